Background: an optimization exercise with open tools, aiming at a short achievable clock period and few clock cycles. Do not read the settings as production practice. RTL that was checked went through simulation tests only; none was proved equivalent to the original. The runs stand in the order in which they began. Some may have run side by side, so a run need not build on the results above it, and the first need not be the original design. Not every run is shown, and edits may drop behaviour that the tests do not exercise. Function not checked in runs 1 to 4, 6, 8 to 10, 13 and 16 to 19: the RTL went through the layout flow alone. No activity file was given, so power comes from the tool's default toggle rates.

==> flow/design.v <==
package cpu_pkg;
    parameter int WORD_W    = 16;
    parameter int BYTE_W    = 8;
    parameter int PADDR_W   = 20;
    parameter int REG_IDX_W = 3;
endpackage
`timescale 1ns/100ps
module core_top (
    input  logic        clk,
    input  logic        rst,
    output logic [19:0] rom_addr,
    input  logic [7:0]  rom_data,
    output logic        mem_en,
    output logic        mem_we,
    output logic [19:0] mem_addr,
    output logic [15:0] mem_wdata,
    input  logic [15:0] mem_rdata,
    output logic        halted
);
    localparam logic [1:0] R_OP    = 2'd0;
    localparam logic [1:0] R_MODRM = 2'd1;
    localparam logic [1:0] R_D0    = 2'd2;
    localparam logic [1:0] R_D1    = 2'd3;
    localparam logic [15:0] K_DATA = 16'h1000;
    localparam logic [15:0] K_PUSH = 16'h1FFE;   
    localparam logic [15:0] K_POP  = 16'h2000;
    logic [15:0] pc;
    logic [1:0]  role;       
    logic        fe_done;    
    logic [7:0]  op_r;
    logic [7:0]  m_r;
    logic [7:0]  lo_r;
    logic        need2;      
    logic        u_valid;
    logic        u_imm, u_mov, u_load, u_store, u_push, u_pop, u_halt;
    logic        u_word;
    logic [2:0]  u_dst, u_src;
    logic [15:0] u_k;
    logic        u_bx, u_bp, u_si, u_di, u_sp, u_stack;
    logic [7:0]  u_rmask;    
    logic [15:0] regs [8];
    logic [7:0]  ld1_m;      
    logic [7:0]  ld2_m;      
    logic        stall;
    logic        go;
    assign rom_addr = {4'h0, pc};
    logic [7:0]  x;
    assign x = rom_data;
    logic        n_valid, n_imm, n_mov, n_load, n_store, n_push, n_pop, n_halt;
    logic        n_word;
    logic [2:0]  n_dst, n_src;
    logic [15:0] n_k;
    logic        n_bx, n_bp, n_si, n_di, n_sp, n_stack;
    logic [7:0]  n_rmask;
    logic [1:0]  role_n;
    logic        need2_n;
    logic [1:0]  skip;
    logic        fe_hlt;
    function automatic logic [7:0] onehot(input logic [2:0] i);
        onehot = 8'd1 << i;
    endfunction
    function automatic logic [1:0] disp_n(input logic [7:0] m);
        case (m[7:6])
            2'b00:   disp_n = (m[2:0] == 3'b110) ? 2'd2 : 2'd0;
            2'b01:   disp_n = 2'd1;
            2'b10:   disp_n = 2'd2;
            default: disp_n = 2'd0;
        endcase
    endfunction
    function automatic logic [3:0] bases(input logic [7:0] m);
        case (m[2:0])
            3'd0:    bases = 4'b1010;
            3'd1:    bases = 4'b1001;
            3'd2:    bases = 4'b0110;
            3'd3:    bases = 4'b0101;
            3'd4:    bases = 4'b0010;
            3'd5:    bases = 4'b0001;
            3'd6:    bases = (m[7:6] == 2'b00) ? 4'b0000 : 4'b0100;
            default: bases = 4'b1000;
        endcase
    endfunction
    function automatic logic [7:0] base_mask(input logic [3:0] b);
        base_mask = {b[0], b[1], b[2], 1'b0, b[3], 3'b000};
    endfunction
    always_comb begin
        n_valid = 1'b0;
        n_imm   = 1'b0;
        n_mov   = 1'b0;
        n_load  = 1'b0;
        n_store = 1'b0;
        n_push  = 1'b0;
        n_pop   = 1'b0;
        n_halt  = 1'b0;
        n_word  = 1'b1;
        n_dst   = 3'd0;
        n_src   = 3'd0;
        n_k     = K_DATA;
        n_bx    = 1'b0;
        n_bp    = 1'b0;
        n_si    = 1'b0;
        n_di    = 1'b0;
        n_sp    = 1'b0;
        n_stack = 1'b0;
        n_rmask = 8'h00;
        role_n  = R_OP;
        need2_n = need2;
        skip    = 2'd0;
        fe_hlt  = 1'b0;
        case (role)
            R_OP: begin
                casez (x)
                    8'b1011_0???: begin
                        role_n  = R_D0;
                        need2_n = 1'b0;
                    end
                    8'b1011_1???, 8'hA1, 8'hA3: begin
                        role_n  = R_D0;
                        need2_n = 1'b1;
                    end
                    8'b1000_10??: begin
                        role_n = R_MODRM;
                    end
                    8'b0101_0???: begin
                        n_valid = 1'b1;
                        n_push  = 1'b1;
                        n_src   = x[2:0];
                        n_sp    = 1'b1;
                        n_stack = 1'b1;
                        n_k     = K_PUSH;
                        n_rmask = onehot(x[2:0]) | 8'h10;
                    end
                    8'b0101_1???: begin
                        n_valid = 1'b1;
                        n_pop   = 1'b1;
                        n_dst   = x[2:0];
                        n_sp    = 1'b1;
                        n_stack = 1'b1;
                        n_k     = K_POP;
                        n_rmask = 8'h10;
                    end
                    8'hF4: begin
                        n_valid = 1'b1;
                        n_halt  = 1'b1;
                        fe_hlt  = 1'b1;
                    end
                    default: begin
                    end
                endcase
            end
            R_MODRM: begin
                if (x[7:6] == 2'b11) begin
                    n_valid = 1'b1;
                    n_mov   = 1'b1;
                    n_word  = op_r[0];
                    n_dst   = op_r[1] ? x[5:3] : x[2:0];
                    n_src   = op_r[1] ? x[2:0] : x[5:3];
                    n_rmask = onehot(op_r[0] ? n_src : {1'b0, n_src[1:0]});
                end else if (!op_r[0]) begin
                    skip = disp_n(x);
                end else if (disp_n(x) == 2'd0) begin
                    n_valid = 1'b1;
                    n_load  = op_r[1];
                    n_store = !op_r[1];
                    n_dst   = x[5:3];
                    n_src   = x[5:3];
                    {n_bx, n_bp, n_si, n_di} = bases(x);
                    n_rmask = base_mask(bases(x)) |
                              (op_r[1] ? 8'h00 : onehot(x[5:3]));
                end else begin
                    role_n  = R_D0;
                    need2_n = (disp_n(x) == 2'd2);
                end
            end
            R_D0: begin
                if (need2) begin
                    role_n = R_D1;
                end else if (op_r[7:4] == 4'hB) begin
                    n_valid = 1'b1;
                    n_imm   = 1'b1;
                    n_word  = 1'b0;
                    n_dst   = op_r[2:0];
                    n_k     = {x, x};
                end else begin
                    n_valid = 1'b1;
                    n_load  = op_r[1];
                    n_store = !op_r[1];
                    n_dst   = m_r[5:3];
                    n_src   = m_r[5:3];
                    {n_bx, n_bp, n_si, n_di} = bases(m_r);
                    n_rmask = base_mask(bases(m_r)) |
                              (op_r[1] ? 8'h00 : onehot(m_r[5:3]));
                    n_k     = {x[7] ? 8'h0F : 8'h10, x};
                end
            end
            default: begin
                n_valid = 1'b1;
                if (op_r[7:4] == 4'hB) begin
                    n_imm   = 1'b1;
                    n_dst   = op_r[2:0];
                    n_k     = {x, lo_r};
                end else if (op_r[7:4] == 4'hA) begin
                    n_load  = !op_r[1];
                    n_store = op_r[1];
                    n_dst   = 3'd0;
                    n_src   = 3'd0;
                    n_rmask = op_r[1] ? 8'h01 : 8'h00;
                    n_k     = {x + 8'h10, lo_r};
                end else begin
                    n_load  = op_r[1];
                    n_store = !op_r[1];
                    n_dst   = m_r[5:3];
                    n_src   = m_r[5:3];
                    {n_bx, n_bp, n_si, n_di} = bases(m_r);
                    n_rmask = base_mask(bases(m_r)) |
                              (op_r[1] ? 8'h00 : onehot(m_r[5:3]));
                    n_k     = {x + 8'h10, lo_r};
                end
            end
        endcase
    end
    logic        u_mem;
    assign u_mem = u_load | u_store | u_push | u_pop;
    assign stall = u_valid & (|(u_rmask & (ld1_m | ld2_m)));
    assign go    = u_valid & !stall;
    logic [15:0] rs_w;
    logic [15:0] rs_l;
    logic [7:0]  rs_b;
    logic [15:0] ewv;
    logic        ew;
    logic [15:0] sp;
    logic [15:0] sp_n;
    logic        sp_step;
    logic [15:0] a1, a2, t;
    logic        early_hlt;
    assign rs_w    = regs[u_src];
    assign rs_l    = regs[{1'b0, u_src[1:0]}];
    assign rs_b    = u_src[2] ? rs_l[15:8] : rs_l[7:0];
    assign ewv     = u_imm ? u_k : (u_word ? rs_w : {rs_b, rs_b});
    assign ew      = go & (u_imm | u_mov);
    assign sp      = regs[4];
    assign sp_step = go & (u_push | u_pop);
    assign sp_n    = u_push ? sp - 16'd2 : sp + 16'd2;
    assign a1 = ({16{u_bx}} & regs[3]) | ({16{u_bp}} & regs[5]) | ({16{u_sp}} & regs[4]);
    assign a2 = ({16{u_si}} & regs[6]) | ({16{u_di}} & regs[7]);
    assign t  = a1 + a2 + u_k;
    assign early_hlt = !fe_done && role == R_OP && x == 8'hF4 && !stall &&
                       !(u_valid && u_mem);
    always_ff @(posedge clk or negedge rst) begin
        if (!rst) begin
            for (int i = 0; i < 8; i++) begin
                regs[i] <= (i == 4) ? 16'h0100 : 16'h0000;
            end
        end else begin
            for (int i = 0; i < 8; i++) begin
                if (ew && (u_word ? u_dst == 3'(i) : (i < 4 && u_dst == 3'(i)))) begin
                    regs[i][7:0] <= ewv[7:0];
                end else if (ld2_m[i]) begin
                    regs[i][7:0] <= mem_rdata[7:0];
                end else if (i == 4 && sp_step) begin
                    regs[i][7:0] <= sp_n[7:0];
                end
                if (ew && (u_word ? u_dst == 3'(i) : (i < 4 && u_dst == 3'(i + 4)))) begin
                    regs[i][15:8] <= ewv[15:8];
                end else if (ld2_m[i]) begin
                    regs[i][15:8] <= mem_rdata[15:8];
                end else if (i == 4 && sp_step) begin
                    regs[i][15:8] <= sp_n[15:8];
                end
            end
        end
    end
    always_ff @(posedge clk or negedge rst) begin
        if (!rst) begin
            pc      <= 16'h0000;
            role    <= R_OP;
            fe_done <= 1'b0;
            u_valid <= 1'b0;
            ld1_m   <= 8'h00;
            ld2_m   <= 8'h00;
            mem_en  <= 1'b0;
            halted  <= 1'b0;
        end else begin
            if (!stall) begin
                pc      <= pc + 16'd1 + 16'(skip);
                role    <= role_n;
                u_valid <= n_valid && !fe_done;
                if (fe_hlt) begin
                    fe_done <= 1'b1;
                end
            end
            ld1_m  <= (go && (u_load || u_pop)) ? onehot(u_dst) : 8'h00;
            ld2_m  <= ld1_m;
            mem_en <= go && u_mem;
            if ((go && u_halt) || early_hlt) begin
                halted <= 1'b1;
            end
        end
    end
    always_ff @(posedge clk) begin
        if (!stall) begin
            need2 <= need2_n;
            if (role == R_OP) begin
                op_r <= x;
            end
            if (role == R_MODRM) begin
                m_r <= x;
            end
            if (role == R_D0) begin
                lo_r <= x;
            end
            u_imm   <= n_imm;
            u_mov   <= n_mov;
            u_load  <= n_load;
            u_store <= n_store;
            u_push  <= n_push;
            u_pop   <= n_pop;
            u_halt  <= n_halt;
            u_word  <= n_word;
            u_dst   <= n_dst;
            u_src   <= n_src;
            u_k     <= n_k;
            u_bx    <= n_bx;
            u_bp    <= n_bp;
            u_si    <= n_si;
            u_di    <= n_di;
            u_sp    <= n_sp;
            u_stack <= n_stack;
            u_rmask <= n_rmask;
        end
        mem_we    <= u_store | u_push;
        mem_addr  <= {3'b000, u_stack ? (t[15:13] == 3'b000) : (t[15:12] == 4'h0), t};
        mem_wdata <= rs_w;
    end
endmodule
==> flow/run.sh <==
#!/bin/bash
# synth_recipe.tcl (not shown) runs the flow's synth.tcl, then flattens the netlist and writes it again
# the make line also repeats each setting of config.mk as NAME=value (left out here)
make -C /OpenROAD-flow-scripts/flow DESIGN_CONFIG=/design/flow/config.mk WORK_HOME=/design/flow/orfs CLKGATE_MAP_FILE= SYNTH_SCRIPT=/design/flow/synth_recipe.tcl finish
==> flow/config.mk <==
export PLATFORM = sky130hd
export DESIGN_NAME = core_top
export DESIGN_NICKNAME = core_top
export VERILOG_FILES = /design/flow/design.v
export SDC_FILE = /design/flow/constraint.sdc
export NUM_CORES = 4
export LEC_CHECK = 0
export ABC_CLOCK_PERIOD_IN_PS = 2500
export CAP_MARGIN = 20
export CORE_MARGIN = 2
export CORE_UTILIZATION = 40
export SETUP_SLACK_MARGIN = 5
export SLEW_MARGIN = 20
==> flow/constraint.sdc <==
create_clock -name core_clock -period 8.0 [get_ports {clk}]
set_input_delay 1.6000 -clock core_clock [delete_from_list [all_inputs] [get_ports {clk}]]
set_output_delay 1.6000 -clock core_clock [all_outputs]
set_load 0.01 [all_outputs]
==> impl_metrics.json, run 1 <==
{
  "chipHeight_um": 202.3,
  "cts_root_buf": "clkbuf_16",
  "drtPass1Iterations": 8,
  "place_hpwl_um": 34020,
  "synthFlopType": "dfrtp_1",
  "postCtsHoldBufs": 0,
  "worstPathArrival_ns": 3.95,
  "power_density_nw_per_um2": 238.6,
  "htreeDepth": 1,
  "fin_ws_ns": 4.523,
  "clockBufferDepth": 3,
  "core_um2": 38740,
  "multiInputGateArea_um2": 8534,
  "crit_path_start_kind": "flip-flop",
  "finalInstanceArea_um2": 18740,
  "yosysSeqAreaShare": 0.4352,
  "yosys_register_bits": 267,
  "drtIter0Drc": 1326,
  "antenna_cells": 0,
  "pre_cts_slack_ns": 3.475,
  "hold_path.class": "reg2reg",
  "dpl-instance-area_um2": 16860,
  "antenna_found_initial": 0,
  "status": "finished clean",
  "vias_per_cell": 5.957,
  "dieArea_um2": 40940,
  "vias": 13010,
  "drt-total-wl_um": 50760,
  "crit_required_ns": 8.47,
  "vdd_drop_max_mv": 0.1515,
  "route.antenna.remaining_nets": 0,
  "core.rowCount": 72,
  "worstPathMaxFanout": 4,
  "syn_area_um2": 15740,
  "clock.fmax_mhz": 287.6,
  "seq_area_um2": 6854,
  "setup_violations": 0,
  "worst_skew_pair.late_latency_ns": 0.60,
  "synth_edf_count": 67,
  "io_pins": 85,
  "drive_gt1_frac": 0.2161,
  "clock_sink_count": 267,
  "yosys_warnings": 2,
  "wl_per_cell_um": 23.24,
  "grt_pass1_wl_um": 77670,
  "n_fill_cell": 3674,
  "yosys.cell_types.count": 91,
  "grt_start_max_net_pins": 98,
  "dpl.cell_count": 2075,
  "clk_pin_slew_ns": 0.07,
  "rsz0062_at_grt": "true",
  "tightestPinTransition_ns": 0.9692,
  "finalClockSkew_ns": 0.02017,
  "worst_setup_path_end_kind": "flip-flop",
  "portBuffers": 77,
  "nNetsFinal": 1721,
  "numCtsBuffers": 31,
  "grtUsageTotal": 0.2462,
  "slew_violations": 0,
  "grt_pass1_vias": 12624,
  "die_w_um": 202.3,
  "timing_hold_violations_final": 0,
  "synth.avg_cell_area_um2": 10.04,
  "setup_tns_ns": 0,
  "leakage_nw": 7.737,
  "finalWeightedCongestion": 0.9636,
  "drv_cap": 0,
  "drc": 0,
  "tritoncts": "built",
  "ys_async_sr_fraction": 0.6217,
  "start_util": 0.4062,
  "layout-area-overhead-vs-synth_pct": 19.10,
  "crit_type": "reg2reg",
  "post-route-period-util": 0.4347,
  "layout_min_cycle_time_ns": 3.477,
  "grt_overflow_total": 0,
  "fin_cells": 2184,
  "syn_inst": 1568,
  "slew_headroom": 0.3539
}
-- sequential cells by signal, summed over array words and instances, names as in the netlist, 2 cells and up --
register / flops
u_k: 16
role: 2
u_rmask: 8
op_r: 7
u_dst: 3
m_r: 8
mem_addr: 17
ld1_m: 8
ld2_m: 8
pc: 16
lo_r: 8
regs: 128
u_src: 3
mem_wdata: 16
-- metrics by stage --
| stage | power (W) | util | hold slack [ns] |
|---|---|---|---|
| floorplan | 0.002446 | - | 0.3541 |
| global placement | 0.002917 | 0.4352 | 0.3609 |
| detailed placement | 0.002930 | 0.4353 | 0.3644 |
| CTS | 0.004479 | 0.4780 | 0.3854 |
| global route | 0.004675 | 0.4838 | 0.3984 |
| finish | 0.004472 | 0.4838 | 0.3838 |
-- layer usage --
| metal | up-vias | GRT usage | wire [um] |
|---|---|---|---|
| li1 | 5950 | - | - |
| met1 | 6368 | 0.3209 | 20920 |
| met2 | 562 | 0.3976 | 23830 |
| met3 | 130 | 0.04595 | 3458 |
| met4 | 0 | 0.1142 | 2544 |
| met5 | - | 0 | 0 |
-- cell families after synthesis --
| group | after synthesis | synth area share |
|---|---|---|
| flip-flops | 267 | 0.4352 |
| XOR/XNOR | 35 | 0.01948 |
| adder cells (fa/ha/maj) | 54 | 0.05152 |
| AND/OR/NAND/NOR | 419 | 0.1290 |
| AO/OA/AOI/OAI | 480 | 0.2020 |
| multiplexers | 135 | 0.1121 |
| buffers and inverters | 177 | 0.05041 |
| other | 1 | 0.0002383 |
-- cell usage after synthesis, drive strengths merged (11+ instances only) --
master | instances | share of area
nand2 | 187 | 0.045
o21ai | 166 | 0.055
dfrtp | 165 | 0.26
mux2 | 100 | 0.072
a21oi | 88 | 0.028
clkbuf | 72 | 0.017
inv | 68 | 0.016
edfxtp | 67 | 0.13
nor2 | 64 | 0.015
buf | 37 | 0.017
ha | 36 | 0.029
a211oi | 35 | 0.017
dfxtp | 34 | 0.043
nor2b | 33 | 0.013
nand3 | 31 | 0.0099
nor3 | 27 | 0.0089
xnor2 | 27 | 0.015
mux4 | 23 | 0.033
a22oi | 22 | 0.012
o22ai | 20 | 0.0080
a222oi | 19 | 0.012
a21o | 18 | 0.0086
fa | 18 | 0.023
and3 | 14 | 0.0056
mux2i | 12 | 0.0076
a31oi | 11 | 0.0044
o211ai | 11 | 0.0052
-- critical path, stage by stage (launching register included) --
cell and delay (ns):
edfxtp_1 0.38, buf_6 0.15, a222oi_1 0.42, fa_2 0.60
inv_2 0.10, ha_4 0.13, inv_2 0.03, fa_2 0.36
nor2b_4 0.15, o31ai_4 0.08, a211o_1 0.29, and2b_1 0.19
xnor2_2 0.14, a2111oi_2 0.33
-- layout make-up --
type	count	area share
Multi-Input combinational cell	1130	0.4554
Sequential cell	267	0.3657
Timing Repair Buffer	143	0.07083
Clock buffer	36	0.04453
Tap cell	518	0.03458
Clock inverter	22	0.01535
Inverter	68	0.01362
-- placed cells by master, fill, tap and decap left out, types with 8 or more instances in the layout --
cell and n:
xnor2_1 25, a21o_1 18, a22o_1 9, inv_1 62
nand2b_1 9, ha_4 10, nor3_1 24, ha_1 25
o31ai_1 8, o22ai_1 20, o21ai_0 152, o211ai_1 11
a21oi_2 8, clkbuf_16 31, mux4_2 23, a222oi_1 19
o21ai_2 8, dlygate4sd2_1 53, xor2_1 8, dfxtp_1 34
buf_6 11, a22oi_1 18, and2_1 9, edfxtp_1 67
mux2i_1 12, mux2_2 97, a211oi_1 34, nand3_1 25
a21oi_1 79, nor2_1 61, a31oi_1 10, clkdlybuf4s50_1 16
dfrtp_1 160, buf_4 48, nor2b_1 32, fa_1 11
and3_1 12, nand2_1 184
-- where the power goes --
part	internal, W	switching, W	leakage, nW
clock	0.000941	0.000614	0.532
combinational	0.000510	0.000691	4.30
sequential	0.00158	0.000134	2.90
-- timing repair --
action,in CTS,in global routing
endpoints found under the setup margin,195,97
pin swaps,14,29
gates resized for setup,127,46
gates cloned,2,0
setup buffers,36,13
-- final timing paths --
path,startpoint,to,slack [ns],cells after the start
max reg2reg,u_bx$_DFFE_PN_,mem_addr[16]$_DFF_P_,4.52,13
max in group asynchronous,rst,pc[10]$_DFFE_PN0N_,5.64,2
min in group asynchronous,rst,regs[1][8]$_DFFE_PN0P_,1.11,1
max,u_bx$_DFFE_PN_,mem_addr[16]$_DFF_P_,4.52,13
min,ld1_m[0]$_DFF_PN0_,ld2_m[0]$_DFF_PN0_,0.38,0
min reg2reg,ld1_m[0]$_DFF_PN0_,ld2_m[0]$_DFF_PN0_,0.38,0
==> run 2, diff against run 1 <==
==> flow/design.v (replaced) <==
package cpu_pkg;
    parameter int WORD_W    = 16;
    parameter int BYTE_W    = 8;
    parameter int PADDR_W   = 20;
    parameter int REG_IDX_W = 3;
endpackage
`timescale 1ns/100ps
module core_top (
    input  logic        clk,
    input  logic        rst,
    output logic [19:0] rom_addr,
    input  logic [7:0]  rom_data,
    output logic        mem_en,
    output logic        mem_we,
    output logic [19:0] mem_addr,
    output logic [15:0] mem_wdata,
    input  logic [15:0] mem_rdata,
    output logic        halted
);
    localparam logic [1:0] R_OP    = 2'd0;
    localparam logic [1:0] R_MODRM = 2'd1;
    localparam logic [1:0] R_D0    = 2'd2;
    localparam logic [1:0] R_D1    = 2'd3;
    localparam logic [15:0] K_DATA = 16'h1000;
    localparam logic [15:0] K_PUSH = 16'h1FFE;   
    localparam logic [15:0] K_POP  = 16'h2000;
    logic [15:0] pc;
    logic [7:0]  b;          
    logic [1:0]  role;       
    logic        disc;       
    logic        need2;      
    logic        fe_done;    
    logic [7:0]  op_r;
    logic [7:0]  m_r;
    logic [7:0]  lo_r;
    logic        hlt_seen;
    logic        u_valid;
    logic        u_imm, u_mov, u_load, u_store, u_push, u_pop;
    logic        u_word;
    logic [2:0]  u_dst, u_src;
    logic [15:0] u_k;
    logic        u_bx, u_bp, u_si, u_di, u_sp, u_stack;
    logic [7:0]  u_rmask;    
    logic [7:0]  u_wmask;    
    logic [15:0] regs [8];
    logic [7:0]  ld1_m, ld2_m, ld3_m;    
    logic        m_mem, m_we, m_stack;
    logic [15:0] m_s, m_c, m_wdata;
    logic        stall;
    logic        go;
    assign rom_addr = {4'h0, pc};
    logic        n_valid, n_imm, n_mov, n_load, n_store, n_push, n_pop;
    logic        n_word;
    logic [2:0]  n_dst, n_src;
    logic [15:0] n_k;
    logic        n_bx, n_bp, n_si, n_di, n_sp, n_stack;
    logic [7:0]  n_rmask, n_wmask;
    logic [1:0]  role_n;
    logic        disc_n;
    logic        need2_n;
    logic        skip;
    logic        d_hlt;
    function automatic logic [7:0] onehot(input logic [2:0] i);
        onehot = 8'd1 << i;
    endfunction
    function automatic logic [1:0] disp_n(input logic [7:0] m);
        case (m[7:6])
            2'b00:   disp_n = (m[2:0] == 3'b110) ? 2'd2 : 2'd0;
            2'b01:   disp_n = 2'd1;
            2'b10:   disp_n = 2'd2;
            default: disp_n = 2'd0;
        endcase
    endfunction
    function automatic logic [3:0] bases(input logic [7:0] m);
        case (m[2:0])
            3'd0:    bases = 4'b1010;
            3'd1:    bases = 4'b1001;
            3'd2:    bases = 4'b0110;
            3'd3:    bases = 4'b0101;
            3'd4:    bases = 4'b0010;
            3'd5:    bases = 4'b0001;
            3'd6:    bases = (m[7:6] == 2'b00) ? 4'b0000 : 4'b0100;
            default: bases = 4'b1000;
        endcase
    endfunction
    function automatic logic [7:0] base_mask(input logic [3:0] bs);
        base_mask = {bs[0], bs[1], bs[2], 1'b0, bs[3], 3'b000};
    endfunction
    task automatic mem_uop(input logic [7:0] op, input logic [7:0] m);
        n_valid = 1'b1;
        n_load  = op[1];
        n_store = !op[1];
        n_dst   = m[5:3];
        n_src   = m[5:3];
        {n_bx, n_bp, n_si, n_di} = bases(m);
        n_rmask = base_mask(bases(m)) | (op[1] ? 8'h00 : onehot(m[5:3]));
    endtask
    always_comb begin
        n_valid = 1'b0;
        n_imm   = 1'b0;
        n_mov   = 1'b0;
        n_load  = 1'b0;
        n_store = 1'b0;
        n_push  = 1'b0;
        n_pop   = 1'b0;
        n_word  = 1'b1;
        n_dst   = 3'd0;
        n_src   = 3'd0;
        n_k     = K_DATA;
        n_bx    = 1'b0;
        n_bp    = 1'b0;
        n_si    = 1'b0;
        n_di    = 1'b0;
        n_sp    = 1'b0;
        n_stack = 1'b0;
        n_rmask = 8'h00;
        n_wmask = 8'h00;
        role_n  = R_OP;
        disc_n  = 1'b0;
        need2_n = need2;
        skip    = 1'b0;
        d_hlt   = 1'b0;
        case (role)
            R_OP: begin
                casez (b)
                    8'b1011_0???: begin
                        role_n  = R_D0;
                        need2_n = 1'b0;
                    end
                    8'b1011_1???, 8'hA1, 8'hA3: begin
                        role_n  = R_D0;
                        need2_n = 1'b1;
                    end
                    8'b1000_10??: begin
                        role_n = R_MODRM;
                    end
                    8'b0101_0???: begin
                        n_valid = 1'b1;
                        n_push  = 1'b1;
                        n_src   = b[2:0];
                        n_sp    = 1'b1;
                        n_stack = 1'b1;
                        n_k     = K_PUSH;
                        n_rmask = onehot(b[2:0]) | 8'h10;
                        n_wmask = 8'h10;
                    end
                    8'b0101_1???: begin
                        n_valid = 1'b1;
                        n_pop   = 1'b1;
                        n_dst   = b[2:0];
                        n_sp    = 1'b1;
                        n_stack = 1'b1;
                        n_k     = K_POP;
                        n_rmask = 8'h10;
                        n_wmask = 8'h10;
                    end
                    8'hF4: begin
                        d_hlt = 1'b1;
                    end
                    default: begin
                    end
                endcase
            end
            R_MODRM: begin
                if (b[7:6] == 2'b11) begin
                    n_valid = 1'b1;
                    n_mov   = 1'b1;
                    n_word  = op_r[0];
                    n_dst   = op_r[1] ? b[5:3] : b[2:0];
                    n_src   = op_r[1] ? b[2:0] : b[5:3];
                    n_rmask = onehot(op_r[0] ? n_src : {1'b0, n_src[1:0]});
                    n_wmask = onehot(op_r[0] ? n_dst : {1'b0, n_dst[1:0]});
                end else if (!op_r[0]) begin
                    case (disp_n(b))
                        2'd1: begin
                            role_n  = R_D0;
                            disc_n  = 1'b1;
                            need2_n = 1'b0;
                        end
                        2'd2: begin
                            role_n = R_D1;
                            disc_n = 1'b1;
                            skip   = 1'b1;
                        end
                        default: begin
                        end
                    endcase
                end else if (disp_n(b) == 2'd0) begin
                    mem_uop(op_r, b);
                end else begin
                    role_n  = R_D0;
                    need2_n = (disp_n(b) == 2'd2);
                end
            end
            R_D0: begin
                if (need2) begin
                    role_n = R_D1;
                end else if (disc) begin
                end else if (op_r[7:4] == 4'hB) begin
                    n_valid = 1'b1;
                    n_imm   = 1'b1;
                    n_word  = 1'b0;
                    n_dst   = op_r[2:0];
                    n_k     = {b, b};
                    n_wmask = onehot({1'b0, op_r[1:0]});
                end else begin
                    mem_uop(op_r, m_r);
                    n_k = {b[7] ? 8'h0F : 8'h10, b};
                end
            end
            default: begin
                if (disc) begin
                end else if (op_r[7:4] == 4'hB) begin
                    n_valid = 1'b1;
                    n_imm   = 1'b1;
                    n_dst   = op_r[2:0];
                    n_k     = {b, lo_r};
                    n_wmask = onehot(op_r[2:0]);
                end else if (op_r[7:4] == 4'hA) begin
                    n_valid = 1'b1;
                    n_load  = !op_r[1];
                    n_store = op_r[1];
                    n_rmask = op_r[1] ? 8'h01 : 8'h00;
                    n_k     = {b + 8'h10, lo_r};
                end else begin
                    mem_uop(op_r, m_r);
                    n_k = {b + 8'h10, lo_r};
                end
            end
        endcase
        if (fe_done) begin
            n_valid = 1'b0;
        end
    end
    logic        u_mem;
    logic        d_mem;
    assign u_mem = u_load | u_store | u_push | u_pop;
    assign d_mem = n_valid & (n_load | n_store | n_push | n_pop);
    assign stall = u_valid & (|((u_rmask & (ld1_m | ld2_m | ld3_m)) |
                                (u_wmask & (ld1_m | ld2_m))));
    assign go    = u_valid & !stall;
    logic [15:0] rs_w;
    logic [15:0] rs_l;
    logic [7:0]  rs_b;
    logic [15:0] ewv;
    logic        ew;
    logic [15:0] sp;
    logic [15:0] sp_n;
    logic        sp_step;
    logic [15:0] a1, a2;
    logic [15:0] t;
    logic        hlt_now;
    assign rs_w    = regs[u_src];
    assign rs_l    = regs[{1'b0, u_src[1:0]}];
    assign rs_b    = u_src[2] ? rs_l[15:8] : rs_l[7:0];
    assign ewv     = u_imm ? u_k : (u_word ? rs_w : {rs_b, rs_b});
    assign ew      = go & (u_imm | u_mov);
    assign sp      = regs[4];
    assign sp_step = go & (u_push | u_pop);
    assign sp_n    = u_push ? sp - 16'd2 : sp + 16'd2;
    assign a1 = ({16{u_bx}} & regs[3]) | ({16{u_bp}} & regs[5]) | ({16{u_sp}} & regs[4]);
    assign a2 = ({16{u_si}} & regs[6]) | ({16{u_di}} & regs[7]);
    assign t  = m_s + m_c;
    assign hlt_now = !fe_done && role_n == R_OP && rom_data == 8'hF4;
    always_ff @(posedge clk or negedge rst) begin
        if (!rst) begin
            for (int i = 0; i < 8; i++) begin
                regs[i] <= (i == 4) ? 16'h0100 : 16'h0000;
            end
        end else begin
            for (int i = 0; i < 8; i++) begin
                if (ew && (u_word ? u_dst == 3'(i) : (i < 4 && u_dst == 3'(i)))) begin
                    regs[i][7:0] <= ewv[7:0];
                end else if (ld3_m[i]) begin
                    regs[i][7:0] <= mem_rdata[7:0];
                end else if (i == 4 && sp_step) begin
                    regs[i][7:0] <= sp_n[7:0];
                end
                if (ew && (u_word ? u_dst == 3'(i) : (i < 4 && u_dst == 3'(i + 4)))) begin
                    regs[i][15:8] <= ewv[15:8];
                end else if (ld3_m[i]) begin
                    regs[i][15:8] <= mem_rdata[15:8];
                end else if (i == 4 && sp_step) begin
                    regs[i][15:8] <= sp_n[15:8];
                end
            end
        end
    end
    always_ff @(posedge clk or negedge rst) begin
        if (!rst) begin
            pc       <= 16'h0000;
            role     <= R_D1;
            disc     <= 1'b1;
            fe_done  <= 1'b0;
            hlt_seen <= 1'b0;
            u_valid  <= 1'b0;
            ld1_m    <= 8'h00;
            ld2_m    <= 8'h00;
            ld3_m    <= 8'h00;
            m_mem    <= 1'b0;
            mem_en   <= 1'b0;
            halted   <= 1'b0;
        end else begin
            if (!stall) begin
                pc      <= pc + (skip ? 16'd2 : 16'd1);
                role    <= role_n;
                disc    <= disc_n;
                u_valid <= n_valid;
                if (d_hlt) begin
                    fe_done <= 1'b1;
                end
            end
            if (hlt_now) begin
                hlt_seen <= 1'b1;
            end
            ld1_m  <= (go && (u_load || u_pop)) ? onehot(u_dst) : 8'h00;
            ld2_m  <= ld1_m;
            ld3_m  <= ld2_m;
            m_mem  <= go && u_mem;
            mem_en <= m_mem;
            if ((hlt_now || hlt_seen) && !d_mem && !(u_valid && u_mem) && !m_mem) begin
                halted <= 1'b1;
            end
        end
    end
    always_ff @(posedge clk) begin
        if (!stall) begin
            b     <= rom_data;
            need2 <= need2_n;
            if (role == R_OP) begin
                op_r <= b;
            end
            if (role == R_MODRM) begin
                m_r <= b;
            end
            if (role == R_D0) begin
                lo_r <= b;
            end
            u_imm   <= n_imm;
            u_mov   <= n_mov;
            u_load  <= n_load;
            u_store <= n_store;
            u_push  <= n_push;
            u_pop   <= n_pop;
            u_word  <= n_word;
            u_dst   <= n_dst;
            u_src   <= n_src;
            u_k     <= n_k;
            u_bx    <= n_bx;
            u_bp    <= n_bp;
            u_si    <= n_si;
            u_di    <= n_di;
            u_sp    <= n_sp;
            u_stack <= n_stack;
            u_rmask <= n_rmask;
            u_wmask <= n_wmask;
        end
        m_we      <= u_store | u_push;
        m_stack   <= u_stack;
        m_s       <= a1 ^ a2 ^ u_k;
        m_c       <= {(a1[14:0] & a2[14:0]) | (a1[14:0] & u_k[14:0]) | (a2[14:0] & u_k[14:0]), 1'b0};
        m_wdata   <= rs_w;
        mem_we    <= m_we;
        mem_addr  <= {3'b000, m_stack ? (t[15:13] == 3'b000) : (t[15:12] == 4'h0), t};
        mem_wdata <= m_wdata;
    end
endmodule
==> impl_metrics.json, run 2 <==
{
  "power_density_nw_per_um2": 257.3,
  "synth_area_leaders": "dfrtp_1 25%, edfxtp_1 14%, dfxtp_1 9.4%, a211oi_1 5.5%, a21oi_1 5.2%",
  "post-route-period-util": 0.3718,
  "clock.fmax_mhz": 336.2,
  "grt_overflow_total": 0,
  "regToRegStartpoint": "u_src[2]$_DFFE_PN_",
  "tightestPinTransition_ns": 0.9715,
  "io_pins": 85,
  "finalWeightedCongestion": 0.9225,
  "synth-xor-area-share": 0.01886,
  "yosys_warnings": 2,
  "layout-area-overhead-vs-synth_pct": 15.90,
  "synth_compound_area_frac": 0.2197,
  "rsz0062_at_grt": "false",
  "yosys.cell_types.count": 80,
  "worst_setup_path_end_kind": "output pin",
  "vias_per_cell": 6.046,
  "syn_inst": 1741,
  "worst_r2r_endpoint": "regs[4][12]$_DFFE_PN0P_",
  "hp-start": "m_s[0]$_DFF_P_",
  "synth_common_cells": "182 x a21oi_1, 173 x dfrtp_1, 129 x a211oi_1",
  "worst_skew_pair.late_latency_ns": 0.56,
  "final_cell_mix": "175 x a21oi_1, 165 x dfrtp_1, 128 x a211oi_1",
  "yosys.area_share.simple": 0.1343,
  "synth_comb_area_leader": "compound AO/OA/AOI/OAI gates",
  "syn_area_um2": 17650,
  "synth_edf_count": 82,
  "wl_per_cell_um": 23.32,
  "min_path_cells": 0,
  "clk_pin_slew_ns": 0.06,
  "timing_hold_violations_final": 0,
  "holdWs_ns": 0.3229,
  "grt_pass1_vias": 13937,
  "drtIter0Drc": 1588,
  "setup_tns_ns": 0,
  "grt_pass1_wl_um": 83480,
  "top_register": "regs",
  "drc": 0,
  "drt-total-wl_um": 55760,
  "vdd_drop_max_mv": 0.1445,
  "largest_register_ff_count": 128,
  "top_regs": "regs: 128 flops, mem_addr: 17 flops",
  "clock_sink_count": 342,
  "antenna_cells": 0,
  "path_cells": "clkdlybuf4s50_1",
  "tritoncts": "built",
  "core_um2": 43360,
  "min_to": "mem_addr[0]$_DFF_P_",
  "crit_type": "reg2out",
  "finalClockSkew_ns": 0.02090,
  "place_hpwl_um": 37730,
  "numCtsBuffers": 38,
  "final_common_cell": "a21oi_1",
  "synthFlopType": "dfrtp_1",
  "clockBufferDepth": 3,
  "start_util": 0.4071,
  "dieArea_um2": 45820,
  "max_stage_delay_ns": 0.52,
  "slew_headroom": 0.3499,
  "muxShareOfSynthArea": 0.04983,
  "critPathBufInv": 1,
  "postCtsHoldBufs": 0,
  "worstPathMaxFanout": 1,
  "chipHeight_um": 214.1,
  "hold_path.class": "reg2reg",
  "synth_top_area_cell": "dfrtp_1",
  "die_w_um": 214.1,
  "crit_family": "buffers and inverters",
  "crit_path_start_kind": "flip-flop",
  "ys_async_sr_fraction": 0.5175,
  "route.antenna.remaining_nets": 0,
  "yosysSeqAreaShare": 0.4849,
  "grtUsageTotal": 0.2347,
  "crit_path_top_delay_cell": "clkdlybuf4s50_1",
  "grt_start_max_net_pins": 74,
  "leakage_nw": 9.041,
  "antenna_found_initial": 0,
  "yosys_register_bits": 342,
  "vias": 14456,
  "r2r_slack_ns": 5.12,
  "cts_root_buf": "clkbuf_16",
  "htreeDepth": 2,
  "drive_gt1_frac": 0.1080,
  "synth_adder_area_share": 0.04806,
  "nNetsFinal": 1859,
  "portBuffers": 77,
  "core.rowCount": 76,
  "setup_violations": 0,
  "layout_min_cycle_time_ns": 2.974,
  "r2r_cells": 7,
  "worstPathArrival_ns": 1.37,
  "crit_required_ns": 6.40,
  "status": "finished clean",
  "synth.avg_cell_area_um2": 10.14,
  "synth_most_common_cell": "a21oi_1",
  "drv_cap": 0,
  "synth_top_area_frac": 0.2453,
  "slew_violations": 0,
  "drtPass1Iterations": 9
}
==> run 2: cell types whose count changed in the layout (fill, tap and decap cells not counted), sizes merged, moves of 12 or more <==
cell,delta
buf,-24
o21ai,-81
nand2,-88
clkbuf,+23
a21oi,+94
dfxtp,+49
a211oi,+94
inv,-12
o22ai,+13
nor2b,+92
a22oi,-20
edfxtp,+15
nor2,+43
mux2,-87
==> run 2: stage by stage <==
stage | util | power [W] | setup WS (ns) | area, um2 | instances
after floorplan | - | 0.002961 | 5.072 | 17680 | 1747
after CTS | 0.4664 | 0.005270 | 4.968 | 20220 | 2378
after detailed placement | 0.4334 | 0.003509 | 4.241 | 18790 | 2294
final | 0.4718 | 0.005264 | 5.026 | 20460 | 2391
after global placement | 0.4332 | 0.003490 | 4.355 | 18780 | 2293
after global routing | 0.4718 | 0.005483 | 4.999 | 20460 | 2391
==> run 2: logic make-up after synthesis <==
family / Yosys count
AO/OA/AOI/OAI: 593
multiplexers: 55
XOR/XNOR: 38
AND/OR/NAND/NOR: 462
other: 1
buffers and inverters: 193
flip-flops: 342
adder cells (fa/ha/maj): 57
==> run 2: layer usage <==
metal | routed length, um | GRT usage
met1 | 21690 | 0.2896
met2 | 26810 | 0.3943
met5 | 0 | 0
met3 | 3943 | 0.03348
met4 | 3317 | 0.1354
==> run 2: cell type report <==
type / instances / area, um2
clock buffer: 59 / 1196
clock inverter: 11 / 58.81
fill: 4069 / 22900
inverter: 58 / 217.7
multi-input combinational: 1213 / 8517
sequential: 342 / 8583
tap: 585 / 732.0
timing repair buffer: 123 / 1152
==> run 2: how the worst max path moves through the flow <==
stage,end,from,cells past startpoint,slack [ns]
3_3_place_gp,pc[11]$_DFFE_PN0N_,ld3_m[1]$_DFF_PN0_,8,4.35
5_1_grt,pc[8]$_DFFE_PN0N_,ld3_m[0]$_DFF_PN0_,9,5.00
4_1_cts,pc[8]$_DFFE_PN0N_,ld3_m[1]$_DFF_PN0_,8,4.97
3_5_place_dp,pc[11]$_DFFE_PN0N_,ld3_m[1]$_DFF_PN0_,8,4.24
2_1_floorplan,lo_r[0]$_DFFE_PP_,ld3_m[3]$_DFF_PN0_,5,5.07
6_report,mem_wdata[4],mem_wdata[4]$_DFF_P_,1,5.03
==> run 2: where the power goes <==
group          switching [W]  leakage [nW]  internal (W)
sequential          0.000189          3.96       0.00202
clock               0.000720         0.625       0.00103
combinational       0.000797          4.46      0.000506
==> run 2: repair_timing <==
| item | 4_1_cts | 5_1_grt |
|---|---|---|
| gates cloned | 1 | 2 |
| endpoints found under the setup margin | 279 | 155 |
| pin swaps | 4 | 3 |
| resized for setup | 81 | 28 |
| setup buffers | 13 | 11 |
==> run 3, diff against run 2 <==
--- a/flow/design.v
+++ b/flow/design.v
@@ -236,8 +236,8 @@
     logic        d_mem;
     assign u_mem = u_load | u_store | u_push | u_pop;
     assign d_mem = n_valid & (n_load | n_store | n_push | n_pop);
-    assign stall = u_valid & (|((u_rmask & (ld1_m | ld2_m | ld3_m)) |
-                                (u_wmask & (ld1_m | ld2_m))));
+    assign stall = u_valid & ((|((u_rmask | u_wmask) & (ld1_m | ld2_m))) |
+                              (u_sp & ld3_m[4]));
     assign go    = u_valid & !stall;
     logic [15:0] rs_w;
     logic [15:0] rs_l;
@@ -250,16 +250,28 @@
     logic [15:0] a1, a2;
     logic [15:0] t;
     logic        hlt_now;
+    logic        fw_w, fw_b, fw_a1, fw_a2;
+    logic [7:0]  ld_b;
+    logic [15:0] mv;
+    assign fw_w    = ld3_m[u_src];
+    assign fw_b    = ld3_m[{1'b0, u_src[1:0]}];
+    assign ld_b    = u_src[2] ? mem_rdata[15:8] : mem_rdata[7:0];
     assign rs_w    = regs[u_src];
     assign rs_l    = regs[{1'b0, u_src[1:0]}];
     assign rs_b    = u_src[2] ? rs_l[15:8] : rs_l[7:0];
-    assign ewv     = u_imm ? u_k : (u_word ? rs_w : {rs_b, rs_b});
+    assign mv      = u_word ? (fw_w ? mem_rdata : rs_w) : (fw_b ? {ld_b, ld_b} : {rs_b, rs_b});
+    assign ewv     = u_imm ? u_k : mv;
     assign ew      = go & (u_imm | u_mov);
     assign sp      = regs[4];
     assign sp_step = go & (u_push | u_pop);
     assign sp_n    = u_push ? sp - 16'd2 : sp + 16'd2;
-    assign a1 = ({16{u_bx}} & regs[3]) | ({16{u_bp}} & regs[5]) | ({16{u_sp}} & regs[4]);
-    assign a2 = ({16{u_si}} & regs[6]) | ({16{u_di}} & regs[7]);
+    logic [15:0] a1r, a2r;
+    assign a1r   = ({16{u_bx}} & regs[3]) | ({16{u_bp}} & regs[5]) | ({16{u_sp}} & regs[4]);
+    assign a2r   = ({16{u_si}} & regs[6]) | ({16{u_di}} & regs[7]);
+    assign fw_a1 = (u_bx & ld3_m[3]) | (u_bp & ld3_m[5]);
+    assign fw_a2 = (u_si & ld3_m[6]) | (u_di & ld3_m[7]);
+    assign a1    = fw_a1 ? mem_rdata : a1r;
+    assign a2    = fw_a2 ? mem_rdata : a2r;
     assign t  = m_s + m_c;
     assign hlt_now = !fe_done && role_n == R_OP && rom_data == 8'hF4;
     always_ff @(posedge clk or negedge rst) begin
@@ -359,7 +371,7 @@
         m_stack   <= u_stack;
         m_s       <= a1 ^ a2 ^ u_k;
         m_c       <= {(a1[14:0] & a2[14:0]) | (a1[14:0] & u_k[14:0]) | (a2[14:0] & u_k[14:0]), 1'b0};
-        m_wdata   <= rs_w;
+        m_wdata   <= fw_w ? mem_rdata : rs_w;
         mem_we    <= m_we;
         mem_addr  <= {3'b000, m_stack ? (t[15:13] == 3'b000) : (t[15:12] == 4'h0), t};
         mem_wdata <= m_wdata;
==> flow/flow/run.sh (new file) <==
#!/bin/bash
# The standard layout, with timing repair aimed at a setup slack of 6.0 ns.
set -euo pipefail
bash standard.sh SETUP_SLACK_MARGIN=6.0 finish > make_finish.log 2>&1
==> flow/standard.sh (new file) <==
#!/bin/bash
# synth_recipe.tcl (not shown) runs the flow's synth.tcl, then flattens the netlist and writes it again
# the make line also repeats each setting of config.mk as NAME=value (left out here)
make -C /OpenROAD-flow-scripts/flow DESIGN_CONFIG=/design/flow/config.mk WORK_HOME=/design/flow/orfs CLKGATE_MAP_FILE= SYNTH_SCRIPT=/design/flow/synth_recipe.tcl "${@:-finish}"
--- a/flow/config.mk
+++ b/flow/config.mk
@@ -9,5 +9,4 @@
 export CAP_MARGIN = 20
 export CORE_MARGIN = 2
 export CORE_UTILIZATION = 40
-export SETUP_SLACK_MARGIN = 5
 export SLEW_MARGIN = 20
removed: flow/run.sh
==> impl_metrics.json, run 3 <==
{
  "status": "finished clean",
  "worstPathMaxFanout": 3,
  "fin_ws_ns": 5.274,
  "wl_per_cell_um": 27.64,
  "worst_skew_pair.late_latency_ns": 0.57,
  "synth_top_area_frac": 0.2360,
  "clockBufferDepth": 3,
  "worst_r2r_endpoint": "regs[4][15]$_DFFE_PN0P_",
  "timing_hold_violations_final": 0,
  "vias_per_cell": 6.287,
  "layout_min_cycle_time_ns": 2.726,
  "synth_most_common_cell": "nand2_1",
  "hp-start": "m_wdata[14]$_DFF_P_",
  "drive_gt1_frac": 0.4258,
  "synth_adder_area_share": 0.04624,
  "route.antenna.remaining_nets": 0,
  "clock_sink_count": 342,
  "place_hpwl_um": 39260,
  "synth_edf_count": 82,
  "largest_register_ff_count": 128,
  "rsz0062_at_grt": "true",
  "nNetsFinal": 2209,
  "worst_setup_path_end_kind": "output pin",
  "finalClockSkew_ns": 0.03385,
  "path_cells": "buf_6",
  "r2r_cells": 10,
  "start_util": 0.4051,
  "yosys_warnings": 2,
  "max_stage_delay_ns": 0.42,
  "synthFlopType": "dfrtp_1",
  "ys_async_sr_fraction": 0.5175,
  "portBuffers": 77,
  "final_common_cell": "nand2_1",
  "min_path_cells": 0,
  "yosysSeqAreaShare": 0.4665,
  "crit_path_start_kind": "flip-flop",
  "slew_violations": 0,
  "top_regs": "regs: 128 flops, mem_addr: 17 flops",
  "grt_start_max_net_pins": 50,
  "synth_area_leaders": "dfrtp_1 24%, edfxtp_1 13%, dfxtp_1 9.1%, mux2i_1 6.1%, nand2_1 4.7%",
  "crit_type": "reg2out",
  "vias": 17333,
  "postCtsHoldBufs": 0,
  "synth-xor-area-share": 0.02196,
  "leakage_nw": 10.73,
  "cts_root_buf": "clkbuf_16",
  "min_to": "mem_wdata[14]$_DFF_P_",
  "layout-area-overhead-vs-synth_pct": 45.36,
  "yosys.cell_types.count": 86,
  "muxShareOfSynthArea": 0.1205,
  "drt-total-wl_um": 76200,
  "yosys.area_share.simple": 0.1268,
  "finalPower_w": 0.005786,
  "dieArea_um2": 47590,
  "tightestPinTransition_ns": 0.8401,
  "finalWeightedCongestion": 0.8905,
  "synth_common_cells": "229 x nand2_1, 173 x dfrtp_1, 143 x o21ai_0",
  "yosys_register_bits": 342,
  "setup_violations": 0,
  "drtIter0Drc": 2243,
  "grt_overflow_total": 0,
  "slew_headroom": 0.4399,
  "numCtsBuffers": 39,
  "hold_path.class": "reg2reg",
  "startpoint": "pc[10]$_DFFE_PN0N_",
  "regToRegStartpoint": "u_src[0]$_DFFE_PN_",
  "grtUsageTotal": 0.3042,
  "vdd_drop_max_mv": 0.1747,
  "syn_inst": 1816,
  "syn_area_um2": 18350,
  "drtPass1Iterations": 7,
  "chipHeight_um": 218.2,
  "die_w_um": 218.2,
  "grt_pass1_wl_um": 106400,
  "tritoncts": "built",
  "crit_required_ns": 6.40,
  "htreeDepth": 2,
  "antenna_found_initial": 6,
  "final_cell_mix": "188 x nand2_1, 167 x dfrtp_1, 157 x buf_4",
  "synth_compound_area_frac": 0.1739,
  "setup_tns_ns": 0,
  "clock.fmax_mhz": 366.9,
  "pre_cts_slack_ns": 4.170,
  "grt_pass1_vias": 16289,
  "r2r_slack_ns": 5.31,
  "synth_top_area_cell": "dfrtp_1",
  "synth_comb_area_leader": "compound AO/OA/AOI/OAI gates",
  "drv_cap": 0,
  "top_register": "regs",
  "worstPathArrival_ns": 1.13,
  "holdWs_ns": 0.3241,
  "io_pins": 85,
  "cp_num_cells": 1,
  "critPathBufInv": 1,
  "post-route-period-util": 0.3407,
  "drc": 0,
  "crit_family": "flip-flops",
  "clk_pin_slew_ns": 0.07,
  "power_density_nw_per_um2": 217.0,
  "core_um2": 45280,
  "crit_path_top_delay_cell": "dfrtp_1",
  "core.rowCount": 78,
  "synth.avg_cell_area_um2": 10.10
}
[run 3: how the worst max path moves through the flow]
| stage | end | slack, ns |
|---|---|---|
| 3_5_place_dp | regs[6][8]$_DFFE_PN0P_ | 4.17 |
| 3_3_place_gp | regs[6][8]$_DFFE_PN0P_ | 4.20 |
| 4_1_cts | rom_addr[10] | 5.26 |
| 5_1_grt | regs[4][13]$_DFFE_PN0P_ | 5.22 |
| 2_1_floorplan | regs[4][15]$_DFFE_PN0P_ | 5.11 |
| 6_report | rom_addr[10] | 5.27 |
[run 3: layer usage]
layer  part of all wire  GRT usage  vias up
met5            0.00079          0        -
met1               0.36     0.3853     8457
met3               0.11    0.07196      394
met2               0.44     0.4590     1209
li1                   -          -     7263
met4              0.087     0.2132       10
[run 3: cell type report]
cell class / instances / area (um2)
fillers: 3612 / 18620
flip-flops and latches: 342 / 8589
well taps: 600 / 750.7
multi-input cells: 1306 / 11190
inverters: 42 / 170.2
repair buffers: 395 / 4642
clock inverters: 11 / 81.33
clock buffers: 60 / 1241
diodes: 1 / 2.502
[run 3: kinds of logic (layout without fill, tap and decap cells)]
group                    Yosys count  count (layout)
AO/OA/AOI/OAI                    502             502
XOR/XNOR                          46              46
adder cells (fa/ha/maj)           57              57
buffers and inverters            182             508
flip-flops                       342             342
multiplexers                     171             172
other                              1               8
AND/OR/NAND/NOR                  515             522
[run 3: per-stage QoR]
step / util / cells / area [um2]
detailed placement: 0.4409 / 2390 / 19970
global route: 0.5888 / 2756 / 26660
CTS: 0.5464 / 2659 / 24740
global placement: 0.4405 / 2389 / 19950
floorplan: - / 1822 / 19180
finish: 0.5889 / 2757 / 26670
[run 3: what timing repair did]
item                                    4_1_cts  5_1_grt
gates cloned                                 26        7
gates resized for setup                     727      279
endpoints found under the setup margin      465      373
pin swaps                                   142      121
setup buffers                               172       90
[run 3: power by group]
part / internal, W / total, W / leakage [nW] / switching [W]
clock network: 0.00110 / 0.00186 / 0.663 / 0.000753
logic: 0.000833 / 0.00177 / 6.11 / 0.000939
registers: 0.00200 / 0.00216 / 3.96 / 0.000162
==> run 4, diff against run 3 <==
==> flow/flow/run.sh (replaced) <==
#!/bin/bash
# The standard layout, with timing repair aimed at a setup slack of 5.5 ns.
set -euo pipefail
bash standard.sh SETUP_SLACK_MARGIN=5.5 finish > make_finish.log 2>&1
==> impl_metrics.json, run 4 <==
{
  "core_um2": 45280,
  "synth_area_leaders": "dfrtp_1 24%, edfxtp_1 13%, dfxtp_1 9.1%, mux2i_1 6.1%, nand2_1 4.7%",
  "start_util": 0.4051,
  "tightestPinTransition_ns": 1.074,
  "tritoncts": "built",
  "route.antenna.remaining_nets": 0,
  "synth_most_common_cell": "nand2_1",
  "cpMostUsedCell": "buf_6",
  "cts_root_buf": "clkbuf_16",
  "layout-area-overhead-vs-synth_pct": 28.79,
  "top_register": "regs",
  "layout_min_cycle_time_ns": 2.808,
  "die_w_um": 218.2,
  "finalWeightedCongestion": 0.8924,
  "slew_violations": 0,
  "hold_path.class": "reg2reg",
  "post-route-period-util": 0.3510,
  "nNetsFinal": 2096,
  "drtPass1Iterations": 7,
  "grt_overflow_total": 0,
  "path_cells": "buf_12 -> buf_16 -> mux4_2 -> buf_6 -> buf_6 -> buf_6 -> mux4_2 -> nor2b_4 -> a21oi_2 -> nor2_2 -> a21oi_4 -> mux2i_1",
  "fin_util": 0.5217,
  "synth_edf_count": 82,
  "crit_path_start_kind": "flip-flop",
  "yosys_warnings": 2,
  "drc": 0,
  "grt_pass1_vias": 15622,
  "yosys.cell_types.count": 86,
  "vdd_drop_max_mv": 0.1943,
  "crit_type": "reg2reg",
  "place_hpwl_um": 39390,
  "seq_area_um2": 8576,
  "leakage_nw": 9.552,
  "top_regs": "regs: 128 flops, mem_addr: 17 flops",
  "crit_required_ns": 8.43,
  "drt-total-wl_um": 66750,
  "drive_gt1_frac": 0.3206,
  "final_cell_mix": "191 x nand2_1, 173 x dfrtp_1, 135 x buf_4",
  "grt_pass1_wl_um": 98700,
  "clock_sink_count": 342,
  "grt_start_max_net_pins": 101,
  "synthFlopType": "dfrtp_1",
  "dpl.cell_count": 2387,
  "crit_path_top_delay_cell": "mux4_2",
  "drtIter0Drc": 1980,
  "worst_skew_pair.late_latency_ns": 0.58,
  "htreeDepth": 2,
  "io_pins": 85,
  "slew_headroom": 0.2840,
  "yosysSeqAreaShare": 0.4665,
  "antenna_found_initial": 1,
  "yosys_register_bits": 342,
  "timing_hold_violations_final": 0,
  "worst_setup_path_end_kind": "flip-flop",
  "rsz0062_at_grt": "true",
  "max_stage_delay_ns": 0.59,
  "core.rowCount": 78,
  "largest_register_ff_count": 128,
  "synth_top_area_frac": 0.2360,
  "portBuffers": 77,
  "final_common_cell": "nand2_1",
  "chipHeight_um": 218.2,
  "status": "finished clean",
  "numCtsBuffers": 39,
  "synth.avg_cell_area_um2": 10.10,
  "worstPathArrival_ns": 3.24,
  "dieArea_um2": 47590,
  "ys_async_sr_fraction": 0.5175,
  "clk_pin_slew_ns": 0.06,
  "synth_top_area_cell": "dfrtp_1",
  "syn_inst": 1816,
  "grtUsageTotal": 0.2781,
  "fin_ws_ns": 5.192,
  "worstPathMaxFanout": 8,
  "power_density_nw_per_um2": 232.9,
  "clockBufferDepth": 3,
  "pre_cts_slack_ns": 4.120,
  "vias": 16072,
  "setup_tns_ns": 0,
  "wl_per_cell_um": 25.24,
  "vias_per_cell": 6.079,
  "fin_cells": 2644,
  "n_fill_cell": 4016,
  "clock.fmax_mhz": 356.1,
  "synth_common_cells": "229 x nand2_1, 173 x dfrtp_1, 143 x o21ai_0",
  "multiInputGateArea_um2": 10270,
  "syn_area_um2": 18350,
  "drv_cap": 0,
  "setup_violations": 0,
  "finalClockSkew_ns": 0.03062
}
==> run 4: changes by cell type in the layout (fill, tap and decap cells not counted), sizes merged, moves of 2 or more <==
cell,change
buf,-101
bufbuf,-5
clkbuf,-4
clkinv,-3
nand2b,-2
==> run 4: critical path, delay by kind of cell, from the launching register on <==
family | cells | cell delay (ns)
buf+inv | 5 | 0.65
mux | 3 | 0.98
compound gates | 2 | 0.43
simple gates | 2 | 0.22
flops | 1 | 0.40
==> run 4: area by class of cell <==
class	instances	area share
clock inverters	9	0.002807
multi-input cells	1304	0.4348
inverters	42	0.006990
diodes	1	0.0001059
repair buffers	284	0.1112
well taps	600	0.03177
flip-flops and latches	342	0.3630
clock buffers	62	0.04930
==> run 4: what timing repair did <==
| action | in CTS | in global routing |
|---|---|---|
| endpoints found under the setup margin | 307 | 314 |
| endpoints found under the hold margin | 0 | 0 |
| pin swaps | 81 | 51 |
| cloned | 12 | 0 |
| setup buffers | 130 | 43 |
| hold buffers | 0 | 0 |
| resized for setup | 523 | 143 |
==> run 4: layer usage <==
layer,global-route usage,share of wire,vias up
met5,0,0,-
met4,0.1891,0.073,0
met3,0.05832,0.097,267
met2,0.4202,0.44,993
met1,0.3589,0.39,7793
li1,-,-,7019
==> run 4: metrics by stage <==
step / power (W) / instance area, um2 / hold WS [ns]
final: 0.005503 / 23630 / 0.3240
after global routing: 0.005718 / 23620 / 0.3295
after CTS: 0.005369 / 22750 / 0.3253
after detailed placement: 0.003356 / 19660 / 0.3121
after global placement: 0.003345 / 19660 / 0.3110
after floorplan: 0.002891 / 18600 / 0.3096
==> run 4: kinds of logic (layout without fill, tap and decap cells) <==
| group | count (synthesis) | in the layout | share of synthesized area |
|---|---|---|---|
| flip-flops | 342 | 342 | 0.4665 |
| other | 1 | 8 | 0.0002044 |
| adder cells (fa/ha/maj) | 57 | 57 | 0.04624 |
| multiplexers | 171 | 172 | 0.1205 |
| buffers and inverters | 182 | 397 | 0.04385 |
| AND/OR/NAND/NOR | 515 | 520 | 0.1268 |
| AO/OA/AOI/OAI | 502 | 502 | 0.1739 |
| XOR/XNOR | 46 | 46 | 0.02196 |
==> run 4: path summary, 6_finish.rpt <==
check                              startpoint                     end  slack [ns]  cells after the start
setup / recovery           u_src[0]$_DFFE_PN_  regs[6][8]$_DFFE_PN0P_        5.19                     12
hold / removal             m_wdata[6]$_DFF_P_    mem_wdata[6]$_DFF_P_        0.32                      0
setup reg to reg           u_src[0]$_DFFE_PN_  regs[6][8]$_DFFE_PN0P_        5.19                     12
hold reg to reg            m_wdata[6]$_DFF_P_    mem_wdata[6]$_DFF_P_        0.32                      0
max in group asynchronous                 rst  regs[0][1]$_DFFE_PN0P_        5.76                      2
min in group asynchronous                 rst     fe_done$_DFFE_PN0P_        1.07                      1
==> run 4: power breakdown <==
part / internal (W) / switching, W / total, W
combinational: 0.000738 / 0.000864 / 0.00160
clock: 0.00100 / 0.000740 / 0.00174
sequential: 0.00200 / 0.000162 / 0.00216
total: 0.00374 / 0.00177 / 0.00550
==> run 5, diff against run 4 <==
--- a/flow/design.v
+++ b/flow/design.v
@@ -35,11 +35,14 @@
     logic [7:0]  lo_r;
     logic        hlt_seen;
     logic        u_valid;
-    logic        u_imm, u_mov, u_load, u_store, u_push, u_pop;
-    logic        u_word;
-    logic [2:0]  u_dst, u_src;
+    logic        u_load, u_store, u_push, u_pop, u_imm;
+    logic [2:0]  u_dst;
     logic [15:0] u_k;
     logic        u_bx, u_bp, u_si, u_di, u_sp, u_stack;
+    logic [7:0]  u_selw;     
+    logic [7:0]  u_selb;     
+    logic [7:0]  u_wlo;      
+    logic [7:0]  u_whi;      
     logic [7:0]  u_rmask;    
     logic [7:0]  u_wmask;    
     logic [15:0] regs [8];
@@ -49,11 +52,11 @@
     logic        stall;
     logic        go;
     assign rom_addr = {4'h0, pc};
-    logic        n_valid, n_imm, n_mov, n_load, n_store, n_push, n_pop;
-    logic        n_word;
-    logic [2:0]  n_dst, n_src;
+    logic        n_valid, n_load, n_store, n_push, n_pop, n_imm;
+    logic [2:0]  n_dst;
     logic [15:0] n_k;
     logic        n_bx, n_bp, n_si, n_di, n_sp, n_stack;
+    logic [7:0]  n_selw, n_selb, n_wlo, n_whi;
     logic [7:0]  n_rmask, n_wmask;
     logic [1:0]  role_n;
     logic        disc_n;
@@ -91,21 +94,23 @@
         n_load  = op[1];
         n_store = !op[1];
         n_dst   = m[5:3];
-        n_src   = m[5:3];
+        n_selw  = op[1] ? 8'h00 : onehot(m[5:3]);
         {n_bx, n_bp, n_si, n_di} = bases(m);
-        n_rmask = base_mask(bases(m)) | (op[1] ? 8'h00 : onehot(m[5:3]));
+        n_rmask = base_mask(bases(m)) | n_selw;
+    endtask
+    task automatic byte_write(input logic [2:0] d);
+        n_wlo   = d[2] ? 8'h00 : onehot({1'b0, d[1:0]});
+        n_whi   = d[2] ? onehot({1'b0, d[1:0]}) : 8'h00;
+        n_wmask = onehot({1'b0, d[1:0]});
     endtask
     always_comb begin
         n_valid = 1'b0;
-        n_imm   = 1'b0;
-        n_mov   = 1'b0;
         n_load  = 1'b0;
         n_store = 1'b0;
         n_push  = 1'b0;
         n_pop   = 1'b0;
-        n_word  = 1'b1;
+        n_imm   = 1'b0;
         n_dst   = 3'd0;
-        n_src   = 3'd0;
         n_k     = K_DATA;
         n_bx    = 1'b0;
         n_bp    = 1'b0;
@@ -113,6 +118,10 @@
         n_di    = 1'b0;
         n_sp    = 1'b0;
         n_stack = 1'b0;
+        n_selw  = 8'h00;
+        n_selb  = 8'h00;
+        n_wlo   = 8'h00;
+        n_whi   = 8'h00;
         n_rmask = 8'h00;
         n_wmask = 8'h00;
         role_n  = R_OP;
@@ -137,7 +146,7 @@
                     8'b0101_0???: begin
                         n_valid = 1'b1;
                         n_push  = 1'b1;
-                        n_src   = b[2:0];
+                        n_selw  = onehot(b[2:0]);
                         n_sp    = 1'b1;
                         n_stack = 1'b1;
                         n_k     = K_PUSH;
@@ -164,12 +173,17 @@
             R_MODRM: begin
                 if (b[7:6] == 2'b11) begin
                     n_valid = 1'b1;
-                    n_mov   = 1'b1;
-                    n_word  = op_r[0];
-                    n_dst   = op_r[1] ? b[5:3] : b[2:0];
-                    n_src   = op_r[1] ? b[2:0] : b[5:3];
-                    n_rmask = onehot(op_r[0] ? n_src : {1'b0, n_src[1:0]});
-                    n_wmask = onehot(op_r[0] ? n_dst : {1'b0, n_dst[1:0]});
+                    if (op_r[0]) begin
+                        n_selw  = onehot(op_r[1] ? b[2:0] : b[5:3]);
+                        n_wlo   = onehot(op_r[1] ? b[5:3] : b[2:0]);
+                        n_whi   = n_wlo;
+                        n_wmask = n_wlo;
+                        n_rmask = n_selw;
+                    end else begin
+                        n_selb  = onehot(op_r[1] ? b[2:0] : b[5:3]);
+                        byte_write(op_r[1] ? b[5:3] : b[2:0]);
+                        n_rmask = onehot({1'b0, op_r[1] ? b[1:0] : b[4:3]});
+                    end
                 end else if (!op_r[0]) begin
                     case (disp_n(b))
                         2'd1: begin
@@ -199,10 +213,8 @@
                 end else if (op_r[7:4] == 4'hB) begin
                     n_valid = 1'b1;
                     n_imm   = 1'b1;
-                    n_word  = 1'b0;
-                    n_dst   = op_r[2:0];
                     n_k     = {b, b};
-                    n_wmask = onehot({1'b0, op_r[1:0]});
+                    byte_write(op_r[2:0]);
                 end else begin
                     mem_uop(op_r, m_r);
                     n_k = {b[7] ? 8'h0F : 8'h10, b};
@@ -213,14 +225,16 @@
                 end else if (op_r[7:4] == 4'hB) begin
                     n_valid = 1'b1;
                     n_imm   = 1'b1;
-                    n_dst   = op_r[2:0];
                     n_k     = {b, lo_r};
-                    n_wmask = onehot(op_r[2:0]);
+                    n_wlo   = onehot(op_r[2:0]);
+                    n_whi   = n_wlo;
+                    n_wmask = n_wlo;
                 end else if (op_r[7:4] == 4'hA) begin
                     n_valid = 1'b1;
                     n_load  = !op_r[1];
                     n_store = op_r[1];
-                    n_rmask = op_r[1] ? 8'h01 : 8'h00;
+                    n_selw  = op_r[1] ? 8'h01 : 8'h00;
+                    n_rmask = n_selw;
                     n_k     = {b + 8'h10, lo_r};
                 end else begin
                     mem_uop(op_r, m_r);
@@ -231,6 +245,10 @@
         if (fe_done) begin
             n_valid = 1'b0;
         end
+        if (!n_valid) begin
+            n_wlo = 8'h00;
+            n_whi = 8'h00;
+        end
     end
     logic        u_mem;
     logic        d_mem;
@@ -239,40 +257,44 @@
     assign stall = u_valid & ((|((u_rmask | u_wmask) & (ld1_m | ld2_m))) |
                               (u_sp & ld3_m[4]));
     assign go    = u_valid & !stall;
-    logic [15:0] rs_w;
-    logic [15:0] rs_l;
-    logic [7:0]  rs_b;
+    logic        fw_w, fw_bl, fw_bh;
+    logic [7:0]  sw, sb;
+    logic [15:0] wv;
+    logic [7:0]  bv;
     logic [15:0] ewv;
-    logic        ew;
+    assign fw_w  = |(u_selw & ld3_m);
+    assign fw_bl = |(u_selb[3:0] & ld3_m[3:0]);
+    assign fw_bh = |(u_selb[7:4] & ld3_m[3:0]);
+    assign sw    = u_selw & ~ld3_m;
+    assign sb    = u_selb & ~{ld3_m[3:0], ld3_m[3:0]};
+    always_comb begin
+        wv = {16{fw_w}} & mem_rdata;
+        bv = ({8{fw_bl}} & mem_rdata[7:0]) | ({8{fw_bh}} & mem_rdata[15:8]);
+        for (int j = 0; j < 8; j++) begin
+            wv = wv | ({16{sw[j]}} & regs[j]);
+        end
+        for (int j = 0; j < 4; j++) begin
+            bv = bv | ({8{sb[j]}} & regs[j][7:0]) | ({8{sb[j + 4]}} & regs[j][15:8]);
+        end
+        ewv = wv | {bv, bv} | ({16{u_imm}} & u_k);
+    end
     logic [15:0] sp;
     logic [15:0] sp_n;
     logic        sp_step;
-    logic [15:0] a1, a2;
+    logic [15:0] a1r, a2r, a1, a2;
+    logic        fw_a1, fw_a2;
     logic [15:0] t;
     logic        hlt_now;
-    logic        fw_w, fw_b, fw_a1, fw_a2;
-    logic [7:0]  ld_b;
-    logic [15:0] mv;
-    assign fw_w    = ld3_m[u_src];
-    assign fw_b    = ld3_m[{1'b0, u_src[1:0]}];
-    assign ld_b    = u_src[2] ? mem_rdata[15:8] : mem_rdata[7:0];
-    assign rs_w    = regs[u_src];
-    assign rs_l    = regs[{1'b0, u_src[1:0]}];
-    assign rs_b    = u_src[2] ? rs_l[15:8] : rs_l[7:0];
-    assign mv      = u_word ? (fw_w ? mem_rdata : rs_w) : (fw_b ? {ld_b, ld_b} : {rs_b, rs_b});
-    assign ewv     = u_imm ? u_k : mv;
-    assign ew      = go & (u_imm | u_mov);
     assign sp      = regs[4];
     assign sp_step = go & (u_push | u_pop);
     assign sp_n    = u_push ? sp - 16'd2 : sp + 16'd2;
-    logic [15:0] a1r, a2r;
     assign a1r   = ({16{u_bx}} & regs[3]) | ({16{u_bp}} & regs[5]) | ({16{u_sp}} & regs[4]);
     assign a2r   = ({16{u_si}} & regs[6]) | ({16{u_di}} & regs[7]);
     assign fw_a1 = (u_bx & ld3_m[3]) | (u_bp & ld3_m[5]);
     assign fw_a2 = (u_si & ld3_m[6]) | (u_di & ld3_m[7]);
     assign a1    = fw_a1 ? mem_rdata : a1r;
     assign a2    = fw_a2 ? mem_rdata : a2r;
-    assign t  = m_s + m_c;
+    assign t     = m_s + m_c;
     assign hlt_now = !fe_done && role_n == R_OP && rom_data == 8'hF4;
     always_ff @(posedge clk or negedge rst) begin
         if (!rst) begin
@@ -281,14 +303,14 @@
             end
         end else begin
             for (int i = 0; i < 8; i++) begin
-                if (ew && (u_word ? u_dst == 3'(i) : (i < 4 && u_dst == 3'(i)))) begin
+                if (u_wlo[i]) begin
                     regs[i][7:0] <= ewv[7:0];
                 end else if (ld3_m[i]) begin
                     regs[i][7:0] <= mem_rdata[7:0];
                 end else if (i == 4 && sp_step) begin
                     regs[i][7:0] <= sp_n[7:0];
                 end
-                if (ew && (u_word ? u_dst == 3'(i) : (i < 4 && u_dst == 3'(i + 4)))) begin
+                if (u_whi[i]) begin
                     regs[i][15:8] <= ewv[15:8];
                 end else if (ld3_m[i]) begin
                     regs[i][15:8] <= mem_rdata[15:8];
@@ -306,6 +328,8 @@
             fe_done  <= 1'b0;
             hlt_seen <= 1'b0;
             u_valid  <= 1'b0;
+            u_wlo    <= 8'h00;
+            u_whi    <= 8'h00;
             ld1_m    <= 8'h00;
             ld2_m    <= 8'h00;
             ld3_m    <= 8'h00;
@@ -318,6 +342,8 @@
                 role    <= role_n;
                 disc    <= disc_n;
                 u_valid <= n_valid;
+                u_wlo   <= n_wlo;
+                u_whi   <= n_whi;
                 if (d_hlt) begin
                     fe_done <= 1'b1;
                 end
@@ -348,15 +374,12 @@
             if (role == R_D0) begin
                 lo_r <= b;
             end
-            u_imm   <= n_imm;
-            u_mov   <= n_mov;
             u_load  <= n_load;
             u_store <= n_store;
             u_push  <= n_push;
             u_pop   <= n_pop;
-            u_word  <= n_word;
+            u_imm   <= n_imm;
             u_dst   <= n_dst;
-            u_src   <= n_src;
             u_k     <= n_k;
             u_bx    <= n_bx;
             u_bp    <= n_bp;
@@ -364,6 +387,8 @@
             u_di    <= n_di;
             u_sp    <= n_sp;
             u_stack <= n_stack;
+            u_selw  <= n_selw;
+            u_selb  <= n_selb;
             u_rmask <= n_rmask;
             u_wmask <= n_wmask;
         end
@@ -371,7 +396,7 @@
         m_stack   <= u_stack;
         m_s       <= a1 ^ a2 ^ u_k;
         m_c       <= {(a1[14:0] & a2[14:0]) | (a1[14:0] & u_k[14:0]) | (a2[14:0] & u_k[14:0]), 1'b0};
-        m_wdata   <= fw_w ? mem_rdata : rs_w;
+        m_wdata   <= ewv;
         mem_we    <= m_we;
         mem_addr  <= {3'b000, m_stack ? (t[15:13] == 3'b000) : (t[15:12] == 4'h0), t};
         mem_wdata <= m_wdata;
==> flow/flow/run.sh (replaced) <==
#!/bin/bash
# The standard layout, with timing repair aimed at a setup slack of 6.5 ns.
set -euo pipefail
bash standard.sh SETUP_SLACK_MARGIN=6.5 finish > make_finish.log 2>&1
==> impl_metrics.json, run 5 <==
{
  "status": "finished clean",
  "hold_path.class": "reg2reg",
  "muxShareOfSynthArea": 0.004287,
  "top_layer": "met5",
  "wl_met1_um": 32330,
  "synth_top_area_frac": 0.2440,
  "core_um2": 46650,
  "synth_compound_area_frac": 0.2492,
  "rsz0062_at_grt": "true",
  "largest_register_ff_count": 128,
  "post-route-period-util": 0.3417,
  "multiInputGateArea_um2": 12090,
  "slew_headroom": 0.08191,
  "route.antenna.remaining_nets": 0,
  "ys_async_sr_fraction": 0.5178,
  "path_cells": "buf_12 -> nand2_8 -> nor2_4 -> nor2_2 -> or2_4 -> inv_2 -> ha_4 -> nand3_4 -> buf_4 -> buf_6 -> inv_4 -> ha_4 -> a21o_1 -> nand2_2 -> nor4b_4 -> buf_6 -> nand3_2 -> xnor2_1",
  "wl_met2_um": 40180,
  "synthFlopType": "dfrtp_1",
  "r2r_slack_ns": 5.27,
  "leakage_nw": 12.35,
  "grt_start_max_net_pins": 36,
  "yosysSeqAreaShare": 0.4844,
  "synth_edf_count": 93,
  "antenna_found_initial": 11,
  "clock.fmax_mhz": 365.9,
  "synth_common_cells": "211 x a21oi_1, 185 x dfrtp_1, 132 x nor2b_1",
  "io_pins": 85,
  "wl_per_cell_um": 32.02,
  "n_fill_cell": 3325,
  "pre_cts_slack_ns": 3.924,
  "syn_inst": 1920,
  "vdd_drop_max_mv": 0.2094,
  "max_stage_delay_ns": 0.40,
  "portBuffers": 77,
  "startpoint": "b[1]$_DFFE_PN_",
  "grt_overflow_total": 0,
  "synth_comb_area_leader": "compound AO/OA/AOI/OAI gates",
  "core.rowCount": 79,
  "dieArea_um2": 49180,
  "layout_min_cycle_time_ns": 2.733,
  "worstPathArrival_ns": 3.19,
  "fin_util": 0.6408,
  "synth.avg_cell_area_um2": 9.881,
  "synth_most_common_cell": "a21oi_1",
  "clock_sink_count": 365,
  "layout-area-overhead-vs-synth_pct": 57.60,
  "slew_violations": 0,
  "place_hpwl_um": 44720,
  "r2r_cells": 18,
  "power_density_nw_per_um2": 195.6,
  "setup_tns_ns": 0,
  "numCtsBuffers": 42,
  "crit_family": "simple AND/OR/NAND/NOR gates",
  "final_cell_mix": "208 x buf_4, 174 x dfrtp_1, 147 x buf_6",
  "clockBufferDepth": 3,
  "grt_pass1_vias": 19172,
  "drtPass1Iterations": 22,
  "yosys.cell_types.count": 79,
  "holdWs_ns": 0.3206,
  "start_util": 0.4066,
  "yosys.area_share.simple": 0.1517,
  "synth_adder_area_share": 0.04274,
  "postCtsHoldBufs": 0,
  "seq_area_um2": 9268,
  "hp-start": "m_wdata[9]$_DFF_P_",
  "dpl.cell_count": 2471,
  "worst_setup_path_end_kind": "flip-flop",
  "grtUsageTotal": 0.3633,
  "nNetsFinal": 2376,
  "top_register": "regs",
  "drt-total-wl_um": 94310,
  "htreeDepth": 2,
  "yosys_warnings": 2,
  "drive_gt1_frac": 0.4869,
  "syn_area_um2": 18970,
  "crit_type": "reg2reg",
  "critPathBufInv": 6,
  "die_w_um": 221.8,
  "min_path_cells": 0,
  "drc": 0,
  "worstPathMaxFanout": 5,
  "synth_area_leaders": "dfrtp_1 24%, edfxtp_1 15%, dfxtp_1 8.8%, a21oi_1 5.6%, a211oi_1 4.8%",
  "cts_root_buf": "clkbuf_16",
  "regToRegStartpoint": "b[1]$_DFFE_PN_",
  "fin_cells": 2945,
  "finalWeightedCongestion": 0.9763,
  "drtIter0Drc": 2895,
  "crit_required_ns": 8.45,
  "timing_hold_violations_final": 0,
  "tightestPinTransition_ns": 1.377,
  "finalClockSkew_ns": 0.02150,
  "clk_pin_slew_ns": 0.06,
  "drv_cap": 0,
  "grt_pass1_wl_um": 130700,
  "vias": 20074,
  "setup_violations": 0,
  "vias_per_cell": 6.816,
  "crit_path_start_kind": "flip-flop",
  "chipHeight_um": 221.8,
  "fin_ws_ns": 5.267,
  "top_regs": "regs: 128 flops, mem_addr: 17 flops",
  "wl_met3_um": 12350,
  "final_common_cell": "buf_4",
  "min_to": "mem_wdata[9]$_DFF_P_",
  "synth-xor-area-share": 0.01754,
  "crit_path_top_delay_cell": "edfxtp_1",
  "tritoncts": "built",
  "worst_skew_pair.late_latency_ns": 0.59,
  "worst_r2r_endpoint": "pc[13]$_DFFE_PN0N_",
  "yosys_register_bits": 365,
  "synth_top_area_cell": "dfrtp_1"
}
[run 5: cell count changes after synthesis, moves of 23 or more]
cell	change
clkbuf_1	+24
a211oi_1	+99
o21ai_1	-33
a21oi_1	+96
o21ai_0	-86
nor2b_1	+97
mux2i_1	-104
mux2_2	-23
nand2_1	-127
mux4_2	-27
a22oi_1	+69
nand3b_1	+29
[run 5: final cells by class]
| cell class | count | area share |
|---|---|---|
| timing repair buffer | 498 | 0.2035 |
| tap | 607 | 0.02540 |
| multi-input combinational | 1338 | 0.4044 |
| sequential | 365 | 0.3100 |
| clock buffer | 57 | 0.04076 |
| inverter | 51 | 0.008579 |
| clock inverter | 20 | 0.006612 |
| antenna | 9 | 0.0007533 |
[run 5: cell families after synthesis]
logic type / count (synthesis)
AOI/OAI and AO/OA: 688
buffers and inverters: 226
muxes: 8
adders and majority gates: 54
and+or+nand+nor: 540
xor gates and xnor gates: 38
DFF: 365
other: 1
[run 5: worst max-delay path by stage]
stage / endpoint / depth (start not counted)
after floorplan: regs[4][3]$_DFFE_PN0P_ / 5
after global placement: regs[4][4]$_DFFE_PN0P_ / 6
after detailed placement: regs[4][4]$_DFFE_PN0P_ / 6
after CTS: rom_addr[6] / 1
after global routing: pc[12]$_DFFE_PN0N_ / 16
final: pc[13]$_DFFE_PN0N_ / 18
[run 5: worst register-to-register path, delay by kind of cell (launching register included)]
kind / cells / cell delay, ns
fa+ha+maj: 2 / 0.26
flops: 1 / 0.40
compound gates: 1 / 0.11
xor+xnor: 1 / 0.13
buf+inv: 6 / 0.69
simple gates: 8 / 1.01
[run 5: per-layer routing]
layer	track usage	vias up
met5	0	-
met4	0.2642	8
met2	0.5421	1713
met3	0.1423	682
li1	-	7959
met1	0.4257	9712
[run 5: power by group]
group / internal (W) / switching [W] / total [W] / leakage (nW)
logic: 0.000721 / 0.000750 / 0.00147 / 7.40
registers: 0.00213 / 0.000251 / 0.00238 / 4.27
clock network: 0.00117 / 0.000830 / 0.00200 / 0.688
[run 5: through the flow]
step,instance area [um2],power [W]
2_1_floorplan,20620,0.002963
3_3_place_gp,21070,0.003266
3_5_place_dp,21070,0.003288
4_1_cts,28330,0.005640
5_1_grt,29870,0.006035
6_report,29900,0.005847
[run 5: what timing repair did]
action                     in CTS  in global routing
gates cloned                   37                  5
setup endpoints to repair     578                442
pin swaps                     189                124
resized for setup             961                158
hold endpoints to repair        0                  0
setup buffers                 266                 80
Testbench counts for the RTL of run 5, summed over its fixed seeds: cycles 31,983.
==> run 6, diff against run 5 <==
--- a/flow/design.v
+++ b/flow/design.v
@@ -34,6 +34,11 @@
     logic [7:0]  m_r;
     logic [7:0]  lo_r;
     logic        hlt_seen;
+    logic        inst_mem;   
+    logic        p_mr, p_d1, p_d2, p_push, p_pop, p_hlt;
+    logic        p_mod11, p_nd1, p_nd2;
+    logic        o_imm, o_a;
+    logic [15:0] rom_pc;     
     logic        u_valid;
     logic        u_load, u_store, u_push, u_pop, u_imm;
     logic [2:0]  u_dst;
@@ -51,7 +56,7 @@
     logic [15:0] m_s, m_c, m_wdata;
     logic        stall;
     logic        go;
-    assign rom_addr = {4'h0, pc};
+    assign rom_addr = {4'h0, rom_pc};
     logic        n_valid, n_load, n_store, n_push, n_pop, n_imm;
     logic [2:0]  n_dst;
     logic [15:0] n_k;
@@ -131,47 +136,36 @@
         d_hlt   = 1'b0;
         case (role)
             R_OP: begin
-                casez (b)
-                    8'b1011_0???: begin
-                        role_n  = R_D0;
-                        need2_n = 1'b0;
-                    end
-                    8'b1011_1???, 8'hA1, 8'hA3: begin
-                        role_n  = R_D0;
-                        need2_n = 1'b1;
-                    end
-                    8'b1000_10??: begin
-                        role_n = R_MODRM;
-                    end
-                    8'b0101_0???: begin
-                        n_valid = 1'b1;
-                        n_push  = 1'b1;
-                        n_selw  = onehot(b[2:0]);
-                        n_sp    = 1'b1;
-                        n_stack = 1'b1;
-                        n_k     = K_PUSH;
-                        n_rmask = onehot(b[2:0]) | 8'h10;
-                        n_wmask = 8'h10;
-                    end
-                    8'b0101_1???: begin
-                        n_valid = 1'b1;
-                        n_pop   = 1'b1;
-                        n_dst   = b[2:0];
-                        n_sp    = 1'b1;
-                        n_stack = 1'b1;
-                        n_k     = K_POP;
-                        n_rmask = 8'h10;
-                        n_wmask = 8'h10;
-                    end
-                    8'hF4: begin
-                        d_hlt = 1'b1;
-                    end
-                    default: begin
-                    end
-                endcase
+                if (p_mr) begin
+                    role_n = R_MODRM;
+                end else if (p_d1 | p_d2) begin
+                    role_n  = R_D0;
+                    need2_n = p_d2;
+                end
+                if (p_push) begin
+                    n_valid = 1'b1;
+                    n_push  = 1'b1;
+                    n_selw  = onehot(b[2:0]);
+                    n_sp    = 1'b1;
+                    n_stack = 1'b1;
+                    n_k     = K_PUSH;
+                    n_rmask = onehot(b[2:0]) | 8'h10;
+                    n_wmask = 8'h10;
+                end
+                if (p_pop) begin
+                    n_valid = 1'b1;
+                    n_pop   = 1'b1;
+                    n_dst   = b[2:0];
+                    n_sp    = 1'b1;
+                    n_stack = 1'b1;
+                    n_k     = K_POP;
+                    n_rmask = 8'h10;
+                    n_wmask = 8'h10;
+                end
+                d_hlt = p_hlt;
             end
             R_MODRM: begin
-                if (b[7:6] == 2'b11) begin
+                if (p_mod11) begin
                     n_valid = 1'b1;
                     if (op_r[0]) begin
                         n_selw  = onehot(op_r[1] ? b[2:0] : b[5:3]);
@@ -185,32 +179,28 @@
                         n_rmask = onehot({1'b0, op_r[1] ? b[1:0] : b[4:3]});
                     end
                 end else if (!op_r[0]) begin
-                    case (disp_n(b))
-                        2'd1: begin
-                            role_n  = R_D0;
-                            disc_n  = 1'b1;
-                            need2_n = 1'b0;
-                        end
-                        2'd2: begin
-                            role_n = R_D1;
-                            disc_n = 1'b1;
-                            skip   = 1'b1;
-                        end
-                        default: begin
-                        end
-                    endcase
-                end else if (disp_n(b) == 2'd0) begin
+                    if (p_nd1) begin
+                        role_n  = R_D0;
+                        disc_n  = 1'b1;
+                        need2_n = 1'b0;
+                    end
+                    if (p_nd2) begin
+                        role_n = R_D1;
+                        disc_n = 1'b1;
+                        skip   = 1'b1;
+                    end
+                end else if (!p_nd1 && !p_nd2) begin
                     mem_uop(op_r, b);
                 end else begin
                     role_n  = R_D0;
-                    need2_n = (disp_n(b) == 2'd2);
+                    need2_n = p_nd2;
                 end
             end
             R_D0: begin
                 if (need2) begin
                     role_n = R_D1;
                 end else if (disc) begin
-                end else if (op_r[7:4] == 4'hB) begin
+                end else if (o_imm) begin
                     n_valid = 1'b1;
                     n_imm   = 1'b1;
                     n_k     = {b, b};
@@ -222,14 +212,14 @@
             end
             default: begin
                 if (disc) begin
-                end else if (op_r[7:4] == 4'hB) begin
+                end else if (o_imm) begin
                     n_valid = 1'b1;
                     n_imm   = 1'b1;
                     n_k     = {b, lo_r};
                     n_wlo   = onehot(op_r[2:0]);
                     n_whi   = n_wlo;
                     n_wmask = n_wlo;
-                end else if (op_r[7:4] == 4'hA) begin
+                end else if (o_a) begin
                     n_valid = 1'b1;
                     n_load  = !op_r[1];
                     n_store = op_r[1];
@@ -253,7 +243,8 @@
     logic        u_mem;
     logic        d_mem;
     assign u_mem = u_load | u_store | u_push | u_pop;
-    assign d_mem = n_valid & (n_load | n_store | n_push | n_pop);
+    assign d_mem = (role == R_OP)    ? (p_push | p_pop) :
+                   (role == R_MODRM) ? (op_r[0] & !p_mod11) : inst_mem;
     assign stall = u_valid & ((|((u_rmask | u_wmask) & (ld1_m | ld2_m))) |
                               (u_sp & ld3_m[4]));
     assign go    = u_valid & !stall;
@@ -285,6 +276,9 @@
     logic        fw_a1, fw_a2;
     logic [15:0] t;
     logic        hlt_now;
+    logic [15:0] pc_1, pc_2;
+    assign pc_1 = pc + 16'd1;
+    assign pc_2 = pc + 16'd2;
     assign sp      = regs[4];
     assign sp_step = go & (u_push | u_pop);
     assign sp_n    = u_push ? sp - 16'd2 : sp + 16'd2;
@@ -295,7 +289,12 @@
     assign a1    = fw_a1 ? mem_rdata : a1r;
     assign a2    = fw_a2 ? mem_rdata : a2r;
     assign t     = m_s + m_c;
-    assign hlt_now = !fe_done && role_n == R_OP && rom_data == 8'hF4;
+    logic        b_last;
+    assign b_last  = (role == R_OP    && !(p_mr | p_d1 | p_d2)) ||
+                     (role == R_MODRM && !(p_nd1 | p_nd2)) ||
+                     (role == R_D0    && !need2) ||
+                     (role == R_D1);
+    assign hlt_now = !fe_done && b_last && rom_data == 8'hF4;
     always_ff @(posedge clk or negedge rst) begin
         if (!rst) begin
             for (int i = 0; i < 8; i++) begin
@@ -323,6 +322,7 @@
     always_ff @(posedge clk or negedge rst) begin
         if (!rst) begin
             pc       <= 16'h0000;
+            rom_pc   <= 16'h0000;
             role     <= R_D1;
             disc     <= 1'b1;
             fe_done  <= 1'b0;
@@ -338,7 +338,8 @@
             halted   <= 1'b0;
         end else begin
             if (!stall) begin
-                pc      <= pc + (skip ? 16'd2 : 16'd1);
+                pc      <= skip ? pc_2 : pc_1;
+                rom_pc  <= skip ? pc_2 : pc_1;
                 role    <= role_n;
                 disc    <= disc_n;
                 u_valid <= n_valid;
@@ -363,7 +364,25 @@
     end
     always_ff @(posedge clk) begin
         if (!stall) begin
-            b     <= rom_data;
+            b       <= rom_data;
+            p_mr    <= rom_data[7:2] == 6'b100010;
+            p_d1    <= rom_data[7:3] == 5'b10110;
+            p_d2    <= rom_data[7:3] == 5'b10111 || rom_data == 8'hA1 || rom_data == 8'hA3;
+            p_push  <= rom_data[7:3] == 5'b01010;
+            p_pop   <= rom_data[7:3] == 5'b01011;
+            p_hlt   <= rom_data == 8'hF4;
+            p_mod11 <= rom_data[7:6] == 2'b11;
+            p_nd1   <= disp_n(rom_data) == 2'd1;
+            p_nd2   <= disp_n(rom_data) == 2'd2;
+            if (role == R_OP) begin
+                o_imm <= p_d1 | b[7:3] == 5'b10111;
+                o_a   <= b[7:4] == 4'hA;
+            end
+            if (role == R_OP) begin
+                inst_mem <= p_d2 & b[7:4] == 4'hA;
+            end else if (role == R_MODRM) begin
+                inst_mem <= op_r[0] & !p_mod11;
+            end
             need2 <= need2_n;
             if (role == R_OP) begin
                 op_r <= b;
==> flow/flow/run.sh (replaced) <==
#!/bin/bash
# The standard layout, with timing repair aimed at a setup slack of 6.0 ns.
set -euo pipefail
bash standard.sh SETUP_SLACK_MARGIN=6.0 finish > make_finish.log 2>&1
--- a/flow/config.mk
+++ b/flow/config.mk
@@ -8,5 +8,6 @@
 export ABC_CLOCK_PERIOD_IN_PS = 2500
 export CAP_MARGIN = 20
 export CORE_MARGIN = 2
-export CORE_UTILIZATION = 40
+export CORE_UTILIZATION = 65
+export PLACE_DENSITY = 0.75
 export SLEW_MARGIN = 20
==> impl_metrics.json, run 6 <==
{
  "synth_common_cells": "185 x dfrtp_1, 177 x a21oi_1, 128 x clkbuf_1",
  "finalWeightedCongestion": 0.9814,
  "dpl-instance-area_um2": 20510,
  "syn_inst": 1903,
  "firstError": "[ERROR GRT-0232] Routing congestion too high. Check the congestion heatmap in the GUI.",
  "postCtsHoldBufs": 0,
  "grt_overflow_total": 1953,
  "start_util": 0.6649,
  "yosys_register_bits": 373,
  "clock_sink_count": 373,
  "core.rowCount": 62,
  "synth_most_common_cell": "dfrtp_1",
  "yosys_warnings": 2,
  "synth_compound_area_frac": 0.2433,
  "yosysSeqAreaShare": 0.4914,
  "chipHeight_um": 175.8,
  "synth_top_area_frac": 0.2413,
  "htreeDepth": 2,
  "synth_comb_area_leader": "compound AO/OA/AOI/OAI gates",
  "numCtsBuffers": 40,
  "synth_edf_count": 101,
  "synth-xor-area-share": 0.01826,
  "ys_async_sr_fraction": 0.5067,
  "place_hpwl_um": 39970,
  "grt_start_max_net_pins": 128,
  "pre_cts_slack_ns": 4.147,
  "worst_endpoint": "rom_addr[9]",
  "stop_stage": "global routing (5_1_grt)",
  "io_pins": 85,
  "synthFlopType": "dfrtp_1",
  "muxShareOfSynthArea": 0.009977,
  "cts_root_buf": "clkbuf_16",
  "synth_area_leaders": "dfrtp_1 24%, edfxtp_1 16%, dfxtp_1 8.7%, a21oi_1 4.6%, a211oi_1 4.1%",
  "synth_adder_area_share": 0.03795,
  "yosys.area_share.simple": 0.1551,
  "synth.avg_cell_area_um2": 10.08,
  "grtUsageTotal": 0.9785,
  "portBuffers": 77,
  "worst_endpoint_kind": "top-level output",
  "clockBufferDepth": 3,
  "status": "stopped before the end",
  "yosys.cell_types.count": 91,
  "synth_top_area_cell": "dfrtp_1",
  "die_w_um": 175.8,
  "syn_area_um2": 19190
}
-- run 6: stage by stage --
step                power (W)  std cells    util
CTS                  0.005317       2538  0.8966
detailed placement   0.003174       2238  0.7108
global placement     0.003149       2238  0.7108
floorplan            0.002801       1909       -
-- run 6: timing repair --
| action | CTS |
|---|---|
| endpoints found under the setup margin | 531 |
| gates cloned | 16 |
| setup buffers | 211 |
| pin swaps | 108 |
| resized for setup | 853 |
-- run 6: worst max-delay path by stage --
stage                          startpoint  cells after the start                       to  slack, ns
floorplan              u_sp$_SDFFCE_PN0N_                      8     u_whi[0]$_DFFE_PN0N_       5.18
global placement            mem_rdata[15]                      7  regs[4][15]$_DFFE_PN0P_       4.17
detailed placement          mem_rdata[15]                      7  regs[4][15]$_DFFE_PN0P_       4.15
CTS                 rom_pc[9]$_DFFE_PN0N_                      1              rom_addr[9]       5.32
-- run 6: metal layers --
layer / overflow / global-route usage
met5: 10 / 0.5369
met4: 478 / 1.079
met3: 98 / 0.8030
met2: 1267 / 1.182
met1: 100 / 0.9130
-- run 6: cell families after synthesis --
family          Yosys count
compound gates          656
simple gates            558
flops                   373
buf+inv                 208
fa+ha+maj                48
xor+xnor                 40
mux                      19
other cells               1
-- run 6: power by group through the flow --
stage,Sequential (W),Combinational (W),Clock (W)
CTS,0.00231,0.00113,0.00188
detailed placement,0.00240,0.000773,0
global placement,0.00239,0.000755,0
floorplan,0.00231,0.000494,0
==> run 7, diff against run 6 <==
==> flow/design.v: back to that of run 5 <==
--- a/flow/config.mk
+++ b/flow/config.mk
@@ -8,6 +8,5 @@
 export ABC_CLOCK_PERIOD_IN_PS = 2500
 export CAP_MARGIN = 20
 export CORE_MARGIN = 2
-export CORE_UTILIZATION = 65
-export PLACE_DENSITY = 0.75
+export CORE_UTILIZATION = 40
 export SLEW_MARGIN = 20
==> impl_metrics.json, run 7 <==
{
  "critPathBufInv": 1,
  "final_common_cell": "buf_4",
  "nNetsFinal": 2286,
  "path_cells": "buf_2",
  "grtUsageTotal": 0.3347,
  "vdd_drop_max_mv": 0.1967,
  "core_um2": 46650,
  "finalClockSkew_ns": 0.02611,
  "clock.fmax_mhz": 367.7,
  "setup_violations": 0,
  "holdWs_ns": 0.3075,
  "start_util": 0.4066,
  "grt_overflow_total": 0,
  "n_fill_cell": 3733,
  "crit_path_start_kind": "flip-flop",
  "slew_headroom": 0.1884,
  "worstPathMaxFanout": 3,
  "synth_top_area_cell": "dfrtp_1",
  "min_path_cells": 0,
  "post-route-period-util": 0.3399,
  "htreeDepth": 2,
  "antenna_found_initial": 13,
  "dpl.cell_count": 2467,
  "worst_setup_path_end_kind": "output pin",
  "worst_r2r_endpoint": "halted$_DFFE_PN0P_",
  "vias_per_cell": 6.652,
  "ys_async_sr_fraction": 0.5178,
  "synth_most_common_cell": "a21oi_1",
  "setup_tns_ns": 0,
  "drt-total-wl_um": 86930,
  "place_hpwl_um": 44470,
  "top_register": "regs",
  "drive_gt1_frac": 0.4161,
  "yosys.cell_types.count": 79,
  "synth_top_area_frac": 0.2440,
  "timing_hold_violations_final": 0,
  "drv_cap": 0,
  "die_w_um": 221.8,
  "min_to": "mem_wdata[9]$_DFF_P_",
  "clockBufferDepth": 3,
  "crit_required_ns": 6.40,
  "drc": 0,
  "tritoncts": "built",
  "crit_type": "reg2out",
  "finalWeightedCongestion": 0.9344,
  "grt_pass1_vias": 18368,
  "layout_min_cycle_time_ns": 2.719,
  "largest_register_ff_count": 128,
  "route.antenna.remaining_nets": 0,
  "power_density_nw_per_um2": 209.8,
  "final_cell_mix": "187 x buf_4, 175 x dfrtp_1, 138 x a21oi_2",
  "core.rowCount": 79,
  "wl_per_cell_um": 30.47,
  "fin_cells": 2853,
  "finalPower_w": 0.005792,
  "syn_inst": 1920,
  "synth_edf_count": 93,
  "top_regs": "regs: 128 flops, mem_addr: 17 flops",
  "dieArea_um2": 49180,
  "chipHeight_um": 221.8,
  "clk_pin_slew_ns": 0.06,
  "numCtsBuffers": 43,
  "regToRegStartpoint": "b[1]$_DFFE_PN_",
  "r2r_cells": 15,
  "worst_skew_pair.late_latency_ns": 0.59,
  "io_pins": 85,
  "rsz0062_at_grt": "true",
  "synth.avg_cell_area_um2": 9.881,
  "r2r_slack_ns": 5.32,
  "tightestPinTransition_ns": 1.217,
  "drtPass1Iterations": 19,
  "yosys_register_bits": 365,
  "worstPathArrival_ns": 1.12,
  "crit_path_top_delay_cell": "dfrtp_1",
  "grt_pass1_wl_um": 121900,
  "max_stage_delay_ns": 0.40,
  "layout-area-overhead-vs-synth_pct": 45.53,
  "yosysSeqAreaShare": 0.4844,
  "vias": 18978,
  "slew_violations": 0,
  "crit_family": "flip-flops",
  "synthFlopType": "dfrtp_1",
  "synth_area_leaders": "dfrtp_1 24%, edfxtp_1 15%, dfxtp_1 8.8%, a21oi_1 5.6%, a211oi_1 4.8%",
  "fin_util": 0.5917,
  "hp-start": "m_wdata[9]$_DFF_P_",
  "cts_root_buf": "clkbuf_16",
  "syn_area_um2": 18970,
  "hold_path.class": "reg2reg",
  "synth_common_cells": "211 x a21oi_1, 185 x dfrtp_1, 132 x nor2b_1",
  "drtIter0Drc": 2733,
  "leakage_nw": 11.49,
  "status": "finished clean",
  "clock_sink_count": 365,
  "yosys_warnings": 2,
  "grt_start_max_net_pins": 108,
  "portBuffers": 77
}
[run 7: changes by cell type after synthesis, moves of 11 or more]
cell	change
mux2i_1	-11
xor2_1	-12
a22o_1	-14
a211oi_1	+17
a22oi_1	+11
o21a_1	-13
nor2b_1	+19
a21oi_1	+34
[run 7: timing repair]
item / CTS / global route
hold buffers: 0 / 0
setup buffers: 218 / 54
gates cloned: 22 / 7
pin swaps: 147 / 121
gates resized for setup: 781 / 152
endpoints found under the setup margin: 532 / 407
[run 7: routing by layer]
| metal | track usage | share of wire | vias up |
|---|---|---|---|
| met3 | 0.1124 | 0.13 | 546 |
| met2 | 0.5077 | 0.43 | 1482 |
| met1 | 0.4058 | 0.35 | 9147 |
| met4 | 0.2221 | 0.095 | 8 |
| met5 | 0 | 0.00059 | - |
| li1 | - | - | 7795 |
[run 7: kinds of logic after synthesis]
family | Yosys count | share of synthesized area
DFF | 365 | 0.4844
and+or+nand+nor | 540 | 0.1517
xor gates and xnor gates | 38 | 0.01754
other | 1 | 0.0001977
muxes | 8 | 0.004287
adders and majority gates | 54 | 0.04274
AOI/OAI and AO/OA | 688 | 0.2492
buffers and inverters | 226 | 0.04993
[run 7: area by class of cell]
| class | instances | area [um2] | share of cell area |
|---|---|---|---|
| inverter | 51 | 237.7 | 0.008611 |
| multi-input combinational | 1339 | 11280 | 0.4087 |
| antenna | 6 | 15.01 | 0.0005438 |
| clock buffer | 67 | 1393 | 0.05044 |
| tap | 607 | 759.5 | 0.02751 |
| sequential | 365 | 9230 | 0.3343 |
| timing repair buffer | 406 | 4561 | 0.1652 |
| clock inverter | 12 | 130.1 | 0.004713 |
[run 7: power by group]
group	internal [W]	switching [W]
logic	0.000645	0.000694
registers	0.00212	0.000235
clock network	0.00127	0.000826
total	0.00404	0.00176
[run 7: worst max path at each step]
stage / startpoint / endpoint / slack [ns] / cells after the start
final: pc[13]$_DFFE_PN0N_ / rom_addr[13] / 5.28 / 1
after global routing: b[1]$_DFFE_PN_ / pc[13]$_DFFE_PN0N_ / 5.18 / 15
after CTS: pc[13]$_DFFE_PN0N_ / rom_addr[13] / 5.25 / 1
after detailed placement: mem_rdata[14] / regs[4][6]$_DFFE_PN0P_ / 3.91 / 6
after global placement: mem_rdata[14] / regs[4][6]$_DFFE_PN0P_ / 4.02 / 6
after floorplan: mem_rdata[11] / regs[4][3]$_DFFE_PN0P_ / 5.12 / 5
[run 7: per-stage QoR]
| step | worst slack [ns] | instance area (um2) |
|---|---|---|
| after floorplan | 5.122 | 20150 |
| after global placement | 4.023 | 20750 |
| after detailed placement | 3.914 | 20750 |
| after CTS | 5.252 | 26330 |
| after global routing | 5.185 | 27590 |
| final | 5.281 | 27610 |
Testbench counts for the RTL of run 7, summed over its fixed seeds: cycles 31,983.
==> run 8, diff against run 7 <==
--- a/flow/design.v
+++ b/flow/design.v
@@ -34,6 +34,11 @@
     logic [7:0]  m_r;
     logic [7:0]  lo_r;
     logic        hlt_seen;
+    logic        inst_mem;   
+    logic        p_mr, p_d1, p_d2, p_push, p_pop, p_hlt;
+    logic        p_mod11, p_nd1, p_nd2;
+    logic        o_imm, o_a;
+    logic [15:0] rom_pc;     
     logic        u_valid;
     logic        u_load, u_store, u_push, u_pop, u_imm;
     logic [2:0]  u_dst;
@@ -51,7 +56,7 @@
     logic [15:0] m_s, m_c, m_wdata;
     logic        stall;
     logic        go;
-    assign rom_addr = {4'h0, pc};
+    assign rom_addr = {4'h0, rom_pc};
     logic        n_valid, n_load, n_store, n_push, n_pop, n_imm;
     logic [2:0]  n_dst;
     logic [15:0] n_k;
@@ -131,47 +136,36 @@
         d_hlt   = 1'b0;
         case (role)
             R_OP: begin
-                casez (b)
-                    8'b1011_0???: begin
-                        role_n  = R_D0;
-                        need2_n = 1'b0;
-                    end
-                    8'b1011_1???, 8'hA1, 8'hA3: begin
-                        role_n  = R_D0;
-                        need2_n = 1'b1;
-                    end
-                    8'b1000_10??: begin
-                        role_n = R_MODRM;
-                    end
-                    8'b0101_0???: begin
-                        n_valid = 1'b1;
-                        n_push  = 1'b1;
-                        n_selw  = onehot(b[2:0]);
-                        n_sp    = 1'b1;
-                        n_stack = 1'b1;
-                        n_k     = K_PUSH;
-                        n_rmask = onehot(b[2:0]) | 8'h10;
-                        n_wmask = 8'h10;
-                    end
-                    8'b0101_1???: begin
-                        n_valid = 1'b1;
-                        n_pop   = 1'b1;
-                        n_dst   = b[2:0];
-                        n_sp    = 1'b1;
-                        n_stack = 1'b1;
-                        n_k     = K_POP;
-                        n_rmask = 8'h10;
-                        n_wmask = 8'h10;
-                    end
-                    8'hF4: begin
-                        d_hlt = 1'b1;
-                    end
-                    default: begin
-                    end
-                endcase
+                if (p_mr) begin
+                    role_n = R_MODRM;
+                end else if (p_d1 | p_d2) begin
+                    role_n  = R_D0;
+                    need2_n = p_d2;
+                end
+                if (p_push) begin
+                    n_valid = 1'b1;
+                    n_push  = 1'b1;
+                    n_selw  = onehot(b[2:0]);
+                    n_sp    = 1'b1;
+                    n_stack = 1'b1;
+                    n_k     = K_PUSH;
+                    n_rmask = onehot(b[2:0]) | 8'h10;
+                    n_wmask = 8'h10;
+                end
+                if (p_pop) begin
+                    n_valid = 1'b1;
+                    n_pop   = 1'b1;
+                    n_dst   = b[2:0];
+                    n_sp    = 1'b1;
+                    n_stack = 1'b1;
+                    n_k     = K_POP;
+                    n_rmask = 8'h10;
+                    n_wmask = 8'h10;
+                end
+                d_hlt = p_hlt;
             end
             R_MODRM: begin
-                if (b[7:6] == 2'b11) begin
+                if (p_mod11) begin
                     n_valid = 1'b1;
                     if (op_r[0]) begin
                         n_selw  = onehot(op_r[1] ? b[2:0] : b[5:3]);
@@ -185,32 +179,28 @@
                         n_rmask = onehot({1'b0, op_r[1] ? b[1:0] : b[4:3]});
                     end
                 end else if (!op_r[0]) begin
-                    case (disp_n(b))
-                        2'd1: begin
-                            role_n  = R_D0;
-                            disc_n  = 1'b1;
-                            need2_n = 1'b0;
-                        end
-                        2'd2: begin
-                            role_n = R_D1;
-                            disc_n = 1'b1;
-                            skip   = 1'b1;
-                        end
-                        default: begin
-                        end
-                    endcase
-                end else if (disp_n(b) == 2'd0) begin
+                    if (p_nd1) begin
+                        role_n  = R_D0;
+                        disc_n  = 1'b1;
+                        need2_n = 1'b0;
+                    end
+                    if (p_nd2) begin
+                        role_n = R_D1;
+                        disc_n = 1'b1;
+                        skip   = 1'b1;
+                    end
+                end else if (!p_nd1 && !p_nd2) begin
                     mem_uop(op_r, b);
                 end else begin
                     role_n  = R_D0;
-                    need2_n = (disp_n(b) == 2'd2);
+                    need2_n = p_nd2;
                 end
             end
             R_D0: begin
                 if (need2) begin
                     role_n = R_D1;
                 end else if (disc) begin
-                end else if (op_r[7:4] == 4'hB) begin
+                end else if (o_imm) begin
                     n_valid = 1'b1;
                     n_imm   = 1'b1;
                     n_k     = {b, b};
@@ -222,14 +212,14 @@
             end
             default: begin
                 if (disc) begin
-                end else if (op_r[7:4] == 4'hB) begin
+                end else if (o_imm) begin
                     n_valid = 1'b1;
                     n_imm   = 1'b1;
                     n_k     = {b, lo_r};
                     n_wlo   = onehot(op_r[2:0]);
                     n_whi   = n_wlo;
                     n_wmask = n_wlo;
-                end else if (op_r[7:4] == 4'hA) begin
+                end else if (o_a) begin
                     n_valid = 1'b1;
                     n_load  = !op_r[1];
                     n_store = op_r[1];
@@ -253,7 +243,8 @@
     logic        u_mem;
     logic        d_mem;
     assign u_mem = u_load | u_store | u_push | u_pop;
-    assign d_mem = n_valid & (n_load | n_store | n_push | n_pop);
+    assign d_mem = (role == R_OP)    ? (p_push | p_pop) :
+                   (role == R_MODRM) ? (op_r[0] & !p_mod11) : inst_mem;
     assign stall = u_valid & ((|((u_rmask | u_wmask) & (ld1_m | ld2_m))) |
                               (u_sp & ld3_m[4]));
     assign go    = u_valid & !stall;
@@ -285,9 +276,15 @@
     logic        fw_a1, fw_a2;
     logic [15:0] t;
     logic        hlt_now;
+    logic [15:0] pc_1, pc_2;
+    assign pc_1 = pc + 16'd1;
+    assign pc_2 = pc + 16'd2;
     assign sp      = regs[4];
     assign sp_step = go & (u_push | u_pop);
-    assign sp_n    = u_push ? sp - 16'd2 : sp + 16'd2;
+    logic [15:0] sp_m2, sp_p2;
+    assign sp_m2   = sp - 16'd2;
+    assign sp_p2   = sp + 16'd2;
+    assign sp_n    = u_push ? sp_m2 : sp_p2;
     assign a1r   = ({16{u_bx}} & regs[3]) | ({16{u_bp}} & regs[5]) | ({16{u_sp}} & regs[4]);
     assign a2r   = ({16{u_si}} & regs[6]) | ({16{u_di}} & regs[7]);
     assign fw_a1 = (u_bx & ld3_m[3]) | (u_bp & ld3_m[5]);
@@ -295,7 +292,12 @@
     assign a1    = fw_a1 ? mem_rdata : a1r;
     assign a2    = fw_a2 ? mem_rdata : a2r;
     assign t     = m_s + m_c;
-    assign hlt_now = !fe_done && role_n == R_OP && rom_data == 8'hF4;
+    logic        b_last;
+    assign b_last  = (role == R_OP    && !(p_mr | p_d1 | p_d2)) ||
+                     (role == R_MODRM && !(p_nd1 | p_nd2)) ||
+                     (role == R_D0    && !need2) ||
+                     (role == R_D1);
+    assign hlt_now = !fe_done && b_last && rom_data == 8'hF4;
     always_ff @(posedge clk or negedge rst) begin
         if (!rst) begin
             for (int i = 0; i < 8; i++) begin
@@ -303,19 +305,19 @@
             end
         end else begin
             for (int i = 0; i < 8; i++) begin
-                if (u_wlo[i]) begin
-                    regs[i][7:0] <= ewv[7:0];
-                end else if (ld3_m[i]) begin
-                    regs[i][7:0] <= mem_rdata[7:0];
-                end else if (i == 4 && sp_step) begin
-                    regs[i][7:0] <= sp_n[7:0];
-                end
-                if (u_whi[i]) begin
-                    regs[i][15:8] <= ewv[15:8];
-                end else if (ld3_m[i]) begin
-                    regs[i][15:8] <= mem_rdata[15:8];
-                end else if (i == 4 && sp_step) begin
-                    regs[i][15:8] <= sp_n[15:8];
+                if (i == 4 && sp_step) begin
+                    regs[i] <= sp_n;
+                end else begin
+                    if (u_wlo[i]) begin
+                        regs[i][7:0] <= ewv[7:0];
+                    end else if (ld3_m[i]) begin
+                        regs[i][7:0] <= mem_rdata[7:0];
+                    end
+                    if (u_whi[i]) begin
+                        regs[i][15:8] <= ewv[15:8];
+                    end else if (ld3_m[i]) begin
+                        regs[i][15:8] <= mem_rdata[15:8];
+                    end
                 end
             end
         end
@@ -323,6 +325,7 @@
     always_ff @(posedge clk or negedge rst) begin
         if (!rst) begin
             pc       <= 16'h0000;
+            rom_pc   <= 16'h0000;
             role     <= R_D1;
             disc     <= 1'b1;
             fe_done  <= 1'b0;
@@ -338,7 +341,8 @@
             halted   <= 1'b0;
         end else begin
             if (!stall) begin
-                pc      <= pc + (skip ? 16'd2 : 16'd1);
+                pc      <= skip ? pc_2 : pc_1;
+                rom_pc  <= skip ? pc_2 : pc_1;
                 role    <= role_n;
                 disc    <= disc_n;
                 u_valid <= n_valid;
@@ -363,7 +367,25 @@
     end
     always_ff @(posedge clk) begin
         if (!stall) begin
-            b     <= rom_data;
+            b       <= rom_data;
+            p_mr    <= rom_data[7:2] == 6'b100010;
+            p_d1    <= rom_data[7:3] == 5'b10110;
+            p_d2    <= rom_data[7:3] == 5'b10111 || rom_data == 8'hA1 || rom_data == 8'hA3;
+            p_push  <= rom_data[7:3] == 5'b01010;
+            p_pop   <= rom_data[7:3] == 5'b01011;
+            p_hlt   <= rom_data == 8'hF4;
+            p_mod11 <= rom_data[7:6] == 2'b11;
+            p_nd1   <= disp_n(rom_data) == 2'd1;
+            p_nd2   <= disp_n(rom_data) == 2'd2;
+            if (role == R_OP) begin
+                o_imm <= p_d1 | b[7:3] == 5'b10111;
+                o_a   <= b[7:4] == 4'hA;
+            end
+            if (role == R_OP) begin
+                inst_mem <= p_d2 & b[7:4] == 4'hA;
+            end else if (role == R_MODRM) begin
+                inst_mem <= op_r[0] & !p_mod11;
+            end
             need2 <= need2_n;
             if (role == R_OP) begin
                 op_r <= b;
==> impl_metrics.json, run 8 <==
{
  "die_w_um": 225.0,
  "pre_cts_slack_ns": 4.194,
  "seq_area_um2": 9490,
  "start_util": 0.4074,
  "synth_area_leaders": "dfrtp_1 24%, edfxtp_1 16%, dfxtp_1 8.5%, a211oi_1 5.5%, nor2b_1 5.0%",
  "slew_headroom": 0.1198,
  "core_um2": 47950,
  "finalClockSkew_ns": 0.04042,
  "layout_min_cycle_time_ns": 2.738,
  "final_cell_mix": "184 x buf_4, 172 x dfrtp_1, 143 x nor2b_1",
  "worstPathMaxFanout": 2,
  "syn_area_um2": 19530,
  "drive_gt1_frac": 0.4244,
  "worst_setup_path_end_kind": "output pin",
  "core.rowCount": 80,
  "top_regs": "regs: 128 flops, mem_addr: 17 flops",
  "path_cells": "buf_6",
  "leakage_nw": 11.80,
  "yosys.cell_types.count": 80,
  "grtUsageTotal": 0.3396,
  "post-route-period-util": 0.3422,
  "drv_cap": 0,
  "yosys_register_bits": 373,
  "crit_type": "reg2out",
  "crit_required_ns": 6.40,
  "grt_overflow_total": 0,
  "crit_family": "flip-flops",
  "htreeDepth": 2,
  "multiInputGateArea_um2": 11610,
  "final_common_cell": "buf_4",
  "crit_path_top_delay_cell": "dfrtp_1",
  "vias": 19192,
  "io_pins": 85,
  "clk_pin_slew_ns": 0.06,
  "place_hpwl_um": 45640,
  "syn_inst": 1910,
  "synthFlopType": "dfrtp_1",
  "chipHeight_um": 225.0,
  "setup_tns_ns": 0,
  "yosysSeqAreaShare": 0.4828,
  "rsz0062_at_grt": "true",
  "grt_start_max_net_pins": 101,
  "hold_path.class": "reg2reg",
  "clock_sink_count": 373,
  "critPathBufInv": 1,
  "yosys_warnings": 2,
  "status": "finished clean",
  "antenna_found_initial": 11,
  "dpl-instance-area_um2": 21110,
  "synth_top_area_frac": 0.2370,
  "crit_path_start_kind": "flip-flop",
  "cts_root_buf": "clkbuf_16",
  "finalWeightedCongestion": 0.9582,
  "worstPathArrival_ns": 1.14,
  "tritoncts": "built",
  "numCtsBuffers": 42,
  "route.antenna.remaining_nets": 0,
  "portBuffers": 77,
  "grt_pass1_vias": 18471,
  "fin_ws_ns": 5.262,
  "clock.fmax_mhz": 365.3,
  "worst_skew_pair.late_latency_ns": 0.61,
  "drtPass1Iterations": 7,
  "dieArea_um2": 50610,
  "synth_most_common_cell": "a21oi_1",
  "drt-total-wl_um": 89450,
  "slew_violations": 0,
  "finalPower_w": 0.004808,
  "largest_register_ff_count": 128,
  "timing_hold_violations_final": 0,
  "wl_per_cell_um": 31.36,
  "layout-area-overhead-vs-synth_pct": 43.49,
  "synth_common_cells": "188 x a21oi_1, 185 x dfrtp_1, 157 x nor2b_1",
  "n_fill_cell": 3900,
  "vdd_drop_max_mv": 0.2173,
  "grt_pass1_wl_um": 124600,
  "clockBufferDepth": 3,
  "vias_per_cell": 6.729,
  "max_stage_delay_ns": 0.41,
  "ys_async_sr_fraction": 0.5067,
  "tightestPinTransition_ns": 1.320,
  "drc": 0,
  "top_register": "regs",
  "synth_top_area_cell": "dfrtp_1",
  "drtIter0Drc": 2769,
  "synth_edf_count": 101,
  "setup_violations": 0,
  "nNetsFinal": 2274,
  "finalInstanceArea_um2": 28020,
  "power_density_nw_per_um2": 171.6,
  "synth.avg_cell_area_um2": 10.23
}
run 8: cell types whose count changed in the layout (fill, tap and decap cells not counted), moves of 14 or more:
cell      before  now
nor2b_1      123  143
a22oi_1       87   55
nand3b_1      37   11
a211oi_1     118  135
and3_1        18    4
and3b_1        2   16
a21oi_1       64   35
run 8: kinds of logic (layout without fill, tap and decap cells):
group / count (synthesis) / in the layout / synth area share
DFF: 373 / 373 / 0.4828
adders and majority gates: 48 / 48 / 0.03728
and+or+nand+nor: 543 / 544 / 0.1549
other: 1 / 10 / 0.0001920
xor gates and xnor gates: 41 / 41 / 0.01839
AOI/OAI and AO/OA: 690 / 691 / 0.2595
buffers and inverters: 204 / 520 / 0.04170
muxes: 10 / 10 / 0.005317
run 8: area by class of cell:
cell class              instances  area share
repair inverters                1   0.0003125
inverters                      42    0.006340
repair buffers                399      0.1624
diodes                          3   0.0002679
multi-input cells            1341      0.4142
well taps                     615     0.02746
clock inverters                23    0.007858
flip-flops and latches        373      0.3386
clock buffers                  55     0.04250
run 8: report_power, final:
group	internal, W	switching (W)	leakage, nW
clock network	0.00115	0.000842	0.695
registers	0.00204	0.0000761	4.35
logic	0.000311	0.000391	6.75
total	0.00350	0.00131	11.8
run 8: path summary, 6_finish.rpt:
path	start	end	slack, ns	cells after the start
min in group asynchronous	rst	regs[5][3]$_DFFE_PN0P_	0.94	1
hold / removal	m_wdata[7]$_DFF_P_	mem_wdata[7]$_DFF_P_	0.33	0
hold reg to reg	m_wdata[7]$_DFF_P_	mem_wdata[7]$_DFF_P_	0.33	0
setup reg to reg	u_push$_SDFFCE_PN0N_	regs[4][14]$_DFFE_PN0P_	5.58	8
max in group asynchronous	rst	disc$_DFFE_PN1N_	6.24	2
setup / recovery	rom_pc[2]$_DFFE_PN0N_	rom_addr[2]	5.26	1
run 8: per-stage QoR:
step                      hold WS (ns)  instances  utilization
after floorplan                 0.3096       1916            -
after CTS                       0.3285       2761       0.5421
final                           0.3262       2852       0.5845
after detailed placement        0.3143       2480       0.4402
after global placement          0.3108       2480       0.4401
after global routing            0.3296       2849       0.5843
run 8: repair_timing:
action                     in CTS  in global routing
resized for setup             773                238
pin swaps                     108                145
setup buffers                 183                 79
hold buffers                    0                  0
setup endpoints to repair     535                432
gates cloned                   20                  8
run 8: metal layers:
layer  track usage  vias to the layer above  wire length [um]
li1              -                     7774                 -
met3        0.1107                      531             11430
met1        0.4117                     9343             31520
met5             0                        -                77
met2        0.4898                     1532             37430
met4        0.2841                       12              8997
==> run 9, diff against run 8 <==
--- a/flow/design.v
+++ b/flow/design.v
@@ -277,6 +277,9 @@
     logic [15:0] t;
     logic        hlt_now;
     logic [15:0] pc_1, pc_2;
+    logic        halted_n;
+    assign halted_n = halted ||
+                      ((hlt_now || hlt_seen) && !d_mem && !(u_valid && u_mem) && !m_mem);
     assign pc_1 = pc + 16'd1;
     assign pc_2 = pc + 16'd2;
     assign sp      = regs[4];
@@ -342,7 +345,6 @@
         end else begin
             if (!stall) begin
                 pc      <= skip ? pc_2 : pc_1;
-                rom_pc  <= skip ? pc_2 : pc_1;
                 role    <= role_n;
                 disc    <= disc_n;
                 u_valid <= n_valid;
@@ -355,14 +357,13 @@
             if (hlt_now) begin
                 hlt_seen <= 1'b1;
             end
+            rom_pc <= stall ? pc : (skip ? pc_2 : pc_1);
             ld1_m  <= (go && (u_load || u_pop)) ? onehot(u_dst) : 8'h00;
             ld2_m  <= ld1_m;
             ld3_m  <= ld2_m;
             m_mem  <= go && u_mem;
             mem_en <= m_mem;
-            if ((hlt_now || hlt_seen) && !d_mem && !(u_valid && u_mem) && !m_mem) begin
-                halted <= 1'b1;
-            end
+            halted   <= halted_n;
         end
     end
     always_ff @(posedge clk) begin
--- a/flow/config.mk
+++ b/flow/config.mk
@@ -8,5 +8,5 @@
 export ABC_CLOCK_PERIOD_IN_PS = 2500
 export CAP_MARGIN = 20
 export CORE_MARGIN = 2
-export CORE_UTILIZATION = 40
+export CORE_UTILIZATION = 50
 export SLEW_MARGIN = 20
==> impl_metrics.json, run 9 <==
{
  "place_hpwl_um": 43330,
  "post-route-period-util": 0.3463,
  "slew_violations": 0,
  "route.antenna.remaining_nets": 0,
  "drtPass1Iterations": 9,
  "numCtsBuffers": 43,
  "min_to": "mem_wdata[7]$_DFF_P_",
  "antenna_found_initial": 4,
  "io_pins": 85,
  "crit_type": "reg2reg",
  "status": "finished clean",
  "yosys_register_bits": 373,
  "regToRegStartpoint": "u_push$_SDFFCE_PN0N_",
  "vias": 19260,
  "top_register": "regs",
  "pre_cts_slack_ns": 3.947,
  "synth_edf_count": 101,
  "dpl-instance-area_um2": 20360,
  "synth_common_cells": "194 x a21oi_1, 185 x dfrtp_1, 133 x nor2b_1",
  "grt_start_max_net_pins": 70,
  "core_um2": 37400,
  "dieArea_um2": 39310,
  "finalWeightedCongestion": 0.9348,
  "synth_area_leaders": "dfrtp_1 25%, edfxtp_1 16%, dfxtp_1 8.8%, a21oi_1 5.1%, a211oi_1 5.0%",
  "drtIter0Drc": 2798,
  "r2r_slack_ns": 5.23,
  "leakage_nw": 12.13,
  "layout-area-overhead-vs-synth_pct": 52.41,
  "syn_area_um2": 18870,
  "syn_inst": 1906,
  "fin_util": 0.7690,
  "multiInputGateArea_um2": 11410,
  "drc": 0,
  "clk_pin_slew_ns": 0.06,
  "synth_most_common_cell": "a21oi_1",
  "dpl.cell_count": 2368,
  "crit_required_ns": 8.49,
  "clockBufferDepth": 3,
  "yosys_warnings": 2,
  "finalInstanceArea_um2": 28760,
  "tightestPinTransition_ns": 1.317,
  "drive_gt1_frac": 0.4588,
  "drt-total-wl_um": 89220,
  "clock.fmax_mhz": 360.9,
  "htreeDepth": 2,
  "timing_hold_violations_final": 0,
  "finalClockSkew_ns": 0.01950,
  "power_density_nw_per_um2": 170.2,
  "r2r_cells": 10,
  "worst_skew_pair.late_latency_ns": 0.60,
  "hold_path.class": "reg2reg",
  "start_util": 0.5046,
  "top_regs": "regs: 128 flops, mem_addr: 17 flops",
  "die_w_um": 198.3,
  "seq_area_um2": 9478,
  "min_path_cells": 0,
  "worst_r2r_endpoint": "regs[4][15]$_DFFE_PN0P_",
  "grt_pass1_wl_um": 123900,
  "chipHeight_um": 198.3,
  "layout_min_cycle_time_ns": 2.771,
  "final_cell_mix": "188 x buf_4, 171 x dfrtp_1, 144 x a21oi_2",
  "portBuffers": 77,
  "wl_per_cell_um": 31.90,
  "worstPathMaxFanout": 7,
  "cts_root_buf": "clkbuf_16",
  "n_fill_cell": 2348,
  "worst_setup_path_end_kind": "flip-flop",
  "vias_per_cell": 6.886,
  "slew_headroom": 0.1218,
  "grt_pass1_vias": 18177,
  "setup_violations": 0,
  "hp-start": "m_wdata[7]$_DFF_P_",
  "synthFlopType": "dfrtp_1",
  "grtUsageTotal": 0.4425,
  "yosysSeqAreaShare": 0.4997,
  "fin_ws_ns": 5.229,
  "largest_register_ff_count": 128,
  "drv_cap": 0,
  "synth_top_area_frac": 0.2453,
  "yosys.cell_types.count": 77,
  "synth.avg_cell_area_um2": 9.901,
  "fin_cells": 2797,
  "worstPathArrival_ns": 3.26,
  "nNetsFinal": 2321,
  "rsz0062_at_grt": "true",
  "tritoncts": "built",
  "final_common_cell": "buf_4",
  "synth_top_area_cell": "dfrtp_1",
  "crit_path_start_kind": "flip-flop",
  "clock_sink_count": 373,
  "core.rowCount": 71,
  "vdd_drop_max_mv": 0.2204,
  "ys_async_sr_fraction": 0.5067,
  "setup_tns_ns": 0,
  "grt_overflow_total": 0
}
==> run 9: changes by cell type after synthesis, moves of 18 or more <==
cell,before,now
o21ai_0,70,47
and3b_1,19,0
nor2b_1,157,133
nand3b_1,11,38
nor2_1,104,131
a211oi_1,144,126
a2111oi_4,18,0
==> run 9: how the worst max path moves through the flow <==
stage / start / to / slack, ns / depth (start not counted)
after detailed placement: mem_rdata[11] / regs[4][3]$_DFFE_PN0P_ / 3.95 / 8
after global routing: u_push$_SDFFCE_PN0N_ / regs[4][15]$_DFFE_PN0P_ / 5.15 / 12
after global placement: mem_rdata[11] / regs[4][3]$_DFFE_PN0P_ / 3.97 / 8
after CTS: rom_pc[7]$_DFFE_PN0N_ / rom_addr[7] / 5.19 / 1
final: u_push$_SDFFCE_PN0N_ / regs[4][15]$_DFFE_PN0P_ / 5.23 / 10
after floorplan: mem_rdata[15] / regs[4][15]$_DFFE_PN0P_ / 5.04 / 7
==> run 9: report_power, final <==
group | internal [W] | switching (W)
clock network | 0.00124 | 0.000857
registers | 0.00203 | 0.0000744
logic | 0.000308 | 0.000386
total | 0.00358 | 0.00132
==> run 9: cell families after synthesis <==
family / Yosys count / share of synthesized area
compound gates: 659 / 0.2399
simple gates: 567 / 0.1559
flops: 373 / 0.4997
buf+inv: 214 / 0.04489
fa+ha+maj: 48 / 0.03859
xor+xnor: 39 / 0.01810
mux: 5 / 0.002719
other cells: 1 / 0.0001987
==> run 9: what timing repair did <==
| action | 4_1_cts | 5_1_grt |
|---|---|---|
| hold buffers | 0 | 0 |
| pin swaps | 174 | 131 |
| setup endpoints to repair | 549 | 396 |
| setup buffers | 217 | 93 |
| gates cloned | 31 | 4 |
| resized for setup | 945 | 254 |
==> run 9: metal layers <==
| metal | GRT usage | vias up | share of wire |
|---|---|---|---|
| met1 | 0.5101 | 9262 | 0.34 |
| met2 | 0.6417 | 1591 | 0.43 |
| li1 | - | 7807 | - |
| met3 | 0.1664 | 600 | 0.13 |
| met5 | 0 | - | 0 |
| met4 | 0.3946 | 0 | 0.11 |
==> run 9: layout make-up <==
cell class	count	area share
antenna	4	0.0003480
clock buffer	61	0.04516
clock inverter	19	0.007004
inverter	48	0.007700
multi-input combinational	1325	0.3968
sequential	373	0.3295
tap	511	0.02223
timing repair buffer	454	0.1901
timing repair inverter	2	0.001131
==> run 9: metrics by stage <==
stage / hold WS, ns / power (W)
finish: 0.3245 / 0.004895
global route: 0.3363 / 0.005026
CTS: 0.3247 / 0.004774
detailed placement: 0.3121 / 0.002566
global placement: 0.3095 / 0.002562
floorplan: 0.3096 / 0.002370
==> run 9: worst max-delay path: stages, from the launching register on <==
cell and delay, ns:
edfxtp_1 0.41, buf_6 0.17, buf_12 0.15, ha_4 0.17, or3_4 0.38, o211ai_1 0.29
a31oi_2 0.19, a31oi_4 0.34, xnor2_2 0.14, a32oi_1 0.18, a21bo_2 0.24
==> run 10, diff against run 9 <==
--- a/flow/config.mk
+++ b/flow/config.mk
@@ -8,5 +8,5 @@
 export ABC_CLOCK_PERIOD_IN_PS = 2500
 export CAP_MARGIN = 20
 export CORE_MARGIN = 2
-export CORE_UTILIZATION = 50
+export CORE_UTILIZATION = 40
 export SLEW_MARGIN = 20
==> impl_metrics.json, run 10 <==
{
  "status": "finished clean",
  "vdd_drop_max_mv": 0.1932,
  "finalClockSkew_ns": 0.02153,
  "clk_pin_slew_ns": 0.06,
  "synth_adder_area_share": 0.03859,
  "min_to": "mem_wdata[14]$_DFF_P_",
  "synth.avg_cell_area_um2": 9.901,
  "crit_path_start_kind": "flip-flop",
  "top_regs": "regs: 128 flops, mem_addr: 17 flops",
  "htreeDepth": 2,
  "core.rowCount": 79,
  "dieArea_um2": 48930,
  "r2r_cells": 14,
  "worst_skew_pair.late_latency_ns": 0.59,
  "route.antenna.remaining_nets": 0,
  "drtPass1Iterations": 10,
  "yosys.cell_types.count": 77,
  "worstPathArrival_ns": 3.21,
  "start_util": 0.4053,
  "grt_start_max_net_pins": 98,
  "clock.fmax_mhz": 366.1,
  "setup_violations": 0,
  "final_cell_mix": "225 x buf_4, 173 x dfrtp_1, 123 x a21oi_2",
  "synth_edf_count": 101,
  "numCtsBuffers": 43,
  "synth_common_cells": "194 x a21oi_1, 185 x dfrtp_1, 133 x nor2b_1",
  "p_int_w": 0.003488,
  "final_common_cell": "buf_4",
  "power_frac_seq": 0.440,
  "drt-total-wl_um": 91740,
  "postCtsHoldBufs": 0,
  "grt_overflow_total": 0,
  "min_path_cells": 0,
  "worst_setup_path_end_kind": "flip-flop",
  "largest_register_ff_count": 128,
  "grt_pass1_vias": 18907,
  "muxShareOfSynthArea": 0.002718,
  "slew_headroom": 0.1622,
  "p_switching_w": 0.001292,
  "synth_most_common_cell": "a21oi_1",
  "grt_pass1_wl_um": 127000,
  "tightestPinTransition_ns": 1.257,
  "power_density_nw_per_um2": 163.5,
  "yosys_register_bits": 373,
  "io_pins": 85,
  "drive_gt1_frac": 0.4651,
  "wl_per_cell_um": 31.16,
  "synth_area_leaders": "dfrtp_1 25%, edfxtp_1 16%, dfxtp_1 8.8%, a21oi_1 5.1%, a211oi_1 5.0%",
  "crit_type": "reg2reg",
  "post-route-period-util": 0.3414,
  "tritoncts": "built",
  "worst_r2r_endpoint": "regs[4][9]$_DFFE_PN0P_",
  "die_w_um": 221.2,
  "layout-area-overhead-vs-synth_pct": 54.90,
  "ys_async_sr_fraction": 0.5067,
  "core_um2": 46560,
  "synth-xor-area-share": 0.01810,
  "clockBufferDepth": 3,
  "drtIter0Drc": 3100,
  "synth_top_area_cell": "dfrtp_1",
  "leakage_nw": 12.28,
  "yosys_warnings": 2,
  "drc": 0,
  "regToRegStartpoint": "u_push$_SDFFCE_PN0N_",
  "synth_top_area_frac": 0.2453,
  "finalWeightedCongestion": 0.9344,
  "nNetsFinal": 2373,
  "synthFlopType": "dfrtp_1",
  "layout_min_cycle_time_ns": 2.731,
  "setup_tns_ns": 0,
  "vias_per_cell": 6.707,
  "clock_sink_count": 373,
  "hold_path.class": "reg2reg",
  "slew_violations": 0,
  "yosys.area_share.simple": 0.1559,
  "syn_area_um2": 18870,
  "pwr-share-clk": 0.410,
  "comb_power_share": 0.150,
  "syn_inst": 1906,
  "synth_compound_area_frac": 0.2399,
  "portBuffers": 77,
  "p_sw_frac": 0.2703,
  "timing_hold_violations_final": 0,
  "cts_root_buf": "clkbuf_16",
  "chipHeight_um": 221.2,
  "hp-start": "m_wdata[14]$_DFF_P_",
  "drv_cap": 0,
  "crit_required_ns": 8.48,
  "grtUsageTotal": 0.3525,
  "r2r_slack_ns": 5.27,
  "synth_comb_area_leader": "compound AO/OA/AOI/OAI gates",
  "worstPathMaxFanout": 3,
  "top_register": "regs",
  "rsz0062_at_grt": "true",
  "fin_cells": 2944,
  "antenna_found_initial": 8,
  "yosysSeqAreaShare": 0.4997,
  "vias": 19744,
  "place_hpwl_um": 43700,
  "dpl.cell_count": 2463
}
==> run 10: worst max-delay path by stage <==
stage	endpoint	depth (start not counted)	from	slack (ns)
after floorplan	regs[4][15]$_DFFE_PN0P_	7	mem_rdata[15]	5.04
final	regs[4][9]$_DFFE_PN0P_	14	u_push$_SDFFCE_PN0N_	5.27
after global routing	rom_addr[1]	1	rom_pc[1]$_DFFE_PN0N_	5.24
after CTS	rom_addr[8]	1	rom_pc[8]$_DFFE_PN0N_	5.25
after global placement	regs[4][3]$_DFFE_PN0P_	8	mem_rdata[11]	3.93
after detailed placement	regs[4][3]$_DFFE_PN0P_	8	mem_rdata[11]	3.90
==> run 10: power groups by stage <==
stage / sequential (W) / clock [W] / combinational [W]
3_3_place_gp: 0.00215 / 0 / 0.000405
2_1_floorplan: 0.00213 / 0 / 0.000243
3_5_place_dp: 0.00215 / 0 / 0.000410
4_1_cts: 0.00210 / 0.00197 / 0.000606
5_1_grt: 0.00211 / 0.00205 / 0.000754
6_report: 0.00210 / 0.00196 / 0.000718
==> run 10: cells by family after synthesis <==
family,count (synthesis)
other cells,1
buf+inv,214
compound gates,659
simple gates,567
mux,5
fa+ha+maj,48
flops,373
xor+xnor,39
==> run 10: layout make-up <==
class / count / area [um2]
Clock buffer: 65 / 1231
Inverter: 48 / 209.0
Antenna cell: 4 / 10.01
Timing Repair Buffer: 506 / 5879
Tap cell: 607 / 759.5
Sequential cell: 373 / 9473
Timing Repair inverter: 2 / 32.53
Clock inverter: 14 / 131.4
Multi-Input combinational cell: 1325 / 11500
Fill cell: 3475 / 17330
==> run 10: worst max-delay path, stage by stage, from the launching register on <==
cell and delay (ns):
edfxtp_1 0.45, buf_12 0.16, inv_4 0.03, fa_2 0.38, nand2b_4 0.16, a21oi_4 0.24
buf_6 0.14, buf_6 0.08, buf_6 0.08, buf_6 0.12, o21a_1 0.16, a21oi_2 0.07
xnor2_1 0.18, a21oi_1 0.11, a21oi_1 0.27
==> run 10: repair_timing <==
item                                    in CTS  in global routing
cloned                                      24                  9
gates resized for setup                    993                245
pin swaps                                  161                134
endpoints found under the setup margin     531                434
endpoints found under the hold margin        0                  0
setup buffers                              276                 89
==> run 10: per-stage QoR <==
| step | area, um2 | total power [W] | hold slack [ns] | util | worst slack, ns |
|---|---|---|---|---|---|
| 5_1_grt | 29220 | 0.004915 | 0.3311 | 0.6277 | 5.244 |
| 4_1_cts | 27240 | 0.004674 | 0.3260 | 0.5852 | 5.255 |
| 6_report | 29230 | 0.004780 | 0.3245 | 0.6279 | 5.269 |
| 3_3_place_gp | 20480 | 0.002556 | 0.3112 | 0.4399 | 3.932 |
| 3_5_place_dp | 20480 | 0.002562 | 0.3121 | 0.4399 | 3.904 |
| 2_1_floorplan | 19710 | 0.002370 | 0.3096 | - | 5.043 |
==> run 10: metal layers <==
layer | wire [um] | global-route usage | up-vias
met1 | 31410 | 0.4095 | 9526
met4 | 9672 | 0.2871 | 8
met5 | 123 | 0.009775 | -
li1 | - | - | 7924
met2 | 38010 | 0.5000 | 1681
met3 | 12530 | 0.1571 | 605
==> run 11, diff against run 10 <==
--- a/flow/design.v
+++ b/flow/design.v
@@ -277,6 +277,9 @@
     logic [15:0] t;
     logic        hlt_now;
     logic [15:0] pc_1, pc_2;
+    logic [15:0] rom_pc_1, rom_pc_2;
+    assign rom_pc_1 = {pc[15:1] + 15'(pc[0]), !pc[0]};
+    assign rom_pc_2 = {pc[15:1] + 15'd1, pc[0]};
     logic        halted_n;
     assign halted_n = halted ||
                       ((hlt_now || hlt_seen) && !d_mem && !(u_valid && u_mem) && !m_mem);
@@ -287,7 +290,7 @@
     logic [15:0] sp_m2, sp_p2;
     assign sp_m2   = sp - 16'd2;
     assign sp_p2   = sp + 16'd2;
-    assign sp_n    = u_push ? sp_m2 : sp_p2;
+    assign sp_n    = ({16{u_push}} & sp_m2) | ({16{!u_push}} & sp_p2);
     assign a1r   = ({16{u_bx}} & regs[3]) | ({16{u_bp}} & regs[5]) | ({16{u_sp}} & regs[4]);
     assign a2r   = ({16{u_si}} & regs[6]) | ({16{u_di}} & regs[7]);
     assign fw_a1 = (u_bx & ld3_m[3]) | (u_bp & ld3_m[5]);
@@ -357,7 +360,7 @@
             if (hlt_now) begin
                 hlt_seen <= 1'b1;
             end
-            rom_pc <= stall ? pc : (skip ? pc_2 : pc_1);
+            rom_pc <= stall ? pc : (skip ? rom_pc_2 : rom_pc_1);
             ld1_m  <= (go && (u_load || u_pop)) ? onehot(u_dst) : 8'h00;
             ld2_m  <= ld1_m;
             ld3_m  <= ld2_m;
==> impl_metrics.json, run 11 <==
{
  "yosys_warnings": 2,
  "place_hpwl_um": 44160,
  "final_common_cell": "buf_4",
  "n_fill_cell": 3783,
  "max_stage_delay_ns": 0.40,
  "worst_skew_pair.late_latency_ns": 0.60,
  "slew_violations": 0,
  "start_util": 0.4073,
  "vias_per_cell": 6.557,
  "synthFlopType": "dfrtp_1",
  "status": "finished clean",
  "nNetsFinal": 2327,
  "syn_area_um2": 19530,
  "synth_most_common_cell": "dfrtp_1",
  "core_um2": 47950,
  "clockBufferDepth": 3,
  "htreeDepth": 2,
  "yosys_register_bits": 389,
  "fin_cells": 2913,
  "synth_top_area_cell": "dfrtp_1",
  "synth.avg_cell_area_um2": 10.11,
  "largest_register_ff_count": 128,
  "worst_setup_path_end_kind": "output pin",
  "synth_top_area_frac": 0.2576,
  "crit_type": "reg2out",
  "top_register": "regs",
  "hold_path.class": "reg2reg",
  "drive_gt1_frac": 0.4201,
  "clock.fmax_mhz": 366.9,
  "critPathBufInv": 1,
  "synth_area_leaders": "dfrtp_1 26%, edfxtp_1 16%, dfxtp_1 8.5%, a21oi_1 4.4%, a211oi_1 4.0%",
  "seq_area_um2": 9874,
  "crit_family": "flip-flops",
  "worstPathArrival_ns": 1.13,
  "crit_path_top_delay_cell": "dfrtp_1",
  "worstPathMaxFanout": 1,
  "grt_pass1_wl_um": 121200,
  "antenna_found_initial": 4,
  "postCtsHoldBufs": 0,
  "setup_violations": 0,
  "tightestPinTransition_ns": 1.310,
  "finalWeightedCongestion": 0.9597,
  "setup_tns_ns": 0,
  "finalClockSkew_ns": 0.02720,
  "grt_overflow_total": 0,
  "ys_async_sr_fraction": 0.5270,
  "numCtsBuffers": 42,
  "vdd_drop_max_mv": 0.1874,
  "layout_min_cycle_time_ns": 2.725,
  "route.antenna.remaining_nets": 0,
  "leakage_nw": 12.16,
  "rsz0062_at_grt": "true",
  "yosysSeqAreaShare": 0.5033,
  "syn_inst": 1931,
  "io_pins": 85,
  "post-route-period-util": 0.3407,
  "crit_path_start_kind": "flip-flop",
  "power_density_nw_per_um2": 202.1,
  "slew_headroom": 0.1266,
  "crit_required_ns": 6.40,
  "drc": 0,
  "layout-area-overhead-vs-synth_pct": 46.53,
  "path_cells": "buf_2",
  "core.rowCount": 80,
  "dpl.cell_count": 2485,
  "clk_pin_slew_ns": 0.06,
  "drtIter0Drc": 3033,
  "finalPower_w": 0.005785,
  "yosys.cell_types.count": 90,
  "dieArea_um2": 50600,
  "wl_per_cell_um": 29.75,
  "clock_sink_count": 389,
  "grtUsageTotal": 0.3280,
  "chipHeight_um": 225.0,
  "drtPass1Iterations": 11,
  "timing_hold_violations_final": 0,
  "vias": 19101,
  "die_w_um": 225.0,
  "top_regs": "regs: 128 flops, mem_addr: 17 flops",
  "synth_edf_count": 101,
  "synth_common_cells": "201 x dfrtp_1, 172 x a21oi_1, 134 x nand2_1",
  "cts_root_buf": "clkbuf_16",
  "final_cell_mix": "195 x buf_4, 189 x dfrtp_1, 112 x nand2_1",
  "grt_pass1_vias": 18138,
  "grt_start_max_net_pins": 83,
  "portBuffers": 77,
  "drt-total-wl_um": 86660,
  "multiInputGateArea_um2": 11170,
  "tritoncts": "built",
  "drv_cap": 0
}
-- run 11: changes by cell type in the layout (fill, tap and decap cells not counted), sizes merged, moves of 8 or more --
cell / change
buf: -55
a21oi: -29
nand2: +27
a22oi: +25
mux2i: +24
a211oi: -21
nor2: -18
o21ai: +18
dfrtp: +16
or3: -11
ha: -9
nor2b: -9
nand2b: +8
o22ai: -8
-- run 11: logic make-up (layout without fill, tap and decap cells) --
| kind of cell | Yosys count | in the layout | share of synthesized area |
|---|---|---|---|
| buffers and inverters | 221 | 578 | 0.04812 |
| XOR/XNOR | 39 | 39 | 0.01749 |
| multiplexers | 30 | 30 | 0.01550 |
| adder cells (fa/ha/maj) | 38 | 38 | 0.03050 |
| other | 1 | 8 | 0.0001920 |
| AND/OR/NAND/NOR | 575 | 577 | 0.1566 |
| AO/OA/AOI/OAI | 638 | 639 | 0.2282 |
| flip-flops | 389 | 389 | 0.5033 |
-- run 11: power by group --
part           internal, W  switching (W)
logic             0.000622       0.000728
registers          0.00226       0.000201
clock network      0.00112       0.000850
-- run 11: what timing repair did --
item,in CTS,in global routing
setup buffers,220,98
resized for setup,785,281
pin swaps,113,108
cloned,22,9
endpoints found under the setup margin,615,428
-- run 11: routing by layer --
metal	vias to the layer above	wire, um	global-route usage
met1	9269	30780	0.4062
met3	490	11340	0.1126
li1	7852	-	-
met2	1488	36660	0.4784
met4	2	7876	0.2324
met5	-	10	0
-- run 11: through the flow --
stage               utilization  hold WS [ns]  worst slack (ns)  cell area (um2)
finish                   0.5968        0.3278             5.275            28620
global route             0.5968        0.3341             5.256            28610
CTS                      0.5514        0.3288             5.241            26440
detailed placement       0.4397        0.3143             4.010            21080
global placement         0.4397        0.3101             4.033            21080
floorplan                     -        0.3096             5.220            20450
-- run 11: cell type report --
type	instances	share of cell area
Clock buffer	61	0.04350
Timing Repair Buffer	450	0.1811
Timing Repair inverter	1	0.0001749
Antenna cell	1	0.00008745
Inverter	49	0.007958
Sequential cell	389	0.3451
Clock inverter	17	0.004810
Tap cell	615	0.02689
Multi-Input combinational cell	1330	0.3904
-- run 11: path summary, 6_finish.rpt --
check / end / slack [ns] / start / cells past startpoint
min in group asynchronous: regs[6][5]$_DFFE_PN0P_ / 0.94 / rst / 1
max reg2reg: regs[1][15]$_DFFE_PN0P_ / 5.62 / ld3_m[0]$_DFF_PN0_ / 10
min: mem_wdata[0]$_DFF_P_ / 0.33 / m_wdata[0]$_DFF_P_ / 0
min reg2reg: mem_wdata[0]$_DFF_P_ / 0.33 / m_wdata[0]$_DFF_P_ / 0
max in group asynchronous: role[0]$_DFFE_PN1N_ / 6.20 / rst / 2
max: mem_en / 5.27 / mem_en$_DFF_PN0_ / 1
Testbench counts for the RTL of run 11, summed over its fixed seeds: cycles 31,983.
==> run 12, diff against run 11 <==
--- a/flow/config.mk
+++ b/flow/config.mk
@@ -8,5 +8,5 @@
 export ABC_CLOCK_PERIOD_IN_PS = 2500
 export CAP_MARGIN = 20
 export CORE_MARGIN = 2
-export CORE_UTILIZATION = 40
+export CORE_UTILIZATION = 50
 export SLEW_MARGIN = 20
==> impl_metrics.json, run 12 <==
{
  "core.rowCount": 72,
  "start_util": 0.5065,
  "cts_root_buf": "clkbuf_16",
  "numCtsBuffers": 43,
  "io_pins": 85,
  "final_cell_mix": "191 x dfrtp_1, 180 x buf_4, 109 x nand2_1",
  "yosys.cell_types.count": 90,
  "portBuffers": 77,
  "die_w_um": 201.6,
  "fin_cells": 2776,
  "ys_async_sr_fraction": 0.5270,
  "antenna_found_initial": 4,
  "setup_violations": 0,
  "vias_per_cell": 6.689,
  "clk_pin_slew_ns": 0.06,
  "multiInputGateArea_um2": 10930,
  "final_common_cell": "dfrtp_1",
  "drive_gt1_frac": 0.4017,
  "grt_overflow_total": 0,
  "top_regs": "regs: 128 flops, mem_addr: 17 flops",
  "fin_ws_ns": 5.286,
  "pre_cts_slack_ns": 3.957,
  "core_um2": 38560,
  "worst_setup_path_end_kind": "output pin",
  "synth_top_area_frac": 0.2576,
  "finalClockSkew_ns": 0.01377,
  "route.antenna.remaining_nets": 0,
  "holdWs_ns": 0.3236,
  "synth_top_area_cell": "dfrtp_1",
  "hold_path.class": "reg2reg",
  "synth_most_common_cell": "dfrtp_1",
  "wl_per_cell_um": 30.25,
  "dpl-instance-area_um2": 21030,
  "leakage_nw": 11.95,
  "clock_sink_count": 389,
  "nNetsFinal": 2289,
  "slew_headroom": 0.08463,
  "clockBufferDepth": 3,
  "worstPathMaxFanout": 1,
  "synth_area_leaders": "dfrtp_1 26%, edfxtp_1 16%, dfxtp_1 8.5%, a21oi_1 4.4%, a211oi_1 4.0%",
  "max_stage_delay_ns": 0.39,
  "crit_required_ns": 6.40,
  "crit_path_start_kind": "flip-flop",
  "grt_pass1_vias": 17881,
  "n_fill_cell": 2756,
  "place_hpwl_um": 43710,
  "grt_start_max_net_pins": 92,
  "postCtsHoldBufs": 0,
  "chipHeight_um": 201.6,
  "drtPass1Iterations": 10,
  "finalInstanceArea_um2": 27920,
  "layout_min_cycle_time_ns": 2.714,
  "vdd_drop_max_mv": 0.2649,
  "clock.fmax_mhz": 368.4,
  "finalWeightedCongestion": 0.9525,
  "tritoncts": "built",
  "power_density_nw_per_um2": 206.8,
  "grt_pass1_wl_um": 120200,
  "post-route-period-util": 0.3393,
  "slew_violations": 0,
  "dpl.cell_count": 2398,
  "crit_path_top_delay_cell": "dfrtp_1",
  "worstPathArrival_ns": 1.11,
  "top_register": "regs",
  "yosysSeqAreaShare": 0.5033,
  "largest_register_ff_count": 128,
  "drtIter0Drc": 2693,
  "rsz0062_at_grt": "true",
  "setup_tns_ns": 0,
  "crit_family": "flip-flops",
  "synth.avg_cell_area_um2": 10.11,
  "crit_type": "reg2out",
  "tightestPinTransition_ns": 1.373,
  "synthFlopType": "dfrtp_1",
  "worst_skew_pair.late_latency_ns": 0.58,
  "synth_common_cells": "201 x dfrtp_1, 172 x a21oi_1, 134 x nand2_1",
  "layout-area-overhead-vs-synth_pct": 42.97,
  "path_cells": "buf_2",
  "dieArea_um2": 40650,
  "yosys_register_bits": 389,
  "critPathBufInv": 1,
  "seq_area_um2": 9868,
  "htreeDepth": 2,
  "vias": 18568,
  "syn_inst": 1931,
  "timing_hold_violations_final": 0,
  "grtUsageTotal": 0.4050,
  "yosys_warnings": 2,
  "drc": 0,
  "syn_area_um2": 19530,
  "drv_cap": 0,
  "drt-total-wl_um": 83970,
  "synth_edf_count": 101,
  "antenna_cells": 0,
  "status": "finished clean"
}
## run 12: path summary, 6_finish.rpt
kind	slack (ns)	endpoint	startpoint	depth (start not counted)
hold reg to reg	0.32	mem_we$_DFF_P_	m_we$_DFF_P_	0
max in group asynchronous	6.12	ld3_m[2]$_DFF_PN0_	rst	2
setup reg to reg	5.56	regs[4][4]$_DFFE_PN0P_	ld3_m[3]$_DFF_PN0_	10
setup / recovery	5.29	rom_addr[0]	rom_pc[0]$_DFF_PN0_	1
min in group asynchronous	0.98	regs[7][5]$_DFFE_PN0P_	rst	1
hold / removal	0.32	mem_we$_DFF_P_	m_we$_DFF_P_	0
## run 12: cell type report
type | count | area share
multi-input combinational | 1329 | 0.3916
tap | 518 | 0.02321
sequential | 389 | 0.3535
timing repair buffer | 410 | 0.1707
inverter | 49 | 0.007663
clock inverter | 21 | 0.008380
clock buffer | 57 | 0.04334
timing repair inverter | 3 | 0.001569
## run 12: kinds of logic after synthesis
family | share of synthesized area
xor+xnor | 0.01749
mux | 0.01550
buf+inv | 0.04812
flops | 0.5033
compound gates | 0.2282
simple gates | 0.1566
fa+ha+maj | 0.03050
other cells | 0.0001920
## run 12: repair_timing
action / 4_1_cts / 5_1_grt
cloned: 23 / 5
endpoints found under the hold margin: 0 / 0
resized for setup: 770 / 228
pin swaps: 104 / 87
setup buffers: 204 / 68
endpoints found under the setup margin: 557 / 396
## run 12: stage by stage
step	utilization	total power [W]
CTS	0.6838	0.005585
floorplan	-	0.002924
global placement	0.5454	0.003302
detailed placement	0.5454	0.003310
finish	0.7241	0.005774
global route	0.7241	0.005959
## run 12: routing by layer
metal / wire (um) / global-route usage / vias up
met5: 75 / 0 / -
met1: 30410 / 0.4962 / 9019
met3: 9791 / 0.1291 / 440
met4: 7681 / 0.3204 / 6
li1: - / - / 7779
met2: 36010 / 0.5906 / 1324
## run 12: report_power, final
part	total [W]	leakage (nW)	internal, W	switching, W
sequential	0.00245	4.57	0.00226	0.000192
combinational	0.00128	6.68	0.000577	0.000708
clock	0.00203	0.695	0.00120	0.000837
total	0.00577	11.9	0.00404	0.00174
==> run 13, diff against run 12 <==
--- a/flow/design.v
+++ b/flow/design.v
@@ -44,6 +44,7 @@
     logic [2:0]  u_dst;
     logic [15:0] u_k;
     logic        u_bx, u_bp, u_si, u_di, u_sp, u_stack;
+    logic        u_easy;     
     logic [7:0]  u_selw;     
     logic [7:0]  u_selb;     
     logic [7:0]  u_wlo;      
@@ -61,6 +62,7 @@
     logic [2:0]  n_dst;
     logic [15:0] n_k;
     logic        n_bx, n_bp, n_si, n_di, n_sp, n_stack;
+    logic        n_easy;
     logic [7:0]  n_selw, n_selb, n_wlo, n_whi;
     logic [7:0]  n_rmask, n_wmask;
     logic [1:0]  role_n;
@@ -101,6 +103,7 @@
         n_dst   = m[5:3];
         n_selw  = op[1] ? 8'h00 : onehot(m[5:3]);
         {n_bx, n_bp, n_si, n_di} = bases(m);
+        n_easy  = bases(m) == 4'b0000;
         n_rmask = base_mask(bases(m)) | n_selw;
     endtask
     task automatic byte_write(input logic [2:0] d);
@@ -123,6 +126,7 @@
         n_di    = 1'b0;
         n_sp    = 1'b0;
         n_stack = 1'b0;
+        n_easy  = 1'b0;
         n_selw  = 8'h00;
         n_selb  = 8'h00;
         n_wlo   = 8'h00;
@@ -148,6 +152,7 @@
                     n_selw  = onehot(b[2:0]);
                     n_sp    = 1'b1;
                     n_stack = 1'b1;
+                    n_easy  = 1'b1;
                     n_k     = K_PUSH;
                     n_rmask = onehot(b[2:0]) | 8'h10;
                     n_wmask = 8'h10;
@@ -158,6 +163,7 @@
                     n_dst   = b[2:0];
                     n_sp    = 1'b1;
                     n_stack = 1'b1;
+                    n_easy  = 1'b1;
                     n_k     = K_POP;
                     n_rmask = 8'h10;
                     n_wmask = 8'h10;
@@ -225,6 +231,7 @@
                     n_store = op_r[1];
                     n_selw  = op_r[1] ? 8'h01 : 8'h00;
                     n_rmask = n_selw;
+                    n_easy  = 1'b1;
                     n_k     = {b + 8'h10, lo_r};
                 end else begin
                     mem_uop(op_r, m_r);
@@ -244,7 +251,7 @@
     logic        d_mem;
     assign u_mem = u_load | u_store | u_push | u_pop;
     assign d_mem = (role == R_OP)    ? (p_push | p_pop) :
-                   (role == R_MODRM) ? (op_r[0] & !p_mod11) : inst_mem;
+                   (role == R_MODRM) ? (op_r[0] & !p_mod11) : (inst_mem & !disc);
     assign stall = u_valid & ((|((u_rmask | u_wmask) & (ld1_m | ld2_m))) |
                               (u_sp & ld3_m[4]));
     assign go    = u_valid & !stall;
@@ -291,6 +298,13 @@
     assign sp_m2   = sp - 16'd2;
     assign sp_p2   = sp + 16'd2;
     assign sp_n    = ({16{u_push}} & sp_m2) | ({16{!u_push}} & sp_p2);
+    logic        byp;
+    logic [15:0] so;         
+    logic [16:0] ea17;       
+    assign byp  = go & u_mem & u_easy & !m_mem;
+    assign so   = u_push ? sp_m2 : sp;
+    assign ea17 = u_stack ? {so[15:13] == 3'b111, so[15:13] + 3'd1, so[12:0]}
+                          : {u_k[15:12] == 4'h0, u_k};
     assign a1r   = ({16{u_bx}} & regs[3]) | ({16{u_bp}} & regs[5]) | ({16{u_sp}} & regs[4]);
     assign a2r   = ({16{u_si}} & regs[6]) | ({16{u_di}} & regs[7]);
     assign fw_a1 = (u_bx & ld3_m[3]) | (u_bp & ld3_m[5]);
@@ -361,11 +375,11 @@
                 hlt_seen <= 1'b1;
             end
             rom_pc <= stall ? pc : (skip ? rom_pc_2 : rom_pc_1);
-            ld1_m  <= (go && (u_load || u_pop)) ? onehot(u_dst) : 8'h00;
-            ld2_m  <= ld1_m;
+            ld1_m  <= (go && !byp && (u_load || u_pop)) ? onehot(u_dst) : 8'h00;
+            ld2_m  <= ld1_m | ((byp && (u_load || u_pop)) ? onehot(u_dst) : 8'h00);
             ld3_m  <= ld2_m;
-            m_mem  <= go && u_mem;
-            mem_en <= m_mem;
+            m_mem  <= go && u_mem && !byp;
+            mem_en <= m_mem || byp;
             halted   <= halted_n;
         end
     end
@@ -413,6 +427,7 @@
             u_di    <= n_di;
             u_sp    <= n_sp;
             u_stack <= n_stack;
+            u_easy  <= n_easy;
             u_selw  <= n_selw;
             u_selb  <= n_selb;
             u_rmask <= n_rmask;
@@ -423,8 +438,14 @@
         m_s       <= a1 ^ a2 ^ u_k;
         m_c       <= {(a1[14:0] & a2[14:0]) | (a1[14:0] & u_k[14:0]) | (a2[14:0] & u_k[14:0]), 1'b0};
         m_wdata   <= ewv;
-        mem_we    <= m_we;
-        mem_addr  <= {3'b000, m_stack ? (t[15:13] == 3'b000) : (t[15:12] == 4'h0), t};
-        mem_wdata <= m_wdata;
+        if (byp) begin
+            mem_we    <= u_store | u_push;
+            mem_addr  <= {3'b000, ea17};
+            mem_wdata <= ewv;
+        end else begin
+            mem_we    <= m_we;
+            mem_addr  <= {3'b000, m_stack ? (t[15:13] == 3'b000) : (t[15:12] == 4'h0), t};
+            mem_wdata <= m_wdata;
+        end
     end
 endmodule
==> flow/flow/run.sh (replaced) <==
#!/bin/bash
# The standard layout, with timing repair aimed at a setup slack of 5.5 ns.
set -euo pipefail
bash standard.sh SETUP_SLACK_MARGIN=5.5 finish > make_finish.log 2>&1
--- a/flow/config.mk
+++ b/flow/config.mk
@@ -8,5 +8,5 @@
 export ABC_CLOCK_PERIOD_IN_PS = 2500
 export CAP_MARGIN = 20
 export CORE_MARGIN = 2
-export CORE_UTILIZATION = 50
+export CORE_UTILIZATION = 60
 export SLEW_MARGIN = 20
==> impl_metrics.json, run 13 <==
{
  "status": "finished clean",
  "grt_pass1_wl_um": 112900,
  "vias_per_cell": 7.094,
  "synth_common_cells": "201 x dfrtp_1, 184 x a21oi_1, 149 x nand2_1",
  "yosys.cell_types.count": 99,
  "yosysSeqAreaShare": 0.4827,
  "io_pins": 85,
  "worstPathMaxFanout": 1,
  "drv_cap": 0,
  "tritoncts": "built",
  "r2r_cells": 10,
  "worstPathArrival_ns": 1.18,
  "synth_edf_count": 102,
  "max_stage_delay_ns": 0.44,
  "multiInputGateArea_um2": 10420,
  "top_register": "regs",
  "tightestPinTransition_ns": 1.150,
  "crit_family": "flip-flops",
  "finalClockSkew_ns": 0.02896,
  "min_to": "ld3_m[2]$_DFF_PN0_",
  "yosys_register_bits": 390,
  "die_w_um": 188.5,
  "worst_skew_pair.late_latency_ns": 0.61,
  "clockBufferDepth": 3,
  "drtPass1Iterations": 12,
  "crit_required_ns": 6.40,
  "portBuffers": 77,
  "synth-xor-area-share": 0.02273,
  "vias": 18871,
  "seq_area_um2": 9926,
  "drc": 0,
  "synth_area_leaders": "dfrtp_1 25%, edfxtp_1 15%, dfxtp_1 8.1%, a21oi_1 4.5%, a211oi_1 4.2%",
  "crit_path_start_kind": "flip-flop",
  "critPathBufInv": 1,
  "worst_setup_path_end_kind": "output pin",
  "final_cell_mix": "190 x dfrtp_1, 146 x a21oi_1, 144 x nand2_1",
  "drive_gt1_frac": 0.2315,
  "yosys.area_share.simple": 0.1524,
  "post-route-period-util": 0.3475,
  "top_regs": "regs: 128 flops, mem_addr: 17 flops",
  "synth_adder_area_share": 0.03161,
  "worst_r2r_endpoint": "mem_addr[15]$_DFF_P_",
  "numCtsBuffers": 43,
  "synth_comb_area_leader": "compound AO/OA/AOI/OAI gates",
  "largest_register_ff_count": 128,
  "synth_compound_area_frac": 0.2494,
  "layout-area-overhead-vs-synth_pct": 20.93,
  "grt_pass1_vias": 17497,
  "nNetsFinal": 2245,
  "htreeDepth": 2,
  "pre_cts_slack_ns": 4.021,
  "layout_min_cycle_time_ns": 2.780,
  "route.antenna.remaining_nets": 0,
  "min_path_cells": 0,
  "antenna_cells": 0,
  "power_density_nw_per_um2": 194.1,
  "crit_path_top_delay_cell": "dfxtp_4",
  "core_um2": 33530,
  "crit_type": "reg2out",
  "timing_hold_violations_final": 0,
  "cts_root_buf": "clkbuf_16",
  "r2r_slack_ns": 5.31,
  "path_cells": "buf_6",
  "final_common_cell": "dfrtp_1",
  "fin_ws_ns": 5.220,
  "drt-total-wl_um": 78980,
  "vdd_drop_max_mv": 0.2380,
  "dpl-instance-area_um2": 21500,
  "grt_overflow_total": 0,
  "muxShareOfSynthArea": 0.01391,
  "syn_inst": 2075,
  "drtIter0Drc": 3197,
  "regToRegStartpoint": "regs[4][1]$_DFFE_PN0P_",
  "leakage_nw": 10.42,
  "core.rowCount": 67,
  "fin_util": 0.7366,
  "hold_path.class": "reg2reg",
  "clock.fmax_mhz": 359.7,
  "start_util": 0.6091,
  "place_hpwl_um": 47280,
  "dieArea_um2": 35530,
  "synth_most_common_cell": "dfrtp_1",
  "synthFlopType": "dfrtp_1",
  "finalWeightedCongestion": 0.9993,
  "slew_violations": 0,
  "finalInstanceArea_um2": 24700,
  "grtUsageTotal": 0.4327,
  "hp-start": "ld2_m[2]$_DFF_PN0_",
  "grt_start_max_net_pins": 76,
  "ys_async_sr_fraction": 0.5256,
  "chipHeight_um": 188.5,
  "setup_violations": 0,
  "clock_sink_count": 390,
  "clk_pin_slew_ns": 0.06,
  "setup_tns_ns": 0,
  "synth_top_area_cell": "dfrtp_1",
  "wl_per_cell_um": 29.69,
  "synth_top_area_frac": 0.2463,
  "syn_area_um2": 20420,
  "slew_headroom": 0.2330,
  "n_fill_cell": 2427,
  "antenna_found_initial": 2,
  "synth.avg_cell_area_um2": 9.843,
  "yosys_warnings": 2,
  "finalPower_w": 0.004793,
  "rsz0062_at_grt": "true"
}
[run 13: cell count changes after synthesis, sizes merged, moves of 12 or more]
cell	before	now
nand2	135	150
xor2	16	29
clkbuf	112	132
o22ai	23	36
o21ai	67	96
a21oi	181	193
nor2	113	133
[run 13: where the power goes]
group	internal, W	total, W	leakage, nW	switching [W]
clock	0.00119	0.00205	0.707	0.000861
combinational	0.000189	0.000508	5.13	0.000319
sequential	0.00214	0.00224	4.58	0.0000938
total	0.00352	0.00479	10.4	0.00127
[run 13: stage by stage]
stage / hold slack (ns) / std cells
floorplan: 0.3427 / 2081
global placement: 0.3631 / 2447
detailed placement: 0.3607 / 2447
CTS: 0.3743 / 2591
global route: 0.3947 / 2660
finish: 0.3722 / 2660
[run 13: cell families after synthesis]
| group | count (synthesis) |
|---|---|
| AOI/OAI and AO/OA | 732 |
| xor gates and xnor gates | 53 |
| adders and majority gates | 42 |
| buffers and inverters | 236 |
| DFF | 390 |
| muxes | 28 |
| other | 1 |
| and+or+nand+nor | 593 |
[run 13: metal layers]
| metal | wire (um) | track usage | up-vias |
|---|---|---|---|
| li1 | - | - | 7901 |
| met1 | 28170 | 0.5556 | 8892 |
| met2 | 32660 | 0.6258 | 1582 |
| met3 | 10320 | 0.1237 | 494 |
| met4 | 7822 | 0.3167 | 2 |
| met5 | 8 | 0.009615 | - |
[run 13: area by class of cell]
class	count	share of cell area
multi-input combinational	1458	0.4217
sequential	390	0.4019
timing repair buffer	238	0.08728
clock buffer	57	0.04818
tap	448	0.02270
clock inverter	23	0.01028
inverter	46	0.007953
[run 13: worst max path at each step]
stage | cells past startpoint | slack, ns | to | from
finish | 1 | 5.22 | mem_wdata[2] | mem_wdata[2]$_DFF_P_
CTS | 1 | 5.23 | mem_wdata[0] | mem_wdata[0]$_DFF_P_
detailed placement | 7 | 4.02 | regs[4][7]$_DFFE_PN0P_ | mem_rdata[15]
global route | 1 | 5.21 | mem_wdata[0] | mem_wdata[0]$_DFF_P_
global placement | 7 | 4.09 | regs[4][7]$_DFFE_PN0P_ | mem_rdata[15]
floorplan | 8 | 5.06 | regs[4][13]$_DFFE_PN0P_ | mem_rdata[13]
[run 13: what timing repair did]
item                       in CTS  in global routing
hold buffers                    0                  0
gates cloned                    4                  4
resized for setup             410                102
pin swaps                      30                 32
setup buffers                  60                 65
setup endpoints to repair     512                302
==> run 14, diff against run 13 <==
--- a/flow/design.v
+++ b/flow/design.v
@@ -299,11 +299,9 @@
     assign sp_p2   = sp + 16'd2;
     assign sp_n    = ({16{u_push}} & sp_m2) | ({16{!u_push}} & sp_p2);
     logic        byp;
-    logic [15:0] so;         
     logic [16:0] ea17;       
-    assign byp  = go & u_mem & u_easy & !m_mem;
-    assign so   = u_push ? sp_m2 : sp;
-    assign ea17 = u_stack ? {so[15:13] == 3'b111, so[15:13] + 3'd1, so[12:0]}
+    assign byp  = go & (u_load | u_pop) & u_easy & !m_mem;
+    assign ea17 = u_stack ? {sp[15:13] == 3'b111, sp[15:13] + 3'd1, sp[12:0]}
                           : {u_k[15:12] == 4'h0, u_k};
     assign a1r   = ({16{u_bx}} & regs[3]) | ({16{u_bp}} & regs[5]) | ({16{u_sp}} & regs[4]);
     assign a2r   = ({16{u_si}} & regs[6]) | ({16{u_di}} & regs[7]);
@@ -438,14 +436,9 @@
         m_s       <= a1 ^ a2 ^ u_k;
         m_c       <= {(a1[14:0] & a2[14:0]) | (a1[14:0] & u_k[14:0]) | (a2[14:0] & u_k[14:0]), 1'b0};
         m_wdata   <= ewv;
-        if (byp) begin
-            mem_we    <= u_store | u_push;
-            mem_addr  <= {3'b000, ea17};
-            mem_wdata <= ewv;
-        end else begin
-            mem_we    <= m_we;
-            mem_addr  <= {3'b000, m_stack ? (t[15:13] == 3'b000) : (t[15:12] == 4'h0), t};
-            mem_wdata <= m_wdata;
-        end
+        mem_we    <= m_we & !byp;
+        mem_addr  <= byp ? {3'b000, ea17}
+                         : {3'b000, m_stack ? (t[15:13] == 3'b000) : (t[15:12] == 4'h0), t};
+        mem_wdata <= m_wdata;
     end
 endmodule
==> flow/flow/run.sh (replaced) <==
#!/bin/bash
# The standard layout, with timing repair aimed at a setup slack of 6.0 ns.
set -euo pipefail
bash standard.sh SETUP_SLACK_MARGIN=6.0 finish > make_finish.log 2>&1
--- a/flow/config.mk
+++ b/flow/config.mk
@@ -8,5 +8,5 @@
 export ABC_CLOCK_PERIOD_IN_PS = 2500
 export CAP_MARGIN = 20
 export CORE_MARGIN = 2
-export CORE_UTILIZATION = 60
+export CORE_UTILIZATION = 50
 export SLEW_MARGIN = 20
==> impl_metrics.json, run 14 <==
{
  "synth_common_cells": "201 x dfrtp_1, 189 x a21oi_1, 141 x clkbuf_1",
  "numCtsBuffers": 44,
  "slew_violations": 0,
  "clockBufferDepth": 3,
  "pre_cts_slack_ns": 3.993,
  "grtUsageTotal": 0.4295,
  "crit_path_start_kind": "flip-flop",
  "yosys.area_share.simple": 0.1606,
  "drive_gt1_frac": 0.4278,
  "critPathBufInv": 1,
  "synth_edf_count": 102,
  "yosys_warnings": 2,
  "synth_top_area_cell": "dfrtp_1",
  "synth-xor-area-share": 0.01823,
  "crit_type": "reg2out",
  "layout-area-overhead-vs-synth_pct": 47.80,
  "setup_tns_ns": 0,
  "die_w_um": 204.6,
  "grt_start_max_net_pins": 102,
  "crit_family": "flip-flops",
  "top_regs": "regs: 128 flops, mem_addr: 17 flops",
  "worst_skew_pair.late_latency_ns": 0.60,
  "core.rowCount": 73,
  "synth.avg_cell_area_um2": 9.877,
  "crit_path_top_delay_cell": "dfrtp_1",
  "status": "finished clean",
  "wl_per_cell_um": 32.20,
  "power_density_nw_per_um2": 170.6,
  "syn_inst": 2036,
  "dieArea_um2": 41840,
  "timing_hold_violations_final": 0,
  "slew_headroom": 0.09044,
  "rsz0062_at_grt": "true",
  "finalClockSkew_ns": 0.02898,
  "core_um2": 39730,
  "synthFlopType": "dfrtp_1",
  "drv_cap": 0,
  "vdd_drop_max_mv": 0.2385,
  "yosys.cell_types.count": 88,
  "vias": 20356,
  "holdWs_ns": 0.3210,
  "crit_required_ns": 6.40,
  "io_pins": 85,
  "fin_ws_ns": 5.292,
  "route.antenna.remaining_nets": 0,
  "clock_sink_count": 390,
  "chipHeight_um": 204.6,
  "leakage_nw": 12.42,
  "synth_compound_area_frac": 0.2358,
  "top_register": "regs",
  "grt_overflow_total": 0,
  "clk_pin_slew_ns": 0.06,
  "max_stage_delay_ns": 0.38,
  "syn_area_um2": 20110,
  "clock.fmax_mhz": 369.2,
  "finalWeightedCongestion": 0.9712,
  "post-route-period-util": 0.3385,
  "cts_root_buf": "clkbuf_16",
  "drt-total-wl_um": 93860,
  "path_cells": "buf_2",
  "muxShareOfSynthArea": 0.01730,
  "setup_violations": 0,
  "yosys_register_bits": 390,
  "layout_min_cycle_time_ns": 2.708,
  "start_util": 0.5062,
  "vias_per_cell": 6.983,
  "portBuffers": 77,
  "largest_register_ff_count": 128,
  "grt_pass1_vias": 18929,
  "synth_comb_area_leader": "compound AO/OA/AOI/OAI gates",
  "place_hpwl_um": 47870,
  "drc": 0,
  "synth_adder_area_share": 0.03210,
  "yosysSeqAreaShare": 0.4903,
  "ys_async_sr_fraction": 0.5256,
  "final_cell_mix": "191 x buf_4, 187 x dfrtp_1, 124 x a21oi_2",
  "worstPathArrival_ns": 1.11,
  "tritoncts": "built",
  "synth_area_leaders": "dfrtp_1 25%, edfxtp_1 15%, dfxtp_1 8.3%, a21oi_1 4.7%, a211oi_1 4.4%",
  "synth_most_common_cell": "dfrtp_1",
  "grt_pass1_wl_um": 129300,
  "worst_setup_path_end_kind": "output pin",
  "worstPathMaxFanout": 1,
  "tightestPinTransition_ns": 1.364,
  "nNetsFinal": 2421,
  "finalPower_w": 0.005070,
  "antenna_found_initial": 3,
  "hold_path.class": "reg2reg",
  "final_common_cell": "buf_4",
  "drtIter0Drc": 3217,
  "htreeDepth": 2,
  "drtPass1Iterations": 9,
  "synth_top_area_frac": 0.2501
}
[run 14: cell count changes after synthesis, sizes merged, moves of 10 or more]
cell    change
a22o       -15
nand3b     +14
buf        -16
nand2      -25
xor2       -11
nor2b      +11
o21ai      -13
clkbuf     +10
[run 14: area by class of cell]
class / instances / area [um2]
clock buffer: 69 / 1375
multi-input combinational: 1431 / 12190
clock inverter: 13 / 108.9
tap: 525 / 656.9
sequential: 390 / 9903
fill: 2641 / 10010
antenna: 1 / 2.502
timing repair buffer: 443 / 5279
inverter: 43 / 211.5
[run 14: worst register-to-register path, stage by stage, from the launching register on]
cell,delay (ns)
edfxtp_1,0.44
o22ai_2,0.19
nand4_1,0.22
buf_4,0.23
buf_6,0.11
nor4_4,0.23
buf_4,0.18
o21ai_4,0.06
buf_8,0.15
nand2_8,0.13
a21boi_0,0.10
or3_1,0.35
[run 14: logic make-up after synthesis]
group	Yosys count
XOR/XNOR	41
AND/OR/NAND/NOR	609
other	1
adder cells (fa/ha/maj)	42
multiplexers	34
buffers and inverters	227
flip-flops	390
AO/OA/AOI/OAI	692
[run 14: metal layers]
layer  vias to the layer above  GRT usage  part of all wire
li1                       8237          -                 -
met1                      9787     0.5324              0.35
met2                      1734     0.6427              0.43
met3                       596     0.1188              0.13
met4                         2     0.3152             0.096
met5                         -          0           0.00016
[run 14: report_power, final]
group	leakage, nW	internal (W)	switching [W]
logic	7.11	0.000325	0.000415
clock network	0.734	0.00122	0.000860
registers	4.58	0.00214	0.000107
total	12.4	0.00369	0.00138
[run 14: through the flow]
step	instances	instance area [um2]	utilization
floorplan	2042	20940	-
global placement	2503	21590	0.5433
detailed placement	2503	21590	0.5433
CTS	2831	27700	0.6972
global route	2914	29720	0.7480
finish	2915	29720	0.7481
[run 14: path summary, 6_finish.rpt]
| check | start | end | slack [ns] | cells past startpoint |
|---|---|---|---|---|
| min in group asynchronous | rst | regs[4][4]$_DFFE_PN0P_ | 0.94 | 1 |
| max in group asynchronous | rst | role[0]$_DFFE_PN1N_ | 6.11 | 2 |
| worst max register to register | u_wmask[0]$_DFFE_PN_ | regs[4][7]$_DFFE_PN0P_ | 5.48 | 11 |
| worst min-delay path | m_wdata[12]$_DFF_P_ | mem_wdata[12]$_DFF_P_ | 0.32 | 0 |
| worst min register to register | m_wdata[12]$_DFF_P_ | mem_wdata[12]$_DFF_P_ | 0.32 | 0 |
| worst max-delay path | rom_pc[6]$_DFF_PN0_ | rom_addr[6] | 5.29 | 1 |
[run 14: repair_timing]
| item | in CTS | in global routing |
|---|---|---|
| gates cloned | 34 | 6 |
| hold buffers | 0 | 0 |
| setup endpoints to repair | 585 | 538 |
| pin swaps | 113 | 120 |
| setup buffers | 212 | 77 |
| gates resized for setup | 883 | 304 |
Testbench counts for the RTL of run 14, summed over its fixed seeds: cycles 31,863.
==> run 15, diff against run 14 <==
==> flow/flow/run.sh (replaced) <==
#!/bin/bash
# The standard layout, with timing repair aimed at a setup slack of 5.5 ns.
set -euo pipefail
bash standard.sh SETUP_SLACK_MARGIN=5.5 finish > make_finish.log 2>&1
--- a/flow/config.mk
+++ b/flow/config.mk
@@ -8,5 +8,5 @@
 export ABC_CLOCK_PERIOD_IN_PS = 2500
 export CAP_MARGIN = 20
 export CORE_MARGIN = 2
-export CORE_UTILIZATION = 50
+export CORE_UTILIZATION = 60
 export SLEW_MARGIN = 20
==> impl_metrics.json, run 15 <==
{
  "p_switching_w": 0.001240,
  "io_pins": 85,
  "hp-start": "m_wdata[15]$_DFF_P_",
  "finalPower_w": 0.004813,
  "nNetsFinal": 2190,
  "r2r_cells": 9,
  "synth_area_leaders": "dfrtp_1 25%, edfxtp_1 15%, dfxtp_1 8.3%, a21oi_1 4.7%, a211oi_1 4.4%",
  "synth_common_cells": "201 x dfrtp_1, 189 x a21oi_1, 141 x clkbuf_1",
  "critPathBufInv": 1,
  "chipHeight_um": 187.1,
  "vias_per_cell": 6.985,
  "status": "finished clean",
  "final_cell_mix": "199 x dfrtp_1, 146 x a21oi_1, 129 x nor2b_1",
  "drive_gt1_frac": 0.2106,
  "hold_path.class": "reg2reg",
  "clockBufferDepth": 3,
  "yosys.cell_types.count": 88,
  "path_cells": "buf_2",
  "yosys_warnings": 2,
  "crit_family": "flip-flops",
  "crit_path_top_delay_cell": "dfrtp_1",
  "slew_violations": 0,
  "drt-total-wl_um": 74490,
  "largest_register_ff_count": 128,
  "synth.avg_cell_area_um2": 9.877,
  "pwr-share-clk": 0.433,
  "finalClockSkew_ns": 0.01814,
  "top_regs": "regs: 128 flops, mem_addr: 17 flops",
  "crit_type": "reg2out",
  "layout-area-overhead-vs-synth_pct": 19.62,
  "n_fill_cell": 2465,
  "yosys_register_bits": 390,
  "cts_root_buf": "clkbuf_16",
  "power_frac_seq": 0.466,
  "vias": 18195,
  "finalWeightedCongestion": 0.9752,
  "drtIter0Drc": 2717,
  "route.antenna.remaining_nets": 0,
  "min_path_cells": 0,
  "start_util": 0.6043,
  "power_density_nw_per_um2": 200.1,
  "tightestPinTransition_ns": 1.060,
  "synth_top_area_frac": 0.2501,
  "crit_required_ns": 6.40,
  "ys_async_sr_fraction": 0.5256,
  "cp_num_cells": 1,
  "die_w_um": 187.1,
  "worst_skew_pair.late_latency_ns": 0.59,
  "comb_power_share": 0.101,
  "wl_per_cell_um": 28.60,
  "p_sw_frac": 0.2576,
  "drv_cap": 0,
  "place_hpwl_um": 44940,
  "setup_violations": 0,
  "drtPass1Iterations": 9,
  "leakage_nw": 10.26,
  "worst_setup_path_end_kind": "output pin",
  "dieArea_um2": 35000,
  "top_register": "regs",
  "clock_sink_count": 390,
  "clk_pin_slew_ns": 0.06,
  "worstPathArrival_ns": 1.11,
  "post-route-period-util": 0.3385,
  "synth_most_common_cell": "dfrtp_1",
  "synthFlopType": "dfrtp_1",
  "core.rowCount": 67,
  "synth_top_area_cell": "dfrtp_1",
  "grt_overflow_total": 0,
  "rsz0062_at_grt": "true",
  "grt_start_max_net_pins": 107,
  "p_int_w": 0.003573,
  "vdd_drop_max_mv": 0.1916,
  "regToRegStartpoint": "u_wmask[7]$_DFFE_PN_",
  "clock.fmax_mhz": 369.3,
  "slew_headroom": 0.2936,
  "core_um2": 33280,
  "yosysSeqAreaShare": 0.4903,
  "synth_edf_count": 102,
  "numCtsBuffers": 42,
  "final_common_cell": "dfrtp_1",
  "startpoint": "halted$_DFF_PN0_",
  "setup_tns_ns": 0,
  "worstPathMaxFanout": 2,
  "syn_area_um2": 20110,
  "grtUsageTotal": 0.4175,
  "max_stage_delay_ns": 0.38,
  "syn_inst": 2036,
  "layout_min_cycle_time_ns": 2.708,
  "grt_pass1_vias": 17543,
  "antenna_found_initial": 4,
  "crit_path_start_kind": "flip-flop",
  "grt_pass1_wl_um": 109700,
  "htreeDepth": 2,
  "postCtsHoldBufs": 0,
  "portBuffers": 77,
  "drc": 0,
  "tritoncts": "built",
  "timing_hold_violations_final": 0
}
[run 15: cell counts after synthesis]
Identical to the previous run, type by type.
[run 15: worst paths after layout]
check / to / slack [ns]
setup / recovery: halted / 5.29
hold / removal: mem_wdata[15]$_DFF_P_ / 0.33
setup reg to reg: pc[15]$_DFFE_PN0N_ / 5.45
hold reg to reg: mem_wdata[15]$_DFF_P_ / 0.33
max in group asynchronous: ld3_m[3]$_DFF_PN0_ / 5.74
min in group asynchronous: regs[5][0]$_DFFE_PN0P_ / 1.09
[run 15: layout make-up]
class,count,area (um2),area share
Timing Repair Buffer,218,1879,0.07812
Inverter,43,187.7,0.007802
Timing Repair inverter,2,27.53,0.001144
Clock inverter,9,111.4,0.004629
Clock buffer,69,1401,0.05825
Multi-Input combinational cell,1425,10000,0.4158
Antenna cell,1,2.502,0.0001040
Sequential cell,390,9883,0.4108
Tap cell,448,560.5,0.02330
[run 15: cells by family after synthesis]
| kind of cell | after synthesis | synth area share |
|---|---|---|
| other | 1 | 0.0001865 |
| muxes | 34 | 0.01730 |
| adders and majority gates | 42 | 0.03210 |
| DFF | 390 | 0.4903 |
| xor gates and xnor gates | 41 | 0.01823 |
| buffers and inverters | 227 | 0.04548 |
| AOI/OAI and AO/OA | 692 | 0.2358 |
| and+or+nand+nor | 609 | 0.1606 |
[run 15: metal layers]
metal | track usage | vias to the layer above | part of all wire
met5 | 0 | - | 0.00015
met4 | 0.3263 | 2 | 0.093
met3 | 0.1148 | 407 | 0.12
met2 | 0.6325 | 1328 | 0.44
met1 | 0.5070 | 8717 | 0.35
li1 | - | 7741 | -
[run 15: through the flow]
| stage | hold WS [ns] | std cells | cell area (um2) | setup slack [ns] | utilization |
|---|---|---|---|---|---|
| 3_5_place_dp | 0.3143 | 2423 | 21250 | 4.015 | 0.6385 |
| 6_report | 0.3251 | 2605 | 24060 | 5.292 | 0.7228 |
| 3_3_place_gp | 0.3097 | 2423 | 21250 | 4.103 | 0.6385 |
| 2_1_floorplan | 0.3096 | 2042 | 20440 | 5.242 | - |
| 5_1_grt | 0.3290 | 2605 | 24060 | 5.278 | 0.7228 |
| 4_1_cts | 0.3273 | 2560 | 23310 | 5.276 | 0.7004 |
[run 15: timing repair]
action	CTS	global route
setup buffers	58	38
pin swaps	24	22
endpoints found under the setup margin	450	242
gates resized for setup	359	98
gates cloned	1	6
[run 15: power by group through the flow]
stage / Clock (W) / Sequential, W / Combinational [W]
6_report: 0.00208 / 0.00224 / 0.000485
2_1_floorplan: 0 / 0.00225 / 0.000273
3_3_place_gp: 0 / 0.00228 / 0.000441
5_1_grt: 0.00217 / 0.00225 / 0.000528
4_1_cts: 0.00209 / 0.00224 / 0.000448
3_5_place_dp: 0 / 0.00228 / 0.000450
[run 15: worst reg2reg max path, delay by kind of cell (launching register included)]
kind                   cells  cell delay, ns
buffers and inverters      2            0.25
flip-flops                 1            0.38
AO/OA/AOI/OAI              3            0.91
AND/OR/NAND/NOR            3            0.79
XOR/XNOR                   1            0.14
==> run 16, diff against run 15 <==
--- a/flow/design.v
+++ b/flow/design.v
@@ -68,7 +68,6 @@
     logic [1:0]  role_n;
     logic        disc_n;
     logic        need2_n;
-    logic        skip;
     logic        d_hlt;
     function automatic logic [7:0] onehot(input logic [2:0] i);
         onehot = 8'd1 << i;
@@ -136,7 +135,6 @@
         role_n  = R_OP;
         disc_n  = 1'b0;
         need2_n = need2;
-        skip    = 1'b0;
         d_hlt   = 1'b0;
         case (role)
             R_OP: begin
@@ -185,16 +183,6 @@
                         n_rmask = onehot({1'b0, op_r[1] ? b[1:0] : b[4:3]});
                     end
                 end else if (!op_r[0]) begin
-                    if (p_nd1) begin
-                        role_n  = R_D0;
-                        disc_n  = 1'b1;
-                        need2_n = 1'b0;
-                    end
-                    if (p_nd2) begin
-                        role_n = R_D1;
-                        disc_n = 1'b1;
-                        skip   = 1'b1;
-                    end
                 end else if (!p_nd1 && !p_nd2) begin
                     mem_uop(op_r, b);
                 end else begin
@@ -284,9 +272,18 @@
     logic [15:0] t;
     logic        hlt_now;
     logic [15:0] pc_1, pc_2;
-    logic [15:0] rom_pc_1, rom_pc_2;
+    logic [15:0] rom_pc_1, rom_pc_2, rom_pc_3, pc_3;
     assign rom_pc_1 = {pc[15:1] + 15'(pc[0]), !pc[0]};
     assign rom_pc_2 = {pc[15:1] + 15'd1, pc[0]};
+    assign rom_pc_3 = {pc[15:1] + 15'd1 + 15'(pc[0]), !pc[0]};
+    assign pc_3     = pc + 16'd3;
+    logic        f_bform;
+    logic [1:0]  f_nd;
+    logic        skip1, skip2;
+    assign f_bform = (role == R_OP) && p_mr && !b[0] && !fe_done;
+    assign f_nd    = disp_n(rom_data);
+    assign skip1   = f_bform && f_nd == 2'd1;
+    assign skip2   = f_bform && f_nd == 2'd2;
     logic        halted_n;
     assign halted_n = halted ||
                       ((hlt_now || hlt_seen) && !d_mem && !(u_valid && u_mem) && !m_mem);
@@ -312,7 +309,7 @@
     assign t     = m_s + m_c;
     logic        b_last;
     assign b_last  = (role == R_OP    && !(p_mr | p_d1 | p_d2)) ||
-                     (role == R_MODRM && !(p_nd1 | p_nd2)) ||
+                     (role == R_MODRM && (!op_r[0] || !(p_nd1 | p_nd2))) ||
                      (role == R_D0    && !need2) ||
                      (role == R_D1);
     assign hlt_now = !fe_done && b_last && rom_data == 8'hF4;
@@ -359,7 +356,7 @@
             halted   <= 1'b0;
         end else begin
             if (!stall) begin
-                pc      <= skip ? pc_2 : pc_1;
+                pc      <= skip2 ? pc_3 : (skip1 ? pc_2 : pc_1);
                 role    <= role_n;
                 disc    <= disc_n;
                 u_valid <= n_valid;
@@ -372,7 +369,7 @@
             if (hlt_now) begin
                 hlt_seen <= 1'b1;
             end
-            rom_pc <= stall ? pc : (skip ? rom_pc_2 : rom_pc_1);
+            rom_pc <= stall ? pc : (skip2 ? rom_pc_3 : (skip1 ? rom_pc_2 : rom_pc_1));
             ld1_m  <= (go && !byp && (u_load || u_pop)) ? onehot(u_dst) : 8'h00;
             ld2_m  <= ld1_m | ((byp && (u_load || u_pop)) ? onehot(u_dst) : 8'h00);
             ld3_m  <= ld2_m;
==> impl_metrics.json, run 16 <==
{
  "status": "finished clean",
  "rsz0062_at_grt": "true",
  "synthFlopType": "dfrtp_1",
  "clockBufferDepth": 3,
  "finalClockSkew_ns": 0.02311,
  "layout_min_cycle_time_ns": 3.007,
  "hold_path.class": "reg2reg",
  "wl_per_cell_um": 28.42,
  "drc": 0,
  "setup_tns_ns": 0,
  "portBuffers": 77,
  "slew_headroom": 0.2755,
  "post-route-period-util": 0.3759,
  "crit_required_ns": 8.46,
  "synth_top_area_cell": "dfrtp_1",
  "fin_cells": 2707,
  "synth_top_area_frac": 0.2424,
  "crit_type": "in2reg",
  "grt_pass1_vias": 18156,
  "power_density_nw_per_um2": 196.1,
  "vdd_drop_max_mv": 0.2554,
  "drtIter0Drc": 2979,
  "io_pins": 85,
  "setup_violations": 0,
  "grt_overflow_total": 0,
  "leakage_nw": 10.28,
  "nNetsFinal": 2284,
  "worst_setup_path_end_kind": "flip-flop",
  "numCtsBuffers": 44,
  "dpl-instance-area_um2": 22110,
  "core_um2": 34290,
  "yosys.cell_types.count": 95,
  "synth.avg_cell_area_um2": 9.605,
  "yosys_warnings": 2,
  "start_util": 0.6051,
  "clk_pin_slew_ns": 0.06,
  "top_regs": "regs: 128 flops, mem_addr: 17 flops",
  "yosysSeqAreaShare": 0.4752,
  "drive_gt1_frac": 0.2553,
  "dpl.cell_count": 2525,
  "final_common_cell": "dfrtp_1",
  "cts_root_buf": "clkbuf_16",
  "worst_skew_pair.late_latency_ns": 0.60,
  "regToRegStartpoint": "role[0]$_DFFE_PN1N_",
  "hp-start": "m_wdata[5]$_DFF_P_",
  "pre_cts_slack_ns": 3.813,
  "layout-area-overhead-vs-synth_pct": 20.60,
  "clock.fmax_mhz": 332.6,
  "timing_hold_violations_final": 0,
  "r2r_slack_ns": 5.05,
  "route.antenna.remaining_nets": 0,
  "htreeDepth": 2,
  "finalWeightedCongestion": 1.010,
  "core.rowCount": 68,
  "vias_per_cell": 7.106,
  "synth_common_cells": "202 x a21oi_1, 201 x dfrtp_1, 166 x clkbuf_1",
  "r2r_cells": 7,
  "dieArea_um2": 36080,
  "fin_ws_ns": 4.993,
  "synth_most_common_cell": "a21oi_1",
  "synth_area_leaders": "dfrtp_1 24%, edfxtp_1 15%, dfxtp_1 8.0%, a21oi_1 4.9%, a22oi_1 4.2%",
  "crit_path_start_kind": "input port",
  "syn_area_um2": 20750,
  "slew_violations": 0,
  "grtUsageTotal": 0.4209,
  "grt_start_max_net_pins": 108,
  "drv_cap": 0,
  "antenna_found_initial": 4,
  "final_cell_mix": "187 x dfrtp_1, 145 x nand2_1, 118 x nor2b_1",
  "worstPathMaxFanout": 4,
  "ys_async_sr_fraction": 0.5256,
  "syn_inst": 2160,
  "chipHeight_um": 190.0,
  "finalPower_w": 0.004907,
  "die_w_um": 190.0,
  "min_to": "mem_wdata[5]$_DFF_P_",
  "worst_r2r_endpoint": "pc[12]$_DFFE_PN0N_",
  "vias": 19236,
  "top_register": "regs",
  "finalInstanceArea_um2": 25020,
  "tritoncts": "built",
  "tightestPinTransition_ns": 1.087,
  "worstPathArrival_ns": 3.47,
  "grt_pass1_wl_um": 113300,
  "clock_sink_count": 390,
  "drtPass1Iterations": 19,
  "place_hpwl_um": 47710,
  "drt-total-wl_um": 76940,
  "largest_register_ff_count": 128,
  "synth_edf_count": 102,
  "yosys_register_bits": 390,
  "min_path_cells": 0
}
-- run 16: cell count changes after synthesis, moves of 9 or more --
cell | previous run | this run
nor3_1 | 27 | 41
a22oi_1 | 89 | 115
a21oi_2 | 10 | 1
nor2_1 | 126 | 137
a21oi_1 | 189 | 202
nand3b_1 | 39 | 11
nand2_1 | 124 | 150
nor2b_1 | 137 | 124
clkbuf_1 | 141 | 166
nand3_1 | 50 | 59
-- run 16: power breakdown --
| group | switching [W] | total [W] | internal, W |
|---|---|---|---|
| clock network | 0.000857 | 0.00196 | 0.00111 |
| logic | 0.000410 | 0.000666 | 0.000257 |
| registers | 0.000144 | 0.00228 | 0.00213 |
| total | 0.00141 | 0.00491 | 0.00350 |
-- run 16: per-stage QoR --
| stage | hold slack, ns | utilization |
|---|---|---|
| floorplan | 0.3096 | - |
| global placement | 0.3108 | 0.6447 |
| detailed placement | 0.3121 | 0.6447 |
| CTS | 0.3216 | 0.7093 |
| global route | 0.3194 | 0.7296 |
| finish | 0.3215 | 0.7297 |
-- run 16: how the worst max path moves through the flow --
stage	start	to	slack [ns]	cells after the start
global route	rom_data[7]	pc[8]$_DFFE_PN0N_	4.96	9
finish	rom_data[7]	pc[12]$_DFFE_PN0N_	4.99	8
CTS	rom_data[0]	pc[12]$_DFFE_PN0N_	5.08	7
detailed placement	rom_data[2]	pc[12]$_DFFE_PN0N_	3.81	7
floorplan	rom_data[7]	rom_pc[14]$_DFF_PN0_	4.81	7
global placement	rom_data[2]	pc[12]$_DFFE_PN0N_	3.85	7
-- run 16: kinds of logic after synthesis --
group / after synthesis / share of synthesized area
adders and majority gates: 46 / 0.03353
other: 1 / 0.0001808
AOI/OAI and AO/OA: 729 / 0.2388
and+or+nand+nor: 655 / 0.1652
buffers and inverters: 254 / 0.04855
DFF: 390 / 0.4752
xor gates and xnor gates: 46 / 0.01942
muxes: 39 / 0.01906
-- run 16: layout make-up --
type,instances,area [um2]
Tap cell,455,569.3
Fill cell,2413,9268
Multi-Input combinational cell,1526,11200
Clock buffer,60,1214
Sequential cell,390,9902
Inverter,50,222.7
Antenna cell,4,10.01
Timing Repair Buffer,200,1727
Clock inverter,22,172.7
-- run 16: critical path, cell delays in order --
cell      delay, ns
buf_8          0.09
nand2b_4       0.13
or4_4          0.55
a21o_4         0.26
nor2_4         0.14
nor2_2         0.06
or4_1          0.49
xnor2_1        0.14
-- run 16: what timing repair did --
action / 4_1_cts / 5_1_grt
hold buffers: 0 / 0
pin swaps: 46 / 27
gates resized for setup: 444 / 113
endpoints found under the setup margin: 408 / 356
cloned: 5 / 1
setup buffers: 55 / 35
-- run 16: layer usage --
metal	track usage	vias to the layer above	part of all wire
met5	0	-	0.00017
li1	-	8172	-
met2	0.6418	1343	0.45
met4	0.2904	2	0.084
met1	0.5281	9306	0.36
met3	0.1064	413	0.11
==> run 17, diff against run 16 <==
--- a/flow/design.v
+++ b/flow/design.v
@@ -284,6 +284,11 @@
     assign f_nd    = disp_n(rom_data);
     assign skip1   = f_bform && f_nd == 2'd1;
     assign skip2   = f_bform && f_nd == 2'd2;
+    logic [15:0] pc_n, rom_pc_n;
+    assign pc_n     = ({16{skip2}} & pc_3) | ({16{skip1}} & pc_2) |
+                      ({16{!skip1 && !skip2}} & pc_1);
+    assign rom_pc_n = ({16{skip2}} & rom_pc_3) | ({16{skip1}} & rom_pc_2) |
+                      ({16{!skip1 && !skip2}} & rom_pc_1);
     logic        halted_n;
     assign halted_n = halted ||
                       ((hlt_now || hlt_seen) && !d_mem && !(u_valid && u_mem) && !m_mem);
@@ -356,7 +361,7 @@
             halted   <= 1'b0;
         end else begin
             if (!stall) begin
-                pc      <= skip2 ? pc_3 : (skip1 ? pc_2 : pc_1);
+                pc      <= pc_n;
                 role    <= role_n;
                 disc    <= disc_n;
                 u_valid <= n_valid;
@@ -369,7 +374,7 @@
             if (hlt_now) begin
                 hlt_seen <= 1'b1;
             end
-            rom_pc <= stall ? pc : (skip2 ? rom_pc_3 : (skip1 ? rom_pc_2 : rom_pc_1));
+            rom_pc <= stall ? pc : rom_pc_n;
             ld1_m  <= (go && !byp && (u_load || u_pop)) ? onehot(u_dst) : 8'h00;
             ld2_m  <= ld1_m | ((byp && (u_load || u_pop)) ? onehot(u_dst) : 8'h00);
             ld3_m  <= ld2_m;
==> impl_metrics.json, run 17 <==
{
  "nNetsFinal": 2408,
  "layout-area-overhead-vs-synth_pct": 22.74,
  "post-route-period-util": 0.3415,
  "grt_pass1_vias": 19218,
  "dieArea_um2": 36500,
  "antenna_found_initial": 4,
  "yosys_warnings": 2,
  "chipHeight_um": 191.1,
  "finalPower_w": 0.005397,
  "path_cells": "buf_2",
  "syn_area_um2": 20990,
  "clk_pin_slew_ns": 0.06,
  "synth_compound_area_frac": 0.2532,
  "synth.avg_cell_area_um2": 9.397,
  "worst_skew_pair.late_latency_ns": 0.59,
  "muxShareOfSynthArea": 0.008701,
  "synth_area_leaders": "dfrtp_1 24%, edfxtp_1 15%, dfxtp_1 7.9%, a21oi_1 5.2%, a211oi_1 4.8%",
  "slew_headroom": 0.2050,
  "critPathBufInv": 1,
  "finalWeightedCongestion": 1.058,
  "drtIter0Drc": 3386,
  "clockBufferDepth": 3,
  "yosys.cell_types.count": 93,
  "status": "finished clean",
  "core.rowCount": 68,
  "setup_violations": 0,
  "vdd_drop_max_mv": 0.2817,
  "synth_top_area_frac": 0.2396,
  "r2r_cells": 4,
  "slew_violations": 0,
  "tritoncts": "built",
  "synth_common_cells": "220 x a21oi_1, 201 x dfrtp_1, 157 x nor2_1",
  "synth-xor-area-share": 0.01502,
  "core_um2": 34460,
  "synth_top_area_cell": "dfrtp_1",
  "power_density_nw_per_um2": 209.5,
  "largest_register_ff_count": 128,
  "drt-total-wl_um": 80910,
  "worst_r2r_endpoint": "m_s[6]$_DFF_P_",
  "start_util": 0.6093,
  "hold_path.class": "reg2reg",
  "setup_tns_ns": 0,
  "clock_sink_count": 390,
  "htreeDepth": 2,
  "min_path_cells": 0,
  "place_hpwl_um": 48540,
  "layout_min_cycle_time_ns": 2.732,
  "crit_path_start_kind": "flip-flop",
  "vias": 20396,
  "cts_root_buf": "clkbuf_16",
  "numCtsBuffers": 41,
  "leakage_nw": 10.83,
  "route.antenna.remaining_nets": 0,
  "grt_overflow_total": 0,
  "worstPathArrival_ns": 1.13,
  "max_stage_delay_ns": 0.40,
  "yosys.area_share.simple": 0.1713,
  "regToRegStartpoint": "u_sp$_SDFFCE_PN0N_",
  "tightestPinTransition_ns": 1.192,
  "vias_per_cell": 7.217,
  "drv_cap": 0,
  "drc": 0,
  "timing_hold_violations_final": 0,
  "synth_comb_area_leader": "compound AO/OA/AOI/OAI gates",
  "synth_most_common_cell": "a21oi_1",
  "crit_path_top_delay_cell": "dfrtp_1",
  "crit_required_ns": 6.40,
  "synth_edf_count": 102,
  "crit_family": "flip-flops",
  "grt_start_max_net_pins": 87,
  "min_to": "mem_wdata[8]$_DFF_P_",
  "top_regs": "regs: 128 flops, mem_addr: 17 flops",
  "die_w_um": 191.1,
  "yosys_register_bits": 390,
  "rsz0062_at_grt": "true",
  "crit_type": "reg2out",
  "synthFlopType": "dfrtp_1",
  "worstPathMaxFanout": 1,
  "final_common_cell": "a21oi_1",
  "yosysSeqAreaShare": 0.4696,
  "syn_inst": 2234,
  "drtPass1Iterations": 12,
  "worst_setup_path_end_kind": "output pin",
  "grtUsageTotal": 0.4340,
  "drive_gt1_frac": 0.2436,
  "portBuffers": 77,
  "io_pins": 85,
  "grt_pass1_wl_um": 118100,
  "wl_per_cell_um": 28.63,
  "clock.fmax_mhz": 366.0,
  "top_register": "regs",
  "hp-start": "m_wdata[8]$_DFF_P_",
  "r2r_slack_ns": 5.37,
  "ys_async_sr_fraction": 0.5256,
  "synth_adder_area_share": 0.03254,
  "final_cell_mix": "191 x a21oi_1, 188 x dfrtp_1, 139 x nand2_1",
  "finalClockSkew_ns": 0.02142
}
-- run 17: changes by cell type in the layout (fill, tap and decap cells not counted), sizes merged, moves of 10 or more --
cell / before / now
buf: 194 / 243
a21oi: 204 / 231
a211oi: 111 / 133
nor2b: 125 / 145
mux2i: 35 / 16
nor2: 139 / 158
a31oi: 9 / 27
o21ai: 85 / 101
inv: 48 / 59
and3: 13 / 23
nand3: 59 / 69
-- run 17: power by group --
group	total, W	internal [W]	switching, W	leakage (nW)
Sequential	0.00239	0.00220	0.000196	4.58
Clock	0.00199	0.00115	0.000835	0.690
Combinational	0.00101	0.000403	0.000611	5.56
-- run 17: cell type report --
cell class	count	area, um2
multi-input cells	1595	11450
flip-flops and latches	390	9907
fillers	2362	8691
repair buffers	252	2220
clock buffers	60	1251
well taps	455	569.3
inverters	57	225.2
clock inverters	15	138.9
diodes	2	5.005
-- run 17: metal layers --
| metal | global-route usage | wire length, um |
|---|---|---|
| met1 | 0.5317 | 28080 |
| met2 | 0.6611 | 35400 |
| met3 | 0.1225 | 9989 |
| met4 | 0.3074 | 7419 |
| met5 | 0.005495 | 16 |
-- run 17: kinds of logic (layout without fill, tap and decap cells) --
kind of cell	count (synthesis)	in the layout
AO/OA/AOI/OAI	789	792
AND/OR/NAND/NOR	697	697
flip-flops	390	390
buffers and inverters	258	384
adder cells (fa/ha/maj)	45	45
XOR/XNOR	36	36
multiplexers	18	18
other	1	9
-- run 17: timing repair --
action,CTS,global route
gates cloned,4,4
gates resized for setup,459,185
setup buffers,58,74
endpoints found under the setup margin,420,385
hold endpoints to repair,0,0
pin swaps,22,68
hold buffers,0,0
-- run 17: stage by stage --
stage                     worst slack, ns  std cells  area [um2]  hold slack, ns  utilization
after floorplan                     5.082       2240       21490          0.3096            -
after global placement              3.763       2609       22180          0.3110       0.6438
after detailed placement            3.631       2609       22180          0.3121       0.6438
after CTS                           5.265       2746       24440          0.3261       0.7093
after global routing                5.254       2824       25760          0.3272       0.7476
final                               5.268       2826       25770          0.3253       0.7478
-- run 17: worst max path at each step --
stage / from / end / cells past startpoint
global placement: rom_data[0] / rom_pc[10]$_DFF_PN0_ / 9
detailed placement: rom_data[0] / pc[10]$_DFFE_PN0N_ / 9
floorplan: rom_data[0] / rom_pc[10]$_DFF_PN0_ / 8
CTS: rom_pc[7]$_DFF_PN0_ / rom_addr[7] / 1
global route: rom_pc[4]$_DFF_PN0_ / rom_addr[4] / 1
finish: rom_pc[4]$_DFF_PN0_ / rom_addr[4] / 1
==> run 18, diff against run 17 <==
==> flow/flow/run.sh (replaced) <==
#!/bin/bash
# The standard layout, with timing repair aimed at a setup slack of 6.0 ns.
set -euo pipefail
bash standard.sh SETUP_SLACK_MARGIN=6.0 finish > make_finish.log 2>&1
--- a/flow/config.mk
+++ b/flow/config.mk
@@ -8,5 +8,5 @@
 export ABC_CLOCK_PERIOD_IN_PS = 2500
 export CAP_MARGIN = 20
 export CORE_MARGIN = 2
-export CORE_UTILIZATION = 60
+export CORE_UTILIZATION = 50
 export SLEW_MARGIN = 20
==> impl_metrics.json, run 18 <==
{
  "finalWeightedCongestion": 0.9985,
  "portBuffers": 77,
  "tritoncts": "built",
  "synth_top_area_cell": "dfrtp_1",
  "final_common_cell": "buf_4",
  "grtUsageTotal": 0.4545,
  "crit_required_ns": 6.40,
  "timing_hold_violations_final": 0,
  "core_um2": 41670,
  "tightestPinTransition_ns": 1.380,
  "path_cells": "buf_2",
  "yosysSeqAreaShare": 0.4696,
  "synth_common_cells": "220 x a21oi_1, 201 x dfrtp_1, 157 x nor2_1",
  "ys_async_sr_fraction": 0.5256,
  "grt_start_max_net_pins": 78,
  "post-route-period-util": 0.3445,
  "start_util": 0.5039,
  "drv_cap": 0,
  "drt-total-wl_um": 102800,
  "grt_pass1_wl_um": 145300,
  "vias": 22624,
  "htreeDepth": 2,
  "synthFlopType": "dfrtp_1",
  "power_density_nw_per_um2": 182.0,
  "grt-busiest-layer": "met2",
  "worst_skew_pair.late_latency_ns": 0.62,
  "drive_gt1_frac": 0.4458,
  "setup_tns_ns": 0,
  "synth_edf_count": 102,
  "route.antenna.remaining_nets": 0,
  "syn_inst": 2234,
  "io_pins": 85,
  "grt_pass1_vias": 21933,
  "clock_sink_count": 390,
  "rsz0062_at_grt": "true",
  "nNetsFinal": 2661,
  "clockBufferDepth": 3,
  "grt_overflow_total": 0,
  "hold_path.class": "reg2reg",
  "critPathBufInv": 1,
  "crit_path_top_delay_cell": "dfrtp_1",
  "crit_type": "reg2out",
  "synth.avg_cell_area_um2": 9.397,
  "die_w_um": 208.9,
  "synth_most_common_cell": "a21oi_1",
  "met2_usage": 0.6757,
  "worst_setup_path_end_kind": "output pin",
  "fin_util": 0.7638,
  "dieArea_um2": 43640,
  "worstPathMaxFanout": 1,
  "status": "finished clean",
  "largest_register_ff_count": 128,
  "top_regs": "regs: 128 flops, mem_addr: 17 flops",
  "chipHeight_um": 208.9,
  "drc": 0,
  "layout_min_cycle_time_ns": 2.756,
  "antenna_found_initial": 8,
  "drtIter0Drc": 3928,
  "drtPass1Iterations": 13,
  "holdWs_ns": 0.3258,
  "use_met3": 0.1674,
  "yosys_register_bits": 390,
  "synth_top_area_frac": 0.2396,
  "yosys_warnings": 2,
  "finalPower_w": 0.005791,
  "yosys.cell_types.count": 93,
  "clk_pin_slew_ns": 0.06,
  "final_cell_mix": "213 x buf_4, 179 x dfrtp_1, 145 x a21oi_2",
  "place_hpwl_um": 51900,
  "clock.fmax_mhz": 362.9,
  "crit_family": "flip-flops",
  "wl_per_cell_um": 32.43,
  "layout-area-overhead-vs-synth_pct": 51.59,
  "cts_root_buf": "clkbuf_16",
  "postCtsHoldBufs": 0,
  "numCtsBuffers": 45,
  "synth_area_leaders": "dfrtp_1 24%, edfxtp_1 15%, dfxtp_1 7.9%, a21oi_1 5.2%, a211oi_1 4.8%",
  "max_stage_delay_ns": 0.41,
  "syn_area_um2": 20990,
  "slew_violations": 0,
  "finalClockSkew_ns": 0.02300,
  "setup_violations": 0,
  "vdd_drop_max_mv": 0.1834,
  "vias_per_cell": 7.137,
  "met1_usage": 0.5376,
  "slew_headroom": 0.08020,
  "leakage_nw": 13.14,
  "core.rowCount": 75,
  "top_register": "regs",
  "crit_path_start_kind": "flip-flop",
  "worstPathArrival_ns": 1.16
}
[run 18: cell counts after synthesis]
Identical to the previous run, type by type.
[run 18: metal layers]
layer,wire [um],up-vias
met5,107,-
met4,10340,8
met3,13560,716
met2,43730,1856
met1,35060,10973
li1,-,9071
[run 18: logic make-up (layout without fill, tap and decap cells)]
family,Yosys count,after routing,share of synthesized area
fa+ha+maj,45,45,0.03254
xor+xnor,36,36,0.01502
other cells,1,11,0.0001786
flops,390,390,0.4696
simple gates,697,697,0.1713
buf+inv,258,643,0.04941
compound gates,789,791,0.2532
mux,18,18,0.008701
[run 18: layout make-up]
type                       instances  area (um2)
multi-input combinational       1594       13420
sequential                       390        9923
fill                            2638        9841
timing repair buffer             497        5959
clock buffer                      58        1287
tap                              539       674.4
inverter                          57       295.3
clock inverter                    26       188.9
timing repair inverter             5       61.31
antenna                            4       10.01
[run 18: through the flow]
| step | instance area (um2) | instances | setup slack (ns) |
|---|---|---|---|
| after floorplan | 22180 | 2240 | 5.086 |
| after global placement | 22640 | 2691 | 3.669 |
| after detailed placement | 22640 | 2691 | 3.639 |
| after CTS | 29990 | 3071 | 5.245 |
| after global routing | 31820 | 3167 | 5.223 |
| final | 31820 | 3170 | 5.244 |
[run 18: path summary, 6_finish.rpt]
kind	from	endpoint	slack (ns)	depth (start not counted)
min in group asynchronous	rst	regs[7][0]$_DFFE_PN0P_	0.94	1
max reg2reg	u_rmask[5]$_DFFE_PN_	u_selw[4]$_DFFE_PN_	5.39	13
min	m_wdata[14]$_DFF_P_	mem_wdata[14]$_DFF_P_	0.33	0
min reg2reg	m_wdata[14]$_DFF_P_	mem_wdata[14]$_DFF_P_	0.33	0
max	rom_pc[4]$_DFF_PN0_	rom_addr[4]	5.24	1
max in group asynchronous	rst	pc[5]$_DFFE_PN0N_	6.13	2
[run 18: timing repair]
action	4_1_cts	5_1_grt
endpoints found under the setup margin	629	514
cloned	46	4
setup buffers	250	91
pin swaps	190	138
resized for setup	1056	240
[run 18: where the power goes]
part / total [W] / internal [W] / leakage (nW) / switching, W
Combinational: 0.00130 / 0.000550 / 7.85 / 0.000753
Sequential: 0.00239 / 0.00220 / 4.57 / 0.000189
Clock: 0.00210 / 0.00120 / 0.728 / 0.000898
Total: 0.00579 / 0.00395 / 13.1 / 0.00184
==> run 19, diff against run 18 <==
--- a/flow/design.v
+++ b/flow/design.v
@@ -27,14 +27,11 @@
     logic [15:0] pc;
     logic [7:0]  b;          
     logic [1:0]  role;       
-    logic        disc;       
     logic        need2;      
     logic        fe_done;    
     logic [7:0]  op_r;
     logic [7:0]  m_r;
-    logic [7:0]  lo_r;
     logic        hlt_seen;
-    logic        inst_mem;   
     logic        p_mr, p_d1, p_d2, p_push, p_pop, p_hlt;
     logic        p_mod11, p_nd1, p_nd2;
     logic        o_imm, o_a;
@@ -66,7 +63,6 @@
     logic [7:0]  n_selw, n_selb, n_wlo, n_whi;
     logic [7:0]  n_rmask, n_wmask;
     logic [1:0]  role_n;
-    logic        disc_n;
     logic        need2_n;
     logic        d_hlt;
     function automatic logic [7:0] onehot(input logic [2:0] i);
@@ -133,7 +129,6 @@
         n_rmask = 8'h00;
         n_wmask = 8'h00;
         role_n  = R_OP;
-        disc_n  = 1'b0;
         need2_n = need2;
         d_hlt   = 1'b0;
         case (role)
@@ -144,6 +139,12 @@
                     role_n  = R_D0;
                     need2_n = p_d2;
                 end
+                if (p_d1) begin
+                    n_valid = 1'b1;
+                    n_imm   = 1'b1;
+                    n_k     = {rom_data, rom_data};
+                    byte_write(b[2:0]);
+                end
                 if (p_push) begin
                     n_valid = 1'b1;
                     n_push  = 1'b1;
@@ -188,43 +189,36 @@
                 end else begin
                     role_n  = R_D0;
                     need2_n = p_nd2;
+                    if (p_nd1) begin
+                        mem_uop(op_r, b);
+                        n_k = {rom_data[7] ? 8'h0F : 8'h10, rom_data};
+                    end
                 end
             end
             R_D0: begin
                 if (need2) begin
-                    role_n = R_D1;
-                end else if (disc) begin
-                end else if (o_imm) begin
+                    role_n  = R_D1;
                     n_valid = 1'b1;
-                    n_imm   = 1'b1;
-                    n_k     = {b, b};
-                    byte_write(op_r[2:0]);
-                end else begin
-                    mem_uop(op_r, m_r);
-                    n_k = {b[7] ? 8'h0F : 8'h10, b};
+                    if (o_imm) begin
+                        n_imm   = 1'b1;
+                        n_k     = {rom_data, b};
+                        n_wlo   = onehot(op_r[2:0]);
+                        n_whi   = n_wlo;
+                        n_wmask = n_wlo;
+                    end else if (o_a) begin
+                        n_load  = !op_r[1];
+                        n_store = op_r[1];
+                        n_selw  = op_r[1] ? 8'h01 : 8'h00;
+                        n_rmask = n_selw;
+                        n_easy  = 1'b1;
+                        n_k     = {rom_data + 8'h10, b};
+                    end else begin
+                        mem_uop(op_r, m_r);
+                        n_k = {rom_data + 8'h10, b};
+                    end
                 end
             end
             default: begin
-                if (disc) begin
-                end else if (o_imm) begin
-                    n_valid = 1'b1;
-                    n_imm   = 1'b1;
-                    n_k     = {b, lo_r};
-                    n_wlo   = onehot(op_r[2:0]);
-                    n_whi   = n_wlo;
-                    n_wmask = n_wlo;
-                end else if (o_a) begin
-                    n_valid = 1'b1;
-                    n_load  = !op_r[1];
-                    n_store = op_r[1];
-                    n_selw  = op_r[1] ? 8'h01 : 8'h00;
-                    n_rmask = n_selw;
-                    n_easy  = 1'b1;
-                    n_k     = {b + 8'h10, lo_r};
-                end else begin
-                    mem_uop(op_r, m_r);
-                    n_k = {b + 8'h10, lo_r};
-                end
             end
         endcase
         if (fe_done) begin
@@ -239,7 +233,7 @@
     logic        d_mem;
     assign u_mem = u_load | u_store | u_push | u_pop;
     assign d_mem = (role == R_OP)    ? (p_push | p_pop) :
-                   (role == R_MODRM) ? (op_r[0] & !p_mod11) : (inst_mem & !disc);
+                   (role == R_MODRM) ? (op_r[0] & !p_mod11) : 1'b0;
     assign stall = u_valid & ((|((u_rmask | u_wmask) & (ld1_m | ld2_m))) |
                               (u_sp & ld3_m[4]));
     assign go    = u_valid & !stall;
@@ -347,7 +341,6 @@
             pc       <= 16'h0000;
             rom_pc   <= 16'h0000;
             role     <= R_D1;
-            disc     <= 1'b1;
             fe_done  <= 1'b0;
             hlt_seen <= 1'b0;
             u_valid  <= 1'b0;
@@ -363,7 +356,6 @@
             if (!stall) begin
                 pc      <= pc_n;
                 role    <= role_n;
-                disc    <= disc_n;
                 u_valid <= n_valid;
                 u_wlo   <= n_wlo;
                 u_whi   <= n_whi;
@@ -399,11 +391,6 @@
                 o_imm <= p_d1 | b[7:3] == 5'b10111;
                 o_a   <= b[7:4] == 4'hA;
             end
-            if (role == R_OP) begin
-                inst_mem <= p_d2 & b[7:4] == 4'hA;
-            end else if (role == R_MODRM) begin
-                inst_mem <= op_r[0] & !p_mod11;
-            end
             need2 <= need2_n;
             if (role == R_OP) begin
                 op_r <= b;
@@ -411,9 +398,6 @@
             if (role == R_MODRM) begin
                 m_r <= b;
             end
-            if (role == R_D0) begin
-                lo_r <= b;
-            end
             u_load  <= n_load;
             u_store <= n_store;
             u_push  <= n_push;
==> flow/flow/run.sh (replaced) <==
#!/bin/bash
# The standard layout, with timing repair aimed at a setup slack of 5.5 ns.
set -euo pipefail
bash standard.sh SETUP_SLACK_MARGIN=5.5 finish > make_finish.log 2>&1
--- a/flow/config.mk
+++ b/flow/config.mk
@@ -8,5 +8,5 @@
 export ABC_CLOCK_PERIOD_IN_PS = 2500
 export CAP_MARGIN = 20
 export CORE_MARGIN = 2
-export CORE_UTILIZATION = 50
+export CORE_UTILIZATION = 60
 export SLEW_MARGIN = 20
==> impl_metrics.json, run 19 <==
{
  "status": "finished clean",
  "worstPathMaxFanout": 5,
  "p_sw_frac": 0.2822,
  "antenna_found_initial": 4,
  "vias": 20619,
  "clock_sink_count": 380,
  "core_um2": 34540,
  "vdd_drop_max_mv": 0.2711,
  "power_density_nw_per_um2": 200.1,
  "clockBufferDepth": 3,
  "crit_type": "in2reg",
  "min_to": "mem_wdata[10]$_DFF_P_",
  "dpl.cell_count": 2614,
  "layout_min_cycle_time_ns": 2.738,
  "grt_start_max_net_pins": 87,
  "pwr-share-clk": 0.413,
  "synth_most_common_cell": "a21oi_1",
  "drt-total-wl_um": 82450,
  "synthFlopType": "dfrtp_1",
  "rsz0062_at_grt": "true",
  "numCtsBuffers": 42,
  "cts_root_buf": "clkbuf_16",
  "portBuffers": 77,
  "wl_per_cell_um": 29.22,
  "regToRegStartpoint": "pc[5]$_DFFE_PN0N_",
  "yosys.cell_types.count": 94,
  "grt_overflow_total": 0,
  "n_fill_cell": 2419,
  "yosys_register_bits": 380,
  "drc": 0,
  "synth_edf_count": 93,
  "synth.avg_cell_area_um2": 9.322,
  "io_pins": 85,
  "syn_area_um2": 21030,
  "path_cells": "buf_8 -> and3b_2 -> o211ai_1 -> buf_4 -> buf_8 -> a21oi_4 -> o21ai_2 -> nand3_4 -> buf_6 -> xnor2_1",
  "crit_required_ns": 8.45,
  "grtUsageTotal": 0.4397,
  "top_regs": "regs: 128 flops, mem_addr: 17 flops",
  "layout-area-overhead-vs-synth_pct": 21.67,
  "cpMostUsedCell": "buf_8",
  "crit_path_start_kind": "input port",
  "grt_pass1_wl_um": 119000,
  "yosysSeqAreaShare": 0.4547,
  "comb_power_share": 0.152,
  "timing_hold_violations_final": 0,
  "finalClockSkew_ns": 0.02313,
  "synth_top_area_frac": 0.2392,
  "die_w_um": 191.2,
  "p_int_w": 0.003675,
  "seq_area_um2": 9599,
  "core.rowCount": 68,
  "syn_inst": 2256,
  "place_hpwl_um": 49030,
  "slew_headroom": 0.2295,
  "synth_area_leaders": "dfrtp_1 24%, edfxtp_1 13%, dfxtp_1 7.9%, a21oi_1 4.8%, nor2b_1 3.3%",
  "ys_async_sr_fraction": 0.5368,
  "route.antenna.remaining_nets": 0,
  "synth_common_cells": "202 x a21oi_1, 201 x dfrtp_1, 176 x nand2_1",
  "worst_r2r_endpoint": "rom_pc[13]$_DFF_PN0_",
  "hp-start": "m_wdata[10]$_DFF_P_",
  "grt_pass1_vias": 19143,
  "start_util": 0.6088,
  "vias_per_cell": 7.307,
  "drive_gt1_frac": 0.2321,
  "chipHeight_um": 191.2,
  "worst_skew_pair.late_latency_ns": 0.58,
  "slew_violations": 0,
  "finalInstanceArea_um2": 25590,
  "worstPathArrival_ns": 3.19,
  "fin_cells": 2822,
  "yosys_warnings": 2,
  "r2r_cells": 9,
  "min_path_cells": 0,
  "drtIter0Drc": 3503,
  "fin_util": 0.7408,
  "worst_setup_path_end_kind": "flip-flop",
  "largest_register_ff_count": 128,
  "top_register": "regs",
  "dieArea_um2": 36570,
  "synth_top_area_cell": "dfrtp_1",
  "dpl-instance-area_um2": 22100,
  "p_switching_w": 0.001445,
  "multiInputGateArea_um2": 11490,
  "setup_tns_ns": 0,
  "final_common_cell": "dfrtp_1",
  "clock.fmax_mhz": 365.2,
  "final_cell_mix": "194 x dfrtp_1, 169 x nand2_1, 150 x a21oi_1",
  "drv_cap": 0,
  "nNetsFinal": 2407,
  "r2r_slack_ns": 5.37,
  "leakage_nw": 10.61,
  "hold_path.class": "reg2reg",
  "clk_pin_slew_ns": 0.06,
  "crit_path_top_delay_cell": "and3b_2",
  "finalWeightedCongestion": 0.9938,
  "setup_violations": 0,
  "drtPass1Iterations": 10,
  "post-route-period-util": 0.3423,
  "power_frac_seq": 0.436,
  "htreeDepth": 2,
  "tritoncts": "built",
  "tightestPinTransition_ns": 1.156,
  "max_stage_delay_ns": 0.23
}
## run 19: cell count changes after synthesis, sizes merged, moves of 19 or more
cell / before / now
a21oi: 230 / 205
nand3b: 16 / 36
a211oi: 133 / 88
o21ai: 101 / 130
mux2i: 16 / 48
o22ai: 39 / 18
nand2: 150 / 177
nor2b: 145 / 110
nand3: 69 / 50
## run 19: cell families after synthesis
| logic type | share of synthesized area |
|---|---|
| compound gates | 0.2458 |
| xor+xnor | 0.01458 |
| fa+ha+maj | 0.03546 |
| buf+inv | 0.05110 |
| flops | 0.4547 |
| mux | 0.02552 |
| other cells | 0.0001783 |
| simple gates | 0.1727 |
## run 19: worst max-delay path, delay by kind of cell
kind | cells | cell delay, ns
AOI/OAI and AO/OA | 3 | 0.48
xor gates and xnor gates | 1 | 0.11
buffers and inverters | 4 | 0.59
and+or+nand+nor | 2 | 0.40
## run 19: cell type report
type | instances | area share
timing repair buffer | 239 | 0.08498
multi-input combinational | 1613 | 0.4490
tap | 455 | 0.02225
inverter | 55 | 0.008948
clock inverter | 11 | 0.004205
antenna | 2 | 0.0001956
sequential | 380 | 0.3751
clock buffer | 67 | 0.05535
## run 19: metrics by stage
| step | setup slack (ns) | hold slack [ns] | total power [W] |
|---|---|---|---|
| floorplan | 4.997 | 0.3096 | 0.002606 |
| global placement | 3.981 | 0.3118 | 0.002834 |
| detailed placement | 3.875 | 0.3128 | 0.002847 |
| CTS | 5.253 | 0.3283 | 0.004968 |
| global route | 5.227 | 0.3299 | 0.005256 |
| finish | 5.262 | 0.3264 | 0.005120 |
## run 19: timing repair
item	4_1_cts	5_1_grt
gates resized for setup	467	133
pin swaps	47	43
setup endpoints to repair	421	439
hold buffers	0	0
gates cloned	4	2
setup buffers	81	41
## run 19: how the worst max path moves through the flow
stage | startpoint | end | slack, ns | cells past startpoint
global placement | rom_data[6] | pc[4]$_DFFE_PN0N_ | 3.98 | 8
detailed placement | rom_data[6] | pc[4]$_DFFE_PN0N_ | 3.88 | 8
floorplan | rom_data[2] | rom_pc[9]$_DFF_PN0_ | 5.00 | 6
finish | rom_data[1] | pc[9]$_DFFE_PN0N_ | 5.26 | 10
CTS | rom_pc[14]$_DFF_PN0_ | rom_addr[14] | 5.25 | 1
global route | rom_data[1] | pc[9]$_DFFE_PN0N_ | 5.23 | 10
## run 19: per-layer routing
metal,GRT usage,share of wire,vias to the layer above
met4,0.2873,0.082,4
met1,0.5617,0.36,9825
met5,0,0.00033,-
met2,0.6370,0.42,1765
li1,-,-,8548
met3,0.1469,0.14,477
## run 19: power by group through the flow
stage / logic, W / clock network, W / registers [W]
2_1_floorplan: 0.000443 / 0 / 0.00216
3_3_place_gp: 0.000596 / 0 / 0.00224
3_5_place_dp: 0.000608 / 0 / 0.00224
4_1_cts: 0.000646 / 0.00211 / 0.00221
5_1_grt: 0.000825 / 0.00220 / 0.00224
6_report: 0.000776 / 0.00211 / 0.00223
==> run 20, diff against run 19 <==
--- a/flow/design.v
+++ b/flow/design.v
@@ -272,17 +272,20 @@
     assign rom_pc_3 = {pc[15:1] + 15'd1 + 15'(pc[0]), !pc[0]};
     assign pc_3     = pc + 16'd3;
     logic        f_bform;
-    logic [1:0]  f_nd;
-    logic        skip1, skip2;
+    logic        nd1, nd2;
     assign f_bform = (role == R_OP) && p_mr && !b[0] && !fe_done;
-    assign f_nd    = disp_n(rom_data);
-    assign skip1   = f_bform && f_nd == 2'd1;
-    assign skip2   = f_bform && f_nd == 2'd2;
+    assign nd1     = rom_data[7:6] == 2'b01;
+    assign nd2     = rom_data[7:6] == 2'b10 || (rom_data[7:6] == 2'b00 && rom_data[2:0] == 3'b110);
+    logic [15:0] pc_a, pc_b;
+    logic [15:0] rom_c, rom_a, rom_b;
     logic [15:0] pc_n, rom_pc_n;
-    assign pc_n     = ({16{skip2}} & pc_3) | ({16{skip1}} & pc_2) |
-                      ({16{!skip1 && !skip2}} & pc_1);
-    assign rom_pc_n = ({16{skip2}} & rom_pc_3) | ({16{skip1}} & rom_pc_2) |
-                      ({16{!skip1 && !skip2}} & rom_pc_1);
+    assign pc_a     = f_bform ? pc_2 : pc_1;
+    assign pc_b     = f_bform ? pc_3 : pc_1;
+    assign pc_n     = ({16{nd2}} & pc_b) | ({16{nd1}} & pc_a) | ({16{!nd1 && !nd2}} & pc_1);
+    assign rom_c    = stall ? pc : rom_pc_1;
+    assign rom_a    = stall ? pc : (f_bform ? rom_pc_2 : rom_pc_1);
+    assign rom_b    = stall ? pc : (f_bform ? rom_pc_3 : rom_pc_1);
+    assign rom_pc_n = ({16{nd2}} & rom_b) | ({16{nd1}} & rom_a) | ({16{!nd1 && !nd2}} & rom_c);
     logic        halted_n;
     assign halted_n = halted ||
                       ((hlt_now || hlt_seen) && !d_mem && !(u_valid && u_mem) && !m_mem);
@@ -366,7 +369,7 @@
             if (hlt_now) begin
                 hlt_seen <= 1'b1;
             end
-            rom_pc <= stall ? pc : rom_pc_n;
+            rom_pc <= rom_pc_n;
             ld1_m  <= (go && !byp && (u_load || u_pop)) ? onehot(u_dst) : 8'h00;
             ld2_m  <= ld1_m | ((byp && (u_load || u_pop)) ? onehot(u_dst) : 8'h00);
             ld3_m  <= ld2_m;
--- a/flow/config.mk
+++ b/flow/config.mk
@@ -8,5 +8,5 @@
 export ABC_CLOCK_PERIOD_IN_PS = 2500
 export CAP_MARGIN = 20
 export CORE_MARGIN = 2
-export CORE_UTILIZATION = 60
+export CORE_UTILIZATION = 55
 export SLEW_MARGIN = 20
==> impl_metrics.json, run 20 <==
{
  "status": "finished clean",
  "dpl-instance-area_um2": 22700,
  "setup_violations": 0,
  "synth_most_common_cell": "nand2_1",
  "synth_top_area_frac": 0.2337,
  "crit_path_top_delay_cell": "dfrtp_1",
  "core_um2": 38650,
  "die_w_um": 201.8,
  "clock.fmax_mhz": 364.7,
  "synth_adder_area_share": 0.03464,
  "worst_skew_pair.late_latency_ns": 0.60,
  "yosys.area_share.simple": 0.1784,
  "multiInputGateArea_um2": 12210,
  "syn_inst": 2339,
  "setup_tns_ns": 0,
  "vias": 20580,
  "r2r_slack_ns": 5.38,
  "clk_pin_slew_ns": 0.06,
  "vdd_drop_max_mv": 0.1838,
  "synth.avg_cell_area_um2": 9.203,
  "max_stage_delay_ns": 0.40,
  "drt-total-wl_um": 84160,
  "drc": 0,
  "nNetsFinal": 2491,
  "yosysSeqAreaShare": 0.4443,
  "grt_overflow_total": 0,
  "synth_area_leaders": "dfrtp_1 23%, edfxtp_1 13%, dfxtp_1 7.7%, a21oi_1 4.0%, nand2_1 4.0%",
  "top_regs": "regs: 128 flops, mem_addr: 17 flops",
  "leakage_nw": 10.65,
  "yosys.cell_types.count": 88,
  "crit_family": "flip-flops",
  "layout_min_cycle_time_ns": 2.742,
  "grt_pass1_vias": 19724,
  "postCtsHoldBufs": 0,
  "yosys_warnings": 2,
  "top_register": "regs",
  "ys_async_sr_fraction": 0.5368,
  "tritoncts": "built",
  "synth_common_cells": "227 x nand2_1, 201 x dfrtp_1, 173 x a21oi_1",
  "critPathBufInv": 1,
  "grt_start_max_net_pins": 86,
  "synth_edf_count": 93,
  "numCtsBuffers": 44,
  "antenna_found_initial": 0,
  "cts_root_buf": "clkbuf_16",
  "finalClockSkew_ns": 0.02112,
  "layout-area-overhead-vs-synth_pct": 22.49,
  "hp-start": "m_wdata[6]$_DFF_P_",
  "drv_cap": 0,
  "muxShareOfSynthArea": 0.03970,
  "slew_headroom": 0.2222,
  "worst_r2r_endpoint": "pc[13]$_DFFE_PN0N_",
  "finalInstanceArea_um2": 26370,
  "wl_per_cell_um": 28.34,
  "n_fill_cell": 3030,
  "syn_area_um2": 21530,
  "min_path_cells": 0,
  "worst_setup_path_end_kind": "output pin",
  "path_cells": "buf_2",
  "crit_type": "reg2out",
  "hold_path.class": "reg2reg",
  "route.antenna.remaining_nets": 0,
  "core.rowCount": 72,
  "regToRegStartpoint": "role[0]$_DFFE_PN1N_",
  "synth_top_area_cell": "dfrtp_1",
  "grt_pass1_wl_um": 123800,
  "post-route-period-util": 0.3427,
  "timing_hold_violations_final": 0,
  "tightestPinTransition_ns": 1.167,
  "yosys_register_bits": 380,
  "htreeDepth": 2,
  "drtIter0Drc": 2921,
  "synth_compound_area_frac": 0.2379,
  "io_pins": 85,
  "largest_register_ff_count": 128,
  "chipHeight_um": 201.8,
  "r2r_cells": 9,
  "portBuffers": 77,
  "dieArea_um2": 40740,
  "final_cell_mix": "217 x nand2_1, 187 x dfrtp_1, 151 x nor2_1",
  "synthFlopType": "dfrtp_1",
  "rsz0062_at_grt": "true",
  "finalWeightedCongestion": 0.9814,
  "synth_comb_area_leader": "compound AO/OA/AOI/OAI gates",
  "holdWs_ns": 0.3244,
  "power_density_nw_per_um2": 202.0,
  "vias_per_cell": 6.929,
  "drive_gt1_frac": 0.2342,
  "start_util": 0.5570,
  "worstPathMaxFanout": 1,
  "crit_path_start_kind": "flip-flop",
  "synth-xor-area-share": 0.01668,
  "drtPass1Iterations": 8,
  "worstPathArrival_ns": 1.14,
  "crit_required_ns": 6.40,
  "grtUsageTotal": 0.4020,
  "clockBufferDepth": 3,
  "final_common_cell": "nand2_1",
  "place_hpwl_um": 52540,
  "clock_sink_count": 380,
  "slew_violations": 0,
  "seq_area_um2": 9608,
  "min_to": "mem_wdata[6]$_DFF_P_"
}
[run 20: cell count changes in the layout (fill, tap and decap cells not counted), moves of 17 or more]
cell / change
nand2_1: +48
nor2b_1: -22
o21ai_1: -33
a21oi_1: -26
mux2i_1: +32
nand3b_1: -17
a211oi_1: -20
o21ai_0: +56
[run 20: metal layers]
metal | part of all wire | global-route usage | wire length, um | vias to the layer above
met5 | 0 | 0 | 0 | -
met4 | 0.072 | 0.2413 | 6055 | 0
met3 | 0.10 | 0.09223 | 8489 | 357
met2 | 0.45 | 0.6202 | 37980 | 1391
met1 | 0.38 | 0.5179 | 31630 | 9956
li1 | - | - | - | 8876
[run 20: cell families after synthesis]
kind of cell / count (synthesis)
AOI/OAI and AO/OA: 760
xor gates and xnor gates: 41
adders and majority gates: 50
buffers and inverters: 257
DFF: 380
muxes: 85
other: 1
and+or+nand+nor: 765
[run 20: worst max path at each step]
| stage | startpoint | to | slack, ns | cells past startpoint |
|---|---|---|---|---|
| floorplan | rom_data[7] | rom_pc[15]$_DFF_PN0_ | 5.10 | 9 |
| global placement | rom_data[7] | rom_pc[9]$_DFF_PN0_ | 3.91 | 10 |
| detailed placement | rom_data[7] | pc[10]$_DFFE_PN0N_ | 3.91 | 9 |
| CTS | rom_pc[9]$_DFF_PN0_ | rom_addr[9] | 5.24 | 1 |
| global route | role[0]$_DFFE_PN1N_ | pc[13]$_DFFE_PN0N_ | 5.24 | 9 |
| finish | rom_pc[9]$_DFF_PN0_ | rom_addr[9] | 5.26 | 1 |
[run 20: what timing repair did]
item                       in CTS  in global routing
setup endpoints to repair     436                366
setup buffers                  66                 48
pin swaps                      42                 42
gates cloned                    5                  3
resized for setup             444                182
[run 20: power by group]
| group | leakage, nW | switching (W) | total [W] | internal, W |
|---|---|---|---|---|
| logic | 5.43 | 0.000535 | 0.000893 | 0.000358 |
| clock network | 0.781 | 0.000860 | 0.00219 | 0.00133 |
| registers | 4.44 | 0.000160 | 0.00225 | 0.00209 |
[run 20: area by class of cell]
| cell class | count | area share |
|---|---|---|
| Inverter | 50 | 0.008826 |
| Tap cell | 518 | 0.02458 |
| Clock inverter | 18 | 0.007213 |
| Antenna cell | 1 | 0.00009491 |
| Timing Repair Buffer | 227 | 0.07797 |
| Sequential cell | 380 | 0.3644 |
| Timing Repair inverter | 2 | 0.0006644 |
| Clock buffer | 64 | 0.05334 |
| Multi-Input combinational cell | 1710 | 0.4629 |
[run 20: metrics by stage]
step | setup WS [ns] | util | instances | power [W]
finish | 5.258 | 0.6822 | 2970 | 0.005326
global route | 5.236 | 0.6822 | 2969 | 0.005505
CTS | 5.243 | 0.6546 | 2918 | 0.005202
detailed placement | 3.907 | 0.5873 | 2765 | 0.002975
global placement | 3.906 | 0.5873 | 2765 | 0.002968
floorplan | 5.097 | - | 2345 | 0.002707
Testbench counts for the RTL of run 20, summed over its fixed seeds: cycles 31,615.
==> run 21, diff against run 20 <==
--- a/flow/config.mk
+++ b/flow/config.mk
@@ -8,5 +8,5 @@
 export ABC_CLOCK_PERIOD_IN_PS = 2500
 export CAP_MARGIN = 20
 export CORE_MARGIN = 2
-export CORE_UTILIZATION = 55
+export CORE_UTILIZATION = 60
 export SLEW_MARGIN = 20
==> impl_metrics.json, run 21 <==
{
  "finalClockSkew_ns": 0.03133,
  "grt_overflow_total": 0,
  "drc": 0,
  "crit_required_ns": 6.40,
  "fin_util": 0.7394,
  "path_cells": "buf_2",
  "grt_pass1_wl_um": 122800,
  "pre_cts_slack_ns": 3.894,
  "p_sw_frac": 0.2933,
  "portBuffers": 77,
  "top_register": "regs",
  "wl_per_cell_um": 28.91,
  "vias": 21334,
  "antenna_found_initial": 1,
  "power_density_nw_per_um2": 199.7,
  "layout-area-overhead-vs-synth_pct": 21.88,
  "crit_path_start_kind": "flip-flop",
  "start_util": 0.6067,
  "syn_inst": 2339,
  "rsz0062_at_grt": "true",
  "final_cell_mix": "216 x nand2_1, 188 x dfrtp_1, 151 x nor2_1",
  "worst_setup_path_end_kind": "output pin",
  "largest_register_ff_count": 128,
  "synth_most_common_cell": "nand2_1",
  "p_int_w": 0.003703,
  "grt_start_max_net_pins": 102,
  "synth_common_cells": "227 x nand2_1, 201 x dfrtp_1, 173 x a21oi_1",
  "cts_root_buf": "clkbuf_16",
  "fin_ws_ns": 5.276,
  "top_regs": "regs: 128 flops, mem_addr: 17 flops",
  "core.rowCount": 69,
  "crit_type": "reg2out",
  "ys_async_sr_fraction": 0.5368,
  "vdd_drop_max_mv": 0.2002,
  "layout_min_cycle_time_ns": 2.724,
  "finalInstanceArea_um2": 26240,
  "yosys.cell_types.count": 88,
  "synthFlopType": "dfrtp_1",
  "slew_violations": 0,
  "dpl-instance-area_um2": 22630,
  "synth_top_area_cell": "dfrtp_1",
  "yosys_warnings": 2,
  "clk_pin_slew_ns": 0.06,
  "drt-total-wl_um": 84550,
  "die_w_um": 193.4,
  "finalWeightedCongestion": 1.029,
  "route.antenna.remaining_nets": 0,
  "yosysSeqAreaShare": 0.4443,
  "postCtsHoldBufs": 0,
  "io_pins": 85,
  "numCtsBuffers": 42,
  "grtUsageTotal": 0.4311,
  "max_stage_delay_ns": 0.40,
  "vias_per_cell": 7.294,
  "synth_area_leaders": "dfrtp_1 23%, edfxtp_1 13%, dfxtp_1 7.7%, a21oi_1 4.0%, nand2_1 4.0%",
  "clock_sink_count": 380,
  "hold_path.class": "reg2reg",
  "status": "finished clean",
  "synth.avg_cell_area_um2": 9.203,
  "grt_pass1_vias": 19911,
  "place_hpwl_um": 50790,
  "slew_headroom": 0.1812,
  "clockBufferDepth": 3,
  "worstPathArrival_ns": 1.12,
  "yosys_register_bits": 380,
  "critPathBufInv": 1,
  "leakage_nw": 10.68,
  "tightestPinTransition_ns": 1.228,
  "tritoncts": "built",
  "worst_skew_pair.late_latency_ns": 0.59,
  "comb_power_share": 0.178,
  "drive_gt1_frac": 0.2314,
  "p_switching_w": 0.001537,
  "worstPathMaxFanout": 1,
  "dpl.cell_count": 2708,
  "pwr-share-clk": 0.396,
  "drtIter0Drc": 3268,
  "fin_cells": 2925,
  "setup_tns_ns": 0,
  "crit_family": "flip-flops",
  "drv_cap": 0,
  "nNetsFinal": 2506,
  "synth_top_area_frac": 0.2337,
  "synth_edf_count": 93,
  "syn_area_um2": 21530,
  "dieArea_um2": 37410,
  "final_common_cell": "nand2_1",
  "core_um2": 35480,
  "crit_path_top_delay_cell": "dfrtp_1",
  "clock.fmax_mhz": 367.1,
  "setup_violations": 0,
  "timing_hold_violations_final": 0,
  "post-route-period-util": 0.3405,
  "power_frac_seq": 0.426,
  "drtPass1Iterations": 9,
  "htreeDepth": 2,
  "chipHeight_um": 193.4
}
-- run 21: cell counts after synthesis --
No cell type changed its count.
-- run 21: metrics by stage --
stage	hold slack, ns	power (W)
floorplan	0.3096	0.002707
global placement	0.3108	0.002955
detailed placement	0.3121	0.002968
CTS	0.3266	0.005041
global route	0.3314	0.005384
finish	0.3159	0.005240
-- run 21: repair_timing --
item | CTS | global route
setup buffers | 68 | 64
setup endpoints to repair | 418 | 368
cloned | 4 | 3
gates resized for setup | 418 | 173
pin swaps | 33 | 59
-- run 21: final timing paths --
check | start | end | slack (ns) | depth (start not counted)
max in group asynchronous | rst | pc[3]$_DFFE_PN0N_ | 5.78 | 2
worst min-delay path | m_wdata[8]$_DFF_P_ | mem_wdata[8]$_DFF_P_ | 0.32 | 0
min in group asynchronous | rst | regs[1][3]$_DFFE_PN0P_ | 1.08 | 1
worst max-delay path | rom_pc[9]$_DFF_PN0_ | rom_addr[9] | 5.28 | 1
worst max register to register | role[0]$_DFFE_PN1N_ | pc[13]$_DFFE_PN0N_ | 5.36 | 9
worst min register to register | m_wdata[8]$_DFF_P_ | mem_wdata[8]$_DFF_P_ | 0.32 | 0
-- run 21: area by class of cell --
class / instances / area [um2]
Fill cell: 2501 / 9248
Clock buffer: 65 / 1365
Clock inverter: 12 / 116.4
Timing Repair inverter: 1 / 8.758
Tap cell: 461 / 576.8
Multi-Input combinational cell: 1711 / 12150
Antenna cell: 1 / 2.502
Inverter: 50 / 227.7
Timing Repair Buffer: 244 / 2180
Sequential cell: 380 / 9604
-- run 21: cell families after synthesis --
logic type,after synthesis,synth area share
and+or+nand+nor,765,0.1784
AOI/OAI and AO/OA,760,0.2379
xor gates and xnor gates,41,0.01668
muxes,85,0.03970
DFF,380,0.4443
adders and majority gates,50,0.03464
buffers and inverters,257,0.04830
other,1,0.0001742
-- run 21: routing by layer --
metal  routed length, um  global-route usage  vias up
met5                  12                   0        -
met4                7442              0.3062        2
met3               10520              0.1273      507
met2               37080              0.6471     1802
met1               29500              0.5337    10119
li1                    -                   -     8904
-- run 21: power by group through the flow --
stage	registers, W	clock network, W	logic [W]
detailed placement	0.00227	0	0.000697
global route	0.00224	0.00215	0.000991
floorplan	0.00218	0	0.000530
CTS	0.00222	0.00207	0.000743
finish	0.00223	0.00208	0.000931
global placement	0.00227	0	0.000685

## afterwards: timing with drivers on the ports
Ports are ideal in the flow. The routed layouts listed here were re-timed in OpenROAD. Step 1 assumes that a clkbuf_16 drives the clock port and a buf_2 every other input. Step 2 adds t to the input delays and takes it off the output delays; t is the mean of the earliest and latest rising clock arrival at the registers after step 1. Input paths then give back, and output paths get back, about the clock's delay inside the block. Three values: ideal, step 1, step 2; two values: the first two.
run	shift t [ns]	slack for setup (ns)	worst setup path at the end	worst data-port slew with drivers (ns)
run 1	0.638	4.523 / 4.523 / 4.429	input to register	0.05
run 2	0.602	5.026 / 4.974 / 4.786	input to register	0.04
run 3	0.614	5.274 / 5.218 / 4.790	input to register	0.18
run 4	0.613	5.192 / 5.192 / 4.704	input to register	0.10
run 5	0.635	5.267 / 5.240 / 4.904	input to register	0.15
run 7	0.634	5.281 / 5.226 / 4.984	input to register	0.14
run 8	0.641	5.262 / 5.209 / 5.044	input to register	0.19
run 9	0.651	5.229 / 5.176 / 4.868	input to register	0.16
run 10	0.635	5.269 / 5.215 / 4.711	input to register	0.23
run 11	0.643	5.275 / 5.217 / 4.950	input to register	0.15
run 12	0.632	5.286 / 5.224 / 4.936	input to register	0.13
run 13	0.650	5.220 / 5.166 / 4.806	input to register	0.12
run 14	0.641	5.292 / 5.230 / 4.821	input to register	0.13
run 15	0.635	5.292 / 5.240 / 4.883	input to register	0.09
run 16	0.645	4.993 / 5.016 / 4.370	input to register	0.08
run 17	0.641	5.268 / 5.208 / 4.735	input to register	0.12
run 18	0.665	5.244 / 5.183 / 4.611	input to register	0.14
run 19	0.627	5.262 / 5.220 / 4.644	input to register	0.13
run 20	0.648	5.258 / 5.199 / 4.769	input to register	0.08
run 21	0.629	5.276 / 5.221 / 4.737	input to register	0.07
After both steps setup and hold are still met in every run listed. The setup slack of run 18, which loses most, moves by -0.061 ns with the drivers and by -0.633 ns with both steps.
